Background: an optimization exercise with open tools, aiming at small area, a short achievable clock period and few clock cycles. Do not read the settings as production practice.
At most, simulation tests tie the RTL to the original design; equivalence was not proved.
The runs stand in the order in which they began. Some may have run side by side, so a run need not build on the results above it, and the first need not be the original design.
The series may have gaps, and a smaller design here may also do less where the tests do not look.
Only the layout flow was run in runs 3, 4, 18 and 19; the RTL was not checked for function there.

### config.mk
export PLATFORM = sky130hd
export DESIGN_NAME = dcache
export DESIGN_NICKNAME = dcache
export VERILOG_FILES = /design/flow/design.v
export SDC_FILE = /design/flow/constraint.sdc
export NUM_CORES = 4
export LEC_CHECK = 0
export CAP_MARGIN = 20
export CELL_PAD_IN_SITES_DETAIL_PLACEMENT = 1
export CELL_PAD_IN_SITES_GLOBAL_PLACEMENT = 2
export CORE_MARGIN = 2
export CORE_UTILIZATION = 25
export PLACE_DENSITY = 0.35
export SLEW_MARGIN = 20
### constraint.sdc
create_clock -name core_clock -period 10.0 [get_ports {CLK}]
set_input_delay 2.0000 -clock core_clock [delete_from_list [all_inputs] [get_ports {CLK}]]
set_output_delay 2.0000 -clock core_clock [all_outputs]
set_load 0.01 [all_outputs]
### design.v
package dcache_pkg;
    typedef logic [32-1:0] word_t;
    typedef struct packed {
        logic [26-1:0] tag;
        logic [3-1:0] idx;
        logic                     blkoff;
        logic [1:0]               bytoff;
    } dcache_addr_t;
    typedef struct packed {
        logic                               valid;
        logic                               dirty;
        logic [26-1:0]           tag;
        word_t [2-1:0]      data;
    } dcache_frame_t;
    typedef enum logic [4:0] {
        IDLE,
        WB_ONE,
        WB_TWO,
        FILL_ONE,
        FILL_TWO,
        FLUSH_CHECK,
        FLUSH_ONE,
        FLUSH_TWO,
        DONE
    } ctrl_state_t;
endpackage
module dcache_ways (
    input  logic                      CLK,
    input  logic                      n_rst,
    input  dcache_pkg::word_t         dmemaddr,
    input  logic                      dmemREN,
    input  logic                      dmemWEN,
    input  dcache_pkg::word_t         dmemstore,
    input  logic                      lookup_en,
    input  logic [3-1:0]  port_idx,
    input  logic                      port_way,
    input  logic                      port_word,
    input  logic                      clean,
    input  logic                      fill_en,
    input  logic                      fill_word,
    input  dcache_pkg::word_t         dload,
    output logic                      dhit,
    output dcache_pkg::word_t         dmemload,
    output logic                      miss,
    output logic                      victim_way,
    output logic [26-1:0]  port_tag,
    output dcache_pkg::word_t         port_data,
    output logic [1:0]                dirty_pair
);
    logic                        f_valid [2][8];
    logic                        f_dirty [2][8];
    logic [26-1:0]    f_tag   [2][8];
    dcache_pkg::word_t           f_data  [2][8][2];
    logic [8-1:0] lru;
    dcache_pkg::dcache_addr_t addr;
    logic [1:0]               way_hit;
    logic                     hit_way;
    logic                     req;
    assign addr = dcache_pkg::dcache_addr_t'(dmemaddr);
    assign req  = dmemREN | dmemWEN;
    always_comb begin
        for (int w = 0; w < 2; w++) begin
            way_hit[w] = f_valid[w][addr.idx] &&
                         (f_tag[w][addr.idx] == addr.tag);
        end
    end
    assign hit_way = ~way_hit[0];
    assign dhit = lookup_en & req & (|way_hit);
    assign miss = lookup_en & req & ~(|way_hit);
    assign dmemload = dhit ? f_data[hit_way][addr.idx][addr.blkoff] : '0;
    assign victim_way = lru[addr.idx];
    assign port_tag   = f_tag[port_way][port_idx];
    assign port_data  = f_data[port_way][port_idx][port_word];
    assign dirty_pair = {f_dirty[1][port_idx], f_dirty[0][port_idx]};
    always_ff @(posedge CLK, negedge n_rst) begin
        if (!n_rst) begin
            for (int s = 0; s < 8; s++) begin
                for (int w = 0; w < 2; w++) begin
                    f_valid[w][s]   <= 1'b0;
                    f_dirty[w][s]   <= 1'b0;
                    f_tag[w][s]     <= '0;
                    f_data[w][s][0] <= '0;
                    f_data[w][s][1] <= '0;
                end
            end
            lru <= '0;
        end else begin
            if (dhit) begin
                lru[addr.idx] <= ~hit_way;
                if (dmemWEN) begin
                    f_data[hit_way][addr.idx][addr.blkoff] <= dmemstore;
                    f_dirty[hit_way][addr.idx]             <= 1'b1;
                end
            end
            if (fill_en) begin
                f_data[victim_way][addr.idx][fill_word] <= dload;
                f_dirty[victim_way][addr.idx]           <= 1'b0;
                if (fill_word) begin
                    f_tag[victim_way][addr.idx]   <= addr.tag;
                    f_valid[victim_way][addr.idx] <= 1'b1;
                    lru[addr.idx]                      <= ~victim_way;
                end else begin
                    f_valid[victim_way][addr.idx] <= 1'b0;
                end
            end
            if (clean) begin
                f_dirty[port_way][port_idx] <= 1'b0;
            end
        end
    end
endmodule
module dcache_ctrl (
    input  logic                      CLK,
    input  logic                      n_rst,
    input  logic                      halt,
    input  dcache_pkg::word_t         dmemaddr,
    input  logic                      dmemREN,
    input  logic                      dmemWEN,
    input  logic                      miss,
    input  logic                      victim_way,
    input  logic [26-1:0]  port_tag,
    input  dcache_pkg::word_t         port_data,
    input  logic [1:0]                dirty_pair,
    input  logic                      dwait,
    output logic                      lookup_en,
    output logic [3-1:0]  port_idx,
    output logic                      port_way,
    output logic                      port_word,
    output logic                      clean,
    output logic                      fill_en,
    output logic                      fill_word,
    output logic                      flushed,
    output logic                      dREN,
    output logic                      dWEN,
    output dcache_pkg::word_t         daddr,
    output dcache_pkg::word_t         dstore
);
    dcache_pkg::ctrl_state_t  state, next_state;
    logic [3-1:0] flush_idx, next_flush_idx;
    logic                     next_dREN, next_dWEN;
    dcache_pkg::word_t        next_daddr, next_dstore;
    dcache_pkg::dcache_addr_t cur_addr;
    dcache_pkg::dcache_addr_t wb_addr;
    dcache_pkg::dcache_addr_t fill_addr;
    logic                     flushing;
    logic                     req;
    assign cur_addr = dcache_pkg::dcache_addr_t'(dmemaddr);
    assign req      = dmemREN | dmemWEN;
    assign flushing = (state == dcache_pkg::FLUSH_CHECK) ||
                      (state == dcache_pkg::FLUSH_ONE) ||
                      (state == dcache_pkg::FLUSH_TWO) ||
                      (state == dcache_pkg::DONE);
    assign port_idx  = flushing ? flush_idx : cur_addr.idx;
    assign port_way  = flushing ? ~dirty_pair[0] : victim_way;
    assign port_word = (state == dcache_pkg::WB_ONE) || (state == dcache_pkg::FLUSH_ONE);
    assign lookup_en = (state == dcache_pkg::IDLE) && !halt;
    assign fill_en   = ((state == dcache_pkg::FILL_ONE) || (state == dcache_pkg::FILL_TWO))
                       && !dwait;
    assign fill_word = (state == dcache_pkg::FILL_TWO);
    assign clean = ((state == dcache_pkg::WB_TWO) || (state == dcache_pkg::FLUSH_TWO))
                   && !dwait;
    assign flushed = (state == dcache_pkg::DONE);
    always_comb begin
        wb_addr        = '0;
        wb_addr.tag    = port_tag;
        wb_addr.idx    = port_idx;
        wb_addr.blkoff = port_word;
    end
    always_comb begin
        fill_addr        = cur_addr;
        fill_addr.blkoff = (state == dcache_pkg::FILL_ONE);
        fill_addr.bytoff = '0;
    end
    always_comb begin
        next_state     = state;
        next_flush_idx = flush_idx;
        next_dREN      = dREN;
        next_dWEN      = dWEN;
        next_daddr     = daddr;
        next_dstore    = dstore;
        case (state)
            dcache_pkg::IDLE: begin
                if (halt) begin
                    next_state = dcache_pkg::FLUSH_CHECK;
                end else if (req && miss) begin
                    if (dirty_pair[victim_way]) begin
                        next_state  = dcache_pkg::WB_ONE;
                        next_dWEN   = 1'b1;
                        next_daddr  = dcache_pkg::word_t'(wb_addr);
                        next_dstore = port_data;
                    end else begin
                        next_state = dcache_pkg::FILL_ONE;
                        next_dREN  = 1'b1;
                        next_daddr = dcache_pkg::word_t'(fill_addr);
                    end
                end
            end
            dcache_pkg::WB_ONE: begin
                if (!dwait) begin
                    next_state  = dcache_pkg::WB_TWO;
                    next_daddr  = dcache_pkg::word_t'(wb_addr);
                    next_dstore = port_data;
                end
            end
            dcache_pkg::WB_TWO: begin
                if (!dwait) begin
                    next_state  = dcache_pkg::FILL_ONE;
                    next_dWEN   = 1'b0;
                    next_dREN   = 1'b1;
                    next_daddr  = dcache_pkg::word_t'(fill_addr);
                    next_dstore = '0;
                end
            end
            dcache_pkg::FILL_ONE: begin
                if (!dwait) begin
                    next_state = dcache_pkg::FILL_TWO;
                    next_daddr = dcache_pkg::word_t'(fill_addr);
                end
            end
            dcache_pkg::FILL_TWO: begin
                if (!dwait) begin
                    next_state = dcache_pkg::IDLE;
                    next_dREN  = 1'b0;
                    next_daddr = '0;
                end
            end
            dcache_pkg::FLUSH_CHECK: begin
                if (|dirty_pair) begin
                    next_state  = dcache_pkg::FLUSH_ONE;
                    next_dWEN   = 1'b1;
                    next_daddr  = dcache_pkg::word_t'(wb_addr);
                    next_dstore = port_data;
                end else if (flush_idx == 3'(8 - 1)) begin
                    next_state = dcache_pkg::DONE;
                end else begin
                    next_flush_idx = flush_idx + 1'b1;
                end
            end
            dcache_pkg::FLUSH_ONE: begin
                if (!dwait) begin
                    next_state  = dcache_pkg::FLUSH_TWO;
                    next_daddr  = dcache_pkg::word_t'(wb_addr);
                    next_dstore = port_data;
                end
            end
            dcache_pkg::FLUSH_TWO: begin
                if (!dwait) begin
                    next_state  = dcache_pkg::FLUSH_CHECK;
                    next_dWEN   = 1'b0;
                    next_daddr  = '0;
                    next_dstore = '0;
                end
            end
            dcache_pkg::DONE: begin
                next_state = dcache_pkg::DONE;
            end
            default: begin
                next_state = dcache_pkg::IDLE;
            end
        endcase
    end
    always_ff @(posedge CLK, negedge n_rst) begin
        if (!n_rst) begin
            state     <= dcache_pkg::IDLE;
            flush_idx <= '0;
            dREN      <= 1'b0;
            dWEN      <= 1'b0;
            daddr     <= '0;
            dstore    <= '0;
        end else begin
            state     <= next_state;
            flush_idx <= next_flush_idx;
            dREN      <= next_dREN;
            dWEN      <= next_dWEN;
            daddr     <= next_daddr;
            dstore    <= next_dstore;
        end
    end
endmodule
module dcache (
    input  logic               CLK,
    input  logic               n_rst,
    input  logic               halt,
    input  logic               dmemREN,
    input  logic               dmemWEN,
    input  dcache_pkg::word_t  dmemaddr,
    input  dcache_pkg::word_t  dmemstore,
    input  logic               dwait,
    input  dcache_pkg::word_t  dload,
    output logic               dhit,
    output dcache_pkg::word_t  dmemload,
    output logic               flushed,
    output logic               dREN,
    output logic               dWEN,
    output dcache_pkg::word_t  daddr,
    output dcache_pkg::word_t  dstore
);
    logic                     lookup_en;
    logic [3-1:0] port_idx;
    logic                     port_way;
    logic                     port_word;
    logic                     clean;
    logic                     fill_en;
    logic                     fill_word;
    logic                     miss;
    logic                     victim_way;
    logic [26-1:0] port_tag;
    dcache_pkg::word_t        port_data;
    logic [1:0]               dirty_pair;
    dcache_ways ways0 (
        .CLK        (CLK),
        .n_rst      (n_rst),
        .dmemaddr   (dmemaddr),
        .dmemREN    (dmemREN),
        .dmemWEN    (dmemWEN),
        .dmemstore  (dmemstore),
        .lookup_en  (lookup_en),
        .port_idx   (port_idx),
        .port_way   (port_way),
        .port_word  (port_word),
        .clean      (clean),
        .fill_en    (fill_en),
        .fill_word  (fill_word),
        .dload      (dload),
        .dhit       (dhit),
        .dmemload   (dmemload),
        .miss       (miss),
        .victim_way (victim_way),
        .port_tag   (port_tag),
        .port_data  (port_data),
        .dirty_pair (dirty_pair)
    );
    dcache_ctrl ctrl0 (
        .CLK        (CLK),
        .n_rst      (n_rst),
        .halt       (halt),
        .dmemaddr   (dmemaddr),
        .dmemREN    (dmemREN),
        .dmemWEN    (dmemWEN),
        .miss       (miss),
        .victim_way (victim_way),
        .port_tag   (port_tag),
        .port_data  (port_data),
        .dirty_pair (dirty_pair),
        .dwait      (dwait),
        .lookup_en  (lookup_en),
        .port_idx   (port_idx),
        .port_way   (port_way),
        .port_word  (port_word),
        .clean      (clean),
        .fill_en    (fill_en),
        .fill_word  (fill_word),
        .flushed    (flushed),
        .dREN       (dREN),
        .dWEN       (dWEN),
        .daddr      (daddr),
        .dstore     (dstore)
    );
endmodule
### run.sh
#!/bin/bash
# synth_recipe.tcl (not shown) runs the flow's synth.tcl, then flattens the netlist and writes it again
# the make line also repeats each setting of config.mk as NAME=value (left out here)
make -C /OpenROAD-flow-scripts/flow DESIGN_CONFIG=/design/flow/config.mk WORK_HOME=/design/flow/orfs CLKGATE_MAP_FILE= SYNTH_SCRIPT=/design/flow/synth_recipe.tcl finish
==> impl_metrics.toml, run 1 <==
[run_status]
status = "finished clean"

[die]
rows = 218
ioPinCount = 202
chipWidth_um = 599
core_um2 = 352000
start_util = 0.251
die_h_um = 599
die_area_um2 = 358000

[timing]
fmaxAchievable_mhz = 101
finalSetupViolations = 0
fin_crit_ps = 9880
rsz0062_at_grt = "false"
drv_slew = 0
hold_viol_final = 0
post-route-period-util = 0.988
clock-skew-final_ps = 46.8
tightest_slew_ps = 1240
tns_ps = 0
maxSlewHeadroom = 0.170

[setup_path]
crit_path_start_kind = "primary input"
crit_chain = "dlygate4sd2_1 -> inv_1 -> ha_1 -> ha_4 -> or4_2 -> buf_4 -> nor2_1 -> a31oi_1 -> xnor2_2 -> buf_4 -> nand3_1 -> buf_4 -> nor4_1 -> buf_4 -> nand4_1 -> buf_12 -> a21o_4 -> buf_4 -> a211oi_1 -> buf_4 -> clkdlybuf4s50_1"
path_buf_inv = 10
cp-endpoint = "dmemload[24]"
r2r_start = "ctrl0.state[1]"
slowest_delay_ps = 600
cp_num_cells = 21
r2r-end = "ctrl0.dstore[30]"
r2r_slack_ps = 3240
crit_top_cell = "buf_4"
cp.required_ps = 8000
critPathLaunch = "dmemaddr[4]"
worstPathArrival_ps = 7880
r2r_cells = 12
crit_fanout = 47
critPathTopFamily = "buffers and inverters"
worstSetupPathType = "in2out"
crit_slowest_cell = "or4_2"
critPathCaptureType = "primary output"

[yosys]
synth.distinct_cells = 81
synth_cells = 9888
synth-edff-count = 0
avgSynthCellArea_um2 = 8.94
synth_area_um2 = 88400
synth_ff_type = "dfrtp_1"
synth_seq_area_share = 0.439
ys_seq_elements = 1551
synth_warnings = 6
synthArstFlopShare = 1.00

[finish]
area_growth_pct = 19.1
nets = 9821
final_cell_mix = "dfrtp_1, nand2_1, nor2_1, mux2i_1"
layout_commonest_cell = "dfrtp_1"
drive_above_1_share = 0.149
final_area_um2 = 105000

[global_route]
antenna_found_initial = 55
grt_max_degree = 150
grt_usage = 0.366
grt_pass1_wl_um = 891000
grt.overflow.total = 0
grt_pass1_vias = 89800

[drt]
wl_per_cell_um = 45.9
wirelength_um = 672000
drt_iter0_markers = 11100
ant_nets = 0
vias_per_cell = 6.15
vias = 90000
drtPass1Iterations = 9
wl_met2_um = 314000
drc = 0
wl_met1_um = 283000
wl_met3_um = 41000
top_layer = "met5"

[clocking]
ctsResizeCount = 6
cts-hold-fix-buffers = 0
clk_pin_slew_ps = 60
clock_sink_count = 1551
insertion_delay_ps = 960
cts_root_buffer = "clkbuf_16"
cts_max_level = 4
postCtsSetupBuffers = 0
numCtsBuffers = 215
cts_tree = "built"
clockBufferDepth = 4

[placed_design]
placed_area_um2 = 98200
portBuffers = 197
routabilityCongestion = 0.850
dp_hpwl_um = 404000

[min_path]
hp-class = "reg2reg"
worstHoldStart = "ctrl0.daddr[5]"

[flow_run]
max_cap_viol_count = 0
[stage by stage]
step                worst slack (ps)   util  cells  hold WS (ps)
floorplan                       1820      -   9889           444
global placement                -622  0.278  14200           460
detailed placement              -468  0.279  14200           470
CTS                             36.1  0.299  14600           482
global route                    24.5  0.299  14600           495
finish                           123  0.299  14600           477
[state kept, by name, indices dropped and copies added (netlist names), 3 cells and up]
| name | cells |
|---|---|
| ways0.f_data | 1024 |
| ways0.f_tag | 416 |
| ctrl0.dstore | 32 |
| ctrl0.daddr | 30 |
| ways0.f_dirty | 16 |
| ways0.f_valid | 16 |
| ways0.lru | 8 |
| ctrl0.state | 4 |
| ctrl0.flush_idx | 3 |
[tightest hold or removal path, stage by stage, from the launching register on]
cell	delay, ps
dfrtp_1	340
nand2_1	50
o21ai_0	60
[routing by layer]
metal,vias up,track usage
li1,36300,-
met1,48300,0.476
met2,4252,0.599
met3,1149,0.0546
met4,10,0.163
met5,-,0.00241
[synth_stat cells, types with 6 or more instances]
master / count / share of area
nand3_1: 572 / 0.032
nand2_1: 1300 / 0.055
o21a_1: 9 / 0.00076
dfrtp_1: 1551 / 0.44
xor2_1: 7 / 0.00069
a21o_1: 16 / 0.0014
o21ai_0: 449 / 0.025
and3_1: 23 / 0.0016
o31ai_1: 24 / 0.0020
a221oi_1: 190 / 0.019
o221ai_1: 41 / 0.0041
nor4_1: 18 / 0.0013
buf_2: 187 / 0.011
nor3_1: 89 / 0.0050
o2111ai_1: 17 / 0.0017
o22ai_1: 51 / 0.0036
buf_1: 91 / 0.0039
nor2b_1: 14 / 0.00099
buf_4: 6 / 0.00051
nand4_1: 94 / 0.0067
a41oi_1: 13 / 0.0013
a222oi_1: 172 / 0.019
a22oi_1: 526 / 0.045
o21ai_1: 34 / 0.0019
clkbuf_1: 824 / 0.035
mux2_2: 448 / 0.057
and2_1: 13 / 0.00092
a21oi_1: 572 / 0.032
ha_1: 8 / 0.0011
a211oi_1: 41 / 0.0035
o32ai_1: 12 / 0.0012
a221o_1: 35 / 0.0040
o41ai_1: 6 / 0.00059
or3_1: 15 / 0.0011
o211ai_1: 28 / 0.0024
xnor2_1: 19 / 0.0019
a31oi_1: 544 / 0.039
nand2b_1: 18 / 0.0013
a22o_1: 123 / 0.012
mux2i_1: 645 / 0.073
inv_1: 32 / 0.0014
nor2_1: 905 / 0.038
a2111oi_0: 23 / 0.0023
[cell type report]
class | count | area (µm²)
diodes | 21 | 52.6
clock buffers | 341 | 6470
clock inverters | 42 | 514
fillers | 39800 | 247000
inverters | 35 | 131
multi-input cells | 7191 | 46200
flip-flops and latches | 1551 | 38800
well taps | 4730 | 5920
repair buffers | 717 | 7210
[kinds of logic after synthesis]
logic type                 count (synthesis)  share of synthesized area
buffers and inverters                   1147                     0.0520
and+or+nand+nor                         3090                      0.148
xor gates and xnor gates                  26                    0.00258
AOI/OAI and AO/OA                       2969                      0.227
DFF                                     1551                      0.439
adders and majority gates                  8                    0.00113
other                                      1                  0.0000424
muxes                                   1096                      0.131
[worst min-delay path by stage]
stage                         to  slack (ps)  cells past startpoint
2_1_floorplan   ways0.f_valid[8]         440                      2
3_3_place_gp   ways0.f_valid[10]         460                      2
3_5_place_dp   ways0.f_valid[15]         470                      1
4_1_cts        ways0.f_valid[12]         480                      1
5_1_grt        ways0.f_valid[15]         490                      1
6_report          ctrl0.daddr[5]         480                      2
Testbench counts, summed over its fixed seeds: cycles 16,718.
Power of run 1 is not shown: the default activity estimate is doubtful for this run.
==> run 2: changes to the inputs <==
==> design.v (replaced) <==
package dcache_pkg;
    typedef logic [32-1:0] word_t;
    typedef struct packed {
        logic [26-1:0] tag;
        logic [3-1:0] idx;
        logic                     blkoff;
        logic [1:0]               bytoff;
    } dcache_addr_t;
    typedef struct packed {
        logic                               valid;
        logic                               dirty;
        logic [26-1:0]           tag;
        word_t [2-1:0]      data;
    } dcache_frame_t;
    typedef enum logic [4:0] {
        IDLE,
        WB_ONE,
        WB_TWO,
        FILL_ONE,
        FILL_TWO,
        FLUSH_CHECK,
        FLUSH_ONE,
        FLUSH_TWO,
        DONE
    } ctrl_state_t;
endpackage
module dcache (
    input  logic               CLK,
    input  logic               n_rst,
    input  logic               halt,
    input  logic               dmemREN,
    input  logic               dmemWEN,
    input  dcache_pkg::word_t  dmemaddr,
    input  dcache_pkg::word_t  dmemstore,
    input  logic               dwait,
    input  dcache_pkg::word_t  dload,
    output logic               dhit,
    output dcache_pkg::word_t  dmemload,
    output logic               flushed,
    output logic               dREN,
    output logic               dWEN,
    output dcache_pkg::word_t  daddr,
    output dcache_pkg::word_t  dstore
);
    localparam int TW = 26;
    typedef enum logic [2:0] {
        P_IDLE, P_HIT, P_WAIT, P_FSCAN, P_DONE
    } pstate_t;
    typedef enum logic [2:0] {
        B_IDLE, B_WB0, B_WB1, B_F0, B_F1
    } bstate_t;
    pstate_t pstate;
    bstate_t bstate;
    logic [15:0]          valid, dirty;
    logic [15:0][TW-1:0]  tags;
    logic [15:0][31:0]    dw0, dw1;
    logic [7:0]           lru;
    logic                 dhit_r, flushed_r, dren_r, dwen_r;
    logic [31:0]          dmemload_r, dstore_r, wb1_r;
    logic [29:0]          daddr_r;
    logic                 way_r, upd_r;
    logic [TW-1:0]        pm_tag;
    logic [2:0]           pm_idx;
    logic                 pm_way, pm_blk, pm_wr;
    logic [31:0]          pm_data;
    logic                 pm_flush;    
    assign dhit     = dhit_r;
    assign dmemload = dmemload_r;
    assign flushed  = flushed_r;
    assign dREN     = dren_r;
    assign dWEN     = dwen_r;
    assign daddr    = {daddr_r, 2'b00};
    assign dstore   = dstore_r;
    logic [TW-1:0] in_tag;
    logic [2:0]    in_idx;
    logic          in_blk;
    logic          req;
    assign in_tag = dmemaddr[31:6];
    assign in_idx = dmemaddr[5:3];
    assign in_blk = dmemaddr[2];
    assign req    = dmemREN | dmemWEN;
    logic busy;
    assign busy = (bstate != B_IDLE);
    logic [15:0] vd;
    logic        f_any;
    logic [3:0]  f_blk;
    assign vd = valid & dirty;
    always_comb begin
        f_any = |vd;
        f_blk = '0;
        for (int k = 15; k >= 0; k--)
            if (vd[k]) f_blk = 4'(k);
    end
    logic [2:0]    rd_idx;
    logic [TW-1:0] rtag0, rtag1;
    logic [31:0]   r00, r01, r10, r11;    
    assign rd_idx = (pstate == P_FSCAN) ? f_blk[3:1] : in_idx;
    assign rtag0  = tags[{rd_idx, 1'b0}];
    assign rtag1  = tags[{rd_idx, 1'b1}];
    assign r00    = dw0[{rd_idx, 1'b0}];
    assign r01    = dw1[{rd_idx, 1'b0}];
    assign r10    = dw0[{rd_idx, 1'b1}];
    assign r11    = dw1[{rd_idx, 1'b1}];
    logic hit0, hit1, hit;
    assign hit0 = valid[{in_idx, 1'b0}] && (rtag0 == in_tag);
    assign hit1 = valid[{in_idx, 1'b1}] && (rtag1 == in_tag);
    assign hit  = hit0 | hit1;
    logic          vic;         
    logic          vic_dirty;
    logic [TW-1:0] vic_tag;
    assign vic       = lru[in_idx];
    assign vic_dirty = vic ? vd[{in_idx, 1'b1}] : vd[{in_idx, 1'b0}];
    assign vic_tag   = vic ? rtag1 : rtag0;
    logic          src_way;
    assign src_way = (pstate == P_FSCAN) ? f_blk[0] : vic;
    logic conflict, hit_ok, miss_ok;
    assign conflict = busy && (in_idx == pm_idx);
    assign hit_ok   = !conflict && (dmemREN || bstate == B_IDLE || bstate == B_WB0);
    assign miss_ok  = !busy;
    logic fill0_en, fill1_en, hitw_en;
    assign fill0_en = (bstate == B_F0) && !dwait;
    assign fill1_en = (bstate == B_F1) && !dwait;
    assign hitw_en  = (pstate == P_HIT) && upd_r && dmemWEN;
    logic [31:0] wval0, wval1;
    assign wval0 = hitw_en ? dmemstore : ((pm_wr && !pm_blk) ? pm_data : dload);
    assign wval1 = hitw_en ? dmemstore : ((pm_wr &&  pm_blk) ? pm_data : dload);
    logic [3:0] fill_blk, hit_blk;
    assign fill_blk = {pm_idx, pm_way};
    assign hit_blk  = {in_idx, way_r};
    always_ff @(posedge CLK) begin
        for (int k = 0; k < 16; k++) begin
            if ((fill0_en && fill_blk == 4'(k)) || (hitw_en && !in_blk && hit_blk == 4'(k)))
                dw0[k] <= wval0;
            if ((fill1_en && fill_blk == 4'(k)) || (hitw_en &&  in_blk && hit_blk == 4'(k)))
                dw1[k] <= wval1;
            if (fill1_en && fill_blk == 4'(k))
                tags[k] <= pm_tag;
        end
    end
    logic accept_miss;
    assign accept_miss = (pstate == P_IDLE) && !halt && req && !hit && miss_ok;
    always_ff @(posedge CLK, negedge n_rst) begin
        if (!n_rst) begin
            valid <= '0;
            dirty <= '0;
            lru   <= '0;
        end else begin
            if (fill1_en && !pm_flush) begin
                valid[fill_blk] <= 1'b1;
                dirty[fill_blk] <= pm_wr;
            end
            if (accept_miss)
                lru[in_idx] <= ~vic;
            if (pstate == P_HIT && upd_r) begin
                lru[in_idx] <= ~way_r;
                if (dmemWEN) dirty[hit_blk] <= 1'b1;
            end
            if (pm_flush && bstate == B_WB1 && !dwait) dirty[fill_blk] <= 1'b0;
        end
    end
    always_ff @(posedge CLK, negedge n_rst) begin
        if (!n_rst) begin
            pstate    <= P_IDLE;
            bstate    <= B_IDLE;
            dhit_r    <= 1'b0;
            flushed_r <= 1'b0;
            dren_r    <= 1'b0;
            dwen_r    <= 1'b0;
        end else begin
            case (bstate)
                B_WB0: if (!dwait) bstate <= B_WB1;
                B_WB1: if (!dwait) begin
                    if (pm_flush) begin
                        bstate <= B_IDLE;
                        dwen_r <= 1'b0;
                    end else begin
                        bstate <= B_F0;
                        dwen_r <= 1'b0;
                        dren_r <= 1'b1;
                    end
                end
                B_F0: if (!dwait) bstate <= B_F1;
                B_F1: if (!dwait) begin
                    bstate <= B_IDLE;
                    dren_r <= 1'b0;
                end
                default: ;
            endcase
            case (pstate)
                P_IDLE: begin
                    if (halt) begin
                        pstate <= P_FSCAN;
                    end else if (req) begin
                        if (hit) begin
                            if (hit_ok) begin
                                pstate <= P_HIT;
                                dhit_r <= 1'b1;
                            end
                        end else if (miss_ok) begin
                            if (vic_dirty) begin
                                bstate <= B_WB0;
                                dwen_r <= 1'b1;
                            end else begin
                                bstate <= B_F0;
                                dren_r <= 1'b1;
                            end
                            if (dmemWEN) begin
                                pstate <= P_HIT;
                                dhit_r <= 1'b1;
                            end else begin
                                pstate <= P_WAIT;
                            end
                        end
                    end
                end
                P_HIT: begin
                    pstate <= P_IDLE;
                    dhit_r <= 1'b0;
                end
                P_WAIT: begin
                    if ((fill0_en && !pm_blk) || (fill1_en && pm_blk)) begin
                        pstate <= P_HIT;
                        dhit_r <= 1'b1;
                    end
                end
                P_FSCAN: begin
                    if (!busy) begin
                        if (f_any) begin
                            bstate <= B_WB0;
                            dwen_r <= 1'b1;
                        end else begin
                            pstate    <= P_DONE;
                            flushed_r <= 1'b1;
                        end
                    end
                end
                P_DONE: ;
                default: pstate <= P_IDLE;
            endcase
        end
    end
    always_ff @(posedge CLK, negedge n_rst) begin
        if (!n_rst) pm_flush <= 1'b0;
        else if (pstate == P_FSCAN && !busy) pm_flush <= 1'b1;
        else if (accept_miss) pm_flush <= 1'b0;
    end
    logic load_src;    
    assign load_src = (pstate == P_IDLE && !busy) || (pstate == P_FSCAN && !busy);
    always_ff @(posedge CLK) begin
        if (pstate == P_IDLE) begin
            dmemload_r <= hit0 ? (in_blk ? r01 : r00) : (in_blk ? r11 : r10);
            way_r      <= hit ? hit1 : vic;
            upd_r      <= hit;
        end else if (pstate == P_WAIT) begin
            if (fill0_en && !pm_blk) dmemload_r <= dload;
            if (fill1_en &&  pm_blk) dmemload_r <= dload;
        end
        if (load_src) begin
            dstore_r <= src_way ? r10 : r00;
            wb1_r    <= src_way ? r11 : r01;
        end
        if (pstate == P_IDLE && !busy) begin
            daddr_r  <= {(vic_dirty ? vic_tag : in_tag), in_idx, 1'b0};
            pm_tag   <= in_tag;
            pm_idx   <= in_idx;
            pm_way   <= vic;
            pm_blk   <= in_blk;
            pm_wr    <= dmemWEN;
            pm_data  <= dmemstore;
        end
        if (pstate == P_FSCAN && !busy) begin
            daddr_r  <= {(f_blk[0] ? rtag1 : rtag0), f_blk[3:1], 1'b0};
            pm_idx   <= f_blk[3:1];
            pm_way   <= f_blk[0];
        end
        case (bstate)
            B_WB0: if (!dwait) begin
                daddr_r[0] <= 1'b1;
                dstore_r   <= wb1_r;
            end
            B_WB1: if (!dwait) daddr_r <= {pm_tag, pm_idx, 1'b0};
            B_F0:  if (!dwait) daddr_r[0] <= 1'b1;
            default: ;
        endcase
    end
endmodule
==> config.mk (replaced) <==
export PLATFORM = sky130hd
export DESIGN_NAME = dcache
export DESIGN_NICKNAME = dcache
export VERILOG_FILES = /design/flow/design.v
export SDC_FILE = /design/flow/constraint.sdc
export NUM_CORES = 4
export LEC_CHECK = 0
export ABC_CLOCK_PERIOD_IN_PS = 3000
export CAP_MARGIN = 20
export CELL_PAD_IN_SITES_DETAIL_PLACEMENT = 0
export CELL_PAD_IN_SITES_GLOBAL_PLACEMENT = 1
export CORE_MARGIN = 2
export CORE_UTILIZATION = 45
export PLACE_DENSITY = 0.6
export SETUP_SLACK_MARGIN = 5
export SLEW_MARGIN = 20
==> impl_metrics.toml, run 2 <==
[yosys]
ys_seq_elements = 1683
synth_area_um2 = 72200
synth_cells = 5695
synth_seq_area_share = 0.688
synth.area.top_cells = "edfxtp_1, nand2_1, mux2i_1, a31oi_1, nand3_1"
synth_comb_area_leader = "simple AND/OR/NAND/NOR gates"
synth_adder_area_share = 0.00257
synth.distinct_cells = 96
synthArstFlopShare = 0.0303
synth_compound_area_frac = 0.0814
synth-simple-area-share = 0.141
yosysTopAreaCell = "edfxtp_1"
synth-edff-count = 1570
synth_ff_type = "edfxtp_1"
yosys-top-cells-count = "nand2_1, edfxtp_1, nand3_1"
synth_warnings = 1
yosysMostFrequentCell = "nand2_1"
avgSynthCellArea_um2 = 12.7
synth_xor_area_frac = 0.00801
synthMuxAreaShare = 0.0506
netlist.area_leader.share = 0.653

[timing]
drv_slew = 0
maxSlewHeadroom = 0.133
fin_ws_ps = 4800
fin_crit_ps = 5200
post-route-period-util = 0.520
fmaxAchievable_mhz = 192
tns_ps = 0
clock-skew-final_ps = 35.5
tightest_slew_ps = 1300
finalSetupViolations = 0
hold_viol_final = 0
rsz0062_at_grt = "true"

[flow_run]
max_cap_viol_count = 0

[die]
core_um2 = 159000
start_util = 0.454
rows = 146
ioPinCount = 202
chipWidth_um = 405
die_area_um2 = 164000
die_h_um = 405

[global_route]
grt_pass1_wl_um = 348000
antenna_found_initial = 9
grt_pass1_vias = 46100
grt.overflow.total = 0
grt_max_degree = 181
grt_usage = 0.300

[setup_path]
path_buf_inv = 8
crit_top_cell = "buf_12"
slowest_delay_ps = 560
cp.required_ps = 10640
critPathCaptureType = "flip-flop"
crit_slowest_cell = "mux4_2"
crit_chain = "buf_8 -> buf_12 -> inv_16 -> nor2_4 -> buf_4 -> o22a_4 -> buf_12 -> buf_8 -> mux2i_4 -> a22oi_1 -> o221ai_2 -> a22oi_2 -> nand4_1 -> nor3_2 -> and4b_4 -> buf_12 -> buf_16 -> mux4_2 -> o21ai_2"
worstSetupPathType = "in2reg"
crit_path_start_kind = "primary input"
worstPathArrival_ps = 5840
critPathTopFamily = "buffers and inverters"
crit_fanout = 8

[placed_design]
placed_area_um2 = 76800
routabilityCongestion = 0.822
portBuffers = 197
dp_hpwl_um = 138000
pre_cts_ws_ps = 2330

[drt]
drt_iter0_markers = 5453
wl_per_cell_um = 30.4
ant_nets = 0
vias = 49700
drc = 0
vias_per_cell = 6.05
wirelength_um = 249000
drtPass1Iterations = 6

[finish]
final_cell_mix = "nand2_1, edfxtp_1, nand3_1, a31oi_1, buf_4"
multi_input_area_um2 = 22000
layout_commonest_cell = "nand2_1"
top_regs = "dw0 x512, dw1 x512, tags x416"
final_area_um2 = 85400
drive_above_1_share = 0.139
nets = 6092
area_growth_pct = 18.3
fill_cells = 13400
regArea_um2 = 49700

[min_path]
hp-class = "reg2reg"

[clocking]
clk_pin_slew_ps = 70
clock_sink_count = 1683
numCtsBuffers = 181
cts_tree = "built"
cts_max_level = 4
cts_root_buffer = "clkbuf_16"
insertion_delay_ps = 800
clockBufferDepth = 3

[run_status]
status = "finished clean"
run 2: worst paths after layout:
| check | from | endpoint | slack (ps) | cells past startpoint |
|---|---|---|---|---|
| max reg2reg | valid[1] | dmemload_r[15] | 4900 | 16 |
| max in group asynchronous | n_rst | pstate[2] | 8150 | 2 |
| min reg2reg | dstore_r[18] | dstore_r[18] | 470 | 2 |
| min | dstore_r[18] | dstore_r[18] | 470 | 2 |
| min in group asynchronous | n_rst | dirty[13] | 1340 | 2 |
| max | dmemaddr[4] | dmemload_r[15] | 4800 | 19 |
run 2: routing by layer:
metal	global-route usage	routed length, µm	up-vias
met3	0.0519	20000	330
li1	-	-	21800
met5	0	0	-
met1	0.447	111000	25500
met4	0.0733	5890	0
met2	0.458	113000	2060
run 2: layout make-up:
type	instances	share of cell area
clock inverters	77	0.00980
multi-input cells	3591	0.257
clock buffers	262	0.0591
inverters	36	0.00199
diodes	9	0.000264
flip-flops and latches	1683	0.582
well taps	2072	0.0304
repair buffers	483	0.0597
run 2: cells by family (layout without fill, tap and decap cells):
group                    after synthesis  count (layout)
flip-flops                          1683            1683
multiplexers                         289             289
XOR/XNOR                              66              66
AND/OR/NAND/NOR                     2374            2377
AO/OA/AOI/OAI                        839             842
other                                  1              11
adder cells (fa/ha/maj)               15              15
buffers and inverters                428             858
run 2: worst min-delay path, cell delays in order, from the launching register on:
cell     delay, ps
dfxtp_1        310
nand2_1         50
a31oi_1         70
run 2: per-stage QoR:
| stage | hold WS (ps) | utilization | std cells |
|---|---|---|---|
| 6_report | 472 | 0.537 | 8213 |
| 5_1_grt | 485 | 0.537 | 8207 |
| 4_1_cts | 474 | 0.534 | 8193 |
| 3_5_place_dp | 468 | 0.483 | 7729 |
| 3_3_place_gp | 462 | 0.483 | 7729 |
| 2_1_floorplan | 461 | - | 5696 |
run 2: repair_timing:
action	CTS	global route
endpoints found under the setup margin	228	88
setup buffers	105	10
pin swaps	41	23
gates cloned	20	1
resized for setup	159	52
endpoints found under the hold margin	0	0
hold buffers	0	0
Testbench counts for the RTL of run 2, summed over its fixed seeds: cycles 17,647.
Power of run 2 is not shown: the default activity estimate is doubtful for this run.
==> run 3: changes to the inputs <==
--- a/design.v
+++ b/design.v
@@ -44,7 +44,7 @@
 );
     localparam int TW = 26;
     typedef enum logic [2:0] {
-        P_IDLE, P_HIT, P_WAIT, P_FSCAN, P_DONE
+        P_IDLE, P_HIT, P_WAIT, P_FSCAN, P_DONE, P_RETRY
     } pstate_t;
     typedef enum logic [2:0] {
         B_IDLE, B_WB0, B_WB1, B_F0, B_F1
@@ -101,10 +101,17 @@
     assign r01    = dw1[{rd_idx, 1'b0}];
     assign r10    = dw0[{rd_idx, 1'b1}];
     assign r11    = dw1[{rd_idx, 1'b1}];
+    logic [15:0] match;
+    always_comb
+        for (int k = 0; k < 16; k++)
+            match[k] = valid[k] && (tags[k] == in_tag);
     logic hit0, hit1, hit;
-    assign hit0 = valid[{in_idx, 1'b0}] && (rtag0 == in_tag);
-    assign hit1 = valid[{in_idx, 1'b1}] && (rtag1 == in_tag);
+    assign hit0 = match[{in_idx, 1'b0}];
+    assign hit1 = match[{in_idx, 1'b1}];
     assign hit  = hit0 | hit1;
+    logic mru, pred_ok;
+    assign mru     = ~lru[in_idx];
+    assign pred_ok = mru ? hit1 : hit0;
     logic          vic;         
     logic          vic_dirty;
     logic [TW-1:0] vic_tag;
@@ -193,8 +200,12 @@
                     end else if (req) begin
                         if (hit) begin
                             if (hit_ok) begin
-                                pstate <= P_HIT;
-                                dhit_r <= 1'b1;
+                                if (dmemWEN || pred_ok) begin
+                                    pstate <= P_HIT;
+                                    dhit_r <= 1'b1;
+                                end else begin
+                                    pstate <= P_RETRY;
+                                end
                             end
                         end else if (miss_ok) begin
                             if (vic_dirty) begin
@@ -217,6 +228,10 @@
                     pstate <= P_IDLE;
                     dhit_r <= 1'b0;
                 end
+                P_RETRY: begin
+                    pstate <= P_HIT;
+                    dhit_r <= 1'b1;
+                end
                 P_WAIT: begin
                     if ((fill0_en && !pm_blk) || (fill1_en && pm_blk)) begin
                         pstate <= P_HIT;
@@ -248,9 +263,11 @@
     assign load_src = (pstate == P_IDLE && !busy) || (pstate == P_FSCAN && !busy);
     always_ff @(posedge CLK) begin
         if (pstate == P_IDLE) begin
-            dmemload_r <= hit0 ? (in_blk ? r01 : r00) : (in_blk ? r11 : r10);
+            dmemload_r <= mru ? (in_blk ? r11 : r10) : (in_blk ? r01 : r00);
             way_r      <= hit ? hit1 : vic;
             upd_r      <= hit;
+        end else if (pstate == P_RETRY) begin
+            dmemload_r <= way_r ? (in_blk ? r11 : r10) : (in_blk ? r01 : r00);
         end else if (pstate == P_WAIT) begin
             if (fill0_en && !pm_blk) dmemload_r <= dload;
             if (fill1_en &&  pm_blk) dmemload_r <= dload;
==> flow/run.sh (new file) <==
#!/bin/bash
# The standard layout, with timing repair aimed below the design's period:
# repair_timing works until setup slack reaches the margin (ns).
set -euo pipefail
MARGIN=$(cat flow/margin.txt)
bash standard.sh "SETUP_SLACK_MARGIN=$MARGIN" finish > standard_flow.log 2>&1
==> flow/margin.txt (new file) <==
6.3
==> standard.sh (new file) <==
#!/bin/bash
# synth_recipe.tcl (not shown) runs the flow's synth.tcl, then flattens the netlist and writes it again
# the make line also repeats each setting of config.mk as NAME=value (left out here)
make -C /OpenROAD-flow-scripts/flow DESIGN_CONFIG=/design/flow/config.mk WORK_HOME=/design/flow/orfs CLKGATE_MAP_FILE= SYNTH_SCRIPT=/design/flow/synth_recipe.tcl "${@:-finish}"
--- a/config.mk
+++ b/config.mk
@@ -5,12 +5,12 @@
 export SDC_FILE = /design/flow/constraint.sdc
 export NUM_CORES = 4
 export LEC_CHECK = 0
-export ABC_CLOCK_PERIOD_IN_PS = 3000
+export ABC_CLOCK_PERIOD_IN_PS = 2500
 export CAP_MARGIN = 20
 export CELL_PAD_IN_SITES_DETAIL_PLACEMENT = 0
 export CELL_PAD_IN_SITES_GLOBAL_PLACEMENT = 1
 export CORE_MARGIN = 2
 export CORE_UTILIZATION = 45
 export PLACE_DENSITY = 0.6
-export SETUP_SLACK_MARGIN = 5
 export SLEW_MARGIN = 20
+export TNS_END_PERCENT = 5
removed: run.sh
==> impl_metrics.toml, run 3 <==
[run_status]
status = "finished clean"

[clocking]
clock_sink_count = 1683
cts_max_level = 4
clockBufferDepth = 3
cts_root_buffer = "clkbuf_16"
cts_tree = "built"
cts-hold-fix-buffers = 0
insertion_delay_ps = 810
numCtsBuffers = 180
clk_pin_slew_ps = 60

[yosys]
yosysTopAreaCell = "edfxtp_1"
avgSynthCellArea_um2 = 15.5
synthArstFlopShare = 0.0303
synth_cells = 4737
netlist.area_leader.share = 0.642
synth.distinct_cells = 80
yosys-top-cells-count = "edfxtp_1, nand2_1, mux4_2"
synth_area_um2 = 73400
synth_warnings = 1
synth_ff_type = "edfxtp_1"
ys_seq_elements = 1683
synth_seq_area_share = 0.676
synth.area.top_cells = "edfxtp_1, mux4_2, nand2_1, xor2_1, xnor2_1"
yosysMostFrequentCell = "edfxtp_1"
synth-edff-count = 1570

[min_path]
min_to = "dstore_r[7]"
worstHoldStart = "wb1_r[7]"
hp-class = "reg2reg"
hold_path_depth = 1

[drt]
vias_per_cell = 6.39
drc = 0
ant_nets = 0
top_layer = "met5"
wl_met1_um = 112000
drtPass1Iterations = 8
vias = 48500
wl_met2_um = 141000
wl_met3_um = 23500
wl_per_cell_um = 38.9
wirelength_um = 296000
drt_iter0_markers = 6172

[finish]
area_growth_pct = 25.1
nets = 5376
final_cell_mix = "edfxtp_1, nand2_1, mux4_2, buf_4, clkbuf_16"
top_regs = "dw0 x512, dw1 x512, tags x416"
drive_above_1_share = 0.266
layout_commonest_cell = "edfxtp_1"

[die]
ioPinCount = 202
rows = 148
start_util = 0.452
die_h_um = 408
die_area_um2 = 166000
core_um2 = 162000
chipWidth_um = 408

[timing]
hold_viol_final = 0
tns_ps = 0
post-route-period-util = 0.470
tightest_slew_ps = 1150
maxSlewHeadroom = 0.234
finalSetupViolations = 0
clock-skew-final_ps = 21.5
fmaxAchievable_mhz = 213
rsz0062_at_grt = "true"
fin_crit_ps = 4700
drv_slew = 0

[global_route]
grt_pass1_wl_um = 398000
grt_pass1_vias = 47100
grt_max_degree = 64
antenna_found_initial = 15
grt_usage = 0.351
grt.overflow.total = 0

[setup_path]
crit_path_start_kind = "primary input"
worstPathArrival_ps = 5250
worstSetupPathType = "in2reg"
critPathLaunch = "dmemaddr[4]"
r2r_start = "valid[8]"
r2r_cells = 9
r2r-end = "dmemload_r[24]"
crit_fanout = 5
critPathCaptureType = "flip-flop"
cp.required_ps = 10550
r2r_slack_ps = 5430

[placed_design]
routabilityCongestion = 0.966
portBuffers = 197
dp_hpwl_um = 169000

[flow_run]
max_cap_viol_count = 0
-- run 3: changes by cell type in the layout (fill, tap and decap cells not counted), sizes merged, moves of 133 or more --
cell | before | now
xor2 | 21 | 226
mux4 | 57 | 312
a31oi | 270 | 77
buf | 280 | 429
a311oi | 133 | 0
nand2 | 1588 | 662
xnor2 | 45 | 202
nand3 | 315 | 65
-- run 3: stage by stage --
stage / util / setup WS, ps / cells / hold WS, ps / instance area, µm²
finish: 0.566 / 5300 / 7600 / 454 / 91900
global route: 0.566 / 5370 / 7596 / 474 / 91900
CTS: 0.562 / 5340 / 7572 / 456 / 91300
detailed placement: 0.485 / 2990 / 6946 / 444 / 78700
global placement: 0.484 / 3040 / 6946 / 441 / 78700
floorplan: - / 5570 / 4738 / 428 / 73800
-- run 3: cells by family after synthesis --
| kind of cell | after synthesis | share of synthesized area |
|---|---|---|
| DFF | 1683 | 0.676 |
| and+or+nand+nor | 1102 | 0.0670 |
| xor gates and xnor gates | 428 | 0.0510 |
| AOI/OAI and AO/OA | 710 | 0.0663 |
| other | 1 | 0.0000511 |
| muxes | 475 | 0.118 |
| buffers and inverters | 325 | 0.0190 |
| adders and majority gates | 13 | 0.00222 |
-- run 3: worst max-delay path by stage --
stage	to	slack (ps)
2_1_floorplan	daddr_r[10]	5570
3_3_place_gp	dmemload_r[15]	3040
3_5_place_dp	dmemload_r[15]	2990
4_1_cts	dw1[488]	5340
5_1_grt	dmemload_r[24]	5370
6_report	dmemload_r[24]	5300
-- run 3: what timing repair did --
item / CTS / global route
setup buffers: 230 / 15
setup endpoints to repair: 2206 / 1917
pin swaps: 189 / 9
cloned: 59 / 3
resized for setup: 706 / 29
-- run 3: final cells by class --
class                           instances  area [µm²]
Clock buffer                          249        4960
Multi-Input combinational cell       2740       25700
Antenna cell                            9        22.5
Fill cell                           13000       70500
Tap cell                             2175        2720
Clock inverter                         88         852
Inverter                               16        75.1
Timing Repair Buffer                  640        7880
Sequential cell                      1683       49700
-- run 3: critical path, cell delays in order --
cell and delay, ps:
buf_6 70, buf_12 110, mux4_2 520, mux2_4 330, a21oi_4 190, nor2_2 50, nand2_2 160, buf_12 170
nor2_4 40, buf_6 130, a222oi_1 930, o21ai_1 130, or3_1 400
-- run 3: per-layer routing --
| layer | up-vias | track usage |
|---|---|---|
| li1 | 19700 | - |
| met1 | 25700 | 0.455 |
| met2 | 2618 | 0.569 |
| met3 | 547 | 0.0575 |
| met4 | 2 | 0.186 |
| met5 | - | 0 |
Power of run 3 is not shown: the default activity estimate is doubtful for this run.
==> run 4: changes to the inputs <==
==> design.v (replaced) <==
package dcache_pkg;
    typedef logic [32-1:0] word_t;
    typedef struct packed {
        logic [26-1:0] tag;
        logic [3-1:0] idx;
        logic                     blkoff;
        logic [1:0]               bytoff;
    } dcache_addr_t;
    typedef struct packed {
        logic                               valid;
        logic                               dirty;
        logic [26-1:0]           tag;
        word_t [2-1:0]      data;
    } dcache_frame_t;
    typedef enum logic [4:0] {
        IDLE,
        WB_ONE,
        WB_TWO,
        FILL_ONE,
        FILL_TWO,
        FLUSH_CHECK,
        FLUSH_ONE,
        FLUSH_TWO,
        DONE
    } ctrl_state_t;
endpackage
module dcache (
    input  logic               CLK,
    input  logic               n_rst,
    input  logic               halt,
    input  logic               dmemREN,
    input  logic               dmemWEN,
    input  dcache_pkg::word_t  dmemaddr,
    input  dcache_pkg::word_t  dmemstore,
    input  logic               dwait,
    input  dcache_pkg::word_t  dload,
    output logic               dhit,
    output dcache_pkg::word_t  dmemload,
    output logic               flushed,
    output logic               dREN,
    output logic               dWEN,
    output dcache_pkg::word_t  daddr,
    output dcache_pkg::word_t  dstore
);
    localparam int TW = 26;
    logic [15:0]          valid, dirty;
    logic [15:0][TW-1:0]  tags;
    logic [15:0][31:0]    dw0, dw1;
    logic [7:0]           lru;
    logic p_idle, p_hit, p_retry, p_wait, p_fscan, p_done;
    logic b_wb0, b_wb1, b_f0, b_f1;
    logic                 dren_r, dwen_r;
    logic [31:0]          dmemload_r, dstore_r, wb1_r;
    logic [29:0]          daddr_r;
    logic                 way_r, upd_r, acc_r;
    logic [TW-1:0]        pm_tag;
    logic [2:0]           pm_idx;
    logic                 pm_way, pm_blk, pm_wr;
    logic                 pm_flush;
    assign dhit     = p_hit;
    assign dmemload = dmemload_r;
    assign flushed  = p_done;
    assign dREN     = dren_r;
    assign dWEN     = dwen_r;
    assign daddr    = {daddr_r, 2'b00};
    assign dstore   = dstore_r;
    logic [TW-1:0] in_tag;
    logic [2:0]    in_idx;
    logic          in_blk;
    logic          req;
    assign in_tag = dmemaddr[31:6];
    assign in_idx = dmemaddr[5:3];
    assign in_blk = dmemaddr[2];
    assign req    = dmemREN | dmemWEN;
    logic busy;
    assign busy = dren_r | dwen_r;
    logic [15:0] vd, f_vd;
    logic        f_any_c, f_go;
    logic [3:0]  f_blk_c;
    logic        f_any, busy_d;
    logic [3:0]  f_blk;
    assign vd   = valid & dirty;
    assign f_go = (!busy && !busy_d) || (pm_flush && b_wb1 && !dwait);
    always_comb begin
        f_vd = vd;
        if (busy && pm_flush) f_vd[{pm_idx, pm_way}] = 1'b0;
        f_any_c = |f_vd;
        f_blk_c = '0;
        for (int k = 15; k >= 0; k--)
            if (f_vd[k]) f_blk_c = 4'(k);
    end
    always_ff @(posedge CLK) begin
        f_any <= f_any_c;
        f_blk <= f_blk_c;
    end
    logic [2:0]    rd_idx;
    logic [TW-1:0] rtag0, rtag1;
    logic [31:0]   r00, r01, r10, r11;    
    assign rd_idx = p_fscan ? f_blk[3:1] : in_idx;
    assign rtag0  = tags[{rd_idx, 1'b0}];
    assign rtag1  = tags[{rd_idx, 1'b1}];
    assign r00    = dw0[{rd_idx, 1'b0}];
    assign r01    = dw1[{rd_idx, 1'b0}];
    assign r10    = dw0[{rd_idx, 1'b1}];
    assign r11    = dw1[{rd_idx, 1'b1}];
    logic [15:0] match;
    always_comb
        for (int k = 0; k < 16; k++)
            match[k] = valid[k] && (tags[k] == in_tag);
    logic h0, h1;
    assign h0 = match[{in_idx, 1'b0}];
    assign h1 = match[{in_idx, 1'b1}];
    logic [7:0] vic_vd;
    always_comb
        for (int i = 0; i < 8; i++)
            vic_vd[i] = lru[i] ? vd[2*i+1] : vd[2*i];
    logic vic, mru, vic_dirty;
    assign vic       = lru[in_idx];
    assign mru       = ~vic;
    assign vic_dirty = vic_vd[in_idx];
    logic conflict, bus_free, hit_ok, miss_ok;
    assign conflict = busy && (in_idx == pm_idx);
    assign bus_free = !busy || (b_f1 && !dwait);
    assign hit_ok   = !conflict && (dmemREN || !busy || b_wb0);
    assign miss_ok  = bus_free && !conflict;
    logic lookup, a_r, a_w, a_m;
    assign lookup = p_idle && !halt && req;
    assign a_r    = lookup && hit_ok && dmemREN;
    assign a_w    = lookup && hit_ok && dmemWEN;
    assign a_m    = lookup && miss_ok;
    logic go_hit, go_retry, go_miss;
    assign go_hit   = ((a_w || (a_r && !mru)) && h0) || ((a_w || (a_r && mru)) && h1);
    assign go_retry = (a_r && mru && h0) || (a_r && !mru && h1);
    assign go_miss  = a_m && !h0 && !h1;
    logic word_in;    
    assign word_in = p_wait && !dwait && ((b_f0 && !pm_blk) || (b_f1 && pm_blk));
    logic fill0_en, fill1_en, hitw_en;
    assign fill0_en = b_f0 && !(pm_wr && !pm_blk);
    assign fill1_en = b_f1 && !(pm_wr &&  pm_blk);
    assign hitw_en  = p_hit && dmemWEN;
    logic [31:0] wval0, wval1;
    assign wval0 = (hitw_en && !in_blk) ? dmemstore : dload;
    assign wval1 = (hitw_en &&  in_blk) ? dmemstore : dload;
    logic [3:0] fill_blk, hit_blk;
    assign fill_blk = {pm_idx, pm_way};
    assign hit_blk  = {in_idx, way_r};
    always_ff @(posedge CLK) begin
        for (int k = 0; k < 16; k++) begin
            if ((fill0_en && fill_blk == 4'(k)) || (hitw_en && !in_blk && hit_blk == 4'(k)))
                dw0[k] <= wval0;
            if ((fill1_en && fill_blk == 4'(k)) || (hitw_en &&  in_blk && hit_blk == 4'(k)))
                dw1[k] <= wval1;
            if (b_f1 && fill_blk == 4'(k))
                tags[k] <= pm_tag;
        end
    end
    always_ff @(posedge CLK, negedge n_rst) begin
        if (!n_rst) begin
            valid <= '0;
            dirty <= '0;
            lru   <= '0;
        end else begin
            if (b_f1 && !pm_flush) begin
                valid[fill_blk] <= 1'b1;
                dirty[fill_blk] <= pm_wr;
            end
            if (acc_r)
                lru[in_idx] <= ~way_r;
            if (p_hit && upd_r && dmemWEN)
                dirty[hit_blk] <= 1'b1;
            if (pm_flush && b_wb1)
                dirty[fill_blk] <= 1'b0;
        end
    end
    always_ff @(posedge CLK, negedge n_rst) begin
        if (!n_rst) begin
            p_idle   <= 1'b1;
            p_hit    <= 1'b0;
            p_retry  <= 1'b0;
            p_wait   <= 1'b0;
            p_fscan  <= 1'b0;
            p_done   <= 1'b0;
            b_wb0    <= 1'b0;
            b_wb1    <= 1'b0;
            b_f0     <= 1'b0;
            b_f1     <= 1'b0;
            dren_r   <= 1'b0;
            dwen_r   <= 1'b0;
            pm_flush <= 1'b0;
            busy_d   <= 1'b0;
        end else begin
            busy_d  <= busy;
            p_hit   <= go_hit || (go_miss && dmemWEN) || p_retry || word_in;
            p_retry <= go_retry;
            p_wait  <= (go_miss && dmemREN) || (p_wait && !word_in);
            p_idle  <= p_hit || (p_idle && !halt && !go_hit && !go_retry && !go_miss);
            p_fscan <= (p_idle && halt) || (p_fscan && !(f_go && !f_any));
            p_done  <= p_done || (p_fscan && f_go && !f_any);
            b_wb0  <= (go_miss && vic_dirty) || (p_fscan && f_go && f_any) || (b_wb0 && dwait);
            b_wb1  <= (b_wb0 && !dwait) || (b_wb1 && dwait);
            b_f0   <= (go_miss && !vic_dirty) || (b_wb1 && !dwait && !pm_flush) || (b_f0 && dwait);
            b_f1   <= (b_f0 && !dwait) || (b_f1 && dwait);
            dwen_r <= (go_miss && vic_dirty) || (p_fscan && f_go && f_any) || b_wb0 ||
                      (b_wb1 && dwait);
            dren_r <= (go_miss && !vic_dirty) || (b_wb1 && !dwait && !pm_flush) || b_f0 ||
                      (b_f1 && dwait);
            if (p_fscan && f_go) pm_flush <= 1'b1;
            else if (go_miss)    pm_flush <= 1'b0;
        end
    end
    always_ff @(posedge CLK) begin
        acc_r <= go_hit || go_retry || go_miss;
        if (p_wait)
            dmemload_r <= dload;
        else if ((p_retry ? way_r : mru))
            dmemload_r <= in_blk ? r11 : r10;
        else
            dmemload_r <= in_blk ? r01 : r00;
        if (p_idle) begin
            way_r      <= h1 || (!h0 && vic);
            upd_r      <= h0 || h1;
        end
        if ((p_idle && bus_free) || (p_fscan && f_go)) begin
            dstore_r <= (p_fscan ? f_blk[0] : vic) ? r10 : r00;
            wb1_r    <= (p_fscan ? f_blk[0] : vic) ? r11 : r01;
        end
        if (p_idle && bus_free) begin
            daddr_r <= {(vic_dirty ? (vic ? rtag1 : rtag0) : in_tag), in_idx, 1'b0};
            pm_tag  <= in_tag;
            pm_idx  <= in_idx;
            pm_way  <= vic;
            pm_blk  <= in_blk;
            pm_wr   <= dmemWEN;
        end
        if (p_fscan && f_go) begin
            daddr_r <= {(f_blk[0] ? rtag1 : rtag0), f_blk[3:1], 1'b0};
            pm_idx  <= f_blk[3:1];
            pm_way  <= f_blk[0];
        end
        if (b_wb0 && !dwait) begin
            daddr_r[0] <= 1'b1;
            dstore_r   <= wb1_r;
        end
        if (b_wb1 && !dwait && !pm_flush) daddr_r <= {pm_tag, pm_idx, 1'b0};
        if (b_f0 && !dwait) daddr_r[0] <= 1'b1;
    end
endmodule
==> flow/run.sh (replaced) <==
#!/bin/bash
# The standard layout (standard.sh: the standard flow's own ORFS run, synthesis included,
# unchanged), with extra ORFS variables, one per line, from flow/make_args.txt:
# a setup slack margin that makes timing repair aim below the design's
# period, sizing free of cell footprints, the port buffer cell, and clock
# tree options. The make output goes to standard_flow.log; ORFS keeps each
# step's own log under orfs/logs.
set -euo pipefail
mapfile -t ARGS < <(grep -v '^\s*$' flow/make_args.txt)
bash standard.sh "${ARGS[@]}" finish > standard_flow.log 2>&1
==> flow/make_args.txt (new file) <==
SETUP_SLACK_MARGIN=6.6
MATCH_CELL_FOOTPRINT=0
BUFFER_PORTS_ARGS=-buffer_cell sky130_fd_sc_hd__buf_4
CTS_ARGS=-sink_clustering_enable -repair_clock_nets -dont_use_dummy_load -sink_clustering_size 25 -sink_clustering_max_diameter 60
--- a/config.mk
+++ b/config.mk
@@ -10,7 +10,7 @@
 export CELL_PAD_IN_SITES_DETAIL_PLACEMENT = 0
 export CELL_PAD_IN_SITES_GLOBAL_PLACEMENT = 1
 export CORE_MARGIN = 2
-export CORE_UTILIZATION = 45
-export PLACE_DENSITY = 0.6
+export CORE_UTILIZATION = 60
+export PLACE_DENSITY = 0.7
 export SLEW_MARGIN = 20
 export TNS_END_PERCENT = 5
removed: flow/margin.txt
==> impl_metrics.toml, run 4 <==
[timing]
fmaxAchievable_mhz = 249
post-route-period-util = 0.401
maxSlewHeadroom = 0.208
rsz0062_at_grt = "true"
drv_slew = 0
hold_viol_final = 0
finalSetupViolations = 0
tns_ps = 0
clock-skew-final_ps = 82.0
tightest_slew_ps = 1180
fin_crit_ps = 4010

[drt]
wirelength_um = 239000
ant_nets = 0
drtPass1Iterations = 7
wl_per_cell_um = 40.8
vias = 42200
drt_iter0_markers = 7017
drc = 0
vias_per_cell = 7.20

[finish]
layout_commonest_cell = "edfxtp_1"
final_area_um2 = 83400
area_growth_pct = 15.9
drive_above_1_share = 0.316
multi_input_area_um2 = 23300
fill_cells = 7540
nets = 4355
top_regs = "dw0 x512, dw1 x512, tags x416"
regArea_um2 = 49200
final_cell_mix = "edfxtp_1, mux4_2, buf_4, mux2i_1, xor2_1"

[clocking]
numCtsBuffers = 133
clockBufferDepth = 3
insertion_delay_ps = 780
cts_root_buffer = "clkbuf_16"
clock_sink_count = 1660
cts_tree = "built"
clk_pin_slew_ps = 70
cts-hold-fix-buffers = 0
cts_max_level = 4

[global_route]
grt_max_degree = 60
antenna_found_initial = 17
grt_pass1_vias = 40400
grt.overflow.total = 0
grt_usage = 0.392
grt_pass1_wl_um = 326000

[yosys]
yosys-top-cells-count = "edfxtp_1, mux4_2, mux2i_1"
yosysMostFrequentCell = "edfxtp_1"
synth_seq_area_share = 0.684
synthArstFlopShare = 0.0325
synth_cells = 3883
netlist.area_leader.share = 0.654
synth_ff_type = "edfxtp_1"
synth-edff-count = 1567
synth_area_um2 = 72000
avgSynthCellArea_um2 = 18.5
synth_warnings = 1
synth.area.top_cells = "edfxtp_1, mux4_2, mux2i_1, xor2_1, xnor2_1"
synth.distinct_cells = 68
yosysTopAreaCell = "edfxtp_1"
ys_seq_elements = 1660

[setup_path]
cp.required_ps = 10590
worstPathArrival_ps = 4600
critPathCaptureType = "flip-flop"
critPathLaunch = "dmemaddr[28]"
crit_path_start_kind = "primary input"
r2r_start = "pm_way"
worstSetupPathType = "in2reg"
crit_fanout = 18

[placed_design]
portBuffers = 197
placed_area_um2 = 75000
routabilityCongestion = 0.949
dp_hpwl_um = 130000

[die]
rows = 127
ioPinCount = 202
chipWidth_um = 350
core_um2 = 119000
die_h_um = 350
start_util = 0.602
die_area_um2 = 123000

[run_status]
status = "finished clean"

[min_path]
hp-class = "reg2reg"
worstHoldStart = "f_any"

[flow_run]
max_cap_viol_count = 0
[run 4: cell types whose count changed after synthesis, sizes merged, moves of 35 or more]
cell | previous run | this run
nand2 | 659 | 84
mux2i | 159 | 298
clkbuf | 177 | 66
mux2 | 4 | 99
a22oi | 94 | 0
mux4 | 312 | 395
a31oi | 77 | 6
o21ai | 102 | 46
a21oi | 156 | 106
nand3 | 65 | 24
buf | 132 | 168
nor2 | 96 | 131
or3 | 37 | 2
[run 4: cell type report]
| type | count | share of cell area |
|---|---|---|
| Clock buffer | 133 | 0.0399 |
| Antenna cell | 8 | 0.000240 |
| Inverter | 20 | 0.00113 |
| Timing Repair Buffer | 454 | 0.0657 |
| Tap cell | 1612 | 0.0242 |
| Multi-Input combinational cell | 1971 | 0.279 |
| Sequential cell | 1660 | 0.590 |
[run 4: timing repair]
action | in CTS | in global routing
endpoints found under the setup margin | 1633 | 1286
pin swaps | 61 | 24
cloned | 71 | 2
gates resized for setup | 402 | 89
setup buffers | 75 | 43
[run 4: cells by family after synthesis]
family / count (synthesis) / share of synthesized area
other: 1 / 0.0000521
and+or+nand+nor: 423 / 0.0291
xor gates and xnor gates: 426 / 0.0518
DFF: 1660 / 0.684
buffers and inverters: 254 / 0.0221
adders and majority gates: 13 / 0.00226
muxes: 792 / 0.181
AOI/OAI and AO/OA: 314 / 0.0298
[run 4: final timing paths]
check / to / slack (ps) / depth (start not counted)
max in group asynchronous: dirty[4] / 8170 / 1
worst max register to register: dw1[81] / 6610 / 6
min in group asynchronous: async pin / 1320 / 1
worst min register to register: p_done / 470 / 1
worst max-delay path: p_hit / 5990 / 9
worst min-delay path: p_done / 470 / 1
[run 4: metal layers]
metal  global-route usage  up-vias  share of wire
met4                0.109       12          0.031
met1                0.579    22100           0.38
met2                0.568     3354           0.44
met3                0.128      457           0.15
met5                    0        -        0.00033
li1                     -    16200              -
[run 4: per-stage QoR]
stage               setup WS, ps  cells  utilization  hold WS [ps]
floorplan                   5900   3884            -           423
global placement            4040   5521        0.627           468
detailed placement          4020   5523        0.627           462
CTS                         6180   5802        0.690           464
global route                6050   5853        0.698           478
finish                      5990   5858        0.698           469
[run 4: critical path, cell delays in order]
cell     delay (ps)
buf_8           220
xor2_1          170
nor4_1          560
nand4_1         180
nor4_1          340
o22ai_2         250
o22ai_4         210
mux2_4          330
a221o_1         310
Power of run 4 is not shown: the default activity estimate is doubtful for this run.
==> run 5: changes to the inputs <==
--- a/design.v
+++ b/design.v
@@ -52,7 +52,10 @@
     logic                 dren_r, dwen_r;
     logic [31:0]          dmemload_r, dstore_r, wb1_r;
     logic [29:0]          daddr_r;
-    logic                 way_r, upd_r, acc_r;
+    logic                 h0_r, h1_r, acc_r;
+    logic [2:0]           lk_idx;
+    logic                 lk_blk, lk_wr, lk_vic;
+    logic                 way_r, upd_r;
     logic [TW-1:0]        pm_tag;
     logic [2:0]           pm_idx;
     logic                 pm_way, pm_blk, pm_wr;
@@ -114,41 +117,55 @@
     always_comb
         for (int i = 0; i < 8; i++)
             vic_vd[i] = lru[i] ? vd[2*i+1] : vd[2*i];
+    logic [15:0] lmatch;
+    always_comb
+        for (int k = 0; k < 16; k++)
+            lmatch[k] = valid[k] && (tags[k][3:0] == in_tag[3:0]);
+    logic lm0, lm1;
+    assign lm0 = lmatch[{in_idx, 1'b0}];
+    assign lm1 = lmatch[{in_idx, 1'b1}];
     logic vic, mru, vic_dirty;
     assign vic       = lru[in_idx];
-    assign mru       = ~vic;
+    assign mru       = (lm0 != lm1) ? lm1 : ~vic;
     assign vic_dirty = vic_vd[in_idx];
     logic conflict, bus_free, hit_ok, miss_ok;
     assign conflict = busy && (in_idx == pm_idx);
     assign bus_free = !busy || (b_f1 && !dwait);
-    assign hit_ok   = !conflict && (dmemREN || !busy || b_wb0);
+    assign hit_ok   = dmemREN || !busy || b_wb0 || (b_wb1 && in_blk) || (b_f1 && !in_blk);
     assign miss_ok  = bus_free && !conflict;
-    logic lookup, a_r, a_w, a_m;
+    logic ok0, ok1;
+    assign ok0 = !(conflict && !pm_way);
+    assign ok1 = !(conflict &&  pm_way);
+    logic lookup, a_r0, a_r1, a_w0, a_w1, a_m;
     assign lookup = p_idle && !halt && req;
-    assign a_r    = lookup && hit_ok && dmemREN;
-    assign a_w    = lookup && hit_ok && dmemWEN;
+    assign a_r0   = lookup && ok0 && dmemREN;
+    assign a_r1   = lookup && ok1 && dmemREN;
+    assign a_w0   = lookup && ok0 && hit_ok && dmemWEN;
+    assign a_w1   = lookup && ok1 && hit_ok && dmemWEN;
     assign a_m    = lookup && miss_ok;
     logic go_hit, go_retry, go_miss;
-    assign go_hit   = ((a_w || (a_r && !mru)) && h0) || ((a_w || (a_r && mru)) && h1);
-    assign go_retry = (a_r && mru && h0) || (a_r && !mru && h1);
+    assign go_hit   = ((a_w0 || (a_r0 && !mru)) && h0) || ((a_w1 || (a_r1 && mru)) && h1);
+    assign go_retry = (a_r0 && mru && h0) || (a_r1 && !mru && h1);
     assign go_miss  = a_m && !h0 && !h1;
     logic word_in;    
     assign word_in = p_wait && !dwait && ((b_f0 && !pm_blk) || (b_f1 && pm_blk));
     logic fill0_en, fill1_en, hitw_en;
     assign fill0_en = b_f0 && !(pm_wr && !pm_blk);
     assign fill1_en = b_f1 && !(pm_wr &&  pm_blk);
-    assign hitw_en  = p_hit && dmemWEN;
+    assign hitw_en  = p_hit && lk_wr;
     logic [31:0] wval0, wval1;
-    assign wval0 = (hitw_en && !in_blk) ? dmemstore : dload;
-    assign wval1 = (hitw_en &&  in_blk) ? dmemstore : dload;
+    assign wval0 = (hitw_en && !lk_blk) ? dmemstore : dload;
+    assign wval1 = (hitw_en &&  lk_blk) ? dmemstore : dload;
     logic [3:0] fill_blk, hit_blk;
     assign fill_blk = {pm_idx, pm_way};
-    assign hit_blk  = {in_idx, way_r};
+    assign hit_blk  = {lk_idx, way_r};
+    assign way_r = h1_r || (!h0_r && lk_vic);
+    assign upd_r = h0_r || h1_r;
     always_ff @(posedge CLK) begin
         for (int k = 0; k < 16; k++) begin
-            if ((fill0_en && fill_blk == 4'(k)) || (hitw_en && !in_blk && hit_blk == 4'(k)))
+            if ((fill0_en && fill_blk == 4'(k)) || (hitw_en && !lk_blk && hit_blk == 4'(k)))
                 dw0[k] <= wval0;
-            if ((fill1_en && fill_blk == 4'(k)) || (hitw_en &&  in_blk && hit_blk == 4'(k)))
+            if ((fill1_en && fill_blk == 4'(k)) || (hitw_en &&  lk_blk && hit_blk == 4'(k)))
                 dw1[k] <= wval1;
             if (b_f1 && fill_blk == 4'(k))
                 tags[k] <= pm_tag;
@@ -165,8 +182,8 @@
                 dirty[fill_blk] <= pm_wr;
             end
             if (acc_r)
-                lru[in_idx] <= ~way_r;
-            if (p_hit && upd_r && dmemWEN)
+                lru[lk_idx] <= ~way_r;
+            if (p_hit && upd_r && lk_wr)
                 dirty[hit_blk] <= 1'b1;
             if (pm_flush && b_wb1)
                 dirty[fill_blk] <= 1'b0;
@@ -205,7 +222,6 @@
             dren_r <= (go_miss && !vic_dirty) || (b_wb1 && !dwait && !pm_flush) || b_f0 ||
                       (b_f1 && dwait);
             if (p_fscan && f_go) pm_flush <= 1'b1;
-            else if (go_miss)    pm_flush <= 1'b0;
         end
     end
     always_ff @(posedge CLK) begin
@@ -217,8 +233,12 @@
         else
             dmemload_r <= in_blk ? r01 : r00;
         if (p_idle) begin
-            way_r      <= h1 || (!h0 && vic);
-            upd_r      <= h0 || h1;
+            h0_r       <= h0;
+            h1_r       <= h1;
+            lk_idx     <= in_idx;
+            lk_blk     <= in_blk;
+            lk_wr      <= dmemWEN;
+            lk_vic     <= vic;
         end
         if ((p_idle && bus_free) || (p_fscan && f_go)) begin
             dstore_r <= (p_fscan ? f_blk[0] : vic) ? r10 : r00;
==> config.mk (replaced) <==
export PLATFORM = sky130hd
export DESIGN_NAME = dcache
export DESIGN_NICKNAME = dcache
export VERILOG_FILES = /design/flow/design.v
export SDC_FILE = /design/flow/constraint.sdc
export NUM_CORES = 4
export LEC_CHECK = 0
export CAP_MARGIN = 20
export CELL_PAD_IN_SITES_DETAIL_PLACEMENT = 0
export CELL_PAD_IN_SITES_GLOBAL_PLACEMENT = 1
export CORE_MARGIN = 2
export CORE_UTILIZATION = 55
export PLACE_DENSITY = 0.68
export SLEW_MARGIN = 20
export TNS_END_PERCENT = 5
==> impl_metrics.toml, run 5 <==
[finish]
utilization = 0.644
area_growth_pct = 16.6
fill_cells = 8924
top_regs = "dw0 x512, dw1 x512, tags x416"
regArea_um2 = 49400
final_cell_mix = "edfxtp_1, mux4_2, buf_4, mux2i_1, xor2_1"
layoutNonFillerInstCount = 6181
drive_above_1_share = 0.300
layout_commonest_cell = "edfxtp_1"
nets = 4543
antenna_cells = 0
multi_input_area_um2 = 23800

[flow_run]
max_cap_viol_count = 0

[clocking]
cts_tree = "built"
cts_root_buffer = "clkbuf_16"
clock_sink_count = 1666
clk_pin_slew_ps = 70
cts_max_level = 4
insertion_delay_ps = 800
clockBufferDepth = 3
numCtsBuffers = 136

[setup_path]
r2r_slack_ps = 6520
r2r_cells = 9
worstPathArrival_ps = 4330
worstSetupPathType = "in2reg"
r2r-end = "f_any"
crit_chain = "buf_16 -> mux2_8 -> buf_12 -> clkbuf_16 -> buf_12 -> mux4_2 -> mux2i_1 -> mux2_2 -> a21oi_1"
crit_fanout = 7
crit_top_cell = "buf_12"
slowest_delay_ps = 500
r2r_start = "pm_way"
crit_slowest_cell = "mux2i_1"
crit_path_start_kind = "primary input"
cp.required_ps = 10500
critPathCaptureType = "flip-flop"

[run_status]
status = "finished clean"

[global_route]
grt_usage = 0.335
grt_max_degree = 69
grt_pass1_wl_um = 313000
antenna_found_initial = 5
grt_pass1_vias = 40600
grt.overflow.total = 0

[die]
core_um2 = 131000
ioPinCount = 202
die_area_um2 = 134000
chipWidth_um = 367
start_util = 0.552
die_h_um = 367
rows = 133

[yosys]
synthArstFlopShare = 0.0324
synth-edff-count = 1573
synth_cells = 4043
avgSynthCellArea_um2 = 17.9
synth_warnings = 1
yosysMostFrequentCell = "edfxtp_1"
synth_ff_type = "edfxtp_1"
synth.distinct_cells = 81
yosys-top-cells-count = "edfxtp_1, mux4_2, mux2i_1"
netlist.area_leader.share = 0.653
synth.area.top_cells = "edfxtp_1, mux4_2, mux2i_1, xor2_1, xnor2_1"
synth_area_um2 = 72300
synth_seq_area_share = 0.683
ys_seq_elements = 1666
yosysTopAreaCell = "edfxtp_1"

[timing]
hold_viol_final = 0
drv_slew = 0
fin_ws_ps = 6180
finalSetupViolations = 0
fmaxAchievable_mhz = 262
post-route-period-util = 0.382
fin_crit_ps = 3820
clock-skew-final_ps = 60.9
rsz0062_at_grt = "true"
tightest_slew_ps = 1160
tns_ps = 0
maxSlewHeadroom = 0.225

[placed_design]
dp_hpwl_um = 127000
place_inst = 5875
routabilityCongestion = 0.906
portBuffers = 197
pre_cts_ws_ps = 3950

[min_path]
hp-class = "reg2reg"
worstHoldStart = "p_done"
hold_path_depth = 1
min_to = "p_done"

[drt]
drtPass1Iterations = 5
vias = 41300
drt_iter0_markers = 5312
drc = 0
wirelength_um = 229000
ant_nets = 0
vias_per_cell = 6.68
wl_per_cell_um = 37.0
[run 5: cell count changes after synthesis, sizes merged, moves of 27 or more]
cell   change
nand2     +99
o21ai     +38
mux2i     +31
o22ai     +32
mux2      -57
nor2      +27
o21a      -27
[run 5: cell type report]
cell class,instances,area share
multi-input combinational,2098,0.282
tap,1755,0.0260
timing repair buffer,482,0.0634
inverter,44,0.00200
sequential,1666,0.586
clock buffer,136,0.0404
[run 5: metrics by stage]
step	instance area [µm²]	hold WS [ps]
global placement	76300	451
finish	84300	470
floorplan	72500	449
global route	84300	498
detailed placement	76300	457
CTS	83000	471
[run 5: worst max path at each step]
stage / startpoint / to / slack, ps / cells past startpoint
6_report: dmemaddr[4] / dstore_r[0] / 6180 / 9
5_1_grt: dmemaddr[8] / dmemload_r[22] / 6120 / 13
4_1_cts: dmemaddr[8] / dmemload_r[25] / 6340 / 12
3_5_place_dp: dmemaddr[4] / daddr_r[28] / 3950 / 10
3_3_place_gp: dmemaddr[4] / daddr_r[28] / 3920 / 10
2_1_floorplan: dmemaddr[6] / p_hit / 5970 / 11
[run 5: per-layer routing]
layer	routed length, µm	track usage	vias up
met1	87700	0.459	22100
met3	19600	0.0542	389
met2	112000	0.548	2195
li1	-	-	16700
met4	9160	0.121	6
met5	37	0	-
[run 5: critical path: cells and delay by family]
kind / cells / cell delay, ps
multiplexers: 4 / 1580
AO/OA/AOI/OAI: 1 / 70
buffers and inverters: 4 / 640
[run 5: repair_timing]
action,4_1_cts,5_1_grt
resized for setup,368,66
setup buffers,46,59
gates cloned,41,19
pin swaps,43,26
hold buffers,0,0
setup endpoints to repair,229,633
[run 5: logic make-up (layout without fill, tap and decap cells)]
kind of cell,Yosys count,in the layout,share of synthesized area
flops,1666,1666,0.683
mux,768,772,0.177
simple gates,571,571,0.0376
xor+xnor,425,425,0.0518
compound gates,314,315,0.0265
buf+inv,285,662,0.0217
fa+ha+maj,13,13,0.00225
other cells,1,2,0.0000519
Testbench counts for the RTL of run 5, summed over its fixed seeds: cycles 16,860.
Power of run 5 is not shown: the default activity estimate is doubtful for this run.
==> run 6: changes to the inputs <==
--- a/config.mk
+++ b/config.mk
@@ -9,7 +9,7 @@
 export CELL_PAD_IN_SITES_DETAIL_PLACEMENT = 0
 export CELL_PAD_IN_SITES_GLOBAL_PLACEMENT = 1
 export CORE_MARGIN = 2
-export CORE_UTILIZATION = 55
-export PLACE_DENSITY = 0.68
+export CORE_UTILIZATION = 62
+export PLACE_DENSITY = 0.74
 export SLEW_MARGIN = 20
 export TNS_END_PERCENT = 5
==> impl_metrics.toml, run 6 <==
[yosys]
netlist.area_leader.share = 0.653
synthArstFlopShare = 0.0324
avgSynthCellArea_um2 = 17.9
synth_warnings = 1
synth_seq_area_share = 0.683
yosys-top-cells-count = "edfxtp_1, mux4_2, mux2i_1"
synth.area.top_cells = "edfxtp_1, mux4_2, mux2i_1, xor2_1, xnor2_1"
yosysTopAreaCell = "edfxtp_1"
synth-edff-count = 1573
yosysMostFrequentCell = "edfxtp_1"
ys_seq_elements = 1666
synth.distinct_cells = 81
synth_ff_type = "edfxtp_1"
synth_cells = 4043
synth_area_um2 = 72300

[finish]
layout_commonest_cell = "edfxtp_1"
drive_above_1_share = 0.274
layoutNonFillerInstCount = 5887
top_regs = "dw0 x512, dw1 x512, tags x416"
area_growth_pct = 13.8
nets = 4478
final_cell_mix = "edfxtp_1, mux4_2, buf_4, mux2i_1, xor2_1"
utilization = 0.710

[die]
ioPinCount = 202
die_h_um = 345
rows = 125
core_um2 = 116000
die_area_um2 = 119000
chipWidth_um = 345
start_util = 0.624

[drt]
drt_iter0_markers = 6015
vias_per_cell = 6.98
wirelength_um = 217000
vias = 41100
ant_nets = 0
drtPass1Iterations = 6
drc = 0
wl_per_cell_um = 36.9

[clocking]
cts_tree = "built"
clockBufferDepth = 3
insertion_delay_ps = 740
clk_pin_slew_ps = 70
cts_max_level = 3
clock_sink_count = 1666
numCtsBuffers = 120
cts_root_buffer = "clkbuf_16"

[global_route]
antenna_found_initial = 8
grt_usage = 0.360
grt_util_met1 = 0.510
grt_pass1_wl_um = 300000
grtUsageMet3 = 0.0560
grt_max_degree = 73
grt.overflow.total = 0
met2_usage = 0.573
grt.busiest_layer = "met2"
grt_pass1_vias = 39700

[timing]
tightest_slew_ps = 1230
maxSlewHeadroom = 0.168
clock-skew-final_ps = 94.4
finalSetupViolations = 0
tns_ps = 0
fmaxAchievable_mhz = 252
hold_viol_final = 0
whs_ps = 477
fin_crit_ps = 3960
drv_slew = 0
post-route-period-util = 0.396
rsz0062_at_grt = "true"

[placed_design]
dp_hpwl_um = 122000
portBuffers = 197
routabilityCongestion = 0.927
place_inst = 5652

[setup_path]
r2r-end = "daddr_r[28]"
critPathCaptureType = "flip-flop"
worstPathArrival_ps = 4600
r2r_start = "p_fscan"
cp-endpoint = "dmemload_r[11]"
critPathLaunch = "dmemaddr[7]"
r2r_cells = 10
worstSetupPathType = "in2reg"
cp.required_ps = 10640
r2r_slack_ps = 6220
crit_fanout = 8
crit_path_start_kind = "primary input"

[min_path]
hold_path_depth = 1
hp-class = "reg2reg"

[flow_run]
max_cap_viol_count = 0

[run_status]
status = "finished clean"
==> run 6: cell types whose count changed in the layout (fill, tap and decap cells not counted), sizes merged <==
| cell | delta |
|---|---|
| buf | -34 |
| clkinvlp | +1 |
| mux2 | -1 |
| diode | +2 |
| clkbuf | -30 |
| inv | -1 |
==> run 6: worst max-delay path: stages <==
cell      delay, ps
buf_16          130
xnor2_4         120
nand3b_1        180
or2_4           270
o211a_1         170
o211ai_1        210
o211ai_1        120
buf_4           180
o221a_4         360
buf_12          190
buf_12          140
mux4_2          340
mux2i_1         170
==> run 6: metrics by stage <==
step | worst slack (ps) | area (µm²)
after floorplan | 5970 | 72500
after global placement | 4010 | 76000
after detailed placement | 3980 | 76000
after CTS | 6140 | 81300
after global routing | 6030 | 82300
final | 6040 | 82300
==> run 6: cell type report <==
class / instances / area, µm²
Clock buffer: 120 / 3000
Antenna cell: 2 / 5.00
Fill cell: 7348 / 33600
Tap cell: 1524 / 1910
Sequential cell: 1666 / 49400
Timing Repair Buffer: 434 / 4640
Multi-Input combinational cell: 2097 / 23200
Inverter: 44 / 173
==> run 6: routing by layer <==
metal	up-vias	part of all wire
met2	2573	0.48
met4	10	0.044
met3	428	0.10
li1	16500	-
met5	-	0.00029
met1	21500	0.38
==> run 6: worst min path at each step <==
stage / endpoint / startpoint
after floorplan: valid[2] / valid[2]
after global placement: p_done / p_done
after detailed placement: p_done / p_done
after CTS: p_done / p_done
after global routing: p_done / p_done
final: p_done / p_done
==> run 6: cells by family after synthesis <==
family / count (synthesis) / share of synthesized area
DFF: 1666 / 0.683
muxes: 768 / 0.177
and+or+nand+nor: 571 / 0.0376
xor gates and xnor gates: 425 / 0.0518
AOI/OAI and AO/OA: 314 / 0.0265
buffers and inverters: 285 / 0.0217
adders and majority gates: 13 / 0.00225
other: 1 / 0.0000519
==> run 6: what timing repair did <==
item | 4_1_cts | 5_1_grt
pin swaps | 26 | 17
gates resized for setup | 229 | 87
gates cloned | 32 | 9
hold endpoints to repair | 0 | 0
setup buffers | 46 | 26
endpoints found under the setup margin | 235 | 244
hold buffers | 0 | 0
Power of run 6 is not shown: the default activity estimate is doubtful for this run.
==> run 7: changes to the inputs <==
--- a/config.mk
+++ b/config.mk
@@ -9,7 +9,7 @@
 export CELL_PAD_IN_SITES_DETAIL_PLACEMENT = 0
 export CELL_PAD_IN_SITES_GLOBAL_PLACEMENT = 1
 export CORE_MARGIN = 2
-export CORE_UTILIZATION = 62
-export PLACE_DENSITY = 0.74
+export CORE_UTILIZATION = 50
+export PLACE_DENSITY = 0.64
 export SLEW_MARGIN = 20
-export TNS_END_PERCENT = 5
+export TNS_END_PERCENT = 0
==> impl_metrics.toml, run 7 <==
[yosys]
synth_ff_type = "edfxtp_1"
synth_seq_area_share = 0.683
synth.distinct_cells = 81
synthArstFlopShare = 0.0324
netlist.area_leader.share = 0.653
synth_warnings = 1
yosys-top-cells-count = "edfxtp_1, mux4_2, mux2i_1"
yosysMostFrequentCell = "edfxtp_1"
avgSynthCellArea_um2 = 17.9
synth_cells = 4043
yosysTopAreaCell = "edfxtp_1"
synth_area_um2 = 72300
synth.area.top_cells = "edfxtp_1, mux4_2, mux2i_1, xor2_1, xnor2_1"
ys_seq_elements = 1666
synth-edff-count = 1573

[finish]
antenna_cells = 0
nets = 4481
fill_cells = 11100
area_growth_pct = 15.0
drive_above_1_share = 0.279
final_cell_mix = "edfxtp_1, mux4_2, buf_4, mux2i_1, xor2_1"
top_regs = "dw0 x512, dw1 x512, tags x416"
layout_commonest_cell = "edfxtp_1"

[global_route]
grt.busiest_layer = "met2"
grt_usage = 0.304
grtUsageMet3 = 0.0418
met2_usage = 0.496
grt.overflow.total = 0
antenna_found_initial = 0
grt_pass1_wl_um = 310000
grt_util_met1 = 0.430
grt_max_degree = 69
grt_pass1_vias = 39500

[placed_design]
portBuffers = 197
routabilityCongestion = 0.889
dp_hpwl_um = 129000

[timing]
hold_viol_final = 0
finalSetupViolations = 0
clock-skew-final_ps = 80.2
maxSlewHeadroom = 0.237
tightest_slew_ps = 1140
fmaxAchievable_mhz = 260
rsz0062_at_grt = "true"
post-route-period-util = 0.385
fin_crit_ps = 3850
drv_slew = 0
tns_ps = 0

[die]
chipWidth_um = 384
die_area_um2 = 148000
ioPinCount = 202
core_um2 = 144000
die_h_um = 384
rows = 139
start_util = 0.503

[setup_path]
cp.required_ps = 10600
crit_fanout = 6
worstSetupPathType = "in2reg"
crit_path_start_kind = "primary input"
worstPathArrival_ps = 4450
critPathCaptureType = "flip-flop"

[drt]
ant_nets = 0
drtPass1Iterations = 16
drt_iter0_markers = 4563
drc = 0
vias_per_cell = 6.35
wl_per_cell_um = 35.7
vias = 39800
wirelength_um = 223000

[clocking]
cts_root_buffer = "clkbuf_16"
cts_tree = "built"
clock_sink_count = 1666
insertion_delay_ps = 800
cts-hold-fix-buffers = 0
cts_max_level = 4
numCtsBuffers = 142
clockBufferDepth = 3
clk_pin_slew_ps = 60

[flow_run]
max_cap_viol_count = 0

[run_status]
status = "finished clean"

[min_path]
hp-class = "reg2reg"
-- run 7: cell counts after synthesis --
No cell type changed its count.
-- run 7: layout make-up --
type | count | area [µm²] | share of cell area
flip-flops and latches | 1666 | 49400 | 0.594
multi-input cells | 2096 | 23300 | 0.280
repair buffers | 416 | 4370 | 0.0526
clock buffers | 142 | 3550 | 0.0427
well taps | 1903 | 2380 | 0.0286
inverters | 44 | 173 | 0.00208
-- run 7: stage by stage --
stage          area (µm²)  cells  setup slack, ps  hold slack, ps  utilization
2_1_floorplan       72500   4044             5970             449            -
3_3_place_gp        76500   6038             3780             461        0.533
3_5_place_dp        76600   6040             3780             462        0.533
4_1_cts             82900   6254             6300             477        0.577
5_1_grt             83100   6267             6140             499        0.579
6_report            83100   6267             6150             470        0.579
-- run 7: critical path, stage by stage --
cell,delay (ps)
buf_16,120
mux2_8,380
buf_16,200
clkbuf_16,170
buf_12,150
buf_4,130
mux4_2,440
mux2i_2,320
mux4_2,390
mux2i_1,100
-- run 7: path summary, 6_finish.rpt --
| path | from | to | slack (ps) | cells past startpoint |
|---|---|---|---|---|
| min | p_done | p_done | 470 | 1 |
| max | dmemaddr[4] | dmemload_r[11] | 6150 | 10 |
| min reg2reg | p_done | p_done | 470 | 1 |
| min in group asynchronous | n_rst | dwen_r | 1290 | 1 |
| max in group asynchronous | n_rst | lru[1] | 8130 | 1 |
| max reg2reg | p_fscan | dmemload_r[11] | 6390 | 9 |
-- run 7: cells by family after synthesis --
kind of cell	synth area share
muxes	0.177
AOI/OAI and AO/OA	0.0265
buffers and inverters	0.0217
xor gates and xnor gates	0.0518
DFF	0.683
adders and majority gates	0.00225
other	0.0000519
and+or+nand+nor	0.0376
-- run 7: layer usage --
metal | routed length (µm) | share of wire
met5 | 0 | 0
met4 | 7130 | 0.032
met3 | 13500 | 0.060
met2 | 109000 | 0.49
met1 | 93900 | 0.42
-- run 7: repair_timing --
| item | CTS | global route |
|---|---|---|
| pin swaps | 28 | 4 |
| gates resized for setup | 340 | 13 |
| cloned | 31 | 3 |
| setup buffers | 41 | 9 |
| setup endpoints to repair | 529 | 657 |
Power of run 7 is not shown: the default activity estimate is doubtful for this run.
==> run 8: changes to the inputs <==
==> flow/make_args.txt (replaced) <==
SETUP_SLACK_MARGIN=7.2
MATCH_CELL_FOOTPRINT=0
BUFFER_PORTS_ARGS=-buffer_cell sky130_fd_sc_hd__buf_4
CTS_ARGS=-sink_clustering_enable -repair_clock_nets -dont_use_dummy_load -sink_clustering_size 25 -sink_clustering_max_diameter 60
--- a/config.mk
+++ b/config.mk
@@ -9,7 +9,7 @@
 export CELL_PAD_IN_SITES_DETAIL_PLACEMENT = 0
 export CELL_PAD_IN_SITES_GLOBAL_PLACEMENT = 1
 export CORE_MARGIN = 2
-export CORE_UTILIZATION = 50
-export PLACE_DENSITY = 0.64
+export CORE_UTILIZATION = 55
+export PLACE_DENSITY = 0.68
 export SLEW_MARGIN = 20
 export TNS_END_PERCENT = 0
==> impl_metrics.toml, run 8 <==
[drt]
wl_met1_um = 85400
ant_nets = 0
wl_met2_um = 106000
drtPass1Iterations = 8
drc = 0
wl_per_cell_um = 35.7
wirelength_um = 218000
vias = 40200
vias_per_cell = 6.61
drt_iter0_markers = 4882
wl_met3_um = 17700
top_layer = "met5"

[placed_design]
portBuffers = 197
dp_hpwl_um = 128000
placed_area_um2 = 76300
routabilityCongestion = 0.908

[global_route]
grt.overflow.total = 0
grt_pass1_wl_um = 306000
grt_pass1_vias = 40300
grt_usage = 0.325
antenna_found_initial = 5
grt_max_degree = 77

[yosys]
avgSynthCellArea_um2 = 17.9
synth.area.top_cells = "edfxtp_1, mux4_2, mux2i_1, xor2_1, xnor2_1"
synth_warnings = 1
ys_seq_elements = 1666
yosys-top-cells-count = "edfxtp_1, mux4_2, mux2i_1"
yosysTopAreaCell = "edfxtp_1"
synthArstFlopShare = 0.0324
netlist.area_leader.share = 0.653
synth.distinct_cells = 81
yosysMostFrequentCell = "edfxtp_1"
synth-edff-count = 1573
synth_seq_area_share = 0.683
synth_area_um2 = 72300
synth_cells = 4043
synth_ff_type = "edfxtp_1"

[timing]
maxSlewHeadroom = 0.209
finalSetupViolations = 0
drv_slew = 0
clock-skew-final_ps = 66.6
tightest_slew_ps = 1190
post-route-period-util = 0.385
rsz0062_at_grt = "true"
tns_ps = 0
fmaxAchievable_mhz = 260
fin_crit_ps = 3850
hold_viol_final = 0

[setup_path]
critPathCaptureType = "flip-flop"
r2r_cells = 8
crit_path_start_kind = "primary input"
crit_slowest_cell = "mux4_2"
cp.required_ps = 10620
crit_top_cell = "a211o_1"
slowest_delay_ps = 600
crit_fanout = 18
crit_chain = "buf_6 -> xor2_2 -> nor4_1 -> and4b_1 -> o2bb2ai_1 -> mux4_2 -> o211ai_1 -> a21oi_2 -> a211o_1 -> a211o_1"
worstPathArrival_ps = 4470
worstSetupPathType = "in2reg"

[clocking]
cts_root_buffer = "clkbuf_16"
numCtsBuffers = 135
cts-hold-fix-buffers = 0
clock_sink_count = 1666
clockBufferDepth = 3
insertion_delay_ps = 780
cts_max_level = 4
clk_pin_slew_ps = 50
cts_tree = "built"

[die]
core_um2 = 131000
ioPinCount = 202
start_util = 0.552
die_h_um = 367
chipWidth_um = 367
rows = 133
die_area_um2 = 134000

[finish]
top_regs = "dw0 x512, dw1 x512, tags x416"
fill_cells = 9271
nets = 4453
layout_commonest_cell = "edfxtp_1"
final_area_um2 = 82000
drive_above_1_share = 0.267
area_growth_pct = 13.4
final_cell_mix = "edfxtp_1, mux4_2, buf_4, mux2i_1, xor2_1"

[flow_run]
max_cap_viol_count = 0

[run_status]
status = "finished clean"

[min_path]
hp-class = "reg2reg"
hold_path_depth = 1
==> run 8: cell type report <==
cell class                 count  area (µm²)  area share
multi-input combinational   2097       22900       0.280
sequential                  1666       49400       0.602
clock buffer                 135        3380      0.0412
tap                         1755        2200      0.0268
inverter                      44         169     0.00206
antenna                        1        2.50   0.0000305
timing repair buffer         394        3960      0.0483
==> run 8: metal layers <==
metal	track usage	vias up
met3	0.0515	416
met4	0.122	10
met1	0.450	21300
met2	0.526	2065
met5	0	-
li1	-	16500
==> run 8: logic make-up after synthesis <==
family / share of synthesized area
other: 0.0000519
AND/OR/NAND/NOR: 0.0376
buffers and inverters: 0.0217
adder cells (fa/ha/maj): 0.00225
AO/OA/AOI/OAI: 0.0265
multiplexers: 0.177
flip-flops: 0.683
XOR/XNOR: 0.0518
==> run 8: worst paths after layout <==
path                               from              to  slack [ps]
max                        dmemaddr[28]           p_hit        6150
min                              p_done          p_done         460
max reg2reg                     p_fscan  dmemload_r[17]        6190
min reg2reg                      p_done          p_done         460
max in group asynchronous         n_rst          p_wait        8110
min in group asynchronous         n_rst          lru[2]        1310
==> run 8: timing repair <==
item	in CTS	in global routing
resized for setup	229	25
setup buffers	38	5
pin swaps	27	7
gates cloned	26	1
setup endpoints to repair	1612	1643
==> run 8: stage by stage <==
stage | std cells | hold WS (ps) | setup slack (ps) | utilization
6_report | 6092 | 460 | 6150 | 0.626
4_1_cts | 6081 | 460 | 6240 | 0.624
2_1_floorplan | 4044 | 449 | 5970 | -
3_3_place_gp | 5878 | 445 | 3870 | 0.582
5_1_grt | 6091 | 482 | 6150 | 0.626
3_5_place_dp | 5882 | 450 | 3900 | 0.583
==> run 8: worst max-delay path, delay by kind of cell <==
kind | cells | cell delay [ps]
compound gates | 5 | 940
xor+xnor | 1 | 280
buf+inv | 1 | 240
mux | 1 | 600
simple gates | 2 | 400
Power of run 8 is not shown: the default activity estimate is doubtful for this run.
==> run 9: changes to the inputs <==
==> flow/make_args.txt (replaced) <==
SETUP_SLACK_MARGIN=6.6
MATCH_CELL_FOOTPRINT=0
BUFFER_PORTS_ARGS=-buffer_cell sky130_fd_sc_hd__buf_4
CTS_ARGS=-sink_clustering_enable -repair_clock_nets -dont_use_dummy_load -sink_clustering_size 12 -sink_clustering_max_diameter 40 -root_buf sky130_fd_sc_hd__clkbuf_16 -buf_list sky130_fd_sc_hd__clkbuf_8
==> impl_metrics.toml, run 9 <==
[yosys]
synth-edff-count = 1573
avgSynthCellArea_um2 = 17.9
synth_seq_area_share = 0.683
yosys-top-cells-count = "edfxtp_1, mux4_2, mux2i_1"
synth_ff_type = "edfxtp_1"
synth_area_um2 = 72300
synth.area.top_cells = "edfxtp_1, mux4_2, mux2i_1, xor2_1, xnor2_1"
synth_cells = 4043
synth.distinct_cells = 81
netlist.area_leader.share = 0.653
synthArstFlopShare = 0.0324
ys_seq_elements = 1666
yosysMostFrequentCell = "edfxtp_1"
synth_warnings = 1
yosysTopAreaCell = "edfxtp_1"

[finish]
nets = 4527
layout_commonest_cell = "edfxtp_1"
drive_above_1_share = 0.278
top_regs = "dw0 x512, dw1 x512, tags x416"
fill_cells = 9359
area_growth_pct = 12.8
final_area_um2 = 81500
multi_input_area_um2 = 22900
final_cell_mix = "edfxtp_1, mux4_2, buf_4, mux2i_1, xor2_1"
regArea_um2 = 49400

[drt]
wl_per_cell_um = 35.8
wirelength_um = 221000
drt_iter0_markers = 4757
drtPass1Iterations = 5
drc = 0
vias = 40700
ant_nets = 0
vias_per_cell = 6.60

[timing]
tightest_slew_ps = 1150
hold_viol_final = 0
fmaxAchievable_mhz = 257
tns_ps = 0
whs_ps = 462
finalSetupViolations = 0
fin_ws_ps = 6110
maxSlewHeadroom = 0.227
rsz0062_at_grt = "true"
fin_crit_ps = 3890
post-route-period-util = 0.389
clock-skew-final_ps = 108
drv_slew = 0

[clocking]
cts_tree = "built"
clockBufferDepth = 3
cts-hold-fix-buffers = 0
clk_pin_slew_ps = 50
cts_root_buffer = "clkbuf_16"
numCtsBuffers = 213
insertion_delay_ps = 800
clock_sink_count = 1666
cts_max_level = 4

[placed_design]
portBuffers = 197
routabilityCongestion = 0.908
dp_hpwl_um = 128000
pre_cts_ws_ps = 3900
placed_area_um2 = 76300

[setup_path]
r2r_slack_ps = 6420
worstPathArrival_ps = 4520
worstSetupPathType = "in2reg"
cp.required_ps = 10630
crit_fanout = 18
r2r_cells = 10
r2r-end = "f_any"
critPathCaptureType = "flip-flop"
crit_path_start_kind = "primary input"
r2r_start = "pm_way"

[die]
chipWidth_um = 367
die_h_um = 367
core_um2 = 131000
rows = 133
ioPinCount = 202
die_area_um2 = 134000
start_util = 0.552

[global_route]
grt_pass1_vias = 40800
grt_usage = 0.326
grt_pass1_wl_um = 307000
grt.overflow.total = 0
grt_max_degree = 77
antenna_found_initial = 3

[run_status]
status = "finished clean"

[flow_run]
max_cap_viol_count = 0

[min_path]
worstHoldStart = "p_done"
min_to = "p_done"
hold_path_depth = 1
hp-class = "reg2reg"
## run 9: worst max-delay path, stage by stage
cell and delay (ps):
buf_4 330, xor2_1 150, nor4_2 380, nand4_1 360
o22ai_1 260, mux4_2 460, nor3_2 110, and2_1 170
a211o_1 270
## run 9: worst max-delay path by stage
stage	startpoint	endpoint	slack, ps	cells past startpoint
final	dmemaddr[29]	p_hit	6110	9
after floorplan	dmemaddr[6]	p_hit	5970	11
after detailed placement	dmemaddr[4]	dmemload_r[31]	3900	7
after global placement	dmemaddr[4]	dmemload_r[31]	3870	7
after global routing	dmemaddr[7]	dmemload_r[30]	6160	12
after CTS	dmemaddr[4]	dmemload_r[24]	6250	11
## run 9: per-layer routing
layer	up-vias	wire length [µm]	track usage
li1	16600	-	-
met4	6	7430	0.110
met2	2101	108000	0.533
met5	-	42	0
met3	368	17000	0.0517
met1	21600	87800	0.453
## run 9: metrics by stage
stage           util  cells
4_1_cts        0.620   6156
3_3_place_gp   0.582   5878
5_1_grt        0.623   6165
2_1_floorplan      -   4044
3_5_place_dp   0.583   5882
6_report       0.623   6166
## run 9: area by class of cell
type | count | area share
multi-input combinational | 2097 | 0.281
antenna | 1 | 0.0000307
inverter | 44 | 0.00207
tap | 1755 | 0.0269
timing repair buffer | 390 | 0.0481
clock buffer | 213 | 0.0361
sequential | 1666 | 0.605
## run 9: logic make-up (layout without fill, tap and decap cells)
family,count (synthesis),after routing,synth area share
and+or+nand+nor,571,571,0.0376
DFF,1666,1666,0.683
muxes,768,772,0.177
adders and majority gates,13,13,0.00225
buffers and inverters,285,647,0.0217
xor gates and xnor gates,425,425,0.0518
other,1,3,0.0000519
AOI/OAI and AO/OA,314,314,0.0265
## run 9: timing repair
| item | CTS | global route |
|---|---|---|
| setup endpoints to repair | 225 | 391 |
| resized for setup | 217 | 32 |
| setup buffers | 36 | 2 |
| gates cloned | 25 | 3 |
| pin swaps | 25 | 4 |
Power of run 9 is not shown: the default activity estimate is doubtful for this run.
==> run 10: changes to the inputs <==
==> flow/make_args.txt (replaced) <==
SETUP_SLACK_MARGIN=6.6
MATCH_CELL_FOOTPRINT=0
BUFFER_PORTS_ARGS=-buffer_cell sky130_fd_sc_hd__buf_4
CTS_ARGS=-sink_clustering_enable -repair_clock_nets -dont_use_dummy_load -sink_clustering_size 25 -sink_clustering_max_diameter 60
==> impl_metrics.toml, run 10 <==
[die]
core_um2 = 131000
die_h_um = 367
start_util = 0.552
die_area_um2 = 134000
chipWidth_um = 367
rows = 133
ioPinCount = 202

[timing]
clock-skew-final_ps = 66.6
fin_crit_ps = 3850
rsz0062_at_grt = "true"
post-route-period-util = 0.385
drv_slew = 0
finalSetupViolations = 0
tns_ps = 0
fmaxAchievable_mhz = 260
tightest_slew_ps = 1190
whs_ps = 460
hold_viol_final = 0
maxSlewHeadroom = 0.209

[yosys]
synthArstFlopShare = 0.0324
ys_seq_elements = 1666
synth_ff_type = "edfxtp_1"
synth.area.top_cells = "edfxtp_1, mux4_2, mux2i_1, xor2_1, xnor2_1"
synth_area_um2 = 72300
yosys-top-cells-count = "edfxtp_1, mux4_2, mux2i_1"
synth-edff-count = 1573
synth_warnings = 1
synth_cells = 4043
yosysTopAreaCell = "edfxtp_1"
synth.distinct_cells = 81
yosysMostFrequentCell = "edfxtp_1"
netlist.area_leader.share = 0.653
avgSynthCellArea_um2 = 17.9
synth_seq_area_share = 0.683

[setup_path]
worstPathArrival_ps = 4470
critPathCaptureType = "flip-flop"
crit_path_start_kind = "primary input"
worstSetupPathType = "in2reg"
crit_fanout = 18
cp.required_ps = 10620

[clocking]
cts-hold-fix-buffers = 0
cts_root_buffer = "clkbuf_16"
numCtsBuffers = 135
clockBufferDepth = 3
clock_sink_count = 1666
clk_pin_slew_ps = 50
insertion_delay_ps = 780
cts_max_level = 4
cts_tree = "built"

[finish]
drive_above_1_share = 0.267
final_cell_mix = "edfxtp_1, mux4_2, buf_4, mux2i_1, xor2_1"
top_regs = "dw0 x512, dw1 x512, tags x416"
area_growth_pct = 13.4
layout_commonest_cell = "edfxtp_1"
nets = 4453
utilization = 0.626

[run_status]
status = "finished clean"

[placed_design]
routabilityCongestion = 0.908
dp_hpwl_um = 128000
portBuffers = 197

[drt]
ant_nets = 0
wirelength_um = 218000
drt_iter0_markers = 4882
vias = 40200
wl_per_cell_um = 35.7
drtPass1Iterations = 8
vias_per_cell = 6.61
drc = 0

[global_route]
antenna_found_initial = 5
grt_pass1_wl_um = 306000
grt_pass1_vias = 40300
grt_max_degree = 77
grt.overflow.total = 0
grt_usage = 0.325

[flow_run]
max_cap_viol_count = 0

[min_path]
hp-class = "reg2reg"
==> run 10: cell counts after synthesis <==
Identical to the previous run, type by type.
==> run 10: kinds of logic after synthesis <==
kind of cell,synth area share
buf+inv,0.0217
fa+ha+maj,0.00225
mux,0.177
flops,0.683
other cells,0.0000519
simple gates,0.0376
xor+xnor,0.0518
compound gates,0.0265
==> run 10: final timing paths <==
kind                       slack (ps)  cells past startpoint    startpoint        endpoint
max                              6150                     10  dmemaddr[28]           p_hit
min                               460                      1        p_done          p_done
max reg2reg                      6190                      8       p_fscan  dmemload_r[17]
min reg2reg                       460                      1        p_done          p_done
max in group asynchronous        8110                      1         n_rst          p_wait
min in group asynchronous        1310                      1         n_rst          lru[2]
==> run 10: metrics by stage <==
stage | instance area, µm² | instances | setup slack [ps]
floorplan | 72500 | 4044 | 5970
global placement | 76300 | 5878 | 3870
detailed placement | 76300 | 5882 | 3900
CTS | 81700 | 6081 | 6240
global route | 82000 | 6091 | 6150
finish | 82000 | 6092 | 6150
==> run 10: routing by layer <==
layer | share of wire | vias up | track usage | routed length (µm)
met5 | 0.00028 | - | 0 | 62
met4 | 0.041 | 10 | 0.122 | 8930
met3 | 0.081 | 416 | 0.0515 | 17700
met2 | 0.49 | 2065 | 0.526 | 106000
met1 | 0.39 | 21300 | 0.450 | 85400
li1 | - | 16500 | - | -
==> run 10: worst max-delay path, stage by stage <==
cell and delay, ps:
buf_6 240, xor2_2 280, nor4_1 150, and4b_1 250, o2bb2ai_1 150, mux4_2 600, o211ai_1 240, a21oi_2 90
a211o_1 230, a211o_1 230
==> run 10: layout make-up <==
class / instances / area (µm²)
tap: 1755 / 2200
fill: 9271 / 49000
inverter: 44 / 169
multi-input combinational: 2097 / 22900
antenna: 1 / 2.50
sequential: 1666 / 49400
timing repair buffer: 394 / 3960
clock buffer: 135 / 3380
==> run 10: repair_timing <==
item | 4_1_cts | 5_1_grt
pin swaps | 27 | 7
endpoints found under the setup margin | 220 | 494
hold endpoints to repair | 0 | 0
gates resized for setup | 229 | 25
setup buffers | 38 | 5
cloned | 26 | 1
Power of run 10 is not shown: the default activity estimate is doubtful for this run.
==> run 11: changes to the inputs <==
--- a/design.v
+++ b/design.v
@@ -138,10 +138,12 @@
     assign ok1 = !(conflict &&  pm_way);
     logic lookup, a_r0, a_r1, a_w0, a_w1, a_m;
     assign lookup = p_idle && !halt && req;
-    assign a_r0   = lookup && ok0 && dmemREN;
-    assign a_r1   = lookup && ok1 && dmemREN;
-    assign a_w0   = lookup && ok0 && hit_ok && dmemWEN;
-    assign a_w1   = lookup && ok1 && hit_ok && dmemWEN;
+    logic w0_done;
+    assign w0_done = b_f1 && !in_blk;
+    assign a_r0   = lookup && (ok0 || w0_done) && dmemREN;
+    assign a_r1   = lookup && (ok1 || w0_done) && dmemREN;
+    assign a_w0   = lookup && (ok0 || w0_done) && hit_ok && dmemWEN;
+    assign a_w1   = lookup && (ok1 || w0_done) && hit_ok && dmemWEN;
     assign a_m    = lookup && miss_ok;
     logic go_hit, go_retry, go_miss;
     assign go_hit   = ((a_w0 || (a_r0 && !mru)) && h0) || ((a_w1 || (a_r1 && mru)) && h1);
@@ -167,7 +169,7 @@
                 dw0[k] <= wval0;
             if ((fill1_en && fill_blk == 4'(k)) || (hitw_en &&  lk_blk && hit_blk == 4'(k)))
                 dw1[k] <= wval1;
-            if (b_f1 && fill_blk == 4'(k))
+            if (b_f0 && fill_blk == 4'(k))
                 tags[k] <= pm_tag;
         end
     end
@@ -177,7 +179,7 @@
             dirty <= '0;
             lru   <= '0;
         end else begin
-            if (b_f1 && !pm_flush) begin
+            if (b_f0) begin
                 valid[fill_blk] <= 1'b1;
                 dirty[fill_blk] <= pm_wr;
             end
==> flow/make_args.txt (replaced) <==
SETUP_SLACK_MARGIN=6.6
MATCH_CELL_FOOTPRINT=0
BUFFER_PORTS_ARGS=-buffer_cell sky130_fd_sc_hd__buf_4
CTS_ARGS=-sink_clustering_enable -repair_clock_nets -dont_use_dummy_load -sink_clustering_size 12 -sink_clustering_max_diameter 40 -root_buf sky130_fd_sc_hd__clkbuf_16 -buf_list sky130_fd_sc_hd__clkbuf_8
==> impl_metrics.toml, run 11 <==
[run_status]
status = "finished clean"

[global_route]
grt_pass1_vias = 40100
antenna_found_initial = 2
grt.overflow.total = 0
grt_usage = 0.324
grt_max_degree = 60
grt_pass1_wl_um = 304000

[drt]
ant_nets = 0
vias = 40100
vias_per_cell = 6.50
drc = 0
wl_per_cell_um = 35.1
drt_iter0_markers = 4603
drtPass1Iterations = 6
wirelength_um = 216000

[min_path]
worstHoldStart = "p_done"
min_to = "p_done"
hp-class = "reg2reg"
hold_path_depth = 1

[setup_path]
r2r_slack_ps = 6540
r2r-end = "f_blk[0]"
cp.required_ps = 10450
r2r_cells = 11
crit_path_start_kind = "primary input"
worstSetupPathType = "in2reg"
r2r_start = "pm_way"
critPathCaptureType = "flip-flop"
crit_fanout = 29
worstPathArrival_ps = 4300

[placed_design]
routabilityCongestion = 0.906
dp_hpwl_um = 122000
portBuffers = 197

[clocking]
cts_tree = "built"
numCtsBuffers = 215
cts-hold-fix-buffers = 0
cts_max_level = 4
clock_sink_count = 1666
insertion_delay_ps = 810
clockBufferDepth = 3
cts_root_buffer = "clkbuf_16"
clk_pin_slew_ps = 50

[die]
core_um2 = 130000
start_util = 0.556
die_h_um = 366
chipWidth_um = 366
rows = 132
ioPinCount = 202
die_area_um2 = 134000

[yosys]
synth-simple-area-share = 0.0371
synthArstFlopShare = 0.0324
synth_xor_area_frac = 0.0518
avgSynthCellArea_um2 = 17.9
synth.area.top_cells = "edfxtp_1, mux4_2, mux2i_1, xor2_1, dfrtp_1"
yosysTopAreaCell = "edfxtp_1"
synth_compound_area_frac = 0.0265
synth_adder_area_share = 0.00208
ys_seq_elements = 1666
synth.distinct_cells = 71
synthMuxAreaShare = 0.178
synth_area_um2 = 72200
synth_warnings = 1
synth-edff-count = 1573
synth_cells = 4044
yosys-top-cells-count = "edfxtp_1, mux4_2, xor2_1"
yosysMostFrequentCell = "edfxtp_1"
synth_seq_area_share = 0.683
synth_comb_area_leader = "multiplexers"
synth_ff_type = "edfxtp_1"
netlist.area_leader.share = 0.654

[timing]
tns_ps = 0
drv_slew = 0
clock-skew-final_ps = 93.7
rsz0062_at_grt = "true"
maxSlewHeadroom = 0.258
fin_crit_ps = 3860
fmaxAchievable_mhz = 259
post-route-period-util = 0.386
finalSetupViolations = 0
hold_viol_final = 0
tightest_slew_ps = 1110

[finish]
top_regs = "dw0 x512, dw1 x512, tags x416"
area_growth_pct = 12.9
layout_commonest_cell = "edfxtp_1"
drive_above_1_share = 0.280
final_cell_mix = "edfxtp_1, mux4_2, buf_4, xor2_1, mux2i_1"
fill_cells = 9348
nets = 4535

[flow_run]
max_cap_viol_count = 0
[run 11: cell count changes in the layout (fill, tap and decap cells not counted), sizes merged, moves of 9 or more]
cell	before	now
nor4	57	74
nor3	18	27
o22ai	40	29
xnor2	191	89
and3	5	14
xor2	234	338
nand3	35	20
clkbuf	156	233
a32o	3	13
[run 11: logic make-up after synthesis]
group	count (synthesis)
buffers and inverters	293
flip-flops	1666
other	1
adder cells (fa/ha/maj)	12
multiplexers	768
XOR/XNOR	427
AO/OA/AOI/OAI	315
AND/OR/NAND/NOR	562
[run 11: per-stage QoR]
stage,util,setup WS [ps],area (µm²),hold WS [ps],cells
floorplan,-,6020,72300,441,4045
global placement,0.586,4070,76200,442,5878
detailed placement,0.586,4090,76200,447,5879
CTS,0.626,6280,81300,459,6156
global route,0.627,6140,81500,473,6161
finish,0.627,6140,81500,456,6162
[run 11: repair_timing]
item                       4_1_cts  5_1_grt
setup endpoints to repair      305      326
hold endpoints to repair         0        0
setup buffers                   35        3
gates cloned                    27        2
pin swaps                       19        3
resized for setup              233       20
[run 11: routing by layer]
layer  up-vias  global-route usage  routed length [µm]
met1     21300               0.448               86900
met4         2               0.110                7330
met5         -                   0                  13
met3       346              0.0500               15700
li1      16600                   -                   -
met2      1877               0.530              106000
[run 11: critical path, stage by stage]
cell and delay, ps:
buf_6 170, mux2i_4 190, buf_12 240, buf_12 300, mux4_2 350, mux2i_1 380, mux2i_1 140, mux2i_1 160
nor2_1 50, a21oi_1 160, a21oi_1 110
[run 11: layout make-up]
cell class	count	area (µm²)	share of cell area
Antenna cell	1	2.50	0.0000307
Clock buffer	215	2970	0.0364
Inverter	48	184	0.00226
Multi-Input combinational cell	2092	23000	0.282
Sequential cell	1666	49400	0.605
Tap cell	1742	2180	0.0267
Timing Repair Buffer	398	3840	0.0471
[run 11: worst max-delay path by stage]
stage,start,to,slack (ps),cells after the start
after floorplan,dmemaddr[7],dmemload_r[10],6020,12
after global placement,dmemaddr[4],dstore_r[18],4070,8
after detailed placement,dmemaddr[4],daddr_r[8],4090,10
after CTS,dmemaddr[4],dmemload_r[11],6280,9
after global routing,dmemaddr[4],dmemload_r[12],6140,9
final,dmemaddr[3],daddr_r[6],6140,11
Testbench counts for the RTL of run 11, summed over its fixed seeds: cycles 16,720.
Power of run 11 is not shown: the default activity estimate is doubtful for this run.
==> run 12: changes to the inputs <==
--- a/config.mk
+++ b/config.mk
@@ -7,9 +7,10 @@
 export LEC_CHECK = 0
 export CAP_MARGIN = 20
 export CELL_PAD_IN_SITES_DETAIL_PLACEMENT = 0
-export CELL_PAD_IN_SITES_GLOBAL_PLACEMENT = 1
+export CELL_PAD_IN_SITES_GLOBAL_PLACEMENT = 0
 export CORE_MARGIN = 2
 export CORE_UTILIZATION = 55
+export GPL_ROUTABILITY_DRIVEN = 0
 export PLACE_DENSITY = 0.68
 export SLEW_MARGIN = 20
 export TNS_END_PERCENT = 0
==> impl_metrics.toml, run 12 <==
[run_status]
status = "finished clean"

[clocking]
cts_root_buffer = "clkbuf_16"
cts_max_level = 4
cts-hold-fix-buffers = 0
clk_pin_slew_ps = 70
numCtsBuffers = 205
insertion_delay_ps = 820
clockBufferDepth = 3
cts_tree = "built"
clock_sink_count = 1666

[global_route]
grt_usage = 0.313
grt.overflow.total = 0
grt_pass1_wl_um = 296000
grt_max_degree = 88
antenna_found_initial = 7
grt_pass1_vias = 39800

[yosys]
yosys-top-cells-count = "edfxtp_1, mux4_2, xor2_1"
ys_seq_elements = 1666
synth_area_um2 = 72200
yosysTopAreaCell = "edfxtp_1"
synth.area.top_cells = "edfxtp_1, mux4_2, mux2i_1, xor2_1, dfrtp_1"
synth_seq_area_share = 0.683
avgSynthCellArea_um2 = 17.9
synth_warnings = 1
synth_cells = 4044
synth-edff-count = 1573
synth.distinct_cells = 71
synthArstFlopShare = 0.0324
synth_ff_type = "edfxtp_1"
yosysMostFrequentCell = "edfxtp_1"
netlist.area_leader.share = 0.654

[setup_path]
crit_fanout = 18
worstSetupPathType = "in2reg"
critPathCaptureType = "flip-flop"
cp.required_ps = 10740
crit_chain = "buf_4 -> xnor2_1 -> nand4_1 -> nor4_4 -> a22o_1 -> mux4_2 -> o211ai_1 -> and2_1 -> o21bai_1 -> o21bai_1"
crit_path_start_kind = "primary input"
r2r-end = "daddr_r[18]"
critPathLaunch = "dmemaddr[12]"
crit_slowest_cell = "nor4_4"
r2r_cells = 11
cp_num_cells = 10
r2r_start = "p_fscan"
worstPathArrival_ps = 4650
crit_top_cell = "o21bai_1"
critPathTopFamily = "simple AND/OR/NAND/NOR gates"
cp-endpoint = "p_idle"
path_buf_inv = 1
r2r_slack_ps = 6480
slowest_delay_ps = 490

[timing]
finalSetupViolations = 0
tns_ps = 0
fin_crit_ps = 3910
hold_viol_final = 0
drv_slew = 0
post-route-period-util = 0.391
clock-skew-final_ps = 116
tightest_slew_ps = 1140
maxSlewHeadroom = 0.237
rsz0062_at_grt = "true"
fmaxAchievable_mhz = 256

[finish]
final_cell_mix = "edfxtp_1, mux4_2, buf_4, xor2_1, mux2i_1"
layout_commonest_cell = "edfxtp_1"
fill_cells = 9197
drive_above_1_share = 0.271
nets = 4532
area_growth_pct = 12.4
top_regs = "dw0 x512, dw1 x512, tags x416"

[drt]
drtPass1Iterations = 7
drt_iter0_markers = 6226
vias = 41100
vias_per_cell = 6.67
wirelength_um = 211000
drc = 0
wl_per_cell_um = 34.2
ant_nets = 0

[die]
core_um2 = 130000
die_h_um = 366
start_util = 0.556
ioPinCount = 202
rows = 132
die_area_um2 = 134000
chipWidth_um = 366

[placed_design]
dp_hpwl_um = 117000
portBuffers = 197

[min_path]
hp-class = "reg2reg"

[flow_run]
max_cap_viol_count = 0
[run 12: cell count changes in the layout (fill, tap and decap cells not counted), moves of 12 or more]
cell,delta
xnor2_2,-13
xor2_2,-12
xor2_1,+16
nor4_1,+16
xnor2_1,+14
nor4_4,-13
[run 12: what timing repair did]
item	4_1_cts	5_1_grt
pin swaps	15	10
gates cloned	32	1
endpoints found under the setup margin	276	305
resized for setup	198	13
setup buffers	40	3
[run 12: per-stage QoR]
step | std cells | hold WS, ps | worst slack [ps] | util | cell area (µm²)
CTS | 6154 | 467 | 6290 | 0.623 | 81000
finish | 6159 | 461 | 6090 | 0.624 | 81200
floorplan | 4045 | 441 | 6020 | - | 72300
detailed placement | 5877 | 452 | 3910 | 0.586 | 76200
global route | 6159 | 481 | 6110 | 0.624 | 81200
global placement | 5877 | 443 | 3970 | 0.586 | 76200
[run 12: how the worst min path moves through the flow]
stage | depth (start not counted) | slack (ps) | to | startpoint
floorplan | 1 | 440 | valid[14] | valid[14]
global placement | 1 | 440 | p_done | p_done
detailed placement | 1 | 450 | p_done | p_done
CTS | 1 | 470 | p_done | p_done
global route | 1 | 480 | p_done | p_done
finish | 1 | 460 | p_done | p_done
[run 12: final cells by class]
cell class              count  area (µm²)  area share
diodes                      1        2.50   0.0000308
multi-input cells        2090       22500       0.278
repair buffers            407        4060      0.0500
inverters                  48         184     0.00227
clock buffers             205        2830      0.0349
flip-flops and latches   1666       49400       0.608
well taps                1742        2180      0.0269
[run 12: cells by family after synthesis]
group                      count (synthesis)  synth area share
and+or+nand+nor                          562            0.0371
other                                      1         0.0000519
xor gates and xnor gates                 427            0.0518
DFF                                     1666             0.683
buffers and inverters                    293            0.0212
adders and majority gates                 12           0.00208
AOI/OAI and AO/OA                        315            0.0265
muxes                                    768             0.178
[run 12: worst reg2reg max path: stages (launching register included)]
cell	delay [ps]
dfrtp_1	910
mux2_8	550
buf_12	190
buf_6	140
clkbuf_16	180
mux4_2	450
mux2i_1	200
mux2i_1	110
mux2i_1	150
nor2_1	50
a21oi_1	150
a21oi_1	130
[run 12: routing by layer]
layer | vias up | GRT usage | part of all wire
li1 | 16600 | - | -
met1 | 21400 | 0.456 | 0.39
met2 | 2733 | 0.477 | 0.46
met3 | 390 | 0.0735 | 0.12
met4 | 6 | 0.0924 | 0.030
met5 | - | 0 | 0.00018
Power of run 12 is not shown: the default activity estimate is doubtful for this run.
==> run 13: changes to the inputs <==
==> flow/make_args.txt (replaced) <==
SETUP_SLACK_MARGIN=6.6
MATCH_CELL_FOOTPRINT=0
BUFFER_PORTS_ARGS=-buffer_cell sky130_fd_sc_hd__buf_4
CTS_ARGS=-sink_clustering_enable -repair_clock_nets -dont_use_dummy_load -sink_clustering_size 18 -sink_clustering_max_diameter 50 -root_buf sky130_fd_sc_hd__clkbuf_16 -buf_list sky130_fd_sc_hd__clkbuf_8
--- a/config.mk
+++ b/config.mk
@@ -7,10 +7,9 @@
 export LEC_CHECK = 0
 export CAP_MARGIN = 20
 export CELL_PAD_IN_SITES_DETAIL_PLACEMENT = 0
-export CELL_PAD_IN_SITES_GLOBAL_PLACEMENT = 0
+export CELL_PAD_IN_SITES_GLOBAL_PLACEMENT = 1
 export CORE_MARGIN = 2
 export CORE_UTILIZATION = 55
-export GPL_ROUTABILITY_DRIVEN = 0
 export PLACE_DENSITY = 0.68
 export SLEW_MARGIN = 20
 export TNS_END_PERCENT = 0
==> impl_metrics.toml, run 13 <==
[setup_path]
slowest_delay_ps = 620
cp.required_ps = 10670
r2r-end = "daddr_r[19]"
r2r_cells = 10
crit_slowest_cell = "mux4_1"
worstSetupPathType = "in2reg"
critPathTopFamily = "multiplexers"
critPathLaunch = "dmemaddr[5]"
r2r_start = "p_fscan"
worstPathArrival_ps = 4480
path_buf_inv = 4
cp-endpoint = "dmemload_r[18]"
crit_path_start_kind = "primary input"
r2r_slack_ps = 6420
crit_chain = "buf_4 -> mux2i_4 -> buf_12 -> buf_12 -> clkbuf_16 -> mux2i_1 -> mux4_1 -> mux2i_1"
critPathCaptureType = "flip-flop"
cp_num_cells = 8
crit_fanout = 36

[drt]
drc = 0
vias_per_cell = 6.55
drt_iter0_markers = 4955
drtPass1Iterations = 6
ant_nets = 0
wirelength_um = 217000
vias = 40100
wl_per_cell_um = 35.4

[clocking]
numCtsBuffers = 153
insertion_delay_ps = 770
cts_root_buffer = "clkbuf_16"
clock_sink_count = 1666
clockBufferDepth = 3
cts_max_level = 4
clk_pin_slew_ps = 80
cts_tree = "built"

[placed_design]
placed_area_um2 = 76200
routabilityCongestion = 0.906
dp_hpwl_um = 122000
portBuffers = 197

[yosys]
yosysMostFrequentCell = "edfxtp_1"
avgSynthCellArea_um2 = 17.9
ys_seq_elements = 1666
synth.area.top_cells = "edfxtp_1, mux4_2, mux2i_1, xor2_1, dfrtp_1"
yosys-top-cells-count = "edfxtp_1, mux4_2, xor2_1"
synthArstFlopShare = 0.0324
synth-edff-count = 1573
yosysTopAreaCell = "edfxtp_1"
synth_cells = 4044
synth_warnings = 1
netlist.area_leader.share = 0.654
synth.distinct_cells = 71
synth_ff_type = "edfxtp_1"
synth_area_um2 = 72200
synth_seq_area_share = 0.683

[timing]
tns_ps = 0
hold_viol_final = 0
clock-skew-final_ps = 103
finalSetupViolations = 0
maxSlewHeadroom = 0.257
drv_slew = 0
fmaxAchievable_mhz = 263
fin_crit_ps = 3810
post-route-period-util = 0.381
tightest_slew_ps = 1110
rsz0062_at_grt = "true"

[die]
die_h_um = 366
rows = 132
core_um2 = 130000
ioPinCount = 202
chipWidth_um = 366
start_util = 0.556
die_area_um2 = 134000

[run_status]
status = "finished clean"

[finish]
area_growth_pct = 12.2
nets = 4490
fill_cells = 9369
final_area_um2 = 81100
top_regs = "dw0 x512, dw1 x512, tags x416"
layout_commonest_cell = "edfxtp_1"
drive_above_1_share = 0.278
multi_input_area_um2 = 23100
regArea_um2 = 49400
final_cell_mix = "edfxtp_1, mux4_2, buf_4, xor2_1, mux2i_1"

[global_route]
grt_pass1_wl_um = 304000
grt_max_degree = 60
antenna_found_initial = 3
grt.overflow.total = 0
grt_usage = 0.324
grt_pass1_vias = 39600

[flow_run]
max_cap_viol_count = 0

[min_path]
hp-class = "reg2reg"
## run 13: per-stage QoR
stage / hold slack [ps] / instances / worst slack, ps / utilization
2_1_floorplan: 441 / 4045 / 6020 / -
3_3_place_gp: 442 / 5878 / 4070 / 0.586
3_5_place_dp: 447 / 5879 / 4090 / 0.586
4_1_cts: 465 / 6110 / 6300 / 0.622
5_1_grt: 479 / 6117 / 6160 / 0.624
6_report: 462 / 6117 / 6190 / 0.624
## run 13: cell families (layout without fill, tap and decap cells)
logic type | after synthesis | after routing | share of synthesized area
buffers and inverters | 293 | 617 | 0.0212
flip-flops | 1666 | 1666 | 0.683
multiplexers | 768 | 772 | 0.178
AND/OR/NAND/NOR | 562 | 562 | 0.0371
adder cells (fa/ha/maj) | 12 | 12 | 0.00208
other | 1 | 3 | 0.0000519
AO/OA/AOI/OAI | 315 | 316 | 0.0265
XOR/XNOR | 427 | 427 | 0.0518
## run 13: area by class of cell
type,instances,share of cell area
multi-input combinational,2091,0.285
tap,1742,0.0269
inverter,48,0.00227
sequential,1666,0.609
antenna,1,0.0000309
clock buffer,153,0.0261
timing repair buffer,416,0.0502
## run 13: how the worst min path moves through the flow
| stage | from | endpoint | slack (ps) | cells past startpoint |
|---|---|---|---|---|
| after floorplan | valid[14] | valid[14] | 440 | 1 |
| after global placement | p_done | p_done | 440 | 1 |
| after detailed placement | p_done | p_done | 450 | 1 |
| after CTS | p_done | p_done | 460 | 1 |
| after global routing | p_done | p_done | 480 | 1 |
| final | p_done | p_done | 460 | 1 |
## run 13: worst reg2reg max path: stages, from the launching register on
cell     delay, ps
dfrtp_1       1040
mux2_8         430
buf_12         180
buf_6          220
mux4_2         540
mux2i_2        230
mux2i_1        120
mux2i_1        150
nor2_1          50
a21oi_1        150
a21oi_1        140
## run 13: metal layers
metal	GRT usage	part of all wire	vias to the layer above
met3	0.0481	0.073	370
met1	0.452	0.40	21300
met2	0.526	0.49	1859
met4	0.118	0.039	2
met5	0	0.000060	-
li1	-	-	16500
## run 13: what timing repair did
action                     CTS  global route
resized for setup          271            17
hold endpoints to repair     0             0
pin swaps                   27             5
setup buffers               49             5
cloned                      29             1
hold buffers                 0             0
setup endpoints to repair  311           331
Power of run 13 is not shown: the default activity estimate is doubtful for this run.
==> run 14: changes to the inputs <==
--- a/config.mk
+++ b/config.mk
@@ -9,7 +9,7 @@
 export CELL_PAD_IN_SITES_DETAIL_PLACEMENT = 0
 export CELL_PAD_IN_SITES_GLOBAL_PLACEMENT = 1
 export CORE_MARGIN = 2
-export CORE_UTILIZATION = 55
-export PLACE_DENSITY = 0.68
+export CORE_UTILIZATION = 58
+export PLACE_DENSITY = 0.7
 export SLEW_MARGIN = 20
 export TNS_END_PERCENT = 0
==> impl_metrics.toml, run 14 <==
[yosys]
yosysTopAreaCell = "edfxtp_1"
synth-edff-count = 1573
synth.distinct_cells = 71
synth_area_um2 = 72200
synth.area.top_cells = "edfxtp_1, mux4_2, mux2i_1, xor2_1, dfrtp_1"
synthArstFlopShare = 0.0324
synth_seq_area_share = 0.683
yosysMostFrequentCell = "edfxtp_1"
netlist.area_leader.share = 0.654
synth_warnings = 1
yosys-top-cells-count = "edfxtp_1, mux4_2, xor2_1"
synth_ff_type = "edfxtp_1"
avgSynthCellArea_um2 = 17.9
ys_seq_elements = 1666
synth_cells = 4044

[setup_path]
worstSetupPathType = "in2reg"
cp.required_ps = 10590
r2r_start = "pm_way"
critPathCaptureType = "flip-flop"
crit_fanout = 18
worstPathArrival_ps = 4460
critPathLaunch = "dmemaddr[13]"
crit_path_start_kind = "primary input"

[die]
rows = 129
die_h_um = 357
chipWidth_um = 357
ioPinCount = 202
start_util = 0.584
core_um2 = 124000
die_area_um2 = 127000

[clocking]
cts_tree = "built"
insertion_delay_ps = 790
clockBufferDepth = 3
cts_max_level = 4
cts_root_buffer = "clkbuf_16"
numCtsBuffers = 155
clock_sink_count = 1666
clk_pin_slew_ps = 100

[finish]
regArea_um2 = 49400
multi_input_area_um2 = 23000
area_growth_pct = 11.4
final_cell_mix = "edfxtp_1, mux4_2, xor2_1, buf_4, mux2i_1"
drive_above_1_share = 0.270
top_regs = "dw0 x512, dw1 x512, tags x416"
nets = 4464
layout_commonest_cell = "edfxtp_1"
fill_cells = 8533

[placed_design]
routabilityCongestion = 0.975
portBuffers = 197
dp_hpwl_um = 125000

[timing]
tns_ps = 0
post-route-period-util = 0.387
fin_crit_ps = 3870
maxSlewHeadroom = 0.230
fmaxAchievable_mhz = 258
clock-skew-final_ps = 90.7
drv_slew = 0
tightest_slew_ps = 1160
hold_viol_final = 0
rsz0062_at_grt = "true"
finalSetupViolations = 0

[global_route]
grt_pass1_wl_um = 300000
grt.overflow.total = 0
grt_usage = 0.339
grt_max_degree = 73
antenna_found_initial = 8
grt_pass1_vias = 40400

[drt]
wirelength_um = 215000
vias_per_cell = 6.72
drc = 0
ant_nets = 0
drt_iter0_markers = 5523
wl_per_cell_um = 35.8
vias = 40300
drtPass1Iterations = 5

[flow_run]
max_cap_viol_count = 0

[min_path]
hp-class = "reg2reg"
worstHoldStart = "p_done"

[run_status]
status = "finished clean"
[run 14: area by class of cell]
class	instances	share of cell area
inverter	48	0.00229
antenna	3	0.0000933
multi-input combinational	2091	0.285
tap	1637	0.0254
timing repair buffer	388	0.0469
sequential	1666	0.613
clock buffer	155	0.0266
[run 14: layer usage]
metal  track usage  vias to the layer above  routed length (µm)
met5             0                        -                  65
met4         0.130                       10                9520
met3        0.0536                      434               18200
met2         0.555                     2225              104000
met1         0.465                    21100               82500
li1              -                    16500                   -
[run 14: worst max-delay path, stage by stage]
cell and delay, ps:
buf_6 230, xor2_1 360, nor4_2 110, buf_4 180, nand4_1 120, o22ai_1 130
mux4_2 590, o211ai_1 170, and2_1 230, o21ai_1 70, a211o_1 260
[run 14: timing repair]
item | 4_1_cts | 5_1_grt
hold buffers | 0 | 0
setup endpoints to repair | 257 | 277
pin swaps | 19 | 9
gates cloned | 23 | 2
gates resized for setup | 238 | 40
setup buffers | 32 | 8
[run 14: path summary, 6_finish.rpt]
| path | to | slack (ps) | cells past startpoint |
|---|---|---|---|
| max | p_hit | 6130 | 11 |
| min | p_done | 470 | 1 |
| max reg2reg | f_blk[1] | 6300 | 10 |
| min reg2reg | p_done | 470 | 1 |
| max in group asynchronous | p_wait | 8120 | 1 |
| min in group asynchronous | p_done | 1320 | 1 |
[run 14: per-stage QoR]
stage / util / hold slack, ps / cell area, µm² / setup slack (ps) / instances
after detailed placement: 0.614 / 466 / 75900 / 4030 / 5756
final: 0.651 / 474 / 80500 / 6130 / 5988
after global placement: 0.614 / 442 / 75900 / 4010 / 5756
after global routing: 0.651 / 496 / 80500 / 6100 / 5986
after floorplan: - / 441 / 72300 / 6020 / 4045
after CTS: 0.647 / 485 / 80100 / 6190 / 5966
[run 14: logic make-up (layout without fill, tap and decap cells)]
| logic type | Yosys count | after routing | share of synthesized area |
|---|---|---|---|
| AOI/OAI and AO/OA | 315 | 316 | 0.0265 |
| xor gates and xnor gates | 427 | 427 | 0.0518 |
| adders and majority gates | 12 | 12 | 0.00208 |
| buffers and inverters | 293 | 591 | 0.0212 |
| DFF | 1666 | 1666 | 0.683 |
| muxes | 768 | 772 | 0.178 |
| other | 1 | 5 | 0.0000519 |
| and+or+nand+nor | 562 | 562 | 0.0371 |
Power of run 14 is not shown: the default activity estimate is doubtful for this run.
==> run 15: changes to the inputs <==
--- a/config.mk
+++ b/config.mk
@@ -9,7 +9,7 @@
 export CELL_PAD_IN_SITES_DETAIL_PLACEMENT = 0
 export CELL_PAD_IN_SITES_GLOBAL_PLACEMENT = 1
 export CORE_MARGIN = 2
-export CORE_UTILIZATION = 58
-export PLACE_DENSITY = 0.7
+export CORE_UTILIZATION = 55
+export PLACE_DENSITY = 0.62
 export SLEW_MARGIN = 20
 export TNS_END_PERCENT = 0
==> impl_metrics.toml, run 15 <==
[run_status]
status = "finished clean"

[setup_path]
critPathCaptureType = "flip-flop"
crit_chain = "buf_4 -> mux2i_4 -> buf_12 -> buf_12 -> clkbuf_16 -> mux2i_1 -> mux4_1 -> mux2i_1"
crit_fanout = 36
crit_path_start_kind = "primary input"
slowest_delay_ps = 620
critPathTopFamily = "multiplexers"
cp.required_ps = 10670
path_buf_inv = 4
worstSetupPathType = "in2reg"
r2r_start = "p_fscan"
crit_slowest_cell = "mux4_1"
worstPathArrival_ps = 4480
critPathLaunch = "dmemaddr[5]"

[clocking]
clock_sink_count = 1666
cts_tree = "built"
cts_root_buffer = "clkbuf_16"
clockBufferDepth = 3
cts_max_level = 4
cts-hold-fix-buffers = 0
clk_pin_slew_ps = 80
insertion_delay_ps = 770
numCtsBuffers = 153

[min_path]
hp-class = "reg2reg"
worstHoldStart = "p_done"

[global_route]
antenna_found_initial = 3
grt_max_degree = 60
grt_usage = 0.324
grt_pass1_wl_um = 304000
grt_pass1_vias = 39600
grt.overflow.total = 0

[drt]
wirelength_um = 217000
vias = 40100
vias_per_cell = 6.55
drc = 0
ant_nets = 0
wl_per_cell_um = 35.4
drt_iter0_markers = 4955
drtPass1Iterations = 6

[finish]
top_regs = "dw0 x512, dw1 x512, tags x416"
multi_input_area_um2 = 23100
utilization = 0.624
regArea_um2 = 49400
area_growth_pct = 12.2
final_cell_mix = "edfxtp_1, mux4_2, buf_4, xor2_1, mux2i_1"
nets = 4490
layout_commonest_cell = "edfxtp_1"
drive_above_1_share = 0.278
fill_cells = 9369

[timing]
finalSetupViolations = 0
fmaxAchievable_mhz = 263
clock-skew-final_ps = 103
fin_crit_ps = 3810
tns_ps = 0
hold_viol_final = 0
drv_slew = 0
maxSlewHeadroom = 0.257
tightest_slew_ps = 1110
rsz0062_at_grt = "true"
post-route-period-util = 0.381

[yosys]
yosysMostFrequentCell = "edfxtp_1"
avgSynthCellArea_um2 = 17.9
synth_area_um2 = 72200
ys_seq_elements = 1666
yosys-top-cells-count = "edfxtp_1, mux4_2, xor2_1"
yosysTopAreaCell = "edfxtp_1"
netlist.area_leader.share = 0.654
synth_seq_area_share = 0.683
synth_cells = 4044
synth-edff-count = 1573
synth_warnings = 1
synth_ff_type = "edfxtp_1"
synth.distinct_cells = 71
synthArstFlopShare = 0.0324
synth.area.top_cells = "edfxtp_1, mux4_2, mux2i_1, xor2_1, dfrtp_1"

[flow_run]
max_cap_viol_count = 0

[die]
die_area_um2 = 134000
rows = 132
core_um2 = 130000
die_h_um = 366
chipWidth_um = 366
start_util = 0.556
ioPinCount = 202

[placed_design]
dp_hpwl_um = 122000
portBuffers = 197
routabilityCongestion = 0.906
==> run 15: kinds of logic (layout without fill, tap and decap cells) <==
logic type,Yosys count,count (layout),synth area share
AND/OR/NAND/NOR,562,562,0.0371
other,1,3,0.0000519
multiplexers,768,772,0.178
AO/OA/AOI/OAI,315,316,0.0265
adder cells (fa/ha/maj),12,12,0.00208
flip-flops,1666,1666,0.683
XOR/XNOR,427,427,0.0518
buffers and inverters,293,617,0.0212
==> run 15: what timing repair did <==
action / CTS / global route
pin swaps: 27 / 5
cloned: 29 / 1
endpoints found under the setup margin: 311 / 331
setup buffers: 49 / 5
gates resized for setup: 271 / 17
==> run 15: area by class of cell <==
class                           count  area share
Antenna cell                        1   0.0000309
Clock buffer                      153      0.0261
Inverter                           48     0.00227
Multi-Input combinational cell   2091       0.285
Sequential cell                  1666       0.609
Tap cell                         1742      0.0269
Timing Repair Buffer              416      0.0502
==> run 15: per-stage QoR <==
step | hold slack (ps) | instance area, µm² | std cells | worst slack [ps]
6_report | 462 | 81100 | 6117 | 6190
5_1_grt | 479 | 81100 | 6117 | 6160
4_1_cts | 465 | 80900 | 6110 | 6300
3_5_place_dp | 447 | 76200 | 5879 | 4090
3_3_place_gp | 442 | 76200 | 5878 | 4070
2_1_floorplan | 441 | 72300 | 4045 | 6020
==> run 15: per-layer routing <==
metal  global-route usage  wire [µm]
met4                0.118       8530
met1                0.452      87000
met5                    0         13
met2                0.526     105000
met3               0.0481      15800
==> run 15: worst paths after layout <==
check / end / slack [ps] / cells past startpoint
max: dmemload_r[18] / 6190 / 8
min: p_done / 460 / 1
max reg2reg: daddr_r[19] / 6420 / 10
min reg2reg: p_done / 460 / 1
max in group asynchronous: p_wait / 8110 / 1
min in group asynchronous: valid[7] / 1300 / 1
Power of run 15 is not shown: the default activity estimate is doubtful for this run.
==> run 16: changes to the inputs <==
--- a/config.mk
+++ b/config.mk
@@ -7,9 +7,9 @@
 export LEC_CHECK = 0
 export CAP_MARGIN = 20
 export CELL_PAD_IN_SITES_DETAIL_PLACEMENT = 0
-export CELL_PAD_IN_SITES_GLOBAL_PLACEMENT = 1
+export CELL_PAD_IN_SITES_GLOBAL_PLACEMENT = 2
 export CORE_MARGIN = 2
 export CORE_UTILIZATION = 55
-export PLACE_DENSITY = 0.62
+export PLACE_DENSITY = 0.68
 export SLEW_MARGIN = 20
 export TNS_END_PERCENT = 0
==> impl_metrics.toml, run 16 <==
[clocking]
clk_pin_slew_ps = 70
numCtsBuffers = 155
clockBufferDepth = 3
cts_root_buffer = "clkbuf_16"
clock_sink_count = 1666
cts_max_level = 4
insertion_delay_ps = 770
cts_tree = "built"
cts-hold-fix-buffers = 0

[yosys]
netlist.area_leader.share = 0.654
synth_seq_area_share = 0.683
synthArstFlopShare = 0.0324
yosysTopAreaCell = "edfxtp_1"
yosys-top-cells-count = "edfxtp_1, mux4_2, xor2_1"
synth_warnings = 1
synth-edff-count = 1573
synth.area.top_cells = "edfxtp_1, mux4_2, mux2i_1, xor2_1, dfrtp_1"
synth_area_um2 = 72200
ys_seq_elements = 1666
avgSynthCellArea_um2 = 17.9
synth_ff_type = "edfxtp_1"
synth.distinct_cells = 71
yosysMostFrequentCell = "edfxtp_1"
synth_cells = 4044

[die]
chipWidth_um = 366
die_area_um2 = 134000
core_um2 = 130000
ioPinCount = 202
die_h_um = 366
start_util = 0.556
rows = 132

[global_route]
grt_pass1_wl_um = 298000
grt_max_degree = 74
antenna_found_initial = 3
grt.overflow.total = 0
grt_pass1_vias = 40300
grt_usage = 0.315

[timing]
fmaxAchievable_mhz = 256
tightest_slew_ps = 1100
hold_viol_final = 0
tns_ps = 0
drv_slew = 0
fin_crit_ps = 3910
finalSetupViolations = 0
rsz0062_at_grt = "true"
maxSlewHeadroom = 0.265
post-route-period-util = 0.391
clock-skew-final_ps = 73.9

[setup_path]
worstPathArrival_ps = 4560
path_buf_inv = 1
crit_fanout = 18
critPathCaptureType = "flip-flop"
slowest_delay_ps = 450
cp.required_ps = 10660
crit_path_start_kind = "primary input"
critPathTopFamily = "simple AND/OR/NAND/NOR gates"
crit_chain = "buf_4 -> xnor2_1 -> nand4_1 -> nor4_4 -> a22o_1 -> mux4_2 -> o211ai_1 -> and2_1 -> o21bai_1 -> o21bai_1"
worstSetupPathType = "in2reg"
crit_top_cell = "o21bai_1"
crit_slowest_cell = "xnor2_1"

[flow_run]
max_cap_viol_count = 0

[placed_design]
dp_hpwl_um = 127000
portBuffers = 197
routabilityCongestion = 0.949

[finish]
final_cell_mix = "edfxtp_1, mux4_2, buf_4, xor2_1, mux2i_1"
layout_commonest_cell = "edfxtp_1"
antenna_cells = 0
top_regs = "dw0 x512, dw1 x512, tags x416"
fill_cells = 9264
nets = 4523
drive_above_1_share = 0.276
area_growth_pct = 12.3

[drt]
drtPass1Iterations = 6
wirelength_um = 218000
vias_per_cell = 6.55
drt_iter0_markers = 4846
ant_nets = 0
wl_per_cell_um = 35.4
vias = 40300
drc = 0

[min_path]
hp-class = "reg2reg"

[run_status]
status = "finished clean"
[run 16: per-stage QoR]
step	hold slack [ps]	util	cell area, µm²	setup slack, ps	instances
floorplan	441	-	72300	6020	4045
global placement	447	0.585	76100	3960	5862
detailed placement	453	0.585	76100	3950	5863
CTS	467	0.610	79300	5990	6066
global route	489	0.624	81100	6110	6149
finish	466	0.624	81100	6090	6149
[run 16: metal layers]
metal	global-route usage	wire length, µm	vias up	share of wire
li1	-	-	16600	-
met1	0.433	85200	21300	0.39
met2	0.521	107000	2024	0.49
met3	0.0482	17600	380	0.081
met4	0.102	7600	6	0.035
met5	0	34	-	0.00016
[run 16: layout make-up]
type,instances,area (µm²),share of cell area
multi-input cells,2092,22800,0.281
well taps,1742,2180,0.0269
inverters,48,184,0.00227
clock buffers,155,2140,0.0264
flip-flops and latches,1666,49400,0.609
repair buffers,446,4400,0.0542
[run 16: cells by family after synthesis]
family / after synthesis / share of synthesized area
XOR/XNOR: 427 / 0.0518
adder cells (fa/ha/maj): 12 / 0.00208
flip-flops: 1666 / 0.683
multiplexers: 768 / 0.178
other: 1 / 0.0000519
AND/OR/NAND/NOR: 562 / 0.0371
buffers and inverters: 293 / 0.0212
AO/OA/AOI/OAI: 315 / 0.0265
[run 16: path summary, 6_finish.rpt]
path | startpoint | end | slack [ps] | cells past startpoint
max in group asynchronous | n_rst | p_wait | 8100 | 1
worst min-delay path | p_done | p_done | 470 | 1
worst max register to register | p_fscan | dstore_r[0] | 6390 | 7
worst max-delay path | dmemaddr[24] | p_idle | 6090 | 10
min in group asynchronous | n_rst | dirty[8] | 1330 | 1
worst min register to register | p_done | p_done | 470 | 1
[run 16: what timing repair did]
action,in CTS,in global routing
setup buffers,35,56
setup endpoints to repair,435,500
cloned,13,20
resized for setup,92,165
pin swaps,11,19
Power of run 16 is not shown: the default activity estimate is doubtful for this run.
==> run 17: changes to the inputs <==
==> config.mk (replaced) <==
export PLATFORM = sky130hd
export DESIGN_NAME = dcache
export DESIGN_NICKNAME = dcache
export VERILOG_FILES = /design/flow/design.v
export SDC_FILE = /design/flow/constraint.sdc
export NUM_CORES = 4
export LEC_CHECK = 0
export CAP_MARGIN = 5
export CELL_PAD_IN_SITES_DETAIL_PLACEMENT = 0
export CELL_PAD_IN_SITES_GLOBAL_PLACEMENT = 1
export CORE_MARGIN = 2
export CORE_UTILIZATION = 55
export PLACE_DENSITY = 0.68
export SLEW_MARGIN = 5
export TNS_END_PERCENT = 0
==> impl_metrics.toml, run 17 <==
[yosys]
ys_seq_elements = 1666
synth_warnings = 1
synth.area.top_cells = "edfxtp_1, mux4_2, mux2i_1, xor2_1, dfrtp_1"
yosysTopAreaCell = "edfxtp_1"
avgSynthCellArea_um2 = 17.9
netlist.area_leader.share = 0.654
synth.distinct_cells = 71
synth-edff-count = 1573
synth_seq_area_share = 0.683
synthArstFlopShare = 0.0324
synth_area_um2 = 72200
synth_cells = 4044
synth_ff_type = "edfxtp_1"
yosys-top-cells-count = "edfxtp_1, mux4_2, xor2_1"
yosysMostFrequentCell = "edfxtp_1"

[drt]
drt_iter0_markers = 4828
ant_nets = 0
drc = 0
wirelength_um = 215000
drtPass1Iterations = 5
wl_per_cell_um = 35.1
vias_per_cell = 6.54
vias = 40100

[clocking]
clock_sink_count = 1666
insertion_delay_ps = 780
cts_tree = "built"
clk_pin_slew_ps = 80
clockBufferDepth = 3
numCtsBuffers = 157
cts_max_level = 4
cts_root_buffer = "clkbuf_16"

[finish]
area_growth_pct = 12.3
regArea_um2 = 49400
multi_input_area_um2 = 23100
nets = 4502
layout_commonest_cell = "edfxtp_1"
top_regs = "dw0 x512, dw1 x512, tags x416"
final_cell_mix = "edfxtp_1, mux4_2, buf_4, xor2_1, mux2i_1"
drive_above_1_share = 0.280
fill_cells = 9421

[setup_path]
cp.required_ps = 10620
worstSetupPathType = "in2reg"
crit_slowest_cell = "mux4_2"
critPathCaptureType = "flip-flop"
critPathTopFamily = "multiplexers"
crit_path_start_kind = "primary input"
cp_num_cells = 10
crit_fanout = 18
path_buf_inv = 1
crit_chain = "buf_6 -> xor2_1 -> nor4_1 -> nand4_1 -> o22ai_1 -> mux4_2 -> o211ai_1 -> and2_1 -> o21ai_1 -> a211o_1"
r2r_cells = 10
critPathLaunch = "dmemaddr[23]"
r2r_start = "p_fscan"
slowest_delay_ps = 630
worstPathArrival_ps = 4440

[timing]
finalSetupViolations = 0
fin_crit_ps = 3830
fmaxAchievable_mhz = 261
hold_viol_final = 0
drv_slew = 0
tightest_slew_ps = 1130
rsz0062_at_grt = "true"
clock-skew-final_ps = 125
post-route-period-util = 0.383
tns_ps = 0
whs_ps = 464
maxSlewHeadroom = 0.248

[global_route]
grt.overflow.total = 0
grt_pass1_wl_um = 303000
antenna_found_initial = 2
grt_pass1_vias = 39800
grt_usage = 0.322
grt_max_degree = 60

[die]
core_um2 = 130000
die_area_um2 = 134000
die_h_um = 366
chipWidth_um = 366
start_util = 0.556
rows = 132
ioPinCount = 202

[placed_design]
portBuffers = 197
routabilityCongestion = 0.906
dp_hpwl_um = 122000

[flow_run]
max_cap_viol_count = 0

[min_path]
hold_path_depth = 1
hp-class = "reg2reg"
worstHoldStart = "p_done"

[run_status]
status = "finished clean"
==> run 17: cells by family after synthesis <==
group | synth area share
xor+xnor | 0.0518
other cells | 0.0000519
mux | 0.178
compound gates | 0.0265
buf+inv | 0.0212
flops | 0.683
fa+ha+maj | 0.00208
simple gates | 0.0371
==> run 17: cell type report <==
| class | instances | share of cell area |
|---|---|---|
| diodes | 2 | 0.0000617 |
| well taps | 1742 | 0.0269 |
| inverters | 48 | 0.00227 |
| clock buffers | 157 | 0.0268 |
| repair buffers | 424 | 0.0504 |
| flip-flops and latches | 1666 | 0.609 |
| multi-input cells | 2091 | 0.285 |
==> run 17: repair_timing <==
action,4_1_cts,5_1_grt
gates cloned,30,0
setup endpoints to repair,307,410
setup buffers,54,8
pin swaps,28,6
gates resized for setup,274,16
hold buffers,0,0
==> run 17: through the flow <==
step | util | instances | worst slack, ps | instance area (µm²)
3_3_place_gp | 0.586 | 5878 | 4070 | 76200
5_1_grt | 0.624 | 6129 | 6160 | 81100
2_1_floorplan | - | 4045 | 6020 | 72300
3_5_place_dp | 0.586 | 5878 | 4080 | 76200
6_report | 0.624 | 6130 | 6170 | 81100
4_1_cts | 0.623 | 6119 | 6300 | 81000
==> run 17: worst paths after layout <==
path,to,slack (ps)
setup / recovery,p_hit,6170
min in group asynchronous,valid[7],1290
hold reg to reg,p_done,460
hold / removal,p_done,460
max in group asynchronous,p_wait,8130
setup reg to reg,daddr_r[19],6400
==> run 17: per-layer routing <==
metal  routed length, µm  global-route usage
met1               87600               0.454
met2              105000               0.526
met3               15300              0.0452
met4                7150               0.103
met5                   0                   0
Power of run 17 is not shown: the default activity estimate is doubtful for this run.
==> run 18: changes to the inputs <==
--- a/design.v
+++ b/design.v
@@ -96,16 +96,27 @@
         f_any <= f_any_c;
         f_blk <= f_blk_c;
     end
-    logic [2:0]    rd_idx;
+    logic [7:0]    rsel;
     logic [TW-1:0] rtag0, rtag1;
     logic [31:0]   r00, r01, r10, r11;    
-    assign rd_idx = p_fscan ? f_blk[3:1] : in_idx;
-    assign rtag0  = tags[{rd_idx, 1'b0}];
-    assign rtag1  = tags[{rd_idx, 1'b1}];
-    assign r00    = dw0[{rd_idx, 1'b0}];
-    assign r01    = dw1[{rd_idx, 1'b0}];
-    assign r10    = dw0[{rd_idx, 1'b1}];
-    assign r11    = dw1[{rd_idx, 1'b1}];
+    always_comb begin
+        for (int i = 0; i < 8; i++)
+            rsel[i] = p_fscan ? (f_blk[3:1] == 3'(i)) : (in_idx == 3'(i));
+        rtag0 = '0;
+        rtag1 = '0;
+        r00   = '0;
+        r01   = '0;
+        r10   = '0;
+        r11   = '0;
+        for (int i = 0; i < 8; i++) begin
+            rtag0 = rtag0 | (tags[2*i]   & {TW{rsel[i]}});
+            rtag1 = rtag1 | (tags[2*i+1] & {TW{rsel[i]}});
+            r00   = r00   | (dw0[2*i]    & {32{rsel[i]}});
+            r01   = r01   | (dw1[2*i]    & {32{rsel[i]}});
+            r10   = r10   | (dw0[2*i+1]  & {32{rsel[i]}});
+            r11   = r11   | (dw1[2*i+1]  & {32{rsel[i]}});
+        end
+    end
     logic [15:0] match;
     always_comb
         for (int k = 0; k < 16; k++)
--- a/config.mk
+++ b/config.mk
@@ -5,11 +5,11 @@
 export SDC_FILE = /design/flow/constraint.sdc
 export NUM_CORES = 4
 export LEC_CHECK = 0
-export CAP_MARGIN = 5
+export CAP_MARGIN = 20
 export CELL_PAD_IN_SITES_DETAIL_PLACEMENT = 0
 export CELL_PAD_IN_SITES_GLOBAL_PLACEMENT = 1
 export CORE_MARGIN = 2
 export CORE_UTILIZATION = 55
 export PLACE_DENSITY = 0.68
-export SLEW_MARGIN = 5
+export SLEW_MARGIN = 20
 export TNS_END_PERCENT = 0
==> impl_metrics.toml, run 18 <==
[setup_path]
critPathCaptureType = "flip-flop"
r2r_start = "p_fscan"
crit_chain = "buf_6 -> xnor2_2 -> nand4_1 -> or4_4 -> o22ai_1 -> mux4_2 -> or3_4 -> o21ai_0 -> or3b_4"
crit_path_start_kind = "primary input"
r2r_slack_ps = 6000
crit_slowest_cell = "or4_4"
worstSetupPathType = "in2reg"
slowest_delay_ps = 680
crit_fanout = 18
worstPathArrival_ps = 5000
cp.required_ps = 10620
critPathLaunch = "dmemaddr[22]"

[timing]
maxSlewHeadroom = 0.219
fin_crit_ps = 4380
tightest_slew_ps = 1170
finalSetupViolations = 0
tns_ps = 0
fmaxAchievable_mhz = 228
clock-skew-final_ps = 89.6
post-route-period-util = 0.438
drv_slew = 0
rsz0062_at_grt = "true"
hold_viol_final = 0

[yosys]
synth_cells = 4897
synth-edff-count = 1573
synth_area_um2 = 70400
synthArstFlopShare = 0.0324
synth.distinct_cells = 77
avgSynthCellArea_um2 = 14.4
yosysTopAreaCell = "edfxtp_1"
synth_seq_area_share = 0.702
synth.area.top_cells = "edfxtp_1, xor2_1, nand2_1, mux2i_1, a22oi_1"
synth_ff_type = "edfxtp_1"
yosys-top-cells-count = "edfxtp_1, nand2_1, xor2_1"
ys_seq_elements = 1666
netlist.area_leader.share = 0.671
yosysMostFrequentCell = "edfxtp_1"
synth_warnings = 1

[placed_design]
dp_hpwl_um = 140000
routabilityCongestion = 0.938
portBuffers = 197

[clocking]
cts_root_buffer = "clkbuf_16"
cts_tree = "built"
cts_max_level = 4
clock_sink_count = 1666
cts-hold-fix-buffers = 0
numCtsBuffers = 153
insertion_delay_ps = 780
clockBufferDepth = 3
clk_pin_slew_ps = 80

[finish]
nets = 5215
area_growth_pct = 10.3
top_regs = "dw0 x512, dw1 x512, tags x416"
final_cell_mix = "edfxtp_1, nand2_1, xor2_1, buf_4, a21oi_1"
drive_above_1_share = 0.155
layout_commonest_cell = "edfxtp_1"
fill_cells = 9800
antenna_cells = 0

[die]
core_um2 = 127000
ioPinCount = 202
rows = 131
die_area_um2 = 131000
start_util = 0.553
chipWidth_um = 362
die_h_um = 362

[drt]
drtPass1Iterations = 6
drt_iter0_markers = 7509
wl_per_cell_um = 38.0
ant_nets = 0
vias_per_cell = 6.96
drc = 0
vias = 47000
wirelength_um = 257000

[min_path]
hp-class = "reg2reg"
worstHoldStart = "p_done"

[global_route]
grt.busiest_layer = "met2"
grt_pass1_vias = 43500
grt_util_met1 = 0.554
grt_pass1_wl_um = 350000
grtUsageMet3 = 0.103
grt_usage = 0.387
grt_max_degree = 59
grt.overflow.total = 0
met2_usage = 0.589
antenna_found_initial = 7

[run_status]
status = "finished clean"

[flow_run]
max_cap_viol_count = 0
## run 18: cell families (layout without fill, tap and decap cells)
logic type | after synthesis | in the layout | share of synthesized area
flip-flops | 1666 | 1666 | 0.702
other | 1 | 2 | 0.0000533
buffers and inverters | 364 | 559 | 0.0220
adder cells (fa/ha/maj) | 11 | 11 | 0.00196
XOR/XNOR | 410 | 410 | 0.0511
multiplexers | 288 | 290 | 0.0441
AO/OA/AOI/OAI | 1047 | 1049 | 0.107
AND/OR/NAND/NOR | 1110 | 1113 | 0.0721
## run 18: path summary, 6_finish.rpt
path	cells past startpoint	to
hold / removal	1	p_done
setup reg to reg	11	daddr_r[17]
hold reg to reg	1	p_done
setup / recovery	9	dren_r
max in group asynchronous	1	p_fscan
min in group asynchronous	1	dirty[15]
## run 18: routing by layer
layer,part of all wire,vias up
met3,0.13,395
met5,0.00025,-
met1,0.40,24200
met4,0.029,10
li1,-,19200
met2,0.45,3160
## run 18: metrics by stage
stage          hold slack [ps]  setup WS (ps)  cells   util  cell area (µm²)
2_1_floorplan              432           5420   4898      -            70400
3_3_place_gp               464           3660   6534  0.581            73900
3_5_place_dp               476           3600   6534  0.581            73900
4_1_cts                    502           5860   6756  0.609            77500
5_1_grt                    533           5710   6762  0.610            77600
6_report                   492           5620   6762  0.610            77600
## run 18: worst max-delay path, delay by kind of cell
family	cells	cell delay (ps)
compound gates	2	340
xor+xnor	1	310
mux	1	410
buf+inv	1	170
simple gates	4	1740
## run 18: cell type report
type | instances | area [µm²] | area share
sequential | 1666 | 49400 | 0.636
tap | 1662 | 2080 | 0.0268
multi-input combinational | 2875 | 20400 | 0.263
clock buffer | 153 | 2120 | 0.0273
timing repair buffer | 371 | 3520 | 0.0453
inverter | 35 | 143 | 0.00184
## run 18: what timing repair did
item                                    in CTS  in global routing
pin swaps                                   21                  4
endpoints found under the setup margin     293                385
cloned                                      21                  1
resized for setup                          194                 10
setup buffers                               48                  5
Power of run 18 is not shown: the default activity estimate is doubtful for this run.
==> run 19: changes to the inputs <==
--- a/design.v
+++ b/design.v
@@ -121,9 +121,19 @@
     always_comb
         for (int k = 0; k < 16; k++)
             match[k] = valid[k] && (tags[k] == in_tag);
+    logic [7:0] isel;
+    always_comb
+        for (int i = 0; i < 8; i++)
+            isel[i] = (in_idx == 3'(i));
     logic h0, h1;
-    assign h0 = match[{in_idx, 1'b0}];
-    assign h1 = match[{in_idx, 1'b1}];
+    always_comb begin
+        h0 = 1'b0;
+        h1 = 1'b0;
+        for (int i = 0; i < 8; i++) begin
+            h0 = h0 | (match[2*i]   & isel[i]);
+            h1 = h1 | (match[2*i+1] & isel[i]);
+        end
+    end
     logic [7:0] vic_vd;
     always_comb
         for (int i = 0; i < 8; i++)
@@ -132,13 +142,20 @@
     always_comb
         for (int k = 0; k < 16; k++)
             lmatch[k] = valid[k] && (tags[k][3:0] == in_tag[3:0]);
-    logic lm0, lm1;
-    assign lm0 = lmatch[{in_idx, 1'b0}];
-    assign lm1 = lmatch[{in_idx, 1'b1}];
-    logic vic, mru, vic_dirty;
-    assign vic       = lru[in_idx];
-    assign mru       = (lm0 != lm1) ? lm1 : ~vic;
-    assign vic_dirty = vic_vd[in_idx];
+    logic lm0, lm1, vic, mru, vic_dirty;
+    always_comb begin
+        lm0       = 1'b0;
+        lm1       = 1'b0;
+        vic       = 1'b0;
+        vic_dirty = 1'b0;
+        for (int i = 0; i < 8; i++) begin
+            lm0       = lm0       | (lmatch[2*i]   & isel[i]);
+            lm1       = lm1       | (lmatch[2*i+1] & isel[i]);
+            vic       = vic       | (lru[i]        & isel[i]);
+            vic_dirty = vic_dirty | (vic_vd[i]     & isel[i]);
+        end
+    end
+    assign mru = (lm0 != lm1) ? lm1 : ~vic;
     logic conflict, bus_free, hit_ok, miss_ok;
     assign conflict = busy && (in_idx == pm_idx);
     assign bus_free = !busy || (b_f1 && !dwait);
==> impl_metrics.toml, run 19 <==
[yosys]
synth_ff_type = "edfxtp_1"
ys_seq_elements = 1666
synth.distinct_cells = 78
synthArstFlopShare = 0.0324
synth_cells = 4728
synth-edff-count = 1573
yosysTopAreaCell = "edfxtp_1"
yosys-top-cells-count = "edfxtp_1, a22oi_1, nand2_1"
synth_seq_area_share = 0.713
synth_area_um2 = 69200
synth_warnings = 1
synth.area.top_cells = "edfxtp_1, a22oi_1, xnor2_1, xor2_1, nand2_1"
netlist.area_leader.share = 0.683
avgSynthCellArea_um2 = 14.6
yosysMostFrequentCell = "edfxtp_1"

[finish]
top_regs = "dw0 x512, dw1 x512, tags x416"
nets = 5081
final_area_um2 = 77400
layout_commonest_cell = "edfxtp_1"
drive_above_1_share = 0.151
final_cell_mix = "edfxtp_1, a22oi_1, nand2_1, buf_4, xnor2_1"
area_growth_pct = 11.9

[placed_design]
portBuffers = 197
placed_area_um2 = 72600
dp_hpwl_um = 140000
routabilityCongestion = 0.938
pre_cts_ws_ps = 3670

[setup_path]
crit_path_start_kind = "primary input"
worstPathArrival_ps = 4710
path_buf_inv = 3
crit_chain = "buf_16 -> clkbuf_8 -> nor3_4 -> nand2_2 -> nor2_4 -> nor4_4 -> and4_4 -> maj3_4 -> o21a_4 -> buf_12 -> o21ai_1 -> a221o_1"
r2r_slack_ps = 6320
r2r-end = "daddr_r[9]"
critPathLaunch = "dmemaddr[5]"
critPathCaptureType = "flip-flop"
worstSetupPathType = "in2reg"
critPathTopFamily = "simple AND/OR/NAND/NOR gates"
r2r_start = "p_fscan"
cp.required_ps = 10700
cp-endpoint = "dmemload_r[23]"
cp_num_cells = 12
crit_fanout = 15
crit_slowest_cell = "maj3_4"
r2r_cells = 9
slowest_delay_ps = 410

[die]
die_h_um = 359
start_util = 0.553
core_um2 = 125000
rows = 130
chipWidth_um = 359
ioPinCount = 202
die_area_um2 = 129000

[drt]
wirelength_um = 256000
drc = 0
vias_per_cell = 7.09
wl_per_cell_um = 38.7
drt_iter0_markers = 7329
drtPass1Iterations = 8
vias = 46900
ant_nets = 0

[timing]
tns_ps = 0
maxSlewHeadroom = 0.216
fin_ws_ps = 5990
tightest_slew_ps = 1180
rsz0062_at_grt = "true"
fin_crit_ps = 4010
post-route-period-util = 0.401
drv_slew = 0
fmaxAchievable_mhz = 249
clock-skew-final_ps = 84.3
finalSetupViolations = 0
whs_ps = 525
hold_viol_final = 0

[clocking]
clock_sink_count = 1666
cts_tree = "built"
cts_root_buffer = "clkbuf_16"
cts_max_level = 4
insertion_delay_ps = 800
clockBufferDepth = 3
clk_pin_slew_ps = 110
numCtsBuffers = 154

[global_route]
grt_pass1_wl_um = 345000
grt.overflow.total = 0
antenna_found_initial = 12
grt_pass1_vias = 43300
grt_max_degree = 85
grt_usage = 0.392

[flow_run]
max_cap_viol_count = 0

[run_status]
status = "finished clean"

[min_path]
hp-class = "reg2reg"
[run 19: timing repair]
action | 4_1_cts | 5_1_grt
resized for setup | 221 | 18
setup buffers | 69 | 21
setup endpoints to repair | 273 | 283
pin swaps | 30 | 17
hold buffers | 0 | 0
gates cloned | 32 | 7
[run 19: final cells by class]
cell class	count	area, µm²
Inverter	18	97.6
Multi-Input combinational cell	2719	19600
Sequential cell	1666	49400
Fill cell	9554	47800
Clock buffer	154	2130
Timing Repair Buffer	409	4150
Antenna cell	8	20.0
Tap cell	1650	2060
[run 19: kinds of logic (layout without fill, tap and decap cells)]
group                    Yosys count  in the layout  synth area share
XOR/XNOR                         426            426            0.0539
AND/OR/NAND/NOR                 1004           1005            0.0706
other                              1             10         0.0000542
flip-flops                      1666           1666             0.713
adder cells (fa/ha/maj)           13             16           0.00235
buffers and inverters            356            581            0.0233
AO/OA/AOI/OAI                   1205           1205             0.127
multiplexers                      57             65           0.00904
[run 19: worst min path at each step]
| stage | cells past startpoint | from | endpoint | slack [ps] |
|---|---|---|---|---|
| global route | 1 | valid[12] | valid[12] | 550 |
| finish | 1 | valid[12] | valid[12] | 530 |
| detailed placement | 1 | valid[12] | valid[12] | 520 |
| global placement | 1 | valid[12] | valid[12] | 520 |
| CTS | 1 | valid[12] | valid[12] | 540 |
| floorplan | 1 | f_any | p_done | 430 |
[run 19: routing by layer]
layer | GRT usage | share of wire | wire, µm
met1 | 0.527 | 0.37 | 94500
met4 | 0.193 | 0.058 | 14900
met2 | 0.602 | 0.45 | 116000
met5 | 0 | 0.00037 | 96
met3 | 0.0919 | 0.12 | 30400
[run 19: per-stage QoR]
stage               instances   util
CTS                      6588  0.615
detailed placement       6333  0.580
global placement         6333  0.580
global route             6617  0.618
floorplan                4729      -
finish                   6624  0.618
Power of run 19 is not shown: the default activity estimate is doubtful for this run.
==> run 20: changes to the inputs <==
--- a/design.v
+++ b/design.v
@@ -138,24 +138,16 @@
     always_comb
         for (int i = 0; i < 8; i++)
             vic_vd[i] = lru[i] ? vd[2*i+1] : vd[2*i];
-    logic [15:0] lmatch;
-    always_comb
-        for (int k = 0; k < 16; k++)
-            lmatch[k] = valid[k] && (tags[k][3:0] == in_tag[3:0]);
-    logic lm0, lm1, vic, mru, vic_dirty;
-    always_comb begin
-        lm0       = 1'b0;
-        lm1       = 1'b0;
+    logic vic, mru, vic_dirty;
+    always_comb begin
         vic       = 1'b0;
         vic_dirty = 1'b0;
         for (int i = 0; i < 8; i++) begin
-            lm0       = lm0       | (lmatch[2*i]   & isel[i]);
-            lm1       = lm1       | (lmatch[2*i+1] & isel[i]);
             vic       = vic       | (lru[i]        & isel[i]);
             vic_dirty = vic_dirty | (vic_vd[i]     & isel[i]);
         end
     end
-    assign mru = (lm0 != lm1) ? lm1 : ~vic;
+    assign mru = ~vic;
     logic conflict, bus_free, hit_ok, miss_ok;
     assign conflict = busy && (in_idx == pm_idx);
     assign bus_free = !busy || (b_f1 && !dwait);
==> impl_metrics.toml, run 20 <==
[yosys]
yosysMostFrequentCell = "edfxtp_1"
synth_seq_area_share = 0.712
synth_ff_type = "edfxtp_1"
synth_warnings = 1
ys_seq_elements = 1666
synth.area.top_cells = "edfxtp_1, a22oi_1, xnor2_1, and4_1, dfrtp_1"
avgSynthCellArea_um2 = 15.6
yosysTopAreaCell = "edfxtp_1"
netlist.area_leader.share = 0.681
yosys-top-cells-count = "edfxtp_1, a22oi_1, xnor2_1"
synthArstFlopShare = 0.0324
synth.distinct_cells = 83
synth-edff-count = 1573
synth_area_um2 = 69400
synth_cells = 4450

[finish]
layoutNonFillerInstCount = 6366
regArea_um2 = 49400
final_cell_mix = "edfxtp_1, a22oi_1, xnor2_1, buf_4, nand2_1"
layout_commonest_cell = "edfxtp_1"
fill_cells = 9583
drive_above_1_share = 0.155
top_regs = "dw0 x512, dw1 x512, tags x416"
multi_input_area_um2 = 19100
nets = 4831
area_growth_pct = 10.5

[setup_path]
crit_path_start_kind = "primary input"
worstPathArrival_ps = 4560
worstSetupPathType = "in2reg"
crit_slowest_cell = "xnor2_1"
cp.required_ps = 10650
critPathCaptureType = "flip-flop"
slowest_delay_ps = 530
crit_chain = "buf_4 -> xnor2_1 -> nand4_1 -> nor3_1 -> a32oi_1 -> nand3_1 -> o21ai_1 -> a21oi_1 -> or2_2"
crit_fanout = 18

[run_status]
status = "finished clean"

[global_route]
grt_max_degree = 68
grt.overflow.total = 0
grt_usage = 0.388
antenna_found_initial = 19
grt_pass1_wl_um = 345000
grt_pass1_vias = 42700

[timing]
tightest_slew_ps = 1190
post-route-period-util = 0.391
drv_slew = 0
hold_viol_final = 0
tns_ps = 0
fmaxAchievable_mhz = 256
rsz0062_at_grt = "true"
whs_ps = 473
fin_crit_ps = 3910
finalSetupViolations = 0
clock-skew-final_ps = 110
maxSlewHeadroom = 0.208

[clocking]
cts_max_level = 4
cts_root_buffer = "clkbuf_16"
insertion_delay_ps = 800
numCtsBuffers = 155
clock_sink_count = 1666
cts_tree = "built"
clk_pin_slew_ps = 70
cts-hold-fix-buffers = 0
clockBufferDepth = 3

[die]
die_h_um = 359
die_area_um2 = 129000
chipWidth_um = 359
start_util = 0.553
core_um2 = 125000
rows = 130
ioPinCount = 202

[flow_run]
max_cap_viol_count = 0

[min_path]
hp-class = "reg2reg"

[drt]
wl_per_cell_um = 39.7
drc = 0
drt_iter0_markers = 7097
ant_nets = 0
vias_per_cell = 7.08
wirelength_um = 252000
drtPass1Iterations = 6
vias = 45100

[placed_design]
dp_hpwl_um = 137000
place_inst = 6134
portBuffers = 197
routabilityCongestion = 0.966
run 20: worst max-delay path: cells and delay by family:
kind	cells	cell delay [ps]
AOI/OAI and AO/OA	3	540
buffers and inverters	1	220
xor gates and xnor gates	1	530
and+or+nand+nor	4	1260
run 20: area by class of cell:
| cell class | count | share of cell area |
|---|---|---|
| Multi-Input combinational cell | 2442 | 0.250 |
| Sequential cell | 1666 | 0.644 |
| Clock buffer | 155 | 0.0280 |
| Antenna cell | 1 | 0.0000326 |
| Tap cell | 1650 | 0.0269 |
| Inverter | 48 | 0.00256 |
| Timing Repair Buffer | 404 | 0.0489 |
run 20: per-stage QoR:
step	utilization	area (µm²)	setup slack, ps
6_report	0.611	76700	6090
5_1_grt	0.611	76700	6140
4_1_cts	0.611	76600	6280
3_5_place_dp	0.582	73000	3700
3_3_place_gp	0.582	73000	3730
2_1_floorplan	-	69400	5920
run 20: repair_timing:
item / CTS / global route
pin swaps: 14 / 0
gates cloned: 27 / 0
setup buffers: 49 / 0
resized for setup: 136 / 7
endpoints found under the setup margin: 473 / 480
run 20: routing by layer:
| metal | up-vias | routed length, µm | global-route usage |
|---|---|---|---|
| met3 | 615 | 28500 | 0.0884 |
| li1 | 18200 | - | - |
| met5 | - | 172 | 0 |
| met1 | 23100 | 94400 | 0.525 |
| met4 | 28 | 16200 | 0.211 |
| met2 | 3109 | 113000 | 0.588 |
run 20: final timing paths:
| kind | from | end | slack (ps) | cells past startpoint |
|---|---|---|---|---|
| setup / recovery | dmemaddr[26] | acc_r | 6090 | 9 |
| hold / removal | acc_r | lru[7] | 470 | 2 |
| setup reg to reg | f_blk[3] | daddr_r[5] | 6220 | 8 |
| hold reg to reg | acc_r | lru[7] | 470 | 2 |
| max in group asynchronous | n_rst | p_fscan | 8040 | 1 |
| min in group asynchronous | n_rst | p_done | 1330 | 1 |
run 20: cell families after synthesis:
group           count (synthesis)  share of synthesized area
buf+inv                       351                     0.0258
fa+ha+maj                      12                    0.00216
simple gates                  770                     0.0642
mux                           177                     0.0325
other cells                     1                  0.0000541
xor+xnor                      427                     0.0540
flops                        1666                      0.712
compound gates               1046                      0.110
Testbench counts for the RTL of run 20, summed over its fixed seeds: cycles 16,984.
Power of run 20 is not shown: the default activity estimate is doubtful for this run.

-- afterwards: timing with drivers on the ports --
No port has a modelled driver above. Below, the same layouts with a new extraction and two added sets of constraints.
Step 1: set_driving_cell puts a clkbuf_16 on CLK and a buf_2 on each other input, an assumption about the parent block.
Step 2 moves the port delays by t, midway between the first and last clock arrival at a register: inputs arrive t later, outputs are due t later. That takes back most of the time a late clock gives input paths.
Slacks: ideal ports / drivers / drivers and shift; pairs: ideal ports / drivers.
run	t, ns	setup WS [ns]	hold WS [ns]	slew at the worst register clock pin (ns)	cell pins on the clock port's net
run 1	1.047	0.123 / 0.086 / 0.086	0.477 / 0.477 / 0.477	0.07 / 0.07	1
run 2	0.864	4.804 / 4.830 / 3.966	0.472 / 0.472 / 0.472	0.07 / 0.07	1
run 3	0.887	5.303 / 5.344 / 4.457	0.454 / 0.454 / 0.454	0.06 / 0.06	1
run 4	0.821	5.987 / 5.970 / 5.149	0.469 / 0.469 / 0.469	0.09 / 0.09	1
run 5	0.840	6.177 / 6.066 / 5.226	0.470 / 0.470 / 0.470	0.09 / 0.09	1
run 6	0.777	6.038 / 5.966 / 5.189	0.477 / 0.477 / 0.477	0.10 / 0.10	1
run 7	0.845	6.151 / 6.093 / 5.248	0.470 / 0.470 / 0.470	0.09 / 0.09	1
run 8	0.830	6.148 / 6.024 / 5.194	0.460 / 0.460 / 0.460	0.09 / 0.09	1
run 9	0.836	6.107 / 5.974 / 5.139	0.462 / 0.462 / 0.462	0.08 / 0.08	1
run 10	0.830	6.148 / 6.024 / 5.194	0.460 / 0.460 / 0.460	0.09 / 0.09	1
run 11	0.844	6.143 / 6.046 / 5.202	0.456 / 0.456 / 0.456	0.08 / 0.08	1
run 12	0.841	6.091 / 6.003 / 5.162	0.461 / 0.461 / 0.461	0.08 / 0.08	1
run 13	0.801	6.193 / 6.076 / 5.275	0.462 / 0.462 / 0.462	0.11 / 0.11	1
run 14	0.814	6.126 / 6.005 / 5.191	0.474 / 0.474 / 0.474	0.11 / 0.11	1
run 15	0.801	6.193 / 6.076 / 5.275	0.462 / 0.462 / 0.462	0.11 / 0.11	1
run 16	0.819	6.091 / 5.991 / 5.172	0.466 / 0.466 / 0.466	0.11 / 0.11	1
run 17	0.799	6.171 / 6.038 / 5.239	0.464 / 0.464 / 0.464	0.11 / 0.11	1
run 18	0.815	5.622 / 5.548 / 4.733	0.492 / 0.492 / 0.492	0.11 / 0.11	1
run 19	0.833	5.988 / 5.976 / 5.144	0.525 / 0.525 / 0.525	0.11 / 0.11	1
run 20	0.822	6.092 / 6.103 / 5.281	0.473 / 0.473 / 0.473	0.11 / 0.11	1
After both steps setup and hold are still met in every run listed. For run 9, which loses most, drivers alone change the setup slack by -0.133 ns; drivers and shift together by -0.968 ns.
